This is an optimization exercise on Yosys and OpenROAD, whose aim is small area, not a production implementation.
Where RTL was checked, it was by simulation tests only, not by an equivalence proof against the original.
The runs stand in the order in which they began. Some may have run side by side, so a run need not build on the results above it, and the first need not be the original design.
The series may have gaps, and a smaller design here may also do less where the tests do not look.
Function not checked in runs 4, 5, 13 to 18 and 21: the RTL went through the layout flow alone. No driver is modelled on the clock port, so clocking that relies on it looks cheaper here than on a real chip.

$ cat run.sh
#!/bin/bash
# synth_recipe.tcl (not shown) runs the flow's synth.tcl, then flattens the netlist and writes it again
# the make line also repeats each setting of config.mk as NAME=value (left out here)
make -C /OpenROAD-flow-scripts/flow DESIGN_CONFIG=/design/flow/config.mk WORK_HOME=/design/flow/orfs CLKGATE_MAP_FILE= SYNTH_SCRIPT=/design/flow/synth_recipe.tcl finish
$ cat config.mk
export PLATFORM = sky130hd
export DESIGN_NAME = pulse_sampler
export DESIGN_NICKNAME = pulse_sampler
export VERILOG_FILES = /design/flow/design.v
export SDC_FILE = /design/flow/constraint.sdc
export NUM_CORES = 4
export LEC_CHECK = 0
export CAP_MARGIN = 20
export CORE_MARGIN = 2
export CORE_UTILIZATION = 40
export PLACE_DENSITY = 0.6
export SLEW_MARGIN = 20
$ cat constraint.sdc
create_clock -name core_clock -period 5.0 [get_ports {clk}]
set_input_delay 1.0000 -clock core_clock [delete_from_list [all_inputs] [get_ports {clk}]]
set_output_delay 1.0000 -clock core_clock [all_outputs]
set_load 0.01 [all_outputs]
$ cat design.v
package daq_pkg;
    parameter int DEFAULT_N_CH   = 16;
    parameter int DEFAULT_WINDOW = 64;
    typedef enum logic [1:0] {
        STAND_BY = 2'd0,
        READING  = 2'd1,
        WAITING  = 2'd2
    } readout_state_e;
endpackage
module pulse_lane
#(
    parameter int WINDOW = daq_pkg::DEFAULT_WINDOW           
) (
    input  logic              clk,
    input  logic              rst,
    input  logic              pulse_n,              
    output logic [WINDOW-1:0] window                
);
    typedef logic [WINDOW-1:0] window_t;
    logic    pulse;                                 
    logic    sync_meta;                             
    logic    sync_q;                                
    logic    prev_q;                                
    logic    rise;                                  
    assign pulse = ~pulse_n;
    always_ff @(posedge clk) begin
        if (rst) begin
            sync_meta <= 1'b0;
            sync_q    <= 1'b0;
            prev_q    <= 1'b0;
        end else begin
            sync_meta <= pulse;
            sync_q    <= sync_meta;
            prev_q    <= sync_q;
        end
    end
    assign rise = sync_q & ~prev_q;
    window_t win_q;
    window_t win_next;
    always_comb begin
        win_next = {rise, win_q[WINDOW-1:1]};      
    end
    always_ff @(posedge clk) begin
        if (rst) begin
            win_q <= '0;                            
        end else begin
            win_q <= win_next;                      
        end
    end
    assign window = win_q;
endmodule
module event_readout
#(
    parameter int N_CH   = daq_pkg::DEFAULT_N_CH,            
    parameter int WINDOW = daq_pkg::DEFAULT_WINDOW           
) (
    input  logic                         clk,
    input  logic                         rst,
    input  logic [N_CH-1:0][WINDOW-1:0]  windows,       
    input  logic                         trig_thresh,   
    input  logic                         event_saved,   
    output logic [N_CH-1:0][WINDOW-1:0]  evento         
);
    typedef logic [N_CH-1:0][WINDOW-1:0] event_t;
    daq_pkg::readout_state_e read_state;
    daq_pkg::readout_state_e read_state_next;
    logic           load_event;                     
    event_t         evento_next;
    always_comb begin
        read_state_next = read_state;               
        case (read_state)
            daq_pkg::STAND_BY: begin
                if (trig_thresh) begin
                    read_state_next = daq_pkg::READING;
                end
            end
            daq_pkg::READING: begin
                read_state_next = daq_pkg::WAITING;          
            end
            daq_pkg::WAITING: begin
                if (event_saved) begin
                    read_state_next = daq_pkg::STAND_BY;
                end
            end
            default: begin
                read_state_next = daq_pkg::STAND_BY;         
            end
        endcase
    end
    assign load_event = (read_state == daq_pkg::READING);
    always_comb begin
        if (load_event) begin
            evento_next = windows;                  
        end else begin
            evento_next = '0;
        end
    end
    always_ff @(posedge clk) begin
        if (rst) begin
            read_state <= daq_pkg::STAND_BY;
            evento     <= '0;
        end else begin
            read_state <= read_state_next;
            evento     <= evento_next;              
        end
    end
endmodule
module pulse_sampler
#(
    parameter int N_CH   = daq_pkg::DEFAULT_N_CH,            
    parameter int WINDOW = daq_pkg::DEFAULT_WINDOW           
) (
    input  logic                         clk,
    input  logic                         rst,
    input  logic [N_CH-1:0]              ch_n,           
    input  logic                         trig_thresh,    
    input  logic                         event_saved,    
    output logic [N_CH*WINDOW-1:0]       evento          
);
    logic [N_CH-1:0][WINDOW-1:0] windows;
    for (genvar i = 0; i < N_CH; i++) begin : lane_g
        pulse_lane #(
            .WINDOW (WINDOW)
        ) lane (
            .clk     (clk),
            .rst     (rst),
            .pulse_n (ch_n[i]),                     
            .window  (windows[i])
        );
    end
    event_readout #(
        .N_CH   (N_CH),
        .WINDOW (WINDOW)
    ) readout0 (
        .clk         (clk),
        .rst         (rst),
        .windows     (windows),
        .trig_thresh (trig_thresh),
        .event_saved (event_saved),
        .evento      (evento)
    );
endmodule
==> results of run 1 <==
[layout make-up]
type / instances / area, µm² / area share
sequential: 2098 / 42000 / 0.5602
clock buffer: 298 / 6020 / 0.08029
timing repair buffer: 1079 / 10840 / 0.1446
antenna: 2 / 5.005 / 0.00006675
multi-input combinational: 2101 / 13130 / 0.1751
clock inverter: 61 / 633.1 / 0.008444
tap: 1876 / 2347 / 0.03131
[worst max-delay path by stage]
stage / depth (start not counted) / slack, ps / endpoint / startpoint
after global placement: 4 / 2200 / readout0.evento[782] / rst
final: 1 / 2060 / evento[722] / readout0.evento[722]
after CTS: 1 / 1970 / evento[722] / readout0.evento[722]
after detailed placement: 4 / 2190 / readout0.evento[782] / rst
after global routing: 1 / 1980 / evento[722] / readout0.evento[722]
after floorplan: 5 / 3080 / readout0.evento[100] / rst
[stage by stage]
stage / area, µm² / hold WS, ps / utilization / cells / setup WS, ps
floorplan: 56110 / 367.4 / - / 4430 / 3075
global placement: 68320 / 372.0 / 0.4902 / 7154 / 2203
detailed placement: 68320 / 371.5 / 0.4902 / 7154 / 2187
CTS: 74970 / 361.6 / 0.5380 / 7513 / 1965
global route: 74970 / 378.0 / 0.5380 / 7514 / 1979
finish: 74970 / 364.6 / 0.5380 / 7515 / 2063
[cells by family (layout without fill, tap and decap cells)]
family	count (synthesis)	in the layout	synth area share
simple gates	2100	2100	0.2337
flops	2098	2098	0.7486
buf+inv	231	1438	0.01766
compound gates	1	1	0.00008912
other cells	0	2	0
[routing by layer]
layer / up-vias / part of all wire / global-route usage / wire, µm
met4: 8 / 0.032 / 0.06412 / 4414
met1: 14570 / 0.39 / 0.2036 / 53690
met2: 825 / 0.48 / 0.3221 / 67160
met3: 243 / 0.096 / 0.08579 / 13300
li1: 15490 / - / - / -
met5: - / 0.00034 / 0 / 47
[sequential cells by signal (all words and copies together) (netlist names)]
| name | count |
|---|---|
| readout0.evento | 1024 |
| lane_g.lane.sync_meta | 16 |
| lane_g.lane.prev_q | 16 |
| readout0.read_state | 2 |
| lane_g.lane.sync_q | 16 |
| lane_g.lane.win_q | 1024 |
[layout by cell type (no fill, tap or decap), types with 4 or more instances in the layout]
| cell type | count |
|---|---|
| clkbuf_8 | 54 |
| and2_1 | 16 |
| dfxtp_1 | 2098 |
| inv_6 | 5 |
| clkinv_2 | 41 |
| clkinv_16 | 4 |
| buf_12 | 10 |
| nor2b_1 | 2063 |
| buf_4 | 26 |
| clkdlybuf4s50_1 | 1042 |
| nor2_1 | 16 |
| clkbuf_1 | 39 |
| bufinv_16 | 7 |
| clkbuf_16 | 205 |
==> results.tsv, run 1 <==
metric	value	unit
run status	no timing/DRC/antenna violations	
share of layout cells above drive strength 1	0.06386	
synthesized cell area	56110	µm²
Post-synth EDFFs	0	
CP Data Required Time	4000	ps
GRT Total Usage	0.1878	
CTS Sinks	2098	
postcts setup bufs	0	
grt total ovfl	0	
most frequent cells after synthesis	dfxtp_1 (2098), nor2b_1 (2063), clkbuf_1 (141)	
CP Capture Type	output port	
CP Max Fanout	1	
final hold violations	0	
Hold Path End	lane_g[11].lane.win_q[63]	
wire length per cell	18.44	µm
IO Pins	1044	
vias in the first global route	30900	
CTS Root Cell	clkbuf_16	
worst r2r src	readout0.read_state[1]	
H-Tree Depth	4	
DRT iter0 DRCs	1264	
post-synthesis sequential area ratio	0.7486	
Cells after Synth	4430	
DR vias	31140	
fin crit period	2937	ps
cts hold-fix bufs	0	
Die Height	378.5	µm
Die Footprint	143300	µm²
Synth Warn #	2	
IO Port Bufs	1043	
Reg clk slew, reported paths	60	ps
Max Cap Viol	0	
Starting Density	0.4026	
post-route clock period utilization	0.5874	
CP peak stage delay	610	ps
predominant post-synthesis flop cell	dfxtp_1	
Worst path top cell family by delay	buffers and inverters	
GP Congestion	0.8115	
Slew HR	0.4188	
Synth cell types	16	
DR pass1 iterations	4	
largest area contributor in the netlist	dfxtp_1	
unrepaired setup endpoints after global routing	no	
DRC viols	0	
Core ar.	139400	µm²
worst hold path depth	1	
Setup Viol. Count Final	0	
worst slew pin tran	871.8	ps
TNS Setup	0	ps
critical path class	register to output port	
Clock Latency Late Sink	810	ps
first-pass GRT wire length	198700	µm
crit path DAT	1940	ps
Final Max Slew Viols	0	
CTS Buffer Depth	3	
Hold Crit Start	lane_g[11].lane.prev_q	
top cell type's share of synthesized area	0.7486	
top cells by area, synth	dfxtp_1 (75%), nor2b_1 (23%), clkbuf_1 (0.94%)	
Fillers	11930	
Critical Path Source Type	register	
flop2flop setup slack	2860	ps
Worst Hold Class	register to register	
reg2reg end	readout0.evento[795]	
r2r worst-path depth	3	
final net count	5500	
Syn Area/Cell	12.67	µm²
CTS tree	done	
post_cts resized	0	
Fmax achieved	0.3405	GHz
DPL Wire Length	96500	µm
Setup Skew	32.99	ps
syn nets	4450	
#FFs+latches synth	2098	
initial antenna violation count	9	
total wire length	138600	µm
Detail Route Antenna Nets	0	
Die Span X	378.5	µm
Vias/cell	4.144	
async set-or-reset flop fraction in the synthesized netlist	0	
pin count of the biggest net entering global routing	163	
Area Overhead vs Synth	33.63	%
CP max-delay cell	clkdlybuf4s50_1	
Site Rows	137	
CP cell instances	clkdlybuf4s50_1	
CTS Buf Count	200	
most common cell in the netlist	dfxtp_1	
buffer and inverter count on the worst path	1	
Power of run 1 is not shown: the default activity estimate is doubtful for this run.
==> run 2: changes to the inputs <==
==> design.v (replaced) <==
package daq_pkg;
    parameter int DEFAULT_N_CH   = 16;
    parameter int DEFAULT_WINDOW = 64;
    typedef enum logic [1:0] {
        STAND_BY = 2'd0,
        READING  = 2'd1,
        WAITING  = 2'd2
    } readout_state_e;
endpackage
module pulse_lane
#(
    parameter int WINDOW = daq_pkg::DEFAULT_WINDOW           
) (
    input  logic              clk,
    input  logic              rst,
    input  logic              pulse_n,              
    output logic [WINDOW-1:0] window_n              
);
    logic    sync_meta;                             
    logic    sync_q;                                
    logic    prev_q;                                
    logic    rise_n;                                
    always_ff @(posedge clk) begin
        if (rst) begin
            sync_meta <= 1'b0;
        end else begin
            sync_meta <= ~pulse_n;
        end
    end
    always_ff @(posedge clk) begin
        sync_q <= sync_meta;
        prev_q <= sync_q;
    end
    assign rise_n = ~(sync_q & ~prev_q);
    logic [WINDOW:0] hist_n;
    always_ff @(posedge clk) begin
        hist_n <= {rise_n, hist_n[WINDOW:1]};
    end
    assign window_n = hist_n[WINDOW-1:0];
endmodule
module event_readout
#(
    parameter int N_CH   = daq_pkg::DEFAULT_N_CH,            
    parameter int WINDOW = daq_pkg::DEFAULT_WINDOW           
) (
    input  logic                         clk,
    input  logic                         rst,
    input  logic [N_CH-1:0][WINDOW-1:0]  windows_n,     
    input  logic                         trig_thresh,   
    input  logic                         event_saved,   
    output logic [N_CH-1:0][WINDOW-1:0]  evento         
);
    logic reading_q;                                
    logic waiting_q;                                
    logic show_q;                                   
    always_ff @(posedge clk) begin
        if (rst) begin
            reading_q <= 1'b0;
            waiting_q <= 1'b0;
            show_q    <= 1'b0;
        end else begin
            reading_q <= ~reading_q & ~waiting_q & trig_thresh;
            waiting_q <= reading_q | (waiting_q & ~event_saved);
            show_q    <= reading_q;
        end
    end
    localparam int AW = 7;                        
    logic [AW-1:0] age_q;
    always_ff @(posedge clk) begin
        if (rst) begin
            age_q <= '0;
        end else if (age_q != {AW{1'b1}}) begin
            age_q <= age_q + 1'b1;
        end
    end
    logic [WINDOW-1:0] show_k;
    for (genvar k = 0; k < WINDOW; k++) begin : pos_g
        assign show_k[k] = show_q & (age_q >= AW'(WINDOW + 2 - k));
        for (genvar c = 0; c < N_CH; c++) begin : ch_g
            assign evento[c][k] = show_k[k] & ~windows_n[c][k];
        end
    end
endmodule
module pulse_sampler
#(
    parameter int N_CH   = daq_pkg::DEFAULT_N_CH,            
    parameter int WINDOW = daq_pkg::DEFAULT_WINDOW           
) (
    input  logic                         clk,
    input  logic                         rst,
    input  logic [N_CH-1:0]              ch_n,           
    input  logic                         trig_thresh,    
    input  logic                         event_saved,    
    output logic [N_CH*WINDOW-1:0]       evento          
);
    logic [N_CH-1:0][WINDOW-1:0] windows_n;
    for (genvar i = 0; i < N_CH; i++) begin : lane_g
        pulse_lane #(
            .WINDOW (WINDOW)
        ) lane (
            .clk      (clk),
            .rst      (rst),
            .pulse_n  (ch_n[i]),
            .window_n (windows_n[i])
        );
    end
    event_readout #(
        .N_CH   (N_CH),
        .WINDOW (WINDOW)
    ) readout0 (
        .clk         (clk),
        .rst         (rst),
        .windows_n   (windows_n),
        .trig_thresh (trig_thresh),
        .event_saved (event_saved),
        .evento      (evento)
    );
endmodule
--- a/config.mk
+++ b/config.mk
@@ -7,6 +7,7 @@
 export LEC_CHECK = 0
+export ABC_AREA = 1
 export CAP_MARGIN = 20
 export CORE_MARGIN = 2
-export CORE_UTILIZATION = 40
-export PLACE_DENSITY = 0.6
+export CORE_UTILIZATION = 60
+export PLACE_DENSITY = 0.7
 export SLEW_MARGIN = 20
==> results.tsv, run 2 <==
metric	value	unit	change
simple-gate share of the synthesized area	0.1543		-0.07936
Die Height	220.6	µm	-42%
largest area contributor in the netlist	dfxtp_1		
predominant post-synthesis flop cell	dfxtp_1		
most common cell in the netlist	dfxtp_1		
mux cell area share after synthesis	0		unchanged
adder-cell share of the synthesized area	0.001333		+0.001333
XOR/XNOR Fraction of Synth Area	0		unchanged
synthesized cell area	28160	µm²	-50%
Syn Area/Cell	11.14	µm²	-12%
Synth cell types	34		+18
Cells after Synth	2528		-43%
#FFs+latches synth	1098		-48%
syn nets	2551		-43%
Starting Density	0.6062		+0.2036
Site Rows	79		-42%
error msg	[ERROR PPL-0024] Number of IO pins (1044) exceeds maximum number of available positions (792). Increase the die perimeter from 882.58um to 1419.84um.		
Die Span X	220.6	µm	-42%
most frequent cells after synthesis	dfxtp_1 (1098), nor2_1 (914), a21oi_1 (162)		
post-synthesis sequential area ratio	0.7806		+0.03197
largest family of logic cells by synthesized area	simple AND/OR/NAND/NOR gates		
Post-synth EDFFs	0		unchanged
top cell type's share of synthesized area	0.7806		+0.03197
Fail Step	3_2_place_iop		
Synth Warn #	2		unchanged
post-synthesis compound-gate area fraction	0.03808		+0.03799
async set-or-reset flop fraction in the synthesized netlist	0		unchanged
run status	did not finish		
top cells by area, synth	dfxtp_1 (78%), nor2_1 (12%), a21oi_1 (2.9%)		
## run 2: cell types whose count changed after synthesis, moves of 10 or more
cell / previous run / this run
and2_1: 16 / 0
a21oi_1: 1 / 162
nor2_1: 16 / 914
nand2_1: 0 / 100
clkbuf_1: 141 / 11
inv_1: 0 / 28
o21ai_0: 0 / 10
nand3_1: 0 / 40
buf_4: 1 / 18
nor2b_1: 2063 / 0
dfxtp_1: 2098 / 1098
buf_2: 83 / 58
nand2_2: 0 / 20
## run 2: logic make-up after synthesis
logic type,Yosys count
adders and majority gates,3
and+or+nand+nor,1096
AOI/OAI and AO/OA,195
buffers and inverters,136
DFF,1098
==> run 3: changes to the inputs <==
--- a/config.mk
+++ b/config.mk
@@ -10,4 +10,4 @@
 export CORE_MARGIN = 2
-export CORE_UTILIZATION = 60
-export PLACE_DENSITY = 0.7
+export CORE_UTILIZATION = 20
+export PLACE_DENSITY = 0.6
 export SLEW_MARGIN = 20
==> results.tsv, run 3 <==
metric	value	unit	change
post-route clock period utilization	0.9411		
Site Rows	137		+73%
worst r2r src	readout0.age_q[0]		
Reg clk slew, reported paths	70	ps	
Area Overhead vs Synth	58.15	%	
DPL Wire Length	94930	µm	
Clock Latency Late Sink	710	ps	
critical path class	register to output port		
Fmax achieved	0.2125	GHz	
share of layout cells above drive strength 1	0.07980		
Post-synth EDFFs	0		unchanged
unrepaired setup endpoints after global routing	no		
Cells after Synth	2528		unchanged
pin count of the biggest net entering global routing	49		
fin crit period	4705	ps	
syn nets	2551		unchanged
GRT Total Usage	0.1664		
first-pass GRT wire length	167800	µm	
Core ar.	139700	µm²	
DRC viols	0		
CP Data Required Time	4000	ps	
#FFs+latches synth	1098		unchanged
commonest non-fill, non-tap cell in the layout	dfxtp_1		
TNS Setup	0	ps	
top cell type's share of synthesized area	0.7806		unchanged
wire length per cell	22.51	µm	
Max Cap Viol	0		
largest area contributor in the netlist	dfxtp_1		
CTS tree	done		
initial antenna violation count	8		
Vias/cell	3.872		
synthesized cell area	28160	µm²	unchanged
Die Span X	379.2	µm	+72%
crit path DAT	3710	ps	
IO Pins	1044		
max reg flops	1040		
run status	no timing/DRC/antenna violations		
DP Worst Slack	656.5	ps	
async set-or-reset flop fraction in the synthesized netlist	0		unchanged
Critical Path Source Type	register		
CP Max Fanout	16		
top cells by area, synth	dfxtp_1 (78%), nor2_1 (12%), a21oi_1 (2.9%)		
total wire length	126200	µm	
vias in the first global route	22210		
H-Tree Depth	3		
final hold violations	0		
CTS Sinks	1098		
Die Height	379.2	µm	+72%
IO Port Bufs	1043		
Setup Viol. Count Final	0		
Syn Area/Cell	11.14	µm²	unchanged
DR vias	21700		
Slew HR	0.2733		
cts hold-fix bufs	0		
CTS Buf Count	111		
Hold Crit Start	lane_g[8].lane.hist_n[2]		
DRT iter0 DRCs	1138		
Die Footprint	143800	µm²	
GP Congestion	0.8763		
worst hold slack	319.9	ps	
CTS Buffer Depth	3		
predominant post-synthesis flop cell	dfxtp_1		
commonest non-fill, non-tap cells in the layout	dfxtp_1 (1096), clkdlybuf4s50_1 (1043), nor2_1 (914)		
most common cell in the netlist	dfxtp_1		
Setup Skew	35.26	ps	
largest reg by FF count	lane_g.lane.hist_n		
Worst Setup SP	readout0.age_q[6]		
DR pass1 iterations	5		
Synth Warn #	2		unchanged
Worst Hold Class	register to register		
Starting Density	0.2016		-0.4046
Final WS setup	294.6	ps	
most frequent cells after synthesis	dfxtp_1 (1098), nor2_1 (914), a21oi_1 (162)		
post-synthesis sequential area ratio	0.7806		unchanged
Synth cell types	34		unchanged
CTS Root Cell	clkbuf_16		
Final Max Slew Viols	0		
grt total ovfl	0		
Detail Route Antenna Nets	0		
worst slew pin tran	1090	ps	
final net count	3652		
CP Capture Type	output port		
## run 3: per-stage QoR
step | utilization | instance area (µm²) | instances
4_1_cts | 0.3185 | 44500 | 5597
2_1_floorplan | - | 28160 | 2528
3_3_place_gp | 0.2913 | 40700 | 5389
3_5_place_dp | 0.2913 | 40700 | 5389
5_1_grt | 0.3187 | 44520 | 5599
6_report | 0.3188 | 44540 | 5605
## run 3: final cells by class
type	count	area (µm²)
Fill cell	14320	95170
Sequential cell	1098	21990
Timing Repair Buffer	1085	10770
Multi-Input combinational cell	1294	5497
Clock buffer	157	3151
Tap cell	1876	2347
Clock inverter	49	614.3
Inverter	39	156.4
Antenna cell	7	17.52
## run 3: final timing paths
kind                                                  to  slack, ps  depth (start not counted)
worst min-delay path            lane_g[8].lane.hist_n[1]        320                          0
worst max register to register         readout0.age_q[0]       3050                          6
worst min register to register  lane_g[8].lane.hist_n[1]        320                          0
worst max-delay path                          evento[78]        290                          6
## run 3: what timing repair did
item                                    CTS  global route
setup buffers                             2             1
pin swaps                                 1             0
endpoints found under the setup margin   15             8
gates resized for setup                   1             4
gates cloned                              0             0
## run 3: logic make-up after synthesis
logic type,count (synthesis),share of synthesized area
DFF,1098,0.7806
and+or+nand+nor,1096,0.1543
AOI/OAI and AO/OA,195,0.03808
buffers and inverters,136,0.02573
adders and majority gates,3,0.001333
## run 3: metal layers
metal  part of all wire  up-vias  global-route usage
li1                   -    10120                   -
met2               0.51      945              0.2974
met3              0.073      203             0.04608
met5            0.00010        -                   0
met4              0.033        2             0.06080
met1               0.39    10430              0.1874
## run 3: critical path: stages (launching register included)
cell and delay (ps):
dfxtp_1 540, inv_2 280, nand2_2 120, nor2_1 260, nand3_2 650, a21oi_1 490, clkdlybuf4s50_1 610
Power of run 3 is not shown: the default activity estimate is doubtful for this run.
==> run 4: changes to the inputs <==
--- a/design.v
+++ b/design.v
@@ -75,8 +75,26 @@
     end
-    logic [WINDOW-1:0] show_k;
+    logic [WINDOW-1:0] show_n;                      
     for (genvar k = 0; k < WINDOW; k++) begin : pos_g
-        assign show_k[k] = show_q & (age_q >= AW'(WINDOW + 2 - k));
-        for (genvar c = 0; c < N_CH; c++) begin : ch_g
-            assign evento[c][k] = show_k[k] & ~windows_n[c][k];
-        end
+        assign show_n[k] = ~(show_q & (age_q >= AW'(WINDOW + 2 - k)));
+    end
+    event_gate #(
+        .N_CH   (N_CH),
+        .WINDOW (WINDOW)
+    ) gate0 (
+        .show_n    (show_n),
+        .windows_n (windows_n),
+        .evento    (evento)
+    );
+endmodule
+module event_gate
+#(
+    parameter int N_CH   = daq_pkg::DEFAULT_N_CH,
+    parameter int WINDOW = daq_pkg::DEFAULT_WINDOW
+) (
+    input  logic [WINDOW-1:0]            show_n,
+    input  logic [N_CH-1:0][WINDOW-1:0]  windows_n,
+    output logic [N_CH-1:0][WINDOW-1:0]  evento
+);
+    for (genvar c = 0; c < N_CH; c++) begin : ch_g
+        assign evento[c] = ~(show_n | windows_n[c]);
     end
--- a/config.mk
+++ b/config.mk
@@ -13 +13,3 @@
 export SLEW_MARGIN = 20
+export SYNTH_HIERARCHICAL = 1
+export SYNTH_MINIMUM_KEEP_SIZE = 0
==> results.tsv, run 4 <==
metric	value	unit	change
commonest non-fill, non-tap cell in the layout	dfxtp_1		
critical path class	register to output port		
pin count of the biggest net entering global routing	24		-51%
gr busiest metal	met2		
syn nets	3615		+42%
CP cell instances	nand2_1 -> nor2_4 -> clkinv_2 -> nand2_2 -> nand2_2 -> buf_4 -> inv_2 -> nor2_4 -> nor2_1 -> clkdlybuf4s50_1		
Setup Skew	55.31	ps	+20.05 ps
TNS Setup	0	ps	unchanged
unrepaired setup endpoints after global routing	no		
Worst path top cell family by delay	simple AND/OR/NAND/NOR gates		
post-route clock period utilization	0.9448		+0.003718
Site Rows	157		+15%
synthesized cell area	36940	µm²	+31%
largest area contributor in the netlist	dfxtp_1		
Setup Viol. Count Final	0		unchanged
Post-synth EDFFs	0		unchanged
post-synthesis sequential area ratio	0.5951		-0.1855
Syn Area/Cell	10.28	µm²	-7.7%
wire length per cell	21.28	µm	-5.5%
crit path DAT	3720	ps	about the same
CTS Root Cell	clkbuf_16		
total wire length	132200	µm	+4.8%
Clock Latency Late Sink	770	ps	+60 ps
predominant post-synthesis flop cell	dfxtp_1		
final net count	3673		+0.58%
DRC viols	0		unchanged
Vias/cell	3.436		-11%
final hold violations	0		unchanged
CP Max Fanout	17		+1
Worst Hold Class	register to register		
Starting Density	0.2015		about the same
most common cell in the netlist	dfxtp_1		
GRT Total Usage	0.1333		-0.03310
dpl cells	5994		+11%
CP Capture Type	output port		
fin crit period	4724	ps	+18.59 ps
async set-or-reset flop fraction in the synthesized netlist	0		unchanged
largest reg by FF count	lane_g.lane.hist_n		
met2 GRT Util	0.2281		-0.06932
initial antenna violation count	12		+4
Area Overhead vs Synth	24.61	%	
Reg clk slew, reported paths	70	ps	about the same
vias in the first global route	21280		-4.2%
CTS Sinks	1098		unchanged
Detail Route Antenna Nets	0		unchanged
Die Span X	433.8	µm	+14%
CTS Buf Count	113		+1.8%
worst hold slack	305.9	ps	-13.92 ps
area of placed instances	41860	µm²	+2.9%
share of layout cells above drive strength 1	0.1311		+0.05135
Final Non-Filler Cells	6215		+11%
worst slew pin tran	1059	ps	-31.29 ps
CTS Buffer Depth	3		unchanged
Die Footprint	188100	µm²	+31%
Slew HR	0.2942		+0.02086
CP max-delay cell	nor2_4		
run status	no timing/DRC/antenna violations		
max reg flops	1040		unchanged
Final Max Slew Viols	0		unchanged
Critical Path Source Type	register		
top cells by area, synth	dfxtp_1 (60%), buf_4 (21%), nor2_1 (9.2%)		
DRT iter0 DRCs	1063		-6.6%
cts hold-fix bufs	0		unchanged
#FFs+latches synth	1098		unchanged
CP peak stage delay	660	ps	about the same
DPL Wire Length	102200	µm	+7.7%
commonest non-fill, non-tap cells in the layout	dfxtp_1 (1097), clkdlybuf4s50_1 (1042), nor2_1 (896)		
Synth Warn #	8		+6
met3 global-route usage	0.03338		-0.01270
Max Cap Viol	0		unchanged
H-Tree Depth	3		unchanged
GR Util met1	0.1543		-0.03303
CTS tree	done		
DR vias	21350		-1.6%
Cells after Synth	3592		+42%
top cell type's share of synthesized area	0.5951		-0.1855
Synth cell types	27		-21%
GP Congestion	0.8964		+2.3%
Die Height	433.8	µm	+14%
Final Instance Area	46030	µm²	+3.3%
first-pass GRT wire length	172700	µm	+2.9%
IO Pins	1044		unchanged
IO Port Bufs	1043		unchanged
DR pass1 iterations	5		unchanged
Fmax achieved	0.2117	GHz	-0.39%
Core ar.	183300	µm²	+31%
CP Data Required Time	4000	ps	about the same
most frequent cells after synthesis	dfxtp_1 (1098), buf_4 (1027), nor2_1 (902)		
buffer and inverter count on the worst path	4		+2
grt total ovfl	0		unchanged
run 4: metrics by stage:
stage / setup slack (ps) / utilization
finish: 276.0 / 0.2511
global placement: 849.8 / 0.2284
floorplan: 2376 / -
global route: 3.781 / 0.2511
detailed placement: 813.3 / 0.2284
CTS: 8.825 / 0.2505
run 4: timing repair:
item,4_1_cts,5_1_grt
setup endpoints to repair,24,80
pin swaps,0,1
setup buffers,2,2
gates resized for setup,3,9
run 4: path summary, 6_finish.rpt:
kind / start / end / slack (ps) / depth (start not counted)
worst max-delay path: readout0.age_q[4] / evento[781] / 280 / 10
worst min-delay path: lane_g[3].lane.hist_n[7] / lane_g[3].lane.hist_n[6] / 310 / 0
worst max register to register: readout0.age_q[1] / readout0.age_q[1] / 3240 / 6
worst min register to register: lane_g[3].lane.hist_n[7] / lane_g[3].lane.hist_n[6] / 310 / 0
run 4: kinds of logic after synthesis:
kind of cell / after synthesis / synth area share
adders and majority gates: 3 / 0.001016
AOI/OAI and AO/OA: 54 / 0.007554
and+or+nand+nor: 1218 / 0.1405
DFF: 1098 / 0.5951
buffers and inverters: 1219 / 0.2559
run 4: cell type report:
| cell class | instances | area [µm²] |
|---|---|---|
| antenna | 7 | 17.52 |
| clock buffer | 148 | 3159 |
| clock inverter | 61 | 870.8 |
| fill | 19300 | 137200 |
| inverter | 58 | 232.7 |
| multi-input combinational | 1275 | 5729 |
| sequential | 1098 | 21980 |
| tap | 2464 | 3083 |
| timing repair buffer | 1104 | 10950 |
run 4: metal layers:
| layer | up-vias | share of wire |
|---|---|---|
| met2 | 880 | 0.50 |
| li1 | 9958 | - |
| met1 | 10280 | 0.39 |
| met5 | - | 0 |
| met3 | 237 | 0.064 |
| met4 | 0 | 0.049 |
run 4: worst register-to-register path, cell delays in order, from the launching register on:
cell and delay (ps):
dfxtp_1 490, ha_1 280, inv_1 160, nor2_2 260, nand2_2 200, o21ai_0 210
nor2_1 50
Power of run 4 is not shown: the default activity estimate is doubtful for this run.
==> run 5: changes to the inputs <==
==> flow/run.sh (new file) <==
#!/bin/bash
# Standard ORFS layout, with the smallest buffer on the ports and a lighter clock tree.
set -euo pipefail
export BUFFER_PORTS_ARGS="-buffer_cell sky130_fd_sc_hd__buf_1"
export CTS_ARGS="-sink_clustering_enable -repair_clock_nets -dont_use_dummy_load"
bash standard.sh finish > flow_make.log 2>&1
==> standard.sh (new file) <==
#!/bin/bash
# synth_recipe.tcl (not shown) runs the flow's synth.tcl, then flattens the netlist and writes it again
# the make line also repeats each setting of config.mk as NAME=value (left out here)
make -C /OpenROAD-flow-scripts/flow DESIGN_CONFIG=/design/flow/config.mk WORK_HOME=/design/flow/orfs CLKGATE_MAP_FILE= SYNTH_SCRIPT=/design/flow/synth_recipe.tcl "${@:-finish}"
removed: run.sh
==> results.tsv, run 5 <==
metric	value	unit	change
GRT Total Usage	0.1254		-0.007895
Synth cell types	27		unchanged
Starting Density	0.2015		unchanged
initial antenna violation count	16		+4
footprint of the multi-input gates	5737	µm²	+0.13%
crit path DAT	3680	ps	-40 ps
Cells after Synth	3592		unchanged
CP Max Fanout	16		-1
Setup Viol. Count Final	0		unchanged
worst hold path depth	0		unchanged
first-pass GRT wire length	161800	µm	-6.3%
worst slew pin tran	1170	ps	+111.7 ps
DR vias	21310		-0.23%
most frequent cells after synthesis	dfxtp_1 (1098), buf_4 (1027), nor2_1 (902)		
CTS Buffer Depth	3		unchanged
predominant post-synthesis flop cell	dfxtp_1		
Reg clk slew, reported paths	60	ps	about the same
Site Rows	157		unchanged
IO Port Bufs	1043		unchanged
top cell type's share of synthesized area	0.5951		unchanged
post-synthesis sequential area ratio	0.5951		unchanged
Storage cell area	21980	µm²	unchanged
CP Data Required Time	4000	ps	about the same
Core ar.	183300	µm²	unchanged
most used cell, CP	nor2_1		
most common cell in the netlist	dfxtp_1		
vias in the first global route	20420		-4.0%
#FFs+latches synth	1098		unchanged
Fillers	20090		+4.1%
CP cell instances	nand2_1 -> inv_1 -> nor2_1 -> nor2_1 -> inv_1 -> nor2_1 -> buf_1		
run status	no timing/DRC/antenna violations		
pin count of the biggest net entering global routing	25		+4.2%
Max Cap Viol	0		unchanged
commonest non-fill, non-tap cells in the layout	dfxtp_1 (1097), buf_1 (1041), nor2_1 (899)		
Worst Hold Class	register to register		
Clock Latency Late Sink	730	ps	-40 ps
GP Congestion	0.9038		+0.83%
r2r worst-path depth	6		unchanged
final net count	3656		-0.46%
Area Overhead vs Synth	3.157	%	
Final Max Slew Viols	0		unchanged
final hold violations	0		unchanged
syn nets	3615		unchanged
Synth Warn #	8		unchanged
wire length per cell	20.65	µm	-2.9%
postcts setup bufs	0		-2
worst hold slack	296.7	ps	-9.277 ps
Die Footprint	188100	µm²	unchanged
DPL Wire Length	96980	µm	-5.1%
Fmax achieved	0.2135	GHz	+0.87%
Setup Skew	58.18	ps	+2.873 ps
post_cts resized	0		-3
Crit path depth	7		-3
max reg flops	1040		unchanged
share of layout cells above drive strength 1	0.1060		-0.02511
largest area contributor in the netlist	dfxtp_1		
fin util	0.2079		-0.04323
fin crit period	4683	ps	-40.75 ps
DRC viols	0		unchanged
buffer and inverter count on the worst path	3		-1
H-Tree Depth	3		unchanged
Detail Route Antenna Nets	0		unchanged
critical path class	register to output port		
Critical Path Source Type	register		
Die Span X	433.8	µm	unchanged
Post-synth EDFFs	0		unchanged
CTS tree	done		
Die Height	433.8	µm	unchanged
top cells by area, synth	dfxtp_1 (60%), buf_4 (21%), nor2_1 (9.2%)		
synthesized cell area	36940	µm²	unchanged
TNS Setup	0	ps	unchanged
async set-or-reset flop fraction in the synthesized netlist	0		unchanged
commonest non-fill, non-tap cell in the layout	dfxtp_1		
largest reg by FF count	lane_g.lane.hist_n		
cts hold-fix bufs	0		unchanged
DR pass1 iterations	7		+2
Vias/cell	3.491		+1.6%
CP max-delay cell	inv_1		
Slew HR	0.2188		-0.07535
post-route clock period utilization	0.9367		-0.008151
CTS Sinks	1098		unchanged
unrepaired setup endpoints after global routing	no		
Worst path top cell family by delay	simple AND/OR/NAND/NOR gates		
DRT iter0 DRCs	1417		+33%
CP peak stage delay	730	ps	+70 ps
IO Pins	1044		unchanged
CTS Root Cell	clkbuf_16		
grt total ovfl	0		unchanged
CP Capture Type	output port		
Syn Area/Cell	10.28	µm²	unchanged
CTS Buf Count	111		-1.8%
total wire length	126000	µm	-4.7%
## run 5: cell count changes in the layout (fill, tap and decap cells not counted), sizes merged, moves of 9 or more
cell and delta:
clkdlybuf4s50 -1042, buf +1026, clkbuf -36, clkinv -31, bufinv -14, inv -9
## run 5: cells by family after synthesis
kind of cell | share of synthesized area
AND/OR/NAND/NOR | 0.1405
buffers and inverters | 0.2559
AO/OA/AOI/OAI | 0.007554
adder cells (fa/ha/maj) | 0.001016
flip-flops | 0.5951
## run 5: worst paths after layout
| kind | slack, ps | from | end |
|---|---|---|---|
| setup / recovery | 320 | readout0.age_q[4] | evento[338] |
| hold / removal | 300 | lane_g[5].lane.sync_meta | lane_g[5].lane.sync_q |
| setup reg to reg | 3270 | readout0.age_q[1] | readout0.age_q[1] |
| hold reg to reg | 300 | lane_g[5].lane.sync_meta | lane_g[5].lane.sync_q |
## run 5: layout make-up
class | instances | area share
flip-flops and latches | 1098 | 0.5769
inverters | 58 | 0.005812
well taps | 2464 | 0.08091
repair buffers | 1089 | 0.1125
clock buffers | 111 | 0.07290
multi-input cells | 1275 | 0.1506
diodes | 7 | 0.0004597
## run 5: per-stage QoR
| step | setup WS [ps] | instances | cell area (µm²) |
|---|---|---|---|
| global placement | 1080 | 5983 | 35260 |
| CTS | 197.6 | 6094 | 38050 |
| detailed placement | 1081 | 5983 | 35280 |
| global route | 1.518 | 6095 | 38090 |
| floorplan | 2376 | 3592 | 36940 |
| finish | 316.7 | 6102 | 38100 |
## run 5: worst reg2reg max path, delay by kind of cell (launching register included)
| family | cells | cell delay [ps] |
|---|---|---|
| buffers and inverters | 1 | 150 |
| adder cells (fa/ha/maj) | 1 | 280 |
| AND/OR/NAND/NOR | 3 | 490 |
| AO/OA/AOI/OAI | 1 | 200 |
| flip-flops | 1 | 490 |
## run 5: layer usage
| layer | GRT usage | vias to the layer above | share of wire |
|---|---|---|---|
| li1 | - | 9810 | - |
| met3 | 0.03461 | 184 | 0.075 |
| met4 | 0.05244 | 0 | 0.039 |
| met2 | 0.2125 | 968 | 0.49 |
| met1 | 0.1481 | 10340 | 0.40 |
| met5 | 0 | - | 0 |
Power of run 5 is not shown: the default activity estimate is doubtful for this run.
==> run 6: changes to the inputs <==
--- a/design.v
+++ b/design.v
@@ -66,8 +66,8 @@
     end
-    localparam int AW = 7;                        
-    logic [AW-1:0] age_q;
+    localparam logic [6:0] AGE0 = 7'(127 - (WINDOW + 2));
+    logic [6:0] age_q;
     always_ff @(posedge clk) begin
         if (rst) begin
-            age_q <= '0;
-        end else if (age_q != {AW{1'b1}}) begin
+            age_q <= AGE0;
+        end else if (age_q != 7'h7f) begin
             age_q <= age_q + 1'b1;
@@ -75,5 +75,19 @@
     end
+    logic       shown;                              
+    logic [2:0] age_hi, age_lo;
+    logic [7:0] hi_gt;                              
+    logic [7:0] hi_eq;                              
+    logic [7:0] lo_ge;                              
+    assign shown  = show_q & age_q[6];
+    assign age_hi = age_q[5:3];
+    assign age_lo = age_q[2:0];
+    for (genvar i = 0; i < 8; i++) begin : dec_g
+        assign hi_gt[i] = shown & (age_hi > 3'(i));
+        assign hi_eq[i] = shown & (age_hi == 3'(i));
+        assign lo_ge[i] = (age_lo >= 3'(i));
+    end
     logic [WINDOW-1:0] show_n;                      
     for (genvar k = 0; k < WINDOW; k++) begin : pos_g
-        assign show_n[k] = ~(show_q & (age_q >= AW'(WINDOW + 2 - k)));
+        localparam int T = 63 - k;                  
+        assign show_n[k] = ~(hi_gt[T / 8] | (hi_eq[T / 8] & lo_ge[T % 8]));
     end
==> flow/run.sh (replaced) <==
#!/bin/bash
# Standard ORFS layout, with the smallest buffer on the ports, logic back at
# its smallest drive after synthesis, and a lighter clock tree.
set -euo pipefail
here=$(cd "$(dirname "$0")" && pwd)
export BUFFER_PORTS_ARGS="-buffer_cell sky130_fd_sc_hd__buf_1"
export POST_FLOORPLAN_TCL="$here/downsize.tcl"
export CTS_ARGS="-sink_clustering_enable -repair_clock_nets -dont_use_dummy_load $(cat "$here/cts_args.txt")"
bash standard.sh finish > flow_make.log 2>&1
==> flow/cts_args.txt (new file) <==
-buf_list sky130_fd_sc_hd__clkbuf_8 sky130_fd_sc_hd__clkbuf_16 -sink_clustering_size 20 -sink_clustering_max_diameter 50
==> flow/downsize.tcl (new file) <==
# Put logic cells back to their smallest drive after synthesis; the resizer
# upsizes again wherever slew, capacitance or timing needs it.
set db [ord::get_db]
set block [[$db getChip] getBlock]
set swapped 0
foreach inst [$block getInsts] {
  set m [[$inst getMaster] getName]
  if {[regexp {^(sky130_fd_sc_hd__(nor2|nand2|inv|a21oi|o21ai|nand3|nor3|nand4|nor4|a31oi|o31ai|a211oi|o211ai))_([0-9]+)$} $m -> base t n] && $n > 1} {
    set new [$db findMaster ${base}_1]
    if {$new ne "NULL"} {
      $inst swapMaster $new
      incr swapped
    }
  }
}
puts "downsize: swapped $swapped cells to drive 1"
==> results.tsv, run 6 <==
metric	value	unit	change
run status	did not finish		
Fail Step	4_1_cts		
error msg	[ERROR STA-0564] clock_tree_synthesis positional arguments not supported.		
syn nets	3513		-2.8%
most frequent cells after synthesis	dfxtp_1 (1098), buf_4 (1026), nor2_1 (877)		
#FFs+latches synth	1098		unchanged
GP Congestion	0.9709		+7.4%
IO Port Bufs	1043		unchanged
async set-or-reset flop fraction in the synthesized netlist	0		unchanged
synthesized cell area	36530	µm²	-1.1%
Die Span X	431.4	µm	-0.55%
DPL Wire Length	100800	µm	+4.0%
Syn Area/Cell	10.47	µm²	+1.8%
Synth cell types	22		-19%
largest area contributor in the netlist	dfxtp_1		
top cell type's share of synthesized area	0.6018		+0.006706
Post-synth EDFFs	0		unchanged
Cells after Synth	3488		-2.9%
Site Rows	156		-0.64%
Synth Warn #	8		unchanged
post-synthesis sequential area ratio	0.6018		+0.006706
top cells by area, synth	dfxtp_1 (60%), buf_4 (21%), nor2_1 (9.0%)		
predominant post-synthesis flop cell	dfxtp_1		
Starting Density	0.2017		about the same
IO Pins	1044		unchanged
most common cell in the netlist	dfxtp_1		
Die Height	431.4	µm	-0.55%
run 6: worst min-delay path by stage:
stage | start | to | slack, ps | cells after the start
after detailed placement | lane_g[12].lane.sync_meta | lane_g[12].lane.sync_q | 310 | 0
after global placement | lane_g[12].lane.sync_meta | lane_g[12].lane.sync_q | 310 | 0
after floorplan | lane_g[0].lane.hist_n[64] | lane_g[0].lane.hist_n[63] | 310 | 0
run 6: logic make-up after synthesis:
| family | synth area share |
|---|---|
| buffers and inverters | 0.2576 |
| adder cells (fa/ha/maj) | 0.001713 |
| flip-flops | 0.6018 |
| AND/OR/NAND/NOR | 0.1315 |
| AO/OA/AOI/OAI | 0.007433 |
run 6: per-stage QoR:
step | cells | setup WS, ps | hold WS (ps) | cell area [µm²] | utilization
2_1_floorplan | 3488 | 2452 | 309.6 | 36530 | -
3_3_place_gp | 5803 | 825.5 | 311.6 | 34590 | 0.1909
3_5_place_dp | 5804 | 827.8 | 312.1 | 34600 | 0.1910
==> run 7: changes to the inputs <==
==> flow/cts_args.txt (replaced) <==
-buf_list {sky130_fd_sc_hd__clkbuf_8 sky130_fd_sc_hd__clkbuf_16} -sink_clustering_size 20 -sink_clustering_max_diameter 50
==> results.tsv, run 7 <==
metric	value	unit	change
run status	no timing/DRC/antenna violations		
async set-or-reset flop fraction in the synthesized netlist	0		unchanged
DRT iter0 DRCs	1194		
fin crit period	4644	ps	
Cells after Synth	3488		unchanged
DR WL met3	8237	µm	
largest area contributor in the netlist	dfxtp_1		
first-pass GRT wire length	167200	µm	
syn nets	3513		unchanged
unrepaired setup endpoints after global routing	no		
share of layout cells above drive strength 1	0.07242		
Reg clk slew, reported paths	70	ps	
final net count	3562		
Post-synth EDFFs	0		unchanged
top cell type's share of synthesized area	0.6018		unchanged
Detail Route Antenna Nets	0		
top layer in use	met4		
Syn Area/Cell	10.47	µm²	unchanged
largest reg by FF count	lane_g.lane.hist_n		
Vias/cell	3.460		
Clock Latency Late Sink	710	ps	
most common cell in the netlist	dfxtp_1		
critical path class	register to output port		
Setup Skew	79.07	ps	
Max Cap Viol	0		
most used cell, CP	buf_4		
Setup Viol. Count Final	0		
GP Congestion	0.9709		unchanged
CTS Root Cell	clkbuf_16		
Final Max Slew Viols	0		
CP peak stage delay	670	ps	
synthesized cell area	36530	µm²	unchanged
M1 wire length	52460	µm	
Synth Warn #	8		unchanged
Die Footprint	186100	µm²	
CTS Sinks	1098		
IO Pins	1044		unchanged
DPL Wire Length	100800	µm	unchanged
Critical Path Source Type	register		
wire length per cell	21.85	µm	
Die Span X	431.4	µm	unchanged
cts hold-fix bufs	0		
Core ar.	181100	µm²	
H-Tree Depth	3		
routed length on met2	63990	µm	
Synth cell types	22		unchanged
CP cell instances	inv_1 -> a21oi_1 -> buf_4 -> inv_1 -> buf_4 -> nand2_1 -> clkinvlp_4 -> buf_4 -> nor2_1 -> buf_12		
CP Max Fanout	21		
CP Capture Type	output port		
CP max-delay cell	dfxtp_1		
#FFs+latches synth	1098		unchanged
CTS Buffer Depth	3		
DR vias	20490		
top cells by area, synth	dfxtp_1 (60%), buf_4 (21%), nor2_1 (9.0%)		
commonest non-fill, non-tap cells in the layout	dfxtp_1 (1098), nor2_1 (1056), buf_1 (990)		
GRT Total Usage	0.1319		
Worst Hold Class	register to register		
Fmax achieved	0.2153	GHz	
Die Height	431.4	µm	unchanged
Starting Density	0.2017		unchanged
Area Overhead vs Synth	1.792	%	
Fillers	19920		
final hold violations	0		
total wire length	129400	µm	
pin count of the biggest net entering global routing	22		
predominant post-synthesis flop cell	dfxtp_1		
worst slew pin tran	1110	ps	
CTS tree	done		
vias in the first global route	20040		
DR pass1 iterations	5		
most frequent cells after synthesis	dfxtp_1 (1098), buf_4 (1026), nor2_1 (877)		
Slew HR	0.2584		
crit path DAT	3640	ps	
Site Rows	156		unchanged
initial antenna violation count	16		
max reg flops	1040		
CTS Buf Count	101		
DRC viols	0		
TNS Setup	0	ps	
grt total ovfl	0		
commonest non-fill, non-tap cell in the layout	dfxtp_1		
post-synthesis sequential area ratio	0.6018		unchanged
CP Data Required Time	4000	ps	
IO Port Bufs	1043		unchanged
post-route clock period utilization	0.9289		
run 7: cell type report:
cell class	count	area, µm²	area share
antenna	18	45.04	0.001211
clock buffer	101	2527	0.06798
inverter	52	198.9	0.005351
multi-input combinational	1182	4738	0.1274
sequential	1098	21980	0.5912
tap	2370	2965	0.07975
timing repair buffer	1102	4725	0.1271
run 7: logic make-up after synthesis:
logic type / synth area share
AOI/OAI and AO/OA: 0.007433
DFF: 0.6018
buffers and inverters: 0.2576
and+or+nand+nor: 0.1315
adders and majority gates: 0.001713
run 7: repair_timing:
action                                  4_1_cts  5_1_grt
endpoints found under the hold margin         0        0
pin swaps                                     0        0
resized for setup                             1        1
setup buffers                                 0        0
endpoints found under the setup margin        1        1
run 7: layer usage:
layer	global-route usage	up-vias
met5	0	-
met4	0.04912	0
met3	0.02971	200
met2	0.2282	872
met1	0.1586	9870
li1	-	9551
run 7: path summary, 6_finish.rpt:
kind,startpoint,to,slack [ps],cells after the start
max reg2reg,readout0.age_q[2],readout0.age_q[3],3340,5
min reg2reg,lane_g[0].lane.hist_n[42],lane_g[0].lane.hist_n[41],290,0
max,readout0.age_q[4],evento[564],360,10
min,lane_g[0].lane.hist_n[42],lane_g[0].lane.hist_n[41],290,0
run 7: worst max-delay path: cells and delay by family, from the launching register on:
kind / cells / cell delay, ps
DFF: 1 / 670
and+or+nand+nor: 2 / 370
buffers and inverters: 7 / 1650
AOI/OAI and AO/OA: 1 / 250
run 7: per-stage QoR:
step | std cells | hold WS, ps | setup slack, ps | utilization | area (µm²)
detailed placement | 5804 | 312.1 | 827.8 | 0.1910 | 34600
CTS | 5905 | 293.0 | 16.98 | 0.2050 | 37130
global placement | 5803 | 311.6 | 825.5 | 0.1909 | 34590
finish | 5923 | 287.9 | 355.7 | 0.2053 | 37180
floorplan | 3488 | 309.6 | 2452 | - | 36530
global route | 5906 | 291.7 | 26.78 | 0.2050 | 37140
Power of run 7 is not shown: the default activity estimate is doubtful for this run.
==> run 8: changes to the inputs <==
==> flow/cts_args.txt (replaced) <==
-sink_clustering_size 30 -sink_clustering_max_diameter 60
==> results.tsv, run 8 <==
metric	value	unit	change
DPL Wire Length	100800	µm	unchanged
CP Data Required Time	4000	ps	about the same
DRT iter0 DRCs	1278		+7.0%
Clock Latency Late Sink	720	ps	about the same
max reg flops	1040		unchanged
DR pass1 iterations	5		unchanged
post_cts resized	0		-1
commonest non-fill, non-tap cell in the layout	dfxtp_1		
IO Port Bufs	1043		unchanged
Syn Area/Cell	10.47	µm²	unchanged
Post-synth EDFFs	0		unchanged
cts hold-fix bufs	0		unchanged
top layer in use	met5		
CP Capture Type	output port		
DRC viols	0		unchanged
grt total ovfl	0		unchanged
CTS tree	done		
CP max-delay cell	dfxtp_1		
critical path class	register to output port		
Slew HR	0.2449		-0.01343
CTS Buffer Depth	3		unchanged
CP cell instances	nand2_1 -> nor2_1 -> inv_1 -> nand2_1 -> o21ai_1 -> buf_4 -> nor2_1 -> buf_1		
pin count of the biggest net entering global routing	31		+41%
Die Height	431.4	µm	unchanged
H-Tree Depth	3		unchanged
Setup Skew	89.64	ps	+10.57 ps
first-pass GRT wire length	166600	µm	-0.31%
commonest non-fill, non-tap cells in the layout	dfxtp_1 (1098), nor2_1 (1056), buf_1 (990)		
predominant post-synthesis flop cell	dfxtp_1		
GRT Total Usage	0.1316		-0.0003403
Core ar.	181100	µm²	unchanged
Final Max Slew Viols	0		unchanged
async set-or-reset flop fraction in the synthesized netlist	0		unchanged
total wire length	129200	µm	-0.13%
Vias/cell	3.435		-0.71%
most frequent cells after synthesis	dfxtp_1 (1098), buf_4 (1026), nor2_1 (877)		
Synth cell types	22		unchanged
M1 wire length	53060	µm	+1.1%
CTS Buf Count	82		-19%
flop2flop setup slack	3310	ps	-30 ps
vias in the first global route	19730		-1.6%
unrepaired setup endpoints after global routing	no		
worst r2r src	readout0.age_q[2]		
Synth Warn #	8		unchanged
Setup Viol. Count Final	0		unchanged
Fillers	19970		+0.24%
Detail Route Antenna Nets	0		unchanged
top cell type's share of synthesized area	0.6018		unchanged
Die Span X	431.4	µm	unchanged
Max Cap Viol	0		unchanged
share of layout cells above drive strength 1	0.06741		-0.005013
DR WL met3	7556	µm	-8.3%
GP Congestion	0.9709		unchanged
Worst Hold Class	register to register		
Critical Path Sink	evento[800]		
CP peak stage delay	720	ps	+50 ps
wire length per cell	21.91	µm	+0.26%
largest area contributor in the netlist	dfxtp_1		
CTS Sinks	1098		unchanged
Starting Density	0.2017		unchanged
Worst path top cell family by delay	simple AND/OR/NAND/NOR gates		
Die Footprint	186100	µm²	unchanged
final net count	3543		-0.53%
fin crit period	4652	ps	+8.001 ps
reg2reg end	readout0.age_q[3]		
postcts setup bufs	0		unchanged
Cells after Synth	3488		unchanged
largest reg by FF count	lane_g.lane.hist_n		
post-route clock period utilization	0.9305		+0.001600
CP Max Fanout	15		-29%
Area Overhead vs Synth	0.4625	%	
syn nets	3513		unchanged
buffer and inverter count on the worst path	3		-4
TNS Setup	0	ps	unchanged
Site Rows	156		unchanged
Critical Path Source Type	register		
IO Pins	1044		unchanged
DR vias	20270		-1.1%
initial antenna violation count	15		-1
top cells by area, synth	dfxtp_1 (60%), buf_4 (21%), nor2_1 (9.0%)		
crit path DAT	3650	ps	about the same
Fmax achieved	0.2149	GHz	-0.17%
routed length on met2	64130	µm	+0.22%
synthesized cell area	36530	µm²	unchanged
Worst Setup SP	readout0.age_q[2]		
run status	no timing/DRC/antenna violations		
final hold violations	0		unchanged
most common cell in the netlist	dfxtp_1		
Reg clk slew, reported paths	100	ps	+30 ps
post-synthesis sequential area ratio	0.6018		unchanged
r2r worst-path depth	5		unchanged
#FFs+latches synth	1098		unchanged
CTS Root Cell	clkbuf_16		
Crit path depth	8		-2
worst slew pin tran	1130	ps	+20.10 ps
[run 8: through the flow]
stage	area, µm²	hold WS (ps)	setup WS (ps)	std cells	utilization
global route	36660	271.2	49.31	5886	0.2024
CTS	36650	273.0	7.506	5886	0.2024
detailed placement	34600	312.1	827.8	5804	0.1910
global placement	34590	311.6	825.5	5803	0.1909
finish	36700	268.8	347.7	5900	0.2026
floorplan	36530	309.6	2452	3488	-
[run 8: cell type report]
cell class / count / area, µm² / area share
antenna: 14 / 35.03 / 0.0009547
timing repair buffer: 1102 / 4725 / 0.1288
multi-input combinational: 1182 / 4738 / 0.1291
tap: 2370 / 2965 / 0.08081
sequential: 1098 / 21980 / 0.5990
inverter: 52 / 198.9 / 0.005421
clock buffer: 82 / 2052 / 0.05592
[run 8: worst min path at each step]
| stage | start | endpoint | slack, ps | cells past startpoint |
|---|---|---|---|---|
| floorplan | lane_g[0].lane.hist_n[64] | lane_g[0].lane.hist_n[63] | 310 | 0 |
| global placement | lane_g[12].lane.sync_meta | lane_g[12].lane.sync_q | 310 | 0 |
| detailed placement | lane_g[12].lane.sync_meta | lane_g[12].lane.sync_q | 310 | 0 |
| CTS | lane_g[0].lane.sync_meta | lane_g[0].lane.sync_q | 270 | 0 |
| global route | lane_g[14].lane.sync_meta | lane_g[14].lane.sync_q | 270 | 0 |
| finish | lane_g[0].lane.sync_meta | lane_g[0].lane.sync_q | 270 | 0 |
[run 8: worst reg2reg max path, stage by stage (launching register included)]
cell     delay, ps
dfxtp_1        720
nand2_1        300
nor2_1         310
inv_1           90
nand2_1         70
nand4_1         80
[run 8: kinds of logic (layout without fill, tap and decap cells)]
group / Yosys count / in the layout / share of synthesized area
DFF: 1098 / 1098 / 0.6018
other: 0 / 14 / 0
adders and majority gates: 5 / 5 / 0.001713
AOI/OAI and AO/OA: 52 / 52 / 0.007433
and+or+nand+nor: 1125 / 1125 / 0.1315
buffers and inverters: 1208 / 1236 / 0.2576
[run 8: layer usage]
| metal | GRT usage | up-vias |
|---|---|---|
| met4 | 0.04763 | 2 |
| li1 | - | 9479 |
| met2 | 0.2283 | 801 |
| met1 | 0.1584 | 9819 |
| met3 | 0.02923 | 167 |
| met5 | 0 | - |
Power of run 8 is not shown: the default activity estimate is doubtful for this run.
==> run 9: changes to the inputs <==
==> flow/run.sh (replaced) <==
#!/bin/bash
# Standard ORFS layout, with the smallest buffer on the ports, logic back at
# its smallest drive after synthesis, ports in a fixed order and a lighter
# clock tree.
set -euo pipefail
here=$(cd "$(dirname "$0")" && pwd)
export BUFFER_PORTS_ARGS="-buffer_cell sky130_fd_sc_hd__buf_1"
export POST_FLOORPLAN_TCL="$here/post_floorplan.tcl"
export CTS_ARGS="-sink_clustering_enable -repair_clock_nets -dont_use_dummy_load $(cat "$here/cts_args.txt")"
bash standard.sh finish > flow_make.log 2>&1
==> flow/pins.tcl (new file) <==
# Ports around the die in a fixed order: the four control inputs, the
# channel inputs, then the event bits by window stage (stage 63 first), all
# 16 channels of a stage side by side. Each stage's show line then stays
# local, and each channel's window chain runs once around the die.
set block [ord::get_db_block]
set die [$block getDieArea]
set W [ord::dbu_to_microns [$die xMax]]
set H [ord::dbu_to_microns [$die yMax]]

set pins [list clk rst trig_thresh event_saved]
for {set c 0} {$c < 16} {incr c} { lappend pins "ch_n\[$c\]" }
for {set k 63} {$k >= 0} {incr k -1} {
  for {set c 0} {$c < 16} {incr c} { lappend pins "evento\[[expr {$c * 64 + $k}]\]" }
}

set n [llength $pins]
set margin 6.0
set per_edge [expr {int(ceil($n / 4.0))}]

proc snap {v off pitch} { return [expr {$off + $pitch * round(($v - $off) / $pitch)}] }

set i 0
foreach p $pins {
  set edge [expr {$i / $per_edge}]
  set j [expr {$i % $per_edge}]
  if {$edge == 0 || $edge == 2} { set len $W } else { set len $H }
  set step [expr {($len - 2 * $margin) / $per_edge}]
  set d [expr {$margin + ($j + 0.5) * $step}]
  switch $edge {
    0 { set x [snap $d 0.23 0.46];              set y 0;  set l met2 }
    1 { set x $W; set y [snap $d 0.34 0.68];              set l met3 }
    2 { set x [snap [expr {$W - $d}] 0.23 0.46]; set y $H; set l met2 }
    3 { set x 0;  set y [snap [expr {$H - $d}] 0.34 0.68]; set l met3 }
  }
  place_pin -pin_name $p -layer $l -location [list $x $y] -force_to_die_boundary
  incr i
}
puts "pins: placed $n ports"
==> flow/post_floorplan.tcl (new file) <==
set here [file dirname [info script]]
source [file join $here downsize.tcl]
source [file join $here pins.tcl]
--- a/config.mk
+++ b/config.mk
@@ -9,4 +9,4 @@
 export CAP_MARGIN = 20
-export CORE_MARGIN = 2
-export CORE_UTILIZATION = 20
+export CORE_AREA = 8 8 442 442
+export DIE_AREA = 0 0 450 450
 export PLACE_DENSITY = 0.6
==> results.tsv, run 9 <==
metric	value	unit	change
wire length per cell	16.06	µm	-27%
H-Tree Depth	2		-1
Detail Route Antenna Nets	0		unchanged
DRC viols	0		unchanged
Setup Skew	61.51	ps	-28.13 ps
postcts setup bufs	0		unchanged
first-pass GRT wire length	136400	µm	-18%
#FFs+latches synth	1098		unchanged
Post-synth EDFFs	0		unchanged
Synth Warn #	8		unchanged
Area Overhead vs Synth	-2.460	%	
Reg clk slew, reported paths	90	ps	about the same
largest area contributor in the netlist	dfxtp_1		
Die Span X	450	µm	+4.3%
total wire length	95980	µm	-26%
Synth cell types	22		unchanged
commonest non-fill, non-tap cell in the layout	dfxtp_1		
share of layout cells above drive strength 1	0.03360		-0.03380
most common cell in the netlist	dfxtp_1		
Max Cap Viol	0		unchanged
most frequent cells after synthesis	dfxtp_1 (1098), buf_4 (1026), nor2_1 (877)		
DR pass1 iterations	5		unchanged
Slew HR	0.3460		+0.1011
Critical Path Source Type	register		
GRT Total Usage	0.08845		-0.04311
GP Congestion	0.8544		-12%
IO Pins	1044		unchanged
Die Height	450	µm	+4.3%
Vias/cell	3.175		-7.6%
initial antenna violation count	3		-12
grt total ovfl	0		unchanged
run status	no timing/DRC/antenna violations		
simple-gate share of the synthesized area	0.1315		unchanged
XOR/XNOR Fraction of Synth Area	0		unchanged
unrepaired setup endpoints after global routing	no		
CTS Buffer Depth	3		unchanged
Final Max Slew Viols	0		unchanged
largest reg by FF count	lane_g.lane.hist_n		
Starting Density	0.1949		-0.006745
DR vias	18980		-6.4%
syn nets	3513		unchanged
IO Port Bufs	1043		unchanged
commonest non-fill, non-tap cells in the layout	dfxtp_1 (1097), nor2_1 (1055), buf_1 (1043)		
Worst Hold Class	register to register		
Setup Viol. Count Final	0		unchanged
fin crit period	4527	ps	-124.8 ps
Die Footprint	202500	µm²	+8.8%
Clock Latency Late Sink	700	ps	-20 ps
CTS Sinks	1098		unchanged
final hold violations	0		unchanged
CP Data Required Time	4000	ps	about the same
pin count of the biggest net entering global routing	31		unchanged
async set-or-reset flop fraction in the synthesized netlist	0		unchanged
post-route clock period utilization	0.9055		-0.02497
CTS Buf Count	57		-30%
Syn Area/Cell	10.47	µm²	unchanged
DRT iter0 DRCs	1220		-4.5%
final net count	3509		-0.96%
predominant post-synthesis flop cell	dfxtp_1		
post-synthesis compound-gate area fraction	0.007433		unchanged
Core ar.	187400	µm²	+3.5%
top cells by area, synth	dfxtp_1 (60%), buf_4 (21%), nor2_1 (9.0%)		
flop2flop setup slack	3300	ps	about the same
Site Rows	159		+1.9%
CTS tree	done		
mux cell area share after synthesis	0		unchanged
CTS Root Cell	clkbuf_16		
worst slew pin tran	970.7	ps	-159.2 ps
synthesized cell area	36530	µm²	unchanged
largest family of logic cells by synthesized area	buffers and inverters		
DPL Wire Length	76220	µm	-24%
max reg flops	1040		unchanged
Fmax achieved	0.2209	GHz	+2.8%
adder-cell share of the synthesized area	0.001713		unchanged
vias in the first global route	20180		+2.3%
TNS Setup	0	ps	unchanged
cts hold-fix bufs	0		unchanged
CP Max Fanout	21		+6
top cell type's share of synthesized area	0.6018		unchanged
post-synthesis sequential area ratio	0.6018		unchanged
crit path DAT	3530	ps	-120 ps
critical path class	register to output port		
CP Capture Type	output port		
Cells after Synth	3488		unchanged
==> run 9: cell types whose count changed in the layout (fill, tap and decap cells not counted), moves of 12 or more <==
| cell | change |
|---|---|
| buf_4 | -48 |
| o21ai_2 | -26 |
| buf_1 | +53 |
| diode_2 | -13 |
| buf_12 | -13 |
| o21ai_0 | +12 |
| o21ai_1 | +15 |
| clkbuf_16 | -25 |
==> run 9: cells by family (layout without fill, tap and decap cells) <==
group / Yosys count / count (layout)
other: 0 / 1
DFF: 1098 / 1098
AOI/OAI and AO/OA: 52 / 52
buffers and inverters: 1208 / 1202
and+or+nand+nor: 1125 / 1125
adders and majority gates: 5 / 5
==> run 9: path summary, 6_finish.rpt <==
check | cells after the start | from | endpoint
min | 0 | lane_g[15].lane.hist_n[63] | lane_g[15].lane.hist_n[62]
max | 8 | readout0.age_q[4] | evento[817]
max reg2reg | 5 | readout0.age_q[4] | readout0.age_q[0]
min reg2reg | 0 | lane_g[15].lane.hist_n[63] | lane_g[15].lane.hist_n[62]
==> run 9: cell type report <==
| cell class | instances | area [µm²] |
|---|---|---|
| Clock buffer | 57 | 1426 |
| Sequential cell | 1098 | 21980 |
| Multi-Input combinational cell | 1182 | 4602 |
| Timing Repair Buffer | 1093 | 4298 |
| Inverter | 52 | 195.2 |
| Tap cell | 2495 | 3122 |
| Antenna cell | 1 | 2.502 |
| Fill cell | 20760 | 151800 |
==> run 9: metrics by stage <==
| stage | area, µm² | cells | util | hold WS, ps | setup slack (ps) |
|---|---|---|---|---|---|
| 4_1_cts | 35630 | 5977 | 0.1901 | 307.7 | 87.91 |
| 6_report | 35630 | 5978 | 0.1901 | 305.5 | 472.5 |
| 3_5_place_dp | 34200 | 5920 | 0.1825 | 312.1 | 675.9 |
| 5_1_grt | 35630 | 5978 | 0.1901 | 315.2 | 20.52 |
| 2_1_floorplan | 36530 | 3488 | - | 309.6 | 2452 |
| 3_3_place_gp | 34180 | 5919 | 0.1824 | 311.5 | 665.4 |
==> run 9: layer usage <==
metal | wire (µm) | vias up | track usage
li1 | - | 9346 | -
met1 | 41430 | 8821 | 0.1070
met5 | 0 | - | 0
met4 | 2150 | 0 | 0.02428
met2 | 45590 | 729 | 0.1527
met3 | 6816 | 82 | 0.02612
==> run 9: what timing repair did <==
item / in CTS / in global routing
endpoints found under the setup margin: 16 / 0
resized for setup: 1 / 0
endpoints found under the hold margin: 0 / 0
==> run 9: critical path, cell delays in order, from the launching register on <==
cell and delay (ps):
dfxtp_1 630, inv_1 200, a21oi_2 200, buf_4 220, inv_1 380, o21ai_1 440, inv_1 360, nor2_1 250
buf_1 190
Power of run 9 is not shown: the default activity estimate is doubtful for this run.
==> run 10: changes to the inputs <==
==> flow/cts_args.txt (replaced) <==
-sink_clustering_size 40 -sink_clustering_max_diameter 40
--- a/config.mk
+++ b/config.mk
@@ -11,3 +11,3 @@
 export DIE_AREA = 0 0 450 450
-export PLACE_DENSITY = 0.6
+export PLACE_DENSITY = 0.8
 export SLEW_MARGIN = 20
==> results.tsv, run 10 <==
metric	value	unit	change
run status	no timing/DRC/antenna violations		
DR WL met3	7613	µm	+12%
routed length on met2	45720	µm	+0.28%
max reg flops	1040		unchanged
Die Height	450	µm	unchanged
DRT iter0 DRCs	1540		+26%
Fmax achieved	0.2190	GHz	-0.86%
Fillers	20320		-2.1%
final net count	3553		+1.3%
top cell type's share of synthesized area	0.6018		unchanged
Die Span X	450	µm	unchanged
Clock Latency Late Sink	730	ps	+30 ps
most frequent cells after synthesis	dfxtp_1 (1098), buf_4 (1026), nor2_1 (877)		
DR vias	19310		+1.8%
wire length per cell	15.95	µm	-0.64%
CP Data Required Time	4000	ps	about the same
commonest non-fill, non-tap cells in the layout	dfxtp_1 (1096), nor2_1 (1056), buf_1 (1043)		
Hold Path End	lane_g[6].lane.hist_n[34]		
Max Cap Viol	0		unchanged
worst hold slack	306.6	ps	+1.116 ps
Setup Viol. Count Final	0		unchanged
worst slew pin tran	1105	ps	+134.4 ps
total wire length	96190	µm	+0.21%
share of layout cells above drive strength 1	0.04793		+0.01433
Synth cell types	22		unchanged
Reg clk slew, reported paths	60	ps	-30 ps
worst r2r src	readout0.age_q[2]		
most common cell in the netlist	dfxtp_1		
H-Tree Depth	3		+1
Critical Path Source Type	register		
Final Max Slew Viols	0		unchanged
cts hold-fix bufs	0		unchanged
Site Rows	159		unchanged
Worst Hold Class	register to register		
DR pass1 iterations	6		+1
Post-synth EDFFs	0		unchanged
Cells after Synth	3488		unchanged
DRC viols	0		unchanged
postcts setup bufs	0		unchanged
CP cell instances	nand2_1 -> buf_4 -> a21oi_2 -> buf_4 -> inv_1 -> o21ai_0 -> inv_1 -> nor2_1 -> buf_1		
predominant post-synthesis flop cell	dfxtp_1		
post-route clock period utilization	0.9133		+0.007813
Synth Warn #	8		unchanged
vias in the first global route	19910		-1.3%
CTS Sinks	1098		unchanged
CP max-delay cell	inv_1		
largest area contributor in the netlist	dfxtp_1		
IO Pins	1044		unchanged
GRT Total Usage	0.08900		+0.0005494
Hold Crit Start	lane_g[6].lane.hist_n[35]		
r2r worst-path depth	6		+1
CTS tree	done		
IO Port Bufs	1043		unchanged
Syn Area/Cell	10.47	µm²	unchanged
commonest non-fill, non-tap cell in the layout	dfxtp_1		
unrepaired setup endpoints after global routing	no		
initial antenna violation count	9		+6
reg2reg end	readout0.age_q[0]		
worst hold path depth	0		unchanged
#FFs+latches synth	1098		unchanged
top cells by area, synth	dfxtp_1 (60%), buf_4 (21%), nor2_1 (9.0%)		
post-synthesis sequential area ratio	0.6018		unchanged
CP Capture Type	output port		
Setup Skew	108.3	ps	+46.76 ps
syn nets	3513		unchanged
Slew HR	0.2584		-0.08767
pin count of the biggest net entering global routing	22		-29%
CTS Root Cell	clkbuf_16		
GP Congestion	0.8347		-2.3%
fin crit period	4567	ps	+39.07 ps
critical path class	register to output port		
Vias/cell	3.203		+0.90%
largest reg by FF count	lane_g.lane.hist_n		
CTS Buffer Depth	3		unchanged
crit path DAT	3570	ps	+40 ps
Die Footprint	202500	µm²	unchanged
DPL Wire Length	73940	µm	-3.0%
synthesized cell area	36530	µm²	unchanged
Starting Density	0.1949		unchanged
M1 wire length	41090	µm	-0.83%
first-pass GRT wire length	135200	µm	-0.95%
CTS Buf Count	98		+72%
Area Overhead vs Synth	0.6303	%	
top layer in use	met4		
grt total ovfl	0		unchanged
flop2flop setup slack	3570	ps	+270 ps
dpl cells	5922		+0.034%
CP Max Fanout	21		unchanged
async set-or-reset flop fraction in the synthesized netlist	0		unchanged
CP peak stage delay	630	ps	about the same
Core ar.	187400	µm²	unchanged
Detail Route Antenna Nets	0		unchanged
Final Non-Filler Cells	6029		+0.85%
final hold violations	0		unchanged
## run 10: changes by cell type in the layout (fill, tap and decap cells not counted), sizes merged
cell | before | now
clkbuf | 57 | 98
diode | 1 | 8
buf | 1093 | 1096
clkinv | 1 | 0
inv | 51 | 52
## run 10: area by class of cell
type                    instances  area, µm²  area share
flip-flops and latches       1098      21980      0.5981
multi-input cells            1182       4637      0.1262
repair buffers               1096       4344      0.1182
well taps                    2495       3122     0.08493
clock buffers                  98       2452     0.06672
inverters                      52      197.7    0.005378
diodes                          8      20.02   0.0005446
## run 10: logic make-up (layout without fill, tap and decap cells)
family | count (synthesis) | count (layout) | synth area share
adder cells (fa/ha/maj) | 5 | 5 | 0.001713
buffers and inverters | 1208 | 1246 | 0.2576
other | 0 | 8 | 0
AND/OR/NAND/NOR | 1125 | 1125 | 0.1315
flip-flops | 1098 | 1098 | 0.6018
AO/OA/AOI/OAI | 52 | 52 | 0.007433
## run 10: worst max path at each step
| stage | start | to | slack (ps) | cells past startpoint |
|---|---|---|---|---|
| after floorplan | readout0.age_q[1] | evento[420] | 2450 | 8 |
| after global placement | readout0.age_q[6] | evento[931] | -290 | 7 |
| after detailed placement | readout0.age_q[4] | evento[741] | 420 | 7 |
| after CTS | readout0.age_q[1] | evento[94] | 30 | 8 |
| after global routing | readout0.age_q[4] | evento[435] | 70 | 8 |
| final | readout0.age_q[6] | evento[563] | 430 | 9 |
## run 10: through the flow
stage	utilization	setup slack (ps)	TNS [ps]	area, µm²
finish	0.1961	433.5	0	36760
global route	0.1960	69.96	0	36740
CTS	0.1960	34.17	0	36720
detailed placement	0.1828	419.0	0	34260
global placement	0.1823	-293.4	-4489	34170
floorplan	-	2452	0	36530
## run 10: critical path, delay by kind of cell, from the launching register on
family,cells,cell delay (ps)
and+or+nand+nor,2,180
AOI/OAI and AO/OA,2,570
DFF,1,320
buffers and inverters,5,1810
## run 10: layer usage
layer,vias to the layer above,global-route usage
met1,8930,0.1060
met4,0,0.02378
met3,101,0.03167
li1,9451,-
met2,831,0.1519
met5,-,0
## run 10: timing repair
item                                    CTS  global route
gates cloned                              0             0
gates resized for setup                   5             1
endpoints found under the setup margin   99            16
Power of run 10 is not shown: the default activity estimate is doubtful for this run.
==> run 11: changes to the inputs <==
==> flow/cts_args.txt (replaced) <==
-sink_clustering_size 35 -sink_clustering_max_diameter 80
--- a/config.mk
+++ b/config.mk
@@ -11,3 +11,3 @@
 export DIE_AREA = 0 0 450 450
-export PLACE_DENSITY = 0.8
+export PLACE_DENSITY = 0.6
 export SLEW_MARGIN = 20
==> results.tsv, run 11 <==
metric	value	unit	change
run status	no timing/DRC/antenna violations		
crit path DAT	3530	ps	-40 ps
DRC viols	0		unchanged
DR pass1 iterations	7		+1
GP Congestion	0.8544		+2.4%
worst r2r src	readout0.age_q[4]		
IO Pins	1044		unchanged
Fillers	20800		+2.3%
worst hold path depth	0		unchanged
worst slew pin tran	993.8	ps	-111.2 ps
max reg flops	1040		unchanged
initial antenna violation count	4		-5
most frequent cells after synthesis	dfxtp_1 (1098), buf_4 (1026), nor2_1 (877)		
async set-or-reset flop fraction in the synthesized netlist	0		unchanged
adder-cell share of the synthesized area	0.001713		unchanged
Syn Area/Cell	10.47	µm²	unchanged
largest area contributor in the netlist	dfxtp_1		
Setup Viol. Count Final	0		unchanged
postcts setup bufs	0		unchanged
flop2flop setup slack	3280	ps	-290 ps
Cells after Synth	3488		unchanged
XOR/XNOR Fraction of Synth Area	0		unchanged
Critical Path Source Type	register		
H-Tree Depth	2		-1
predominant post-synthesis flop cell	dfxtp_1		
r2r worst-path depth	5		-1
Starting Density	0.1949		unchanged
Slew HR	0.3304		+0.07207
Hold Path End	lane_g[13].lane.hist_n[55]		
TNS Setup	0	ps	unchanged
Synth Warn #	8		unchanged
Area Overhead vs Synth	-3.480	%	
Vias/cell	3.154		-1.5%
Die Height	450	µm	unchanged
Final Max Slew Viols	0		unchanged
#FFs+latches synth	1098		unchanged
top cells by area, synth	dfxtp_1 (60%), buf_4 (21%), nor2_1 (9.0%)		
Detail Route Antenna Nets	0		unchanged
CP Max Fanout	21		unchanged
CTS Sinks	1098		unchanged
post-route clock period utilization	0.9064		-0.006871
DPL Wire Length	76220	µm	+3.1%
CP Data Required Time	4000	ps	about the same
unrepaired setup endpoints after global routing	no		
most common cell in the netlist	dfxtp_1		
largest family of logic cells by synthesized area	buffers and inverters		
commonest non-fill, non-tap cell in the layout	dfxtp_1		
largest reg by FF count	lane_g.lane.hist_n		
commonest non-fill, non-tap cells in the layout	dfxtp_1 (1097), nor2_1 (1055), buf_1 (1043)		
Die Footprint	202500	µm²	unchanged
Post-synth EDFFs	0		unchanged
Fmax achieved	0.2206	GHz	+0.76%
share of layout cells above drive strength 1	0.02942		-0.01851
pin count of the biggest net entering global routing	36		+64%
final hold violations	0		unchanged
Max Cap Viol	0		unchanged
simple-gate share of the synthesized area	0.1315		unchanged
DRT iter0 DRCs	1076		-30%
Site Rows	159		unchanged
Hold Crit Start	lane_g[13].lane.hist_n[56]		
grt total ovfl	0		unchanged
cts hold-fix bufs	0		unchanged
Reg clk slew, reported paths	120	ps	+60 ps
CP Capture Type	output port		
vias in the first global route	19980		+0.34%
Die Span X	450	µm	unchanged
top cell type's share of synthesized area	0.6018		unchanged
mux cell area share after synthesis	0		unchanged
synthesized cell area	36530	µm²	unchanged
Clock Latency Late Sink	670	ps	-60 ps
post_cts resized	1		-4
reg2reg end	readout0.age_q[0]		
first-pass GRT wire length	135600	µm	+0.36%
syn nets	3513		unchanged
CTS tree	done		
critical path class	register to output port		
Synth cell types	22		unchanged
total wire length	95480	µm	-0.74%
post-synthesis compound-gate area fraction	0.007433		unchanged
final net count	3494		-1.7%
Setup Skew	72.64	ps	-35.62 ps
Core ar.	187400	µm²	unchanged
post-synthesis sequential area ratio	0.6018		unchanged
fin util	0.1881		-0.008012
CTS Buffer Depth	3		unchanged
CTS Root Cell	clkbuf_16		
fin crit period	4532	ps	-34.35 ps
IO Port Bufs	1043		unchanged
Worst Hold Class	register to register		
wire length per cell	16.01	µm	+0.35%
DR vias	18810		-2.6%
GRT Total Usage	0.08799		-0.001010
CTS Buf Count	42		-57%
-- run 11: area by class of cell --
type	instances	area, µm²	share of cell area
repair buffers	1093	4298	0.1219
clock buffers	42	1051	0.02981
multi-input cells	1182	4602	0.1305
flip-flops and latches	1098	21980	0.6235
well taps	2495	3122	0.08855
inverters	52	195.2	0.005536
diodes	2	5.005	0.0001420
-- run 11: cells by family (layout without fill, tap and decap cells) --
kind of cell,Yosys count,in the layout
compound gates,52,52
fa+ha+maj,5,5
buf+inv,1208,1187
flops,1098,1098
other cells,0,2
simple gates,1125,1125
-- run 11: metrics by stage --
stage | worst slack [ps] | area, µm² | hold slack, ps | instances
6_report | 467.8 | 35260 | 297.1 | 5964
3_5_place_dp | 675.9 | 34200 | 312.1 | 5920
5_1_grt | 43.96 | 35260 | 293.5 | 5964
2_1_floorplan | 2452 | 36530 | 309.6 | 3488
3_3_place_gp | 665.4 | 34180 | 311.5 | 5919
4_1_cts | 118.7 | 35250 | 296.2 | 5962
-- run 11: worst max-delay path: stages (launching register included) --
cell	delay, ps
dfxtp_1	640
inv_1	210
a21oi_2	200
buf_4	230
inv_1	400
o21ai_1	450
inv_1	350
nor2_1	250
buf_1	190
-- run 11: metal layers --
metal	up-vias	share of wire	track usage
met5	-	0	0
met4	0	0.023	0.02472
met3	69	0.069	0.02622
met2	689	0.47	0.1505
met1	8736	0.44	0.1071
li1	9317	-	-
-- run 11: worst max-delay path by stage --
stage                 startpoint           to  slack (ps)  depth (start not counted)
5_1_grt        readout0.age_q[4]  evento[817]          40                          8
3_5_place_dp   readout0.age_q[4]  evento[241]         680                          8
2_1_floorplan  readout0.age_q[1]  evento[420]        2450                          8
6_report       readout0.age_q[4]  evento[817]         470                          8
4_1_cts        readout0.age_q[4]  evento[241]         120                          8
3_3_place_gp     readout0.show_q  evento[817]         670                          9
Power of run 11 is not shown: the default activity estimate is doubtful for this run.
==> run 12: changes to the inputs <==
==> flow/cts_args.txt (replaced) <==
-sink_clustering_size 30 -sink_clustering_max_diameter 100
==> results.tsv, run 12 <==
metric	value	unit	change
Setup Skew	57.46	ps	-15.18 ps
final net count	3496		+0.057%
Die Span X	450	µm	unchanged
Post-synth EDFFs	0		unchanged
CTS Buffer Depth	3		unchanged
CP Data Required Time	4000	ps	about the same
CTS Sinks	1098		unchanged
first-pass GRT wire length	135800	µm	+0.15%
Die Footprint	202500	µm²	unchanged
final hold violations	0		unchanged
largest area contributor in the netlist	dfxtp_1		
critical path class	register to output port		
largest reg by FF count	lane_g.lane.hist_n		
#FFs+latches synth	1098		unchanged
Syn Area/Cell	10.47	µm²	unchanged
Starting Density	0.1949		unchanged
wire length per cell	16.05	µm	+0.25%
Site Rows	159		unchanged
IO Pins	1044		unchanged
postcts setup bufs	0		unchanged
Worst Hold Class	register to register		
DRT iter0 DRCs	1257		+17%
initial antenna violation count	3		-1
async set-or-reset flop fraction in the synthesized netlist	0		unchanged
Slew HR	0.3160		-0.01440
most frequent cells after synthesis	dfxtp_1 (1098), buf_4 (1026), nor2_1 (877)		
Vias/cell	3.158		+0.12%
DPL Wire Length	76220	µm	unchanged
fin crit period	4545	ps	+13.14 ps
Synth cell types	22		unchanged
max reg flops	1040		unchanged
synthesized cell area	36530	µm²	unchanged
grt total ovfl	0		unchanged
Synth Warn #	8		unchanged
top cell type's share of synthesized area	0.6018		unchanged
IO Port Bufs	1043		unchanged
DRC viols	0		unchanged
area of placed instances	34200	µm²	unchanged
unrepaired setup endpoints after global routing	no		
Detail Route Antenna Nets	0		unchanged
Final Max Slew Viols	0		unchanged
Max Cap Viol	0		unchanged
worst slew pin tran	1019	ps	+25.26 ps
Core ar.	187400	µm²	unchanged
Die Height	450	µm	unchanged
Reg clk slew, reported paths	100	ps	-20 ps
CTS tree	done		
Setup Viol. Count Final	0		unchanged
predominant post-synthesis flop cell	dfxtp_1		
Cells after Synth	3488		unchanged
post-synthesis sequential area ratio	0.6018		unchanged
GRT Total Usage	0.08823		+0.0002402
vias in the first global route	19950		-0.14%
pin count of the biggest net entering global routing	31		-14%
commonest non-fill, non-tap cell in the layout	dfxtp_1		
post-route clock period utilization	0.9091		+0.002628
TNS Setup	0	ps	unchanged
run status	no timing/DRC/antenna violations		
DR pass1 iterations	5		-2
CTS Buf Count	44		+4.8%
Fmax achieved	0.2200	GHz	-0.29%
total wire length	95730	µm	+0.26%
footprint of the multi-input gates	4602	µm²	unchanged
DR vias	18840		+0.13%
Final Instance Area	35300	µm²	+0.13%
GP Congestion	0.8544		unchanged
Area Overhead vs Synth	-3.350	%	
most common cell in the netlist	dfxtp_1		
H-Tree Depth	2		unchanged
Clock Latency Late Sink	660	ps	about the same
syn nets	3513		unchanged
CTS Root Cell	clkbuf_16		
CP Capture Type	output port		
share of layout cells above drive strength 1	0.02998		+0.0005596
commonest non-fill, non-tap cells in the layout	dfxtp_1 (1097), nor2_1 (1055), buf_1 (1043)		
crit path DAT	3550	ps	+20 ps
CP Max Fanout	21		unchanged
Fillers	20790		-0.034%
Storage cell area	21980	µm²	unchanged
top cells by area, synth	dfxtp_1 (60%), buf_4 (21%), nor2_1 (9.0%)		
Critical Path Source Type	register		
==> run 12: cell count changes in the layout (fill, tap and decap cells not counted) <==
cell / change
clkbuf_16: +2
diode_2: -1
==> run 12: area by class of cell <==
type	instances	area share
Antenna cell	1	0.00007088
Sequential cell	1098	0.6227
Tap cell	2495	0.08843
Timing Repair Buffer	1093	0.1217
Multi-Input combinational cell	1182	0.1304
Clock buffer	44	0.03119
Inverter	52	0.005529
==> run 12: path summary, 6_finish.rpt <==
kind | start | to | slack [ps] | cells past startpoint
worst min register to register | lane_g[13].lane.hist_n[56] | lane_g[13].lane.hist_n[55] | 310 | 0
worst min-delay path | lane_g[13].lane.hist_n[56] | lane_g[13].lane.hist_n[55] | 310 | 0
worst max-delay path | readout0.age_q[4] | evento[177] | 450 | 8
worst max register to register | readout0.age_q[4] | readout0.age_q[0] | 3280 | 5
==> run 12: logic make-up after synthesis <==
| group | Yosys count | share of synthesized area |
|---|---|---|
| AOI/OAI and AO/OA | 52 | 0.007433 |
| adders and majority gates | 5 | 0.001713 |
| buffers and inverters | 1208 | 0.2576 |
| DFF | 1098 | 0.6018 |
| and+or+nand+nor | 1125 | 0.1315 |
==> run 12: worst max-delay path, cell delays in order (launching register included) <==
cell and delay (ps):
dfxtp_1 640, inv_1 210, a21oi_2 200, buf_4 220, inv_1 390, o21ai_1 450
inv_1 370, nor2_1 250, buf_1 200
==> run 12: per-stage QoR <==
step / hold slack, ps / setup WS [ps] / utilization / cells
floorplan: 309.6 / 2452 / - / 3488
global placement: 311.5 / 665.4 / 0.1824 / 5919
detailed placement: 312.1 / 675.9 / 0.1825 / 5920
CTS: 303.2 / 97.10 / 0.1884 / 5964
global route: 307.4 / 32.79 / 0.1884 / 5965
finish: 305.2 / 454.7 / 0.1884 / 5965
==> run 12: per-layer routing <==
| metal | GRT usage | part of all wire | vias to the layer above |
|---|---|---|---|
| met5 | 0 | 0 | - |
| met1 | 0.1069 | 0.43 | 8703 |
| met4 | 0.02541 | 0.025 | 0 |
| met3 | 0.02625 | 0.073 | 69 |
| met2 | 0.1513 | 0.47 | 741 |
| li1 | - | - | 9323 |
==> run 12: what timing repair did <==
item / in CTS / in global routing
endpoints found under the hold margin: 0 / 0
gates resized for setup: 1 / 0
setup endpoints to repair: 10 / 0
hold buffers: 0 / 0
Power of run 12 is not shown: the default activity estimate is doubtful for this run.
==> run 13: changes to the inputs <==
--- a/design.v
+++ b/design.v
@@ -77,3 +77,3 @@
     logic [2:0] age_hi, age_lo;
-    logic [7:0] hi_gt;                              
+    logic [8:0] hi_ge;                              
     logic [7:0] hi_eq;                              
@@ -84,3 +84,3 @@
     for (genvar i = 0; i < 8; i++) begin : dec_g
-        assign hi_gt[i] = shown & (age_hi > 3'(i));
+        assign hi_ge[i] = shown & (age_hi >= 3'(i));
         assign hi_eq[i] = shown & (age_hi == 3'(i));
@@ -88,2 +88,3 @@
     end
+    assign hi_ge[8] = 1'b0;
     logic [WINDOW-1:0] show_n;                      
@@ -91,3 +92,7 @@
         localparam int T = 63 - k;                  
-        assign show_n[k] = ~(hi_gt[T / 8] | (hi_eq[T / 8] & lo_ge[T % 8]));
+        if (T % 8 == 0) begin : whole_g
+            assign show_n[k] = ~hi_ge[T / 8];
+        end else begin : part_g
+            assign show_n[k] = ~(hi_ge[T / 8 + 1] | (hi_eq[T / 8] & lo_ge[T % 8]));
+        end
     end
==> results.tsv, run 13 <==
metric	value	unit	change
run status	no timing/DRC/antenna violations		
largest reg by FF count	lane_g.lane.hist_n		
#FFs+latches synth	1098		unchanged
Synth Warn #	8		unchanged
first-pass GRT wire length	134600	µm	-0.88%
Clock Latency Late Sink	660	ps	about the same
pin count of the biggest net entering global routing	31		unchanged
Hold Crit Start	lane_g[15].lane.hist_n[56]		
Final Non-Filler Cells	5966		+0.017%
CTS Buf Count	43		-2.3%
reg2reg end	readout0.age_q[5]		
Area Overhead vs Synth	-3.500	%	
wire length per cell	15.86	µm	-1.2%
Starting Density	0.1950		about the same
critical path class	register to output port		
grt total ovfl	0		unchanged
GRT Total Usage	0.08712		-0.001116
commonest non-fill, non-tap cells in the layout	dfxtp_1 (1098), nor2_1 (1056), buf_1 (1043)		
footprint of the multi-input gates	4636	µm²	+0.73%
final net count	3492		-0.11%
Worst path top cell family by delay	buffers and inverters		
unrepaired setup endpoints after global routing	no		
most common cell in the netlist	dfxtp_1		
Max Cap Viol	0		unchanged
initial antenna violation count	7		+4
Synth cell types	23		+4.5%
IO Pins	1044		unchanged
buffer and inverter count on the worst path	5		unchanged
dpl cells	5918		-0.034%
CP Capture Type	output port		
fin crit period	4496	ps	-49.19 ps
Detail Route Antenna Nets	0		unchanged
syn nets	3521		+0.23%
CP max-delay cell	nand2_1		
largest area contributor in the netlist	dfxtp_1		
flop2flop setup slack	3050	ps	-230 ps
commonest non-fill, non-tap cell in the layout	dfxtp_1		
final hold violations	0		unchanged
DRT iter0 DRCs	1249		-0.64%
crit path DAT	3500	ps	-50 ps
CP Max Fanout	20		-4.8%
CTS Sinks	1098		unchanged
Fillers	20820		+0.15%
CTS tree	done		
Storage cell area	21980	µm²	about the same
async set-or-reset flop fraction in the synthesized netlist	0		unchanged
Setup Skew	35.89	ps	-21.58 ps
DR vias	18890		+0.29%
Setup Viol. Count Final	0		unchanged
most frequent cells after synthesis	dfxtp_1 (1098), buf_4 (1024), nor2_1 (881)		
worst hold path depth	0		unchanged
share of layout cells above drive strength 1	0.02885		-0.001128
CTS Root Cell	clkbuf_16		
DR pass1 iterations	5		unchanged
Reg clk slew, reported paths	100	ps	about the same
Core ar.	187400	µm²	unchanged
vias in the first global route	19740		-1.1%
Syn Area/Cell	10.45	µm²	-0.22%
synthesized cell area	36540	µm²	about the same
TNS Setup	0	ps	unchanged
H-Tree Depth	2		unchanged
Die Span X	450	µm	unchanged
Critical Path Source Type	register		
CP cell instances	nand2_1 -> buf_4 -> inv_1 -> nand2_1 -> buf_4 -> nor2_2 -> buf_4 -> nand2_1 -> nor2_1 -> buf_1		
Worst Hold Class	register to register		
Cells after Synth	3497		+0.26%
predominant post-synthesis flop cell	dfxtp_1		
CP peak stage delay	360	ps	-280 ps
post-synthesis sequential area ratio	0.6016		about the same
postcts setup bufs	0		unchanged
max reg flops	1040		unchanged
worst r2r src	readout0.age_q[2]		
DRC viols	0		unchanged
post-route clock period utilization	0.8992		-0.009837
top cells by area, synth	dfxtp_1 (60%), buf_4 (21%), nor2_1 (9.1%)		
total wire length	94590	µm	-1.2%
IO Port Bufs	1043		unchanged
DPL Wire Length	75290	µm	-1.2%
fin util	0.1882		-0.0002270
Vias/cell	3.166		+0.28%
worst slew pin tran	1113	ps	+94.07 ps
GP Congestion	0.8654		+1.3%
CTS Buffer Depth	3		unchanged
Post-synth EDFFs	0		unchanged
Die Footprint	202500	µm²	unchanged
Die Height	450	µm	unchanged
CP Data Required Time	4000	ps	about the same
r2r worst-path depth	7		+2
Final Max Slew Viols	0		unchanged
Hold Path End	lane_g[15].lane.hist_n[55]		
Fmax achieved	0.2224	GHz	+1.1%
Slew HR	0.2555		-0.06051
top cell type's share of synthesized area	0.6016		about the same
Site Rows	159		unchanged
[run 13: worst register-to-register path, cell delays in order, from the launching register on]
cell and delay, ps:
dfxtp_1 800, nand2_1 420, buf_4 310, nor2_1 140, nand3_1 90, nand2_1 70, inv_1 40, nand2_1 40
[run 13: repair_timing]
item | 4_1_cts | 5_1_grt
endpoints found under the setup margin | 32 | 96
pin swaps | 0 | 0
resized for setup | 2 | 1
hold buffers | 0 | 0
[run 13: worst max-delay path by stage]
stage / from / end / cells past startpoint
2_1_floorplan: readout0.age_q[0] / evento[436] / 10
3_3_place_gp: readout0.age_q[2] / evento[140] / 9
3_5_place_dp: readout0.age_q[1] / evento[270] / 11
4_1_cts: readout0.age_q[6] / evento[192] / 9
5_1_grt: readout0.age_q[2] / evento[393] / 8
6_report: readout0.age_q[6] / evento[65] / 10
[run 13: routing by layer]
metal	vias up	part of all wire	GRT usage
li1	9335	-	-
met1	8757	0.43	0.1049
met2	730	0.48	0.1493
met3	69	0.075	0.02697
met4	0	0.022	0.02526
met5	-	0	0
[run 13: logic make-up after synthesis]
| family | share of synthesized area |
|---|---|
| compound gates | 0.007465 |
| fa+ha+maj | 0.001370 |
| buf+inv | 0.2580 |
| flops | 0.6016 |
| simple gates | 0.1316 |
[run 13: cell type report]
cell class | count | share of cell area
antenna | 5 | 0.0003548
inverter | 60 | 0.006387
tap | 2495 | 0.08853
sequential | 1098 | 0.6234
clock buffer | 43 | 0.03052
multi-input combinational | 1183 | 0.1315
timing repair buffer | 1082 | 0.1193
[run 13: metrics by stage]
stage	hold slack (ps)	worst slack (ps)	cell area (µm²)
2_1_floorplan	309.6	2426	36540
3_3_place_gp	311.4	737.3	34140
3_5_place_dp	312.1	719.3	34150
4_1_cts	328.8	84.04	35230
5_1_grt	328.8	37.60	35250
6_report	322.6	503.9	35260
Power of run 13 is not shown: the default activity estimate is doubtful for this run.
==> run 14: changes to the inputs <==
==> flow/run.sh (replaced) <==
#!/bin/bash
# Standard ORFS layout with these changes:
#  - synthesis maps logic with an area-only ABC script (abc_area.script here,
#    in a copy of the ORFS scripts folder made in the work folder);
#  - the smallest buffer on the ports;
#  - logic back at its smallest drive after synthesis, and the ports in a
#    fixed order (post_floorplan.tcl);
#  - a lighter clock tree (cts_args.txt).
set -euo pipefail
here=$(cd "$(dirname "$0")" && pwd)
work=$(pwd)
rm -rf "$work/orfs_scripts"
cp -r "$FLOW_HOME/scripts" "$work/orfs_scripts"
cp "$here/abc_area.script" "$work/orfs_scripts/abc_area.script"
export SCRIPTS_DIR="$work/orfs_scripts"
export BUFFER_PORTS_ARGS="-buffer_cell sky130_fd_sc_hd__buf_1"
export POST_FLOORPLAN_TCL="$here/post_floorplan.tcl"
export CTS_ARGS="-sink_clustering_enable -repair_clock_nets -dont_use_dummy_load $(cat "$here/cts_args.txt")"
bash standard.sh finish > flow_make.log 2>&1
==> flow/abc_area.script (new file) <==
strash
dch
amap
topo
==> results.tsv, run 14 <==
metric	value	unit	change
run status	no timing/DRC/antenna violations		
Max Cap Viol	0		unchanged
CP cell instances	clkinv_1 -> nor2_4 -> buf_4 -> clkinv_1 -> buf_4 -> nor2_4 -> buf_4 -> clkinv_1 -> nor2_1 -> buf_1		
unrepaired setup endpoints after global routing	no		
DR pass1 iterations	5		unchanged
#FFs+latches synth	1098		unchanged
Die Height	450	µm	unchanged
Clock Latency Late Sink	690	ps	+30 ps
cts hold-fix bufs	0		unchanged
Worst path top cell family by delay	buffers and inverters		
Critical Path Source Type	register		
Worst Setup SP	readout0.age_q[5]		
vias in the first global route	19810		+0.36%
total wire length	94930	µm	+0.36%
async set-or-reset flop fraction in the synthesized netlist	0		unchanged
commonest non-fill, non-tap cell in the layout	dfxtp_1		
share of layout cells above drive strength 1	0.03247		+0.003614
CTS Buffer Depth	3		unchanged
reg2reg end	readout0.age_q[5]		
CP Max Fanout	25		+25%
Cells after Synth	3308		-5.4%
first-pass GRT wire length	135000	µm	+0.27%
GRT Total Usage	0.08755		+0.0004367
DRT iter0 DRCs	1083		-13%
DR vias	18810		-0.46%
Fmax achieved	0.2166	GHz	-2.6%
most frequent cells after synthesis	dfxtp_1 (1098), nor2_1 (1069), buf_4 (1024)		
initial antenna violation count	4		-3
met2 GRT Util	0.1506		+0.001334
CTS Root Cell	clkbuf_16		
DP Worst Slack	766.7	ps	+47.40 ps
Synth Warn #	8		unchanged
critical path class	register to output port		
fin crit period	4616	ps	+120.4 ps
largest area contributor in the netlist	dfxtp_1		
grt total ovfl	0		unchanged
CP Data Required Time	4000	ps	about the same
DRC viols	0		unchanged
CP peak stage delay	530	ps	+170 ps
post-synthesis sequential area ratio	0.6398		+0.03821
Area Overhead vs Synth	2.706	%	
worst r2r src	readout0.age_q[3]		
H-Tree Depth	2		unchanged
Final Max Slew Viols	0		unchanged
Setup Skew	112.3	ps	+76.42 ps
Die Footprint	202500	µm²	unchanged
Critical Path Sink	evento[975]		
Crit path depth	10		unchanged
r2r worst-path depth	9		+2
Slew HR	0.4214		+0.1658
buffer and inverter count on the worst path	7		+2
Synth cell types	20		-13%
post-route clock period utilization	0.9233		+0.02407
Detail Route Antenna Nets	0		unchanged
IO Port Bufs	1043		unchanged
largest reg by FF count	lane_g.lane.hist_n		
crit path DAT	3620	ps	+120 ps
Setup Viol. Count Final	0		unchanged
Post-synth EDFFs	0		unchanged
GP Congestion	0.8630		-0.28%
CTS Buf Count	45		+4.7%
final hold violations	0		unchanged
Syn Area/Cell	10.39	µm²	-0.60%
Vias/cell	3.177		+0.34%
gr busiest metal	met2		
final net count	3445		-1.3%
worst slew pin tran	865.4	ps	-247.8 ps
DPL Wire Length	76210	µm	+1.2%
top cells by area, synth	dfxtp_1 (64%), buf_4 (22%), nor2_1 (12%)		
predominant post-synthesis flop cell	dfxtp_1		
Core ar.	187400	µm²	unchanged
IO Pins	1044		unchanged
met3 global-route usage	0.02486		-0.002111
synthesized cell area	34360	µm²	-6.0%
commonest non-fill, non-tap cells in the layout	dfxtp_1 (1098), nor2_1 (1061), buf_1 (1043)		
Worst Hold Class	register to register		
max reg flops	1040		unchanged
pin count of the biggest net entering global routing	31		unchanged
Final WS setup	383.5	ps	-120.4 ps
CP max-delay cell	clkinv_1		
wire length per cell	16.04	µm	+1.2%
syn nets	3332		-5.4%
CTS tree	done		
top cell type's share of synthesized area	0.6398		+0.03821
CTS Sinks	1098		unchanged
Site Rows	159		unchanged
flop2flop setup slack	2450	ps	-600 ps
GR Util met1	0.1086		+0.003631
fin util	0.1883		about the same
CP Capture Type	output port		
Reg clk slew, reported paths	100	ps	about the same
Fillers	20850		+0.12%
Die Span X	450	µm	unchanged
Starting Density	0.1833		-0.01164
most common cell in the netlist	dfxtp_1		
[run 14: logic make-up after synthesis]
logic type	share of synthesized area
buf+inv	0.2259
fa+ha+maj	0.001457
simple gates	0.1233
flops	0.6398
compound gates	0.009505
[run 14: area by class of cell]
cell class              count  area [µm²]  share of cell area
diodes                      5       12.51           0.0003546
repair buffers           1090        4275              0.1212
clock buffers              45        1126             0.03191
multi-input cells        1166        4695              0.1330
flip-flops and latches   1098       21980              0.6229
well taps                2495        3122             0.08847
inverters                  20       75.07            0.002128
[run 14: what timing repair did]
action	4_1_cts	5_1_grt
setup buffers	0	0
cloned	0	0
resized for setup	0	3
endpoints found under the setup margin	1	51
[run 14: metal layers]
metal / routed length [µm] / vias to the layer above / part of all wire
met4: 1524 / 0 / 0.016
met1: 42160 / 8820 / 0.44
li1: - / 9252 / -
met5: 0 / - / 0
met3: 6248 / 63 / 0.066
met2: 45000 / 670 / 0.47
[run 14: worst min-delay path by stage]
stage	startpoint	endpoint	slack [ps]	depth (start not counted)
2_1_floorplan	lane_g[0].lane.hist_n[64]	lane_g[0].lane.hist_n[63]	310	0
3_3_place_gp	lane_g[12].lane.sync_meta	lane_g[12].lane.sync_q	310	0
3_5_place_dp	lane_g[0].lane.sync_meta	lane_g[0].lane.sync_q	310	0
4_1_cts	lane_g[4].lane.hist_n[55]	lane_g[4].lane.hist_n[54]	280	0
5_1_grt	lane_g[4].lane.hist_n[55]	lane_g[4].lane.hist_n[54]	300	0
6_report	lane_g[4].lane.hist_n[55]	lane_g[4].lane.hist_n[54]	290	0
[run 14: through the flow]
step                      hold WS (ps)  area (µm²)  TNS [ps]  std cells
after floorplan                  309.6       34360         0       3308
after global placement           310.6       34110         0       5868
after detailed placement         312.1       34140         0       5869
after CTS                        283.9       35260    -8.762       5914
after global routing             296.6       35280         0       5915
final                            285.5       35290         0       5919
Power of run 14 is not shown: the default activity estimate is doubtful for this run.
==> run 15: changes to the inputs <==
--- a/design.v
+++ b/design.v
@@ -75,25 +75,25 @@
     end
-    logic       shown;                              
-    logic [2:0] age_hi, age_lo;
-    logic [8:0] hi_ge;                              
+    logic [7:0] hi_ge;                              
+    logic [7:0] hi_ge_n;                            
     logic [7:0] hi_eq;                              
     logic [7:0] lo_ge;                              
-    assign shown  = show_q & age_q[6];
-    assign age_hi = age_q[5:3];
-    assign age_lo = age_q[2:0];
-    for (genvar i = 0; i < 8; i++) begin : dec_g
-        assign hi_ge[i] = shown & (age_hi >= 3'(i));
-        assign hi_eq[i] = shown & (age_hi == 3'(i));
-        assign lo_ge[i] = (age_lo >= 3'(i));
-    end
-    assign hi_ge[8] = 1'b0;
+    event_mask_dec dec0 (
+        .shown   (show_q & age_q[6]),
+        .age_hi  (age_q[5:3]),
+        .age_lo  (age_q[2:0]),
+        .hi_ge   (hi_ge),
+        .hi_ge_n (hi_ge_n),
+        .hi_eq   (hi_eq),
+        .lo_ge   (lo_ge)
+    );
     logic [WINDOW-1:0] show_n;                      
-    for (genvar k = 0; k < WINDOW; k++) begin : pos_g
-        localparam int T = 63 - k;                  
-        if (T % 8 == 0) begin : whole_g
-            assign show_n[k] = ~hi_ge[T / 8];
-        end else begin : part_g
-            assign show_n[k] = ~(hi_ge[T / 8 + 1] | (hi_eq[T / 8] & lo_ge[T % 8]));
-        end
-    end
+    event_mask #(
+        .WINDOW (WINDOW)
+    ) mask0 (
+        .hi_ge   (hi_ge),
+        .hi_ge_n (hi_ge_n),
+        .hi_eq   (hi_eq),
+        .lo_ge   (lo_ge),
+        .show_n  (show_n)
+    );
     event_gate #(
@@ -118,2 +118,39 @@
         assign evento[c] = ~(show_n | windows_n[c]);
+    end
+endmodule
+module event_mask_dec (
+    input  logic       shown,                       
+    input  logic [2:0] age_hi,
+    input  logic [2:0] age_lo,
+    output logic [7:0] hi_ge,                       
+    output logic [7:0] hi_ge_n,                     
+    output logic [7:0] hi_eq,                       
+    output logic [7:0] lo_ge                        
+);
+    for (genvar i = 0; i < 8; i++) begin : dec_g
+        assign hi_ge[i]   = shown & (age_hi >= 3'(i));
+        assign hi_ge_n[i] = ~hi_ge[i];
+        assign hi_eq[i]   = shown & (age_hi == 3'(i));
+        assign lo_ge[i]   = (age_lo >= 3'(i));
+    end
+endmodule
+module event_mask
+#(
+    parameter int WINDOW = daq_pkg::DEFAULT_WINDOW
+) (
+    input  logic [7:0]        hi_ge,
+    input  logic [7:0]        hi_ge_n,
+    input  logic [7:0]        hi_eq,
+    input  logic [7:0]        lo_ge,
+    output logic [WINDOW-1:0] show_n                
+);
+    for (genvar k = 0; k < WINDOW; k++) begin : pos_g
+        localparam int T = 63 - k;                  
+        if (T % 8 == 0) begin : whole_g
+            assign show_n[k] = hi_ge_n[T / 8];
+        end else if (T / 8 == 7) begin : top_g
+            assign show_n[k] = ~(hi_eq[7] & lo_ge[T % 8]);
+        end else begin : part_g
+            assign show_n[k] = ~(hi_ge[T / 8 + 1] | (hi_eq[T / 8] & lo_ge[T % 8]));
+        end
     end
==> results.tsv, run 15 <==
metric	value	unit	change
Vias/cell	3.167		-0.30%
GRT Total Usage	0.08578		-0.001773
Site Rows	159		unchanged
CP Data Required Time	4000	ps	about the same
post-route clock period utilization	0.9180		-0.005262
max reg flops	1040		unchanged
CP peak stage delay	550	ps	+20 ps
IO Port Bufs	1043		unchanged
CTS Sinks	1098		unchanged
Final Non-Filler Cells	5912		-0.12%
worst r2r src	readout0.age_q[2]		
Syn Area/Cell	10.36	µm²	-0.24%
final net count	3438		-0.20%
crit path DAT	3590	ps	-30 ps
CP max-delay cell	dfxtp_1		
CP Capture Type	output port		
CTS Buffer Depth	3		unchanged
Reg clk slew, reported paths	110	ps	about the same
Area Overhead vs Synth	2.710	%	about the same
total wire length	93350	µm	-1.7%
CP cell instances	nor2_1 -> nor2_4 -> clkinv_2 -> nand2_1 -> clkinvlp_4 -> nor2_1 -> buf_1		
worst hold path depth	0		unchanged
Setup Skew	75.80	ps	-36.51 ps
Fmax achieved	0.2179	GHz	+0.57%
Detail Route Antenna Nets	0		unchanged
cts hold-fix bufs	0		unchanged
DR pass1 iterations	5		unchanged
footprint of the multi-input gates	4697	µm²	about the same
DRT iter0 DRCs	1137		+5.0%
fin crit period	4590	ps	-26.31 ps
first-pass GRT wire length	132900	µm	-1.5%
wire length per cell	15.79	µm	-1.5%
Setup Viol. Count Final	0		unchanged
vias in the first global route	19730		-0.41%
Storage cell area	21980	µm²	about the same
initial antenna violation count	7		+3
GP Congestion	0.8398		-2.7%
Hold Crit Start	lane_g[4].lane.sync_meta		
syn nets	3336		+0.12%
DPL Wire Length	72990	µm	-4.2%
Die Span X	450	µm	unchanged
Die Footprint	202500	µm²	unchanged
Worst Hold Class	register to register		
grt total ovfl	0		unchanged
synthesized cell area	34350	µm²	about the same
most used cell, CP	nor2_1		
pin count of the biggest net entering global routing	31		unchanged
Core ar.	187400	µm²	unchanged
postcts setup bufs	0		unchanged
largest reg by FF count	lane_g.lane.hist_n		
worst slew pin tran	1075	ps	+209.5 ps
Cells after Synth	3315		+0.21%
critical path class	register to output port		
Fillers	20760		-0.40%
CP Max Fanout	17		-32%
TNS Setup	0	ps	unchanged
Critical Path Source Type	register		
H-Tree Depth	2		unchanged
Slew HR	0.2834		-0.1379
commonest non-fill, non-tap cell in the layout	dfxtp_1		
Max Cap Viol	0		unchanged
DRC viols	0		unchanged
Starting Density	0.1833		about the same
Final Max Slew Viols	0		unchanged
Clock Latency Late Sink	670	ps	-20 ps
unrepaired setup endpoints after global routing	no		
DR vias	18730		-0.42%
r2r worst-path depth	7		-2
final hold violations	0		unchanged
share of layout cells above drive strength 1	0.03748		+0.005016
CTS tree	done		
Synth Warn #	8		unchanged
run status	no timing/DRC/antenna violations		
Die Height	450	µm	unchanged
commonest non-fill, non-tap cells in the layout	dfxtp_1 (1096), nor2_1 (1054), buf_1 (1043)		
CTS Root Cell	clkbuf_16		
fin util	0.1882		about the same
CTS Buf Count	45		unchanged
Worst Setup SP	readout0.age_q[4]		
IO Pins	1044		unchanged
dpl cells	5864		-0.085%
-- run 15: cell types whose count changed in the layout (fill, tap and decap cells not counted), moves of 7 or more --
cell,change
nor2_1,-7
o21a_1,-14
a21oi_2,+17
nand4_1,-7
o21ai_1,-13
a21oi_1,+25
-- run 15: stage by stage --
stage | hold WS, ps | worst slack, ps | area, µm²
5_1_grt | 273.7 | 17.80 | 35280
2_1_floorplan | 309.6 | 1555 | 34350
4_1_cts | 271.7 | 73.92 | 35180
6_report | 272.6 | 409.8 | 35280
3_5_place_dp | 312.1 | 73.22 | 34040
3_3_place_gp | 311.0 | -504.6 | 34030
-- run 15: layer usage --
layer / vias to the layer above / global-route usage / routed length, µm
met5: - / 0 / 0
met4: 0 / 0.02664 / 2292
met3: 79 / 0.02477 / 6449
met2: 733 / 0.1422 / 42950
met1: 8705 / 0.1076 / 41660
li1: 9209 / - / -
-- run 15: worst max-delay path: cells and delay by family (launching register included) --
| kind | cells | cell delay (ps) |
|---|---|---|
| buffers and inverters | 3 | 960 |
| and+or+nand+nor | 4 | 1440 |
| DFF | 1 | 550 |
-- run 15: path summary, 6_finish.rpt --
kind	endpoint	slack [ps]
min	lane_g[4].lane.sync_q	270
min reg2reg	lane_g[4].lane.sync_q	270
max	evento[311]	410
max reg2reg	readout0.age_q[3]	3060
-- run 15: what timing repair did --
action | in CTS | in global routing
hold endpoints to repair | 0 | 0
gates resized for setup | 5 | 6
setup endpoints to repair | 240 | 126
gates cloned | 0 | 0
-- run 15: area by class of cell --
type                            count  area share
Antenna cell                        2   0.0001419
Timing Repair Buffer             1089      0.1208
Sequential cell                  1098      0.6232
Tap cell                         2495     0.08849
Inverter                           21    0.002376
Clock buffer                       45     0.03192
Multi-Input combinational cell   1162      0.1331
Power of run 15 is not shown: the default activity estimate is doubtful for this run.
==> run 16: changes to the inputs <==
--- a/config.mk
+++ b/config.mk
@@ -11,2 +11,3 @@
 export DIE_AREA = 0 0 450 450
+export GPL_TIMING_DRIVEN = 0
 export PLACE_DENSITY = 0.6
==> results.tsv, run 16 <==
metric	value	unit	change
run status	no timing/DRC/antenna violations		
Critical Path Source Type	register		
Final Max Slew Viols	0		unchanged
fin util	0.2295		+0.04126
post-route clock period utilization	0.9283		+0.01028
initial antenna violation count	1		-6
critical path class	register to output port		
IO Pins	1044		unchanged
Final Instance Area	43010	µm²	+22%
CP Capture Type	output port		
Slew HR	0.2005		-0.08290
TNS Setup	0	ps	unchanged
Hold Crit Start	lane_g[14].lane.hist_n[64]		
Area Overhead vs Synth	25.22	%	
max reg flops	1040		unchanged
syn nets	3336		unchanged
Worst path top cell family by delay	simple AND/OR/NAND/NOR gates		
crit path DAT	3640	ps	+50 ps
CP cell instances	and2_0 -> nand2_2 -> nor2_1 -> nor2_1 -> clkinv_1 -> a21oi_2 -> nor2_1 -> buf_1		
fin crit period	4642	ps	+51.40 ps
vias in the first global route	23210		+18%
Worst Setup SP	readout0.age_q[6]		
Max Cap Viol	0		unchanged
unrepaired setup endpoints after global routing	no		
CTS Buf Count	43		-4.4%
DRT iter0 DRCs	937		-18%
grt total ovfl	0		unchanged
Fmax achieved	0.2154	GHz	-1.1%
share of layout cells above drive strength 1	0.2631		+0.2256
first-pass GRT wire length	148900	µm	+12%
Clock Latency Late Sink	650	ps	-20 ps
total wire length	100700	µm	+7.8%
Die Span X	450	µm	unchanged
GP Congestion	0.8065		-4.0%
wire length per cell	14.56	µm	-7.8%
DR pass1 iterations	5		unchanged
Detail Route Antenna Nets	0		unchanged
area of placed instances	41670	µm²	+22%
IO Port Bufs	1043		unchanged
CP max-delay cell	a21oi_2		
Vias/cell	3.175		+0.25%
commonest non-fill, non-tap cells in the layout	dfxtp_1 (1095), nor2_1 (1052), buf_1 (1044)		
worst r2r src	readout0.age_q[4]		
Storage cell area	21990	µm²	about the same
final net count	4443		+29%
CP Data Required Time	4000	ps	about the same
Syn Area/Cell	10.36	µm²	unchanged
Synth Warn #	8		unchanged
synthesized cell area	34350	µm²	unchanged
Core ar.	187400	µm²	unchanged
CTS Sinks	1098		unchanged
Site Rows	159		unchanged
CTS Buffer Depth	3		unchanged
final hold violations	0		unchanged
commonest non-fill, non-tap cell in the layout	dfxtp_1		
CP peak stage delay	670	ps	+120 ps
worst slew pin tran	1195	ps	+119.9 ps
DR vias	21960		+17%
buffer and inverter count on the worst path	2		-1
Die Footprint	202500	µm²	unchanged
Reg clk slew, reported paths	110	ps	about the same
DPL Wire Length	80430	µm	+10%
CTS Root Cell	clkbuf_16		
footprint of the multi-input gates	4813	µm²	+2.5%
Starting Density	0.1833		unchanged
pin count of the biggest net entering global routing	31		unchanged
GRT Total Usage	0.09421		+0.008430
Worst Hold Class	register to register		
Setup Skew	29.01	ps	-46.79 ps
cts hold-fix bufs	0		unchanged
CTS tree	done		
DRC viols	0		unchanged
CP Max Fanout	16		-1
Cells after Synth	3315		unchanged
Fillers	20560		-0.98%
largest reg by FF count	lane_g.lane.hist_n		
H-Tree Depth	2		unchanged
Die Height	450	µm	unchanged
most used cell, CP	nor2_1		
Setup Viol. Count Final	0		unchanged
-- run 16: cell count changes in the layout (fill, tap and decap cells not counted), sizes merged --
cell    before   now
clkbuf      46    45
buf       1088  2094
diode        2     1
-- run 16: final cells by class --
cell class              count  share of cell area
plain buffers            1034              0.1803
diodes                      1          0.00005818
flip-flops and latches   1098              0.5112
well taps                2495             0.07258
inverters                  21            0.001978
multi-input cells        1162              0.1119
repair buffers           1062             0.09690
clock buffers              43             0.02502
-- run 16: what timing repair did --
item	CTS	global route
setup endpoints to repair	928	255
pin swaps	0	1
resized for setup	24	3
setup buffers	1	3
-- run 16: per-stage QoR --
stage               setup slack [ps]  hold WS (ps)  cells
floorplan                       1555         309.6   3315
global placement               -4244         311.9   6853
detailed placement            -466.2         312.1   6866
CTS                           -44.40         302.0   6910
global route                   109.7         317.4   6916
finish                         358.4         299.1   6916
-- run 16: layer usage --
layer	routed length, µm	vias up	track usage
met5	0	-	0
met4	3109	0	0.02995
met3	7480	83	0.03104
met2	46360	672	0.1564
met1	43720	9977	0.1154
li1	-	11230	-
-- run 16: final timing paths --
check / end / slack, ps / depth (start not counted)
setup / recovery: evento[302] / 360 / 8
hold / removal: lane_g[14].lane.hist_n[63] / 300 / 0
setup reg to reg: readout0.age_q[5] / 3060 / 6
hold reg to reg: lane_g[14].lane.hist_n[63] / 300 / 0
-- run 16: worst register-to-register path, cell delays in order, from the launching register on --
cell and delay, ps:
dfxtp_2 580, clkinv_1 200, nor4b_1 470, nand2_1 180, clkinv_1 160, o21ai_0 110, o311ai_0 120
Power of run 16 is not shown: the default activity estimate is doubtful for this run.
==> run 17: changes to the inputs <==
--- a/config.mk
+++ b/config.mk
@@ -8,8 +8,7 @@
 export ABC_AREA = 1
-export CAP_MARGIN = 20
+export CAP_MARGIN = 0
 export CORE_AREA = 8 8 442 442
 export DIE_AREA = 0 0 450 450
-export GPL_TIMING_DRIVEN = 0
 export PLACE_DENSITY = 0.6
-export SLEW_MARGIN = 20
+export SLEW_MARGIN = 0
 export SYNTH_HIERARCHICAL = 1
==> results.tsv, run 17 <==
metric	value	unit	change
DR pass1 iterations	5		unchanged
Site Rows	159		unchanged
CP max-delay cell	a21oi_1		
IO Port Bufs	1043		unchanged
Fmax achieved	0.2110	GHz	-2.1%
Worst path top cell family by delay	simple AND/OR/NAND/NOR gates		
pin count of the biggest net entering global routing	31		unchanged
syn nets	3336		unchanged
Die Height	450	µm	unchanged
critical path class	register to output port		
GRT Total Usage	0.08552		-0.008695
Vias/cell	3.170		-0.18%
Max Cap Viol	0		unchanged
wire length per cell	15.72	µm	+8.0%
final hold violations	0		unchanged
post-route clock period utilization	0.9479		+0.01962
CP Data Required Time	4000	ps	about the same
Core ar.	187400	µm²	unchanged
run status	no timing/DRC/antenna violations		
Setup Skew	44.21	ps	+15.20 ps
Detail Route Antenna Nets	0		unchanged
Worst Setup SP	readout0.age_q[6]		
CP Capture Type	output port		
post_cts resized	6		-75%
final net count	3435		-23%
worst slew pin tran	1265	ps	+70.28 ps
Reg clk slew, reported paths	110	ps	about the same
Slew HR	0.1566		-0.04391
DPL Wire Length	72950	µm	-9.3%
Worst Hold Class	register to register		
first-pass GRT wire length	132800	µm	-11%
CP Max Fanout	17		+1
unrepaired setup endpoints after global routing	yes		
CTS Buf Count	43		unchanged
fin crit period	4740	ps	+98.08 ps
CTS Root Cell	clkbuf_16		
Final Max Slew Viols	0		unchanged
vias in the first global route	19720		-15%
Synth Warn #	8		unchanged
Die Span X	450	µm	unchanged
cts hold-fix bufs	0		unchanged
commonest non-fill, non-tap cells in the layout	dfxtp_1 (1096), nor2_1 (1054), buf_1 (1043)		
most used cell, CP	clkinv_1		
synthesized cell area	34350	µm²	unchanged
total wire length	92900	µm	-7.7%
TNS Setup	0	ps	unchanged
Die Footprint	202500	µm²	unchanged
CP peak stage delay	440	ps	-230 ps
worst r2r src	readout0.age_q[2]		
DRT iter0 DRCs	1149		+23%
buffer and inverter count on the worst path	6		+4
Area Overhead vs Synth	2.291	%	
Cells after Synth	3315		unchanged
max reg flops	1040		unchanged
CTS Sinks	1098		unchanged
CTS Buffer Depth	3		unchanged
Syn Area/Cell	10.36	µm²	unchanged
Hold Crit Start	lane_g[2].lane.hist_n[59]		
IO Pins	1044		unchanged
CTS tree	done		
commonest non-fill, non-tap cell in the layout	dfxtp_1		
Setup Viol. Count Final	0		unchanged
initial antenna violation count	10		+9
crit path DAT	3740	ps	+100 ps
largest reg by FF count	lane_g.lane.hist_n		
DR vias	18730		-15%
postcts setup bufs	0		-1
share of layout cells above drive strength 1	0.03019		-0.2329
Critical Path Source Type	register		
GP Congestion	0.8398		+4.1%
H-Tree Depth	2		unchanged
fin util	0.1875		-0.04203
Clock Latency Late Sink	660	ps	about the same
Starting Density	0.1833		unchanged
grt total ovfl	0		unchanged
DRC viols	0		unchanged
CP cell instances	and2_0 -> clkinv_1 -> nor2_4 -> clkinv_1 -> nor2_1 -> buf_4 -> clkinv_1 -> buf_4 -> nor2_2 -> a21oi_1 -> nor2_1 -> buf_1		
run 17: cell type report:
cell class | count | area (µm²)
fill | 20850 | 152300
sequential | 1098 | 21980
multi-input combinational | 1162 | 4612
timing repair buffer | 1088 | 4253
tap | 2495 | 3122
clock buffer | 43 | 1076
inverter | 21 | 80.08
antenna | 3 | 7.507
run 17: worst paths after layout:
kind | end | slack (ps) | depth (start not counted)
max reg2reg | readout0.age_q[3] | 3030 | 7
max | evento[907] | 260 | 12
min | lane_g[2].lane.hist_n[58] | 310 | 0
min reg2reg | lane_g[2].lane.hist_n[58] | 310 | 0
run 17: per-layer routing:
| layer | vias up | share of wire | track usage |
|---|---|---|---|
| met5 | - | 0 | 0 |
| met4 | 0 | 0.021 | 0.02250 |
| met3 | 67 | 0.068 | 0.02351 |
| met2 | 728 | 0.46 | 0.1424 |
| met1 | 8732 | 0.45 | 0.1091 |
| li1 | 9205 | - | - |
run 17: per-stage QoR:
step	cell area, µm²	worst slack (ps)	hold slack, ps	std cells
floorplan	34350	1555	309.6	3315
global placement	34030	-504.6	311.0	5864
detailed placement	34030	-516.9	312.1	5864
CTS	35130	88.32	302.7	5907
global route	35130	-142.2	310.5	5908
finish	35130	260.3	309.5	5910
run 17: worst reg2reg max path, stage by stage (launching register included):
cell and delay (ps):
dfxtp_2 320, buf_4 440, nand2_1 140, nor4b_1 440, nand2_1 180, clkinv_1 150
nor2_1 60, o221ai_1 140
Power of run 17 is not shown: the default activity estimate is doubtful for this run.
==> run 18: changes to the inputs <==
==> flow/cts_args.txt (replaced) <==
-sink_clustering_size 35 -sink_clustering_max_diameter 80
--- a/config.mk
+++ b/config.mk
@@ -8,7 +8,7 @@
 export ABC_AREA = 1
-export CAP_MARGIN = 0
+export CAP_MARGIN = 20
 export CORE_AREA = 8 8 442 442
 export DIE_AREA = 0 0 450 450
-export PLACE_DENSITY = 0.6
-export SLEW_MARGIN = 0
+export PLACE_DENSITY = 0.8
+export SLEW_MARGIN = 20
 export SYNTH_HIERARCHICAL = 1
==> results.tsv, run 18 <==
metric	value	unit	change
Synth Warn #	8		unchanged
largest reg by FF count	lane_g.lane.hist_n		
worst hold path depth	0		unchanged
final net count	3430		-0.15%
Hold Crit Start	lane_g[10].lane.hist_n[7]		
CP cell instances	nand2_1 -> nor2_1 -> nor2_1 -> buf_4 -> clkinv_1 -> a21oi_1 -> nor2_1 -> buf_1		
worst slew pin tran	1133	ps	-132.5 ps
commonest non-fill, non-tap cells in the layout	dfxtp_1 (1097), nor2_1 (1053), buf_1 (1043)		
most used cell, CP	nor2_1		
critical path class	register to output port		
DR pass1 iterations	5		unchanged
total wire length	93580	µm	+0.73%
fin crit period	4602	ps	-137.2 ps
Max Cap Viol	0		unchanged
CTS tree	done		
pin count of the biggest net entering global routing	36		+16%
Critical Path Source Type	register		
worst hold slack	313.2	ps	+3.746 ps
DRC viols	0		unchanged
IO Port Bufs	1043		unchanged
run status	no timing/DRC/antenna violations		
initial antenna violation count	11		+1
unrepaired setup endpoints after global routing	no		
r2r worst-path depth	6		-1
grt total ovfl	0		unchanged
buffer and inverter count on the worst path	3		-3
CTS Sinks	1098		unchanged
footprint of the multi-input gates	4712	µm²	+2.2%
Worst Hold Class	register to register		
commonest non-fill, non-tap cell in the layout	dfxtp_1		
Fmax achieved	0.2173	GHz	+3.0%
DR vias	18860		+0.70%
Setup Skew	58.03	ps	+13.82 ps
synthesized cell area	34350	µm²	unchanged
IO Pins	1044		unchanged
vias in the first global route	18650		-5.4%
worst r2r src	readout0.age_q[2]		
Area Overhead vs Synth	2.517	%	
Fillers	20620		-1.1%
H-Tree Depth	2		unchanged
first-pass GRT wire length	129900	µm	-2.2%
CP peak stage delay	960	ps	+520 ps
Worst path top cell family by delay	compound AO/OA/AOI/OAI gates		
Reg clk slew, reported paths	120	ps	about the same
Setup Viol. Count Final	0		unchanged
Detail Route Antenna Nets	0		unchanged
GP Congestion	0.8023		-4.5%
GRT Total Usage	0.08498		-0.0005415
CTS Root Cell	clkbuf_16		
post-route clock period utilization	0.9205		-0.02745
Die Span X	450	µm	unchanged
CP Max Fanout	17		unchanged
cts hold-fix bufs	0		unchanged
Final Max Slew Viols	0		unchanged
Die Height	450	µm	unchanged
Cells after Synth	3315		unchanged
Site Rows	159		unchanged
Die Footprint	202500	µm²	unchanged
DP Worst Slack	340.8	ps	+857.7 ps
final hold violations	0		unchanged
syn nets	3336		unchanged
wire length per cell	15.85	µm	+0.85%
DPL Wire Length	72750	µm	-0.28%
CP max-delay cell	a21oi_1		
Vias/cell	3.196		+0.82%
max reg flops	1040		unchanged
crit path DAT	3600	ps	-140 ps
reg2reg end	readout0.age_q[5]		
DRT iter0 DRCs	1366		+19%
Slew HR	0.2449		+0.08831
Storage cell area	21980	µm²	about the same
CP Data Required Time	4000	ps	about the same
CTS Buffer Depth	3		unchanged
share of layout cells above drive strength 1	0.03757		+0.007382
Core ar.	187400	µm²	unchanged
Final WS setup	397.6	ps	+137.2 ps
CTS Buf Count	41		-4.7%
Hold Path End	lane_g[10].lane.hist_n[6]		
Starting Density	0.1833		unchanged
CP Capture Type	output port		
flop2flop setup slack	3050	ps	+20 ps
postcts setup bufs	0		unchanged
Syn Area/Cell	10.36	µm²	unchanged
Clock Latency Late Sink	660	ps	about the same
run 18: cell type report:
cell class | count | area share
tap | 2495 | 0.08866
timing repair buffer | 1085 | 0.1216
multi-input combinational | 1162 | 0.1338
inverter | 21 | 0.002381
antenna | 1 | 0.00007107
sequential | 1098 | 0.6243
clock buffer | 41 | 0.02914
run 18: worst max path at each step:
stage,end,slack (ps),from,cells past startpoint
after detailed placement,evento[334],340,readout0.age_q[6],10
after global routing,evento[299],90,readout0.age_q[3],8
after floorplan,evento[12],1560,readout0.age_q[6],9
after CTS,evento[125],-60,readout0.age_q[4],9
final,evento[683],400,readout0.age_q[3],8
after global placement,evento[14],520,readout0.age_q[6],10
run 18: per-stage QoR:
step | area [µm²] | setup TNS (ps) | cells | util
2_1_floorplan | 34350 | 0 | 3315 | -
3_3_place_gp | 33960 | 0 | 5854 | 0.1812
3_5_place_dp | 34040 | 0 | 5856 | 0.1816
4_1_cts | 35070 | -1362 | 5897 | 0.1871
5_1_grt | 35210 | 0 | 5903 | 0.1879
6_report | 35210 | 0 | 5903 | 0.1879
run 18: routing by layer:
metal,wire length [µm],up-vias,global-route usage
met5,0,-,0
met4,2072,0,0.02368
met3,7564,72,0.03003
met2,43010,820,0.1399
met1,40940,8768,0.1051
li1,-,9204,-
run 18: timing repair:
item,CTS,global route
gates cloned,0,0
resized for setup,2,3
hold endpoints to repair,0,0
endpoints found under the setup margin,158,104
Power of run 18 is not shown: the default activity estimate is doubtful for this run.
==> run 19: changes to the inputs <==
--- a/design.v
+++ b/design.v
@@ -52,16 +52,13 @@
 );
-    logic reading_q;                                
-    logic waiting_q;                                
-    logic show_q;                                   
+    logic [1:0] state_q;
+    logic       show_q;                             
     always_ff @(posedge clk) begin
         if (rst) begin
-            reading_q <= 1'b0;
-            waiting_q <= 1'b0;
-            show_q    <= 1'b0;
+            state_q <= 2'b00;
         end else begin
-            reading_q <= ~reading_q & ~waiting_q & trig_thresh;
-            waiting_q <= reading_q | (waiting_q & ~event_saved);
-            show_q    <= reading_q;
+            state_q[1] <= (~state_q[1] & state_q[0]) | (state_q[1] & ~event_saved);
+            state_q[0] <= (~state_q[1] & ~state_q[0] & trig_thresh) | (state_q[1] & ~event_saved);
         end
     end
+    assign show_q = state_q[1] & ~state_q[0];
     localparam logic [6:0] AGE0 = 7'(127 - (WINDOW + 2));
==> flow/cts_args.txt (replaced) <==
-sink_clustering_size 30 -sink_clustering_max_diameter 100
--- a/config.mk
+++ b/config.mk
@@ -8,7 +8,7 @@
 export ABC_AREA = 1
-export CAP_MARGIN = 20
+export CAP_MARGIN = 0
 export CORE_AREA = 8 8 442 442
 export DIE_AREA = 0 0 450 450
-export PLACE_DENSITY = 0.8
-export SLEW_MARGIN = 20
+export PLACE_DENSITY = 0.6
+export SLEW_MARGIN = 0
 export SYNTH_HIERARCHICAL = 1
==> results.tsv, run 19 <==
metric	value	unit	change
run status	no timing/DRC/antenna violations		
final hold violations	0		unchanged
wire length per cell	15.81	µm	-0.25%
Slew HR	0.1192		-0.1258
Die Height	450	µm	unchanged
met3 global-route usage	0.02549		-0.004538
Max Cap Viol	0		unchanged
CP Max Fanout	18		+1
CTS Sinks	1097		-0.091%
Die Footprint	202500	µm²	unchanged
worst hold path depth	0		unchanged
critical path class	register to output port		
Setup Skew	43.37	ps	-14.67 ps
Site Rows	159		unchanged
unrepaired setup endpoints after global routing	yes		
H-Tree Depth	2		unchanged
CTS tree	done		
vias in the first global route	19500		+4.6%
Worst Hold Class	register to register		
Core ar.	187400	µm²	unchanged
Syn Area/Cell	10.35	µm²	about the same
Final Max Slew Viols	0		unchanged
commonest non-fill, non-tap cells in the layout	dfxtp_1 (1096), nor2_1 (1058), buf_1 (1043)		
Crit path depth	14		+6
CP max-delay cell	a21oi_1		
DR pass1 iterations	5		unchanged
IO Port Bufs	1043		unchanged
initial antenna violation count	11		unchanged
syn nets	3337		+0.030%
DPL Wire Length	72810	µm	about the same
grt total ovfl	0		unchanged
Clock Latency Late Sink	660	ps	about the same
GRT Total Usage	0.08562		+0.0006498
DR vias	18680		-0.99%
crit path DAT	3770	ps	+170 ps
DRC viols	0		unchanged
final net count	3431		+0.029%
most used cell, CP	buf_4		
largest reg by FF count	lane_g.lane.hist_n		
commonest non-fill, non-tap cell in the layout	dfxtp_1		
Starting Density	0.1832		about the same
CTS Buffer Depth	3		unchanged
CP Capture Type	output port		
Worst path top cell family by delay	buffers and inverters		
TNS Setup	0	ps	unchanged
r2r worst-path depth	7		+1
CP peak stage delay	390	ps	-570 ps
Setup Viol. Count Final	0		unchanged
Critical Path Source Type	register		
gr busiest metal	met2		
Detail Route Antenna Nets	0		unchanged
Cells after Synth	3316		+0.030%
CTS Buf Count	43		+4.9%
first-pass GRT wire length	132400	µm	+1.9%
Area Overhead vs Synth	2.271	%	
Fmax achieved	0.2095	GHz	-3.6%
buffer and inverter count on the worst path	8		+5
total wire length	93360	µm	-0.24%
Fillers	20810		+0.91%
post-route clock period utilization	0.9544		+0.03396
Synth Warn #	8		unchanged
Die Span X	450	µm	unchanged
Reg clk slew, reported paths	100	ps	-20 ps
GR Util met1	0.1089		+0.003795
Vias/cell	3.164		-1.0%
DRT iter0 DRCs	1342		-1.8%
postcts setup bufs	0		unchanged
synthesized cell area	34330	µm²	about the same
fin crit period	4772	ps	+169.8 ps
CP Data Required Time	4000	ps	about the same
share of layout cells above drive strength 1	0.02964		-0.007934
worst slew pin tran	1321	ps	+188.7 ps
GP Congestion	0.8446		+5.3%
IO Pins	1044		unchanged
max reg flops	1040		unchanged
CTS Root Cell	clkbuf_16		
met2 GRT Util	0.1423		+0.002453
cts hold-fix bufs	0		unchanged
CP cell instances	and3_1 -> clkinv_1 -> nor2_2 -> buf_4 -> clkinv_1 -> buf_4 -> nor2_1 -> buf_4 -> clkinv_1 -> buf_4 -> nor2_4 -> a21oi_1 -> nor2_1 -> buf_1		
pin count of the biggest net entering global routing	31		-14%
run 19: cell type report:
cell class,instances,area [µm²],area share
repair buffers,1083,4240,0.1208
well taps,2495,3122,0.08892
inverters,22,83.83,0.002388
flip-flops and latches,1097,21960,0.6256
clock buffers,43,1076,0.03065
multi-input cells,1163,4619,0.1316
diodes,1,2.502,0.00007128
run 19: path summary, 6_finish.rpt:
check	startpoint	slack, ps	to
worst max-delay path	readout0.state_q[1]	230	evento[457]
worst min-delay path	lane_g[5].lane.sync_meta	310	lane_g[5].lane.sync_q
worst max register to register	readout0.age_q[2]	3190	readout0.age_q[3]
worst min register to register	lane_g[5].lane.sync_meta	310	lane_g[5].lane.sync_q
run 19: what timing repair did:
item,CTS,global route
cloned,0,0
hold endpoints to repair,0,0
resized for setup,5,2
endpoints found under the setup margin,152,100
pin swaps,0,0
run 19: routing by layer:
| layer | up-vias | wire, µm |
|---|---|---|
| met4 | 0 | 1625 |
| met2 | 779 | 43120 |
| met3 | 73 | 6985 |
| li1 | 9200 | - |
| met5 | - | 0 |
| met1 | 8626 | 41630 |
run 19: through the flow:
stage	instances	utilization	hold WS, ps	area, µm²	worst slack [ps]
2_1_floorplan	3316	-	309.6	34330	1519
3_3_place_gp	5859	0.1814	310.6	33990	528.9
3_5_place_dp	5859	0.1814	312.1	34000	302.1
4_1_cts	5902	0.1872	312.4	35090	41.61
5_1_grt	5904	0.1873	316.8	35110	-165.8
6_report	5904	0.1873	312.5	35110	227.8
Power of run 19 is not shown: the default activity estimate is doubtful for this run.
==> run 20: changes to the inputs <==
==> flow/pins.tcl (replaced) <==
# Ports along the bottom edge (left to right) and then the top edge (right
# to left), in a fixed order: the four control inputs, the channel inputs,
# then the event bits by window stage (stage 63 first), all 16 channels of
# a stage side by side. Each stage's show line then stays local, and each
# channel's window chain runs once along the die and back.
set block [ord::get_db_block]
set die [$block getDieArea]
set W [ord::dbu_to_microns [$die xMax]]
set H [ord::dbu_to_microns [$die yMax]]

set pins [list clk rst trig_thresh event_saved]
for {set c 0} {$c < 16} {incr c} { lappend pins "ch_n\[$c\]" }
for {set k 63} {$k >= 0} {incr k -1} {
  for {set c 0} {$c < 16} {incr c} { lappend pins "evento\[[expr {$c * 64 + $k}]\]" }
}

set n [llength $pins]
set margin 6.0
set per_edge [expr {int(ceil($n / 2.0))}]
set step [expr {($W - 2 * $margin) / $per_edge}]
# met2 tracks sit at 0.23 + 0.46 i; keep pins on every other track or wider
set tracks [expr {max(2, int(floor($step / 0.46)))}]

set i 0
foreach p $pins {
  set edge [expr {$i / $per_edge}]
  set j [expr {$i % $per_edge}]
  set t [expr {int(ceil(($margin - 0.23) / 0.46)) + $j * $tracks}]
  set x [expr {0.23 + 0.46 * $t}]
  if {$edge == 0} {
    set y 0
  } else {
    set x [expr {$W - $x}]
    set y $H
  }
  place_pin -pin_name $p -layer met2 -location [list $x $y] -force_to_die_boundary
  incr i
}
puts "pins: placed $n ports, $tracks tracks apart"
--- a/config.mk
+++ b/config.mk
@@ -8,6 +8,6 @@
 export ABC_AREA = 1
-export CAP_MARGIN = 0
-export CORE_AREA = 8 8 442 442
-export DIE_AREA = 0 0 450 450
-export PLACE_DENSITY = 0.6
+export CAP_MARGIN = 5
+export CORE_AREA = 8 8 492 112
+export DIE_AREA = 0 0 500 120
+export PLACE_DENSITY = 0.75
 export SLEW_MARGIN = 0
==> results.tsv, run 20 <==
metric	value	unit	change
run status	no timing/DRC/antenna violations		
share of layout cells above drive strength 1	0.02556		-0.004078
GP Congestion	0.9635		+14%
Detail Route Antenna Nets	0		unchanged
met2 GRT Util	0.4624		+0.3200
initial antenna violation count	0		-11
pin count of the biggest net entering global routing	31		unchanged
largest reg by FF count	lane_g.lane.hist_n		
Worst Hold Class	register to register		
Starting Density	0.6869		+0.5038
GR Util met1	0.2976		+0.1887
max reg flops	1040		unchanged
DR pass1 iterations	5		unchanged
flop2flop setup slack	3010	ps	-180 ps
synthesized cell area	34330	µm²	unchanged
vias in the first global route	17800		-8.7%
Hold Crit Start	lane_g[1].lane.hist_n[64]		
worst slew pin tran	1354	ps	+33.03 ps
critical path class	register to output port		
wire length per cell	19.33	µm	+22%
final hold violations	0		unchanged
commonest non-fill, non-tap cell in the layout	dfxtp_1		
CTS tree	done		
dpl cells	4056		-31%
worst hold slack	310.1	ps	-2.411 ps
worst r2r src	readout0.age_q[3]		
Reg clk slew, reported paths	110	ps	about the same
Antenna Cells	0		-1
CTS Buf Count	42		-2.3%
first-pass GRT wire length	113900	µm	-14%
met3 global-route usage	0.04066		+0.01516
Synth Warn #	8		unchanged
DPL Wire Length	59830	µm	-18%
Worst Setup SP	readout0.age_q[1]		
Syn Area/Cell	10.35	µm²	unchanged
CP peak stage delay	1350	ps	+960 ps
crit path DAT	3660	ps	-110 ps
syn nets	3337		unchanged
Setup Viol. Count Final	0		unchanged
IO Port Bufs	1043		unchanged
CTS Root Cell	clkbuf_16		
Slew HR	0.09713		-0.02202
DR vias	18230		-2.4%
post-route clock period utilization	0.9330		-0.02147
gr busiest metal	met2		
CP Data Required Time	4000	ps	about the same
Core ar.	49970	µm²	-73%
Clock Latency Late Sink	610	ps	-50 ps
CP Max Fanout	16		-2
unrepaired setup endpoints after global routing	no		
Vias/cell	4.443		+40%
cts hold-fix bufs	0		unchanged
Die Footprint	60000	µm²	-70%
DRC viols	0		unchanged
Site Rows	38		-76%
CP Capture Type	output port		
Final Max Slew Viols	0		unchanged
CTS Buffer Depth	3		unchanged
Die Height	120	µm	-73%
commonest non-fill, non-tap cells in the layout	dfxtp_1 (1097), nor2_1 (1060), buf_1 (1043)		
GRT Total Usage	0.2456		+0.1600
Max Cap Viol	0		unchanged
Setup Skew	44.70	ps	+1.336 ps
CP cell instances	clkinv_1 -> nand3_1 -> a21oi_1 -> nor2_1 -> buf_1		
Cells after Synth	3316		unchanged
CTS Sinks	1097		unchanged
H-Tree Depth	2		unchanged
Critical Path Source Type	register		
Area Overhead vs Synth	-4.666	%	
final net count	3427		-0.12%
IO Pins	1044		unchanged
grt total ovfl	0		unchanged
Die Span X	500	µm	+11%
CP max-delay cell	a21oi_1		
TNS Setup	0	ps	unchanged
Final Non-Filler Cells	4104		-30%
Fmax achieved	0.2144	GHz	+2.3%
fin crit period	4665	ps	-107.4 ps
DRT iter0 DRCs	1346		+0.30%
total wire length	79310	µm	-15%
## run 20: worst paths after layout
| kind | to | cells past startpoint |
|---|---|---|
| max reg2reg | readout0.age_q[3] | 6 |
| min | lane_g[1].lane.hist_n[63] | 0 |
| max | evento[150] | 5 |
| min reg2reg | lane_g[1].lane.hist_n[63] | 0 |
## run 20: final cells by class
type	instances	area [µm²]
sequential	1097	21960
fill	4125	17250
multi-input combinational	1163	4554
timing repair buffer	1080	4193
clock buffer	42	1051
tap	700	875.8
inverter	22	90.09
## run 20: stage by stage
step | worst slack [ps] | utilization | instance area [µm²]
2_1_floorplan | 1519 | - | 34330
3_3_place_gp | 818.0 | 0.6323 | 31600
3_5_place_dp | 699.6 | 0.6326 | 31610
4_1_cts | 193.5 | 0.6537 | 32660
5_1_grt | 70.52 | 0.6549 | 32730
6_report | 335.1 | 0.6549 | 32730
## run 20: what timing repair did
action                                  in CTS  in global routing
endpoints found under the setup margin       1                202
cloned                                       0                  0
setup buffers                                0                  1
hold endpoints to repair                     0                  0
gates resized for setup                      1                  3
## run 20: critical path: cells and delay by family (launching register included)
kind	cells	cell delay, ps
compound gates	1	1350
simple gates	2	990
flops	1	360
buf+inv	2	340
## run 20: per-layer routing
layer / vias up / part of all wire
met5: - / 0
met3: 119 / 0.033
met4: 0 / 0.022
met1: 8574 / 0.41
met2: 327 / 0.53
li1: 9213 / -
Power of run 20 is not shown: the default activity estimate is doubtful for this run.
==> run 21: changes to the inputs <==
--- a/design.v
+++ b/design.v
@@ -72,25 +72,25 @@
     end
-    logic [7:0] hi_ge;                              
-    logic [7:0] hi_ge_n;                            
+    logic       shown;                              
+    logic [2:0] age_hi, age_lo;
+    logic [8:0] hi_ge;                              
     logic [7:0] hi_eq;                              
     logic [7:0] lo_ge;                              
-    event_mask_dec dec0 (
-        .shown   (show_q & age_q[6]),
-        .age_hi  (age_q[5:3]),
-        .age_lo  (age_q[2:0]),
-        .hi_ge   (hi_ge),
-        .hi_ge_n (hi_ge_n),
-        .hi_eq   (hi_eq),
-        .lo_ge   (lo_ge)
-    );
+    assign shown  = show_q & age_q[6];
+    assign age_hi = age_q[5:3];
+    assign age_lo = age_q[2:0];
+    for (genvar i = 0; i < 8; i++) begin : dec_g
+        assign hi_ge[i] = shown & (age_hi >= 3'(i));
+        assign hi_eq[i] = shown & (age_hi == 3'(i));
+        assign lo_ge[i] = (age_lo >= 3'(i));
+    end
+    assign hi_ge[8] = 1'b0;
     logic [WINDOW-1:0] show_n;                      
-    event_mask #(
-        .WINDOW (WINDOW)
-    ) mask0 (
-        .hi_ge   (hi_ge),
-        .hi_ge_n (hi_ge_n),
-        .hi_eq   (hi_eq),
-        .lo_ge   (lo_ge),
-        .show_n  (show_n)
-    );
+    for (genvar k = 0; k < WINDOW; k++) begin : pos_g
+        localparam int T = 63 - k;                  
+        if (T % 8 == 0) begin : whole_g
+            assign show_n[k] = ~hi_ge[T / 8];
+        end else begin : part_g
+            assign show_n[k] = ~(hi_ge[T / 8 + 1] | (hi_eq[T / 8] & lo_ge[T % 8]));
+        end
+    end
     event_gate #(
@@ -115,39 +115,2 @@
         assign evento[c] = ~(show_n | windows_n[c]);
-    end
-endmodule
-module event_mask_dec (
-    input  logic       shown,                       
-    input  logic [2:0] age_hi,
-    input  logic [2:0] age_lo,
-    output logic [7:0] hi_ge,                       
-    output logic [7:0] hi_ge_n,                     
-    output logic [7:0] hi_eq,                       
-    output logic [7:0] lo_ge                        
-);
-    for (genvar i = 0; i < 8; i++) begin : dec_g
-        assign hi_ge[i]   = shown & (age_hi >= 3'(i));
-        assign hi_ge_n[i] = ~hi_ge[i];
-        assign hi_eq[i]   = shown & (age_hi == 3'(i));
-        assign lo_ge[i]   = (age_lo >= 3'(i));
-    end
-endmodule
-module event_mask
-#(
-    parameter int WINDOW = daq_pkg::DEFAULT_WINDOW
-) (
-    input  logic [7:0]        hi_ge,
-    input  logic [7:0]        hi_ge_n,
-    input  logic [7:0]        hi_eq,
-    input  logic [7:0]        lo_ge,
-    output logic [WINDOW-1:0] show_n                
-);
-    for (genvar k = 0; k < WINDOW; k++) begin : pos_g
-        localparam int T = 63 - k;                  
-        if (T % 8 == 0) begin : whole_g
-            assign show_n[k] = hi_ge_n[T / 8];
-        end else if (T / 8 == 7) begin : top_g
-            assign show_n[k] = ~(hi_eq[7] & lo_ge[T % 8]);
-        end else begin : part_g
-            assign show_n[k] = ~(hi_ge[T / 8 + 1] | (hi_eq[T / 8] & lo_ge[T % 8]));
-        end
     end
==> flow/run.sh (replaced) <==
#!/bin/bash
# Standard ORFS layout with these changes:
#  - the smallest buffer on the ports;
#  - logic back at its smallest drive after synthesis, and the ports in a
#    fixed order (post_floorplan.tcl);
#  - a lighter clock tree (cts_args.txt).
set -euo pipefail
here=$(cd "$(dirname "$0")" && pwd)
export BUFFER_PORTS_ARGS="-buffer_cell sky130_fd_sc_hd__buf_1"
export POST_FLOORPLAN_TCL="$here/post_floorplan.tcl"
export CTS_ARGS="-sink_clustering_enable -repair_clock_nets -dont_use_dummy_load $(cat "$here/cts_args.txt")"
bash standard.sh finish > flow_make.log 2>&1
removed: flow/abc_area.script
==> results.tsv, run 21 <==
metric	value	unit	change
Area Overhead vs Synth	-10.22	%	
pin count of the biggest net entering global routing	31		unchanged
routed length on met2	42890	µm	+1.4%
commonest non-fill, non-tap cells in the layout	dfxtp_1 (1097), nor2_1 (1061), buf_1 (1043)		
Antenna Cells	0		unchanged
CTS tree	done		
Vias/cell	4.412		-0.70%
Detail Route Antenna Nets	0		unchanged
H-Tree Depth	2		unchanged
largest area contributor in the netlist	dfxtp_1		
r2r worst-path depth	3		-3
TNS Setup	0	ps	unchanged
DR pass1 iterations	5		unchanged
CTS Sinks	1097		unchanged
vias in the first global route	17670		-0.75%
CP Max Fanout	16		unchanged
postcts setup bufs	0		unchanged
unrepaired setup endpoints after global routing	no		
initial antenna violation count	0		unchanged
final hold violations	0		unchanged
grt total ovfl	0		unchanged
cts hold-fix bufs	0		unchanged
Final Non-Filler Cells	4174		+1.7%
post_cts resized	0		-1
post-route clock period utilization	0.9013		-0.03163
Reg clk slew, reported paths	120	ps	about the same
fin util	0.6580		+0.003155
fin crit period	4507	ps	-158.1 ps
Synth cell types	24		
share of layout cells above drive strength 1	0.02130		-0.004257
most used cell, CP	nor2_1		
crit path DAT	3510	ps	-150 ps
Worst Hold Class	register to register		
DRT iter0 DRCs	1483		+10%
syn nets	3539		+6.1%
Site Rows	38		unchanged
Final Max Slew Viols	0		unchanged
#FFs+latches synth	1097		
Fmax achieved	0.2219	GHz	+3.5%
Starting Density	0.7330		+0.04605
worst slew pin tran	1231	ps	-123.8 ps
DRC viols	0		unchanged
most common cell in the netlist	dfxtp_1		
most frequent cells after synthesis	dfxtp_1 (1097), buf_4 (1025), nor2_1 (877)		
DR WL met3	2903	µm	+9.3%
top cell type's share of synthesized area	0.5996		
Slew HR	0.1741		+0.07700
Max Cap Viol	0		unchanged
M1 wire length	33170	µm	+1.6%
CP Data Required Time	4000	ps	about the same
Hold Path End	lane_g[2].lane.sync_q		
async set-or-reset flop fraction in the synthesized netlist	0		
Hold Crit Start	lane_g[2].lane.sync_meta		
CTS Buffer Depth	3		unchanged
critical path class	register to output port		
CP max-delay cell	o21ai_1		
Post-synth EDFFs	0		
top layer in use	met4		
Synth Warn #	8		unchanged
CP cell instances	inv_1 -> ha_1 -> nor2_1 -> nand2_1 -> o21ai_1 -> nor2_1 -> buf_1		
post-synthesis sequential area ratio	0.5996		
wire length per cell	19.25	µm	-0.40%
flop2flop setup slack	3420	ps	+410 ps
IO Pins	1044		unchanged
CP Capture Type	output port		
GRT Total Usage	0.2480		+0.002353
worst r2r src	readout0.age_q[2]		
Setup Viol. Count Final	0		unchanged
Worst Setup SP	readout0.age_q[1]		
top cells by area, synth	dfxtp_1 (60%), buf_4 (21%), nor2_1 (9.0%)		
max reg flops	1040		unchanged
Syn Area/Cell	10.42	µm²	+0.66%
Cells after Synth	3515		+6.0%
Die Height	120	µm	unchanged
total wire length	80340	µm	+1.3%
predominant post-synthesis flop cell	dfxtp_1		
final net count	3500		+2.1%
synthesized cell area	36630	µm²	+6.7%
Core ar.	49970	µm²	unchanged
largest reg by FF count	lane_g.lane.hist_n		
run status	no timing/DRC/antenna violations		
Clock Latency Late Sink	590	ps	-20 ps
first-pass GRT wire length	114800	µm	+0.82%
Setup Skew	34.72	ps	-9.982 ps
DPL Wire Length	60660	µm	+1.4%
worst hold path depth	0		unchanged
dpl cells	4132		+1.9%
IO Port Bufs	1043		unchanged
commonest non-fill, non-tap cell in the layout	dfxtp_1		
Die Footprint	60000	µm²	unchanged
CTS Buf Count	42		unchanged
CTS Root Cell	clkbuf_16		
Die Span X	500	µm	unchanged
GP Congestion	0.9216		-4.3%
reg2reg end	readout0.age_q[2]		
DR vias	18410		+0.99%
CP peak stage delay	1120	ps	-230 ps
Critical Path Source Type	register		
[run 21: cell types whose count changed in the layout (fill, tap and decap cells not counted), sizes merged, moves of 2 or more]
cell      before   now
nand2         14    82
inv            0    57
a21oi         51    13
o21ai          3    26
clkinv        20     0
nand2b        16     0
nand3          3    14
buf         1080  1074
o221ai         4     0
ha             1     4
nand4          0     3
nor3           4     1
clkinvlp       2     0
[run 21: metal layers]
metal	GRT usage	vias to the layer above
li1	-	9352
met1	0.3082	8645
met2	0.4616	314
met3	0.04183	103
met4	0.04521	0
met5	0	-
[run 21: worst max-delay path by stage]
stage / cells after the start / endpoint / slack, ps
after floorplan: 8 / evento[444] / 2410
after global placement: 7 / evento[958] / 1210
after detailed placement: 7 / evento[510] / 1190
after CTS: 7 / evento[510] / 520
after global routing: 7 / evento[574] / 250
final: 7 / evento[574] / 490
[run 21: cell type report]
type / count / area, µm²
flip-flops and latches: 1097 / 21960
fillers: 4196 / 17090
inverters: 57 / 214.0
clock buffers: 42 / 1051
well taps: 700 / 875.8
multi-input cells: 1204 / 4633
repair buffers: 1074 / 4148
[run 21: logic make-up (layout without fill, tap and decap cells)]
| logic type | count (synthesis) | in the layout | synth area share |
|---|---|---|---|
| buffers and inverters | 1214 | 1173 | 0.2575 |
| AND/OR/NAND/NOR | 1161 | 1161 | 0.1361 |
| flip-flops | 1097 | 1097 | 0.5996 |
| AO/OA/AOI/OAI | 39 | 39 | 0.005431 |
| adder cells (fa/ha/maj) | 4 | 4 | 0.001366 |
[run 21: per-stage QoR]
step / hold slack, ps / setup slack (ps) / cell area, µm²
finish: 297.5 / 493.3 / 32880
global route: 315.7 / 255.0 / 32880
CTS: 299.5 / 522.4 / 32880
detailed placement: 312.1 / 1191 / 31830
global placement: 310.0 / 1207 / 31830
floorplan: 309.6 / 2409 / 36630
[run 21: worst max-delay path, delay by kind of cell, from the launching register on]
kind / cells / cell delay, ps
compound gates: 1 / 1120
fa+ha+maj: 1 / 190
buf+inv: 2 / 320
flops: 1 / 440
simple gates: 3 / 830
Power of run 21 is not shown: the default activity estimate is doubtful for this run.
==> run 22: changes to the inputs <==
==> design.v: back to that of run 19 <==
--- a/flow/run.sh
+++ b/flow/run.sh
@@ -2,2 +2,4 @@
 # Standard ORFS layout with these changes:
+#  - synthesis maps logic with an area-only ABC script (abc_area.script here,
+#    in a copy of the ORFS scripts folder made in the work folder);
 #  - the smallest buffer on the ports;
@@ -8,2 +10,7 @@
 here=$(cd "$(dirname "$0")" && pwd)
+work=$(pwd)
+rm -rf "$work/orfs_scripts"
+cp -r "$FLOW_HOME/scripts" "$work/orfs_scripts"
+cp "$here/abc_area.script" "$work/orfs_scripts/abc_area.script"
+export SCRIPTS_DIR="$work/orfs_scripts"
 export BUFFER_PORTS_ARGS="-buffer_cell sky130_fd_sc_hd__buf_1"
==> flow/abc_area.script (new file) <==
strash
dch
amap
topo
==> flow/cts_args.txt (replaced) <==
-sink_clustering_size 35 -sink_clustering_max_diameter 70
==> results.tsv, run 22 <==
metric	value	unit	change
total wire length	79060	µm	-1.6%
DRT iter0 DRCs	1412		-4.8%
Clock Latency Late Sink	610	ps	+20 ps
Final Max Slew Viols	0		unchanged
TNS Setup	0	ps	unchanged
Fmax achieved	0.2138	GHz	-3.7%
CTS Buffer Depth	3		unchanged
DPL Wire Length	59830	µm	-1.4%
area of placed instances	31610	µm²	-0.70%
Starting Density	0.6869		-0.04605
Detail Route Antenna Nets	0		unchanged
DR vias	18280		-0.73%
Die Span X	500	µm	unchanged
DR WL met3	2792	µm	-3.8%
Synth Warn #	8		unchanged
share of layout cells above drive strength 1	0.02412		+0.002824
IO Pins	1044		unchanged
Antenna Cells	0		unchanged
dpl cells	4056		-1.8%
CTS Sinks	1097		unchanged
GP Congestion	0.9635		+4.5%
Setup Skew	55.00	ps	+20.29 ps
Vias/cell	4.459		+1.1%
GRT Total Usage	0.2437		-0.004297
critical path class	register to output port		
worst slew pin tran	1342	ps	+111.5 ps
Die Footprint	60000	µm²	unchanged
pin count of the biggest net entering global routing	36		+16%
Final Non-Filler Cells	4099		-1.8%
max reg flops	1040		unchanged
worst r2r src	readout0.age_q[3]		
routed length on met2	42070	µm	-1.9%
CTS Buf Count	37		-12%
first-pass GRT wire length	113000	µm	-1.5%
Area Overhead vs Synth	-5.030	%	
DRC viols	0		unchanged
Syn Area/Cell	10.35	µm²	-0.66%
Core ar.	49970	µm²	unchanged
unrepaired setup endpoints after global routing	no		
Site Rows	38		unchanged
Critical Path Source Type	register		
largest reg by FF count	lane_g.lane.hist_n		
Slew HR	0.1053		-0.06885
wire length per cell	19.29	µm	+0.21%
crit path DAT	3680	ps	+170 ps
post-route clock period utilization	0.9356		+0.03425
CP Capture Type	output port		
syn nets	3337		-5.7%
CP Max Fanout	16		unchanged
M1 wire length	32480	µm	-2.1%
Cells after Synth	3316		-5.7%
run status	no timing/DRC/antenna violations		
Worst Hold Class	register to register		
top layer in use	met4		
synthesized cell area	34330	µm²	-6.3%
grt total ovfl	0		unchanged
Worst Setup SP	readout0.age_q[4]		
Reg clk slew, reported paths	120	ps	about the same
fin crit period	4678	ps	+171.3 ps
Hold Crit Start	lane_g[1].lane.sync_meta		
H-Tree Depth	2		unchanged
IO Port Bufs	1043		unchanged
commonest non-fill, non-tap cell in the layout	dfxtp_1		
initial antenna violation count	0		unchanged
final hold violations	0		unchanged
fin util	0.6524		-0.005659
Max Cap Viol	0		unchanged
commonest non-fill, non-tap cells in the layout	dfxtp_1 (1097), nor2_1 (1060), buf_1 (1043)		
Final Instance Area	32600	µm²	-0.86%
CTS tree	done		
Setup Viol. Count Final	0		unchanged
CP Data Required Time	4000	ps	about the same
CTS Root Cell	clkbuf_16		
DR pass1 iterations	5		unchanged
Die Height	120	µm	unchanged
vias in the first global route	17620		-0.29%
final net count	3422		-2.2%
run 22: metrics by stage:
stage / hold slack (ps) / setup slack [ps]
3_3_place_gp: 310.2 / 818.0
4_1_cts: 281.7 / 186.7
3_5_place_dp: 312.1 / 699.6
5_1_grt: 285.3 / 78.41
2_1_floorplan: 309.6 / 1519
6_report: 279.1 / 322.0
run 22: what timing repair did:
item / CTS / global route
resized for setup: 1 / 3
setup buffers: 0 / 1
endpoints found under the setup margin: 2 / 192
hold buffers: 0 / 0
run 22: final timing paths:
| kind | end | slack (ps) | cells after the start |
|---|---|---|---|
| setup / recovery | evento[640] | 320 | 8 |
| hold / removal | lane_g[1].lane.sync_q | 280 | 0 |
| hold reg to reg | lane_g[1].lane.sync_q | 280 | 0 |
| setup reg to reg | readout0.age_q[3] | 2990 | 6 |
run 22: layout make-up:
cell class / instances / area (µm²)
Fill cell: 4174 / 17370
Multi-Input combinational cell: 1163 / 4554
Clock buffer: 37 / 925.9
Timing Repair Buffer: 1080 / 4193
Tap cell: 700 / 875.8
Sequential cell: 1097 / 21960
Inverter: 22 / 90.09
run 22: critical path, stage by stage (launching register included):
cell	delay (ps)
dfxtp_1	740
clkinv_1	350
nor2_1	490
clkinv_1	170
nor2_1	120
buf_4	240
nand2_1	450
nor2_1	300
buf_1	180
run 22: layer usage:
| layer | GRT usage | vias up |
|---|---|---|
| met5 | 0 | - |
| met4 | 0.05482 | 0 |
| met3 | 0.04034 | 122 |
| met2 | 0.4568 | 335 |
| met1 | 0.2968 | 8629 |
| li1 | - | 9193 |
Power of run 22 is not shown: the default activity estimate is doubtful for this run.
==> run 23: changes to the inputs <==
==> flow/cts_args.txt (replaced) <==
-sink_clustering_size 33 -sink_clustering_max_diameter 80
==> results.tsv, run 23 <==
metric	value	unit	change
Starting Density	0.6869		unchanged
r2r worst-path depth	6		unchanged
fin crit period	4662	ps	-15.99 ps
share of layout cells above drive strength 1	0.02441		+0.0002870
largest reg by FF count	lane_g.lane.hist_n		
Vias/cell	4.443		-0.37%
area of placed instances	31610	µm²	unchanged
Fmax achieved	0.2145	GHz	+0.34%
Setup Viol. Count Final	0		unchanged
CTS Buffer Depth	3		unchanged
critical path class	register to output port		
grt total ovfl	0		unchanged
run status	no timing/DRC/antenna violations		
max reg flops	1040		unchanged
CTS Sinks	1097		unchanged
Hold Crit Start	lane_g[1].lane.hist_n[64]		
total wire length	79130	µm	about the same
CTS Root Cell	clkbuf_16		
H-Tree Depth	2		unchanged
GRT Total Usage	0.2438		about the same
Max Cap Viol	0		unchanged
Die Span X	500	µm	unchanged
Antenna Cells	0		unchanged
Worst Hold Class	register to register		
first-pass GRT wire length	113100	µm	about the same
unrepaired setup endpoints after global routing	no		
cts hold-fix bufs	0		unchanged
DR vias	18220		-0.34%
Detail Route Antenna Nets	0		unchanged
Final Max Slew Viols	0		unchanged
worst hold path depth	0		unchanged
reg2reg end	readout0.age_q[3]		
post-route clock period utilization	0.9324		-0.003197
CP Max Fanout	16		unchanged
Final Non-Filler Cells	4100		+0.024%
commonest non-fill, non-tap cell in the layout	dfxtp_1		
Fillers	4143		-0.74%
Hold Path End	lane_g[1].lane.hist_n[63]		
wire length per cell	19.30	µm	about the same
Cells after Synth	3316		unchanged
DR pass1 iterations	5		unchanged
crit path DAT	3660	ps	-20 ps
pin count of the biggest net entering global routing	34		-5.6%
CTS Buf Count	39		+5.4%
TNS Setup	0	ps	unchanged
DRC viols	0		unchanged
DRT iter0 DRCs	1448		+2.5%
worst hold slack	277.9	ps	-1.145 ps
flop2flop setup slack	2990	ps	about the same
Die Height	120	µm	unchanged
Clock Latency Late Sink	580	ps	-30 ps
Synth Warn #	8		unchanged
Storage cell area	21960	µm²	unchanged
CP Capture Type	output port		
Die Footprint	60000	µm²	unchanged
Critical Path Source Type	register		
syn nets	3337		unchanged
Final Instance Area	32640	µm²	+0.13%
final net count	3423		+0.029%
dpl cells	4056		unchanged
Core ar.	49970	µm²	unchanged
CP Data Required Time	4000	ps	about the same
DPL Wire Length	59830	µm	unchanged
worst r2r src	readout0.age_q[3]		
Area Overhead vs Synth	-4.906	%	
IO Port Bufs	1043		unchanged
Syn Area/Cell	10.35	µm²	unchanged
GP Congestion	0.9635		unchanged
worst slew pin tran	1337	ps	-4.654 ps
synthesized cell area	34330	µm²	unchanged
vias in the first global route	17650		+0.19%
commonest non-fill, non-tap cells in the layout	dfxtp_1 (1097), nor2_1 (1060), buf_1 (1043)		
final hold violations	0		unchanged
Reg clk slew, reported paths	120	ps	about the same
CTS tree	done		
Site Rows	38		unchanged
Slew HR	0.1084		+0.003103
IO Pins	1044		unchanged
footprint of the multi-input gates	4554	µm²	unchanged
Setup Skew	60.23	ps	+5.226 ps
initial antenna violation count	0		unchanged
[run 23: layout make-up]
cell class / instances / area share
clock buffers: 39 / 0.02990
multi-input cells: 1163 / 0.1395
flip-flops and latches: 1097 / 0.6728
well taps: 700 / 0.02683
repair buffers: 1079 / 0.1282
inverters: 22 / 0.002760
[run 23: how the worst max path moves through the flow]
stage / start / to / slack, ps / cells past startpoint
floorplan: readout0.state_q[1] / evento[12] / 1520 / 9
global route: readout0.age_q[4] / evento[640] / 110 / 8
finish: readout0.age_q[1] / evento[150] / 340 / 5
CTS: readout0.state_q[1] / evento[526] / 30 / 12
detailed placement: readout0.state_q[1] / evento[526] / 700 / 12
global placement: readout0.state_q[1] / evento[905] / 820 / 12
[run 23: per-stage QoR]
stage	utilization	worst slack, ps
2_1_floorplan	-	1519
3_3_place_gp	0.6323	818.0
3_5_place_dp	0.6326	699.6
4_1_cts	0.6521	27.14
5_1_grt	0.6532	113.8
6_report	0.6532	338.0
[run 23: what timing repair did]
item / CTS / global route
hold endpoints to repair: 0 / 0
setup buffers: 0 / 1
endpoints found under the setup margin: 0 / 163
gates resized for setup: 0 / 4
[run 23: worst max-delay path: stages (launching register included)]
cell and delay, ps:
dfxtp_1 360, clkinv_1 150, nand3_1 790, a21oi_1 1360, nor2_1 210, buf_1 200
[run 23: metal layers]
layer  GRT usage  wire [µm]
met2      0.4565      42060
met4     0.05803       1893
met5           0          0
met1      0.2968      32560
met3     0.03938       2616
Power of run 23 is not shown: the default activity estimate is doubtful for this run.
==> run 24: changes to the inputs <==
--- a/design.v
+++ b/design.v
@@ -52,13 +52,16 @@
 );
-    logic [1:0] state_q;
-    logic       show_q;                             
+    logic reading_q;                                
+    logic waiting_q;                                
+    logic shown_q;                                  
     always_ff @(posedge clk) begin
         if (rst) begin
-            state_q <= 2'b00;
+            reading_q <= 1'b0;
+            waiting_q <= 1'b0;
+            shown_q   <= 1'b0;
         end else begin
-            state_q[1] <= (~state_q[1] & state_q[0]) | (state_q[1] & ~event_saved);
-            state_q[0] <= (~state_q[1] & ~state_q[0] & trig_thresh) | (state_q[1] & ~event_saved);
+            reading_q <= ~reading_q & ~waiting_q & trig_thresh;
+            waiting_q <= reading_q | (waiting_q & ~event_saved);
+            shown_q   <= reading_q & (age_q[6] | (&age_q[5:0]));    
         end
     end
-    assign show_q = state_q[1] & ~state_q[0];
     localparam logic [6:0] AGE0 = 7'(127 - (WINDOW + 2));
@@ -77,3 +80,3 @@
     event_mask_dec dec0 (
-        .shown   (show_q & age_q[6]),
+        .shown   (shown_q),
         .age_hi  (age_q[5:3]),
==> flow/cts_args.txt (replaced) <==
-sink_clustering_size 30 -sink_clustering_max_diameter 100
==> results.tsv, run 24 <==
metric	value	unit	change
Vias/cell	4.428		-0.33%
commonest non-fill, non-tap cells in the layout	dfxtp_1 (1098), nor2_1 (1056), buf_1 (1043)		
Final Max Slew Viols	0		unchanged
CTS tree	done		
initial antenna violation count	2		+2
worst hold slack	311.4	ps	+33.52 ps
GP Congestion	0.9566		-0.72%
run status	no timing/DRC/antenna violations		
Synth Warn #	8		unchanged
Slew HR	0.1540		+0.04558
H-Tree Depth	2		unchanged
IO Port Bufs	1043		unchanged
Storage cell area	21980	µm²	about the same
Max Cap Viol	0		unchanged
commonest non-fill, non-tap cell in the layout	dfxtp_1		
synthesized cell area	34340	µm²	about the same
DPL Wire Length	58730	µm	-1.8%
Die Height	120	µm	unchanged
CTS Buffer Depth	3		unchanged
Site Rows	38		unchanged
unrepaired setup endpoints after global routing	no		
Worst Hold Class	register to register		
syn nets	3337		unchanged
worst r2r src	readout0.age_q[2]		
Starting Density	0.6872		about the same
final hold violations	0		unchanged
CP max-delay cell	nor2_1		
footprint of the multi-input gates	4547	µm²	-0.16%
first-pass GRT wire length	111200	µm	-1.7%
Syn Area/Cell	10.36	µm²	about the same
IO Pins	1044		unchanged
wire length per cell	19.23	µm	-0.36%
Worst Setup SP	readout0.age_q[5]		
CP Data Required Time	4000	ps	about the same
critical path class	register to output port		
Setup Skew	34.02	ps	-26.21 ps
CTS Buf Count	42		+7.7%
CP cell instances	clkinv_1 -> nor2_1 -> clkinv_1 -> nor2_1 -> clkinvlp_4 -> nor2_2 -> a21oi_1 -> nor2_1 -> buf_1		
postcts setup bufs	0		unchanged
crit path DAT	3630	ps	-30 ps
Setup Viol. Count Final	0		unchanged
Die Span X	500	µm	unchanged
Die Footprint	60000	µm²	unchanged
share of layout cells above drive strength 1	0.01979		-0.004619
CTS Root Cell	clkbuf_16		
CP peak stage delay	480	ps	-880 ps
total wire length	78600	µm	-0.67%
CP Capture Type	output port		
Area Overhead vs Synth	-5.090	%	
Hold Crit Start	lane_g[12].lane.sync_meta		
post-route clock period utilization	0.9252		-0.007150
fin crit period	4626	ps	-35.75 ps
Critical Path Source Type	register		
Fmax achieved	0.2162	GHz	+0.77%
Final WS setup	373.8	ps	+35.75 ps
CTS Sinks	1098		+0.091%
largest reg by FF count	lane_g.lane.hist_n		
Fillers	4113		-0.72%
DRT iter0 DRCs	1483		+2.4%
max reg flops	1040		unchanged
Detail Route Antenna Nets	0		unchanged
Reg clk slew, reported paths	110	ps	about the same
Final Instance Area	32590	µm²	-0.15%
worst slew pin tran	1269	ps	-68.37 ps
CP Max Fanout	17		+1
pin count of the biggest net entering global routing	31		-8.8%
Cells after Synth	3316		unchanged
GRT Total Usage	0.2396		-0.004227
TNS Setup	0	ps	unchanged
Core ar.	49970	µm²	unchanged
Clock Latency Late Sink	600	ps	+20 ps
DR pass1 iterations	5		unchanged
DP Worst Slack	876.1	ps	+176.6 ps
area of placed instances	31500	µm²	-0.34%
grt total ovfl	0		unchanged
final net count	3408		-0.44%
DR vias	18100		-0.64%
most used cell, CP	nor2_1		
DRC viols	0		unchanged
vias in the first global route	17280		-2.1%
run 24: cell count changes in the layout (fill, tap and decap cells not counted), moves of 2 or more:
cell,before,now
diode_2,0,2
o21a_1,0,2
buf_4,36,18
clkbuf_16,39,42
nor2_1,1060,1056
nand2_1,14,12
o221ai_1,4,0
nor3_1,3,5
o21ai_0,1,4
run 24: per-layer routing:
layer	up-vias	GRT usage	wire length, µm
met5	-	0	0
met4	0	0.05073	1632
met3	122	0.04066	2935
met2	313	0.4535	42270
met1	8494	0.2891	31770
li1	9170	-	-
run 24: layout make-up:
| type | count | area share |
|---|---|---|
| antenna | 2 | 0.0001536 |
| clock buffer | 42 | 0.03225 |
| inverter | 21 | 0.002534 |
| multi-input combinational | 1163 | 0.1395 |
| sequential | 1098 | 0.6744 |
| tap | 700 | 0.02687 |
| timing repair buffer | 1061 | 0.1243 |
run 24: critical path, delay by kind of cell (launching register included):
kind            cells  cell delay [ps]
compound gates      1              400
simple gates        4             1310
buf+inv             4              880
flops               1              430
run 24: what timing repair did:
action / CTS / global route
endpoints found under the hold margin: 0 / 0
setup endpoints to repair: 0 / 112
hold buffers: 0 / 0
gates resized for setup: 0 / 2
run 24: final timing paths:
check	endpoint	slack (ps)	cells after the start
setup / recovery	evento[266]	370	9
hold / removal	lane_g[12].lane.sync_q	310	0
setup reg to reg	readout0.age_q[5]	3070	8
hold reg to reg	lane_g[12].lane.sync_q	310	0
run 24: through the flow:
stage | util | instances
2_1_floorplan | - | 3316
3_3_place_gp | 0.6305 | 4040
3_5_place_dp | 0.6305 | 4040
4_1_cts | 0.6515 | 4082
5_1_grt | 0.6522 | 4087
6_report | 0.6522 | 4087
Power of run 24 is not shown: the default activity estimate is doubtful for this run.

separate check: timing with driven ports:
No port has a modelled driver above. Below, the same layouts with a new extraction and two added sets of constraints.
Step 1, drivers: a clkbuf_16 drives clk and a buf_2 each remaining input, both assumed.
Step 2, shift: input delay + t, output delay - t, t = (earliest + latest rising clock arrival at the registers) / 2. This alone moves slack from input paths to output paths.
Three values: ideal, step 1, step 2; two values: the first two.
run	shift t [ns]	setup slack, ns	worst setup path at the end	worst slew at a driven data input, ns	pins driven straight from the clock port
run 1	0.873	2.063 / 1.980 / 2.157	input to register	0.16	1
run 3	0.780	0.295 / 0.215 / 0.994	register to output	0.15	1
run 4	0.821	0.276 / 0.202 / 1.023	register to output	0.08	1
run 5	0.776	0.317 / 0.245 / 1.020	register to output	0.06	1
run 7	0.757	0.356 / 0.283 / 1.040	register to output	0.06	1
run 8	0.754	0.348 / 0.276 / 1.029	register to output	0.06	1
run 9	0.738	0.473 / 0.397 / 1.136	register to output	0.10	1
run 10	0.766	0.433 / 0.353 / 1.120	register to output	0.09	1
run 11	0.708	0.468 / 0.393 / 1.101	register to output	0.11	1
run 12	0.704	0.455 / 0.380 / 1.084	register to output	0.11	1
run 13	0.717	0.504 / 0.426 / 1.143	register to output	0.06	1
run 14	0.717	0.384 / 0.303 / 1.020	register to output	0.10	1
run 15	0.715	0.410 / 0.332 / 1.047	register to output	0.09	1
run 16	0.710	0.358 / 0.280 / 0.990	register to output	0.07	1
run 17	0.720	0.260 / 0.182 / 0.903	register to output	0.10	1
run 18	0.718	0.398 / 0.320 / 1.038	register to output	0.07	1
run 19	0.724	0.228 / 0.143 / 0.867	register to output	0.36	1
run 20	0.647	0.335 / 0.276 / 0.922	register to output	0.04	1
run 21	0.641	0.493 / 0.428 / 1.069	register to output	0.16	1
run 22	0.643	0.322 / 0.262 / 0.906	register to output	0.04	1
run 23	0.615	0.338 / 0.280 / 0.895	register to output	0.04	1
run 24	0.643	0.374 / 0.311 / 0.955	register to output	0.08	1
After both steps every run listed still meets setup and hold.
